This design comes from an exercise in tuning for small area, a short achievable clock period and few clock cycles per item on the open sky130 flow, not from production work.
RTL that was checked went through simulation tests only; none was proved equivalent to the original.
The runs stand in the order in which they began. Some may have run side by side, so a run need not build on the results above it, and the first need not be the original design.
Not every run is shown, and edits may drop behaviour that the tests do not exercise.
Function not checked in runs 1, 4 and 8: the RTL went through the layout flow alone.

--- design/flow/config.mk ---
export PLATFORM = sky130hd
export DESIGN_NAME = indexed_ordered_list
export DESIGN_NICKNAME = indexed_ordered_list
export VERILOG_FILES = /design/flow/design.v
export SDC_FILE = /design/flow/constraint.sdc
export NUM_CORES = 4
export LEC_CHECK = 0
export CAP_MARGIN = 20
export CORE_MARGIN = 2
export CORE_UTILIZATION = 55
export SETUP_SLACK_MARGIN = 3.0
export SLEW_MARGIN = 20
--- design/flow/constraint.sdc ---
create_clock -name core_clock -period 6.0 [get_ports {i_clk}]
set_input_delay 1.2000 -clock core_clock [delete_from_list [all_inputs] [get_ports {i_clk}]]
set_output_delay 1.2000 -clock core_clock [all_outputs]
set_load 0.01 [all_outputs]
--- design/flow/design.v ---
package iol_pkg;
    localparam int unsigned Cap  = 64;
    localparam int unsigned ValW = 32;
    localparam logic [2:0] MODE_GET  = 3'd0;
    localparam logic [2:0] MODE_HEAD = 3'd1;
    localparam logic [2:0] MODE_TAIL = 3'd2;
    localparam logic [2:0] MODE_AT   = 3'd3;
    localparam logic [2:0] MODE_DEL  = 3'd4;
    localparam logic [1:0] ST_DONE  = 2'd0;
    localparam logic [1:0] ST_RANGE = 2'd1;
    localparam logic [1:0] ST_FULL  = 2'd2;
endpackage
import iol_pkg::*;
module iol_mem (
    input  logic                 i_clk,
    input  logic [Cap-1:0]       i_up,      
    input  logic [Cap-1:0]       i_nw,      
    input  logic [Cap-1:0]       i_dn,      
    input  logic [ValW-1:0]      i_val,
    input  logic [Cap-1:0]       i_rd_sel,  
    output logic [ValW-1:0]      o_rd_data
);
    logic [ValW-1:0] r_d [Cap];
    for (genvar i = 0; i < Cap; i++) begin : g_ent
        logic [ValW-1:0] lo, hi, nxt;
        logic            hold;
        assign lo   = (i == 0)       ? '0 : r_d[(i == 0) ? 0 : i - 1];
        assign hi   = (i == Cap - 1) ? '0 : r_d[(i == Cap - 1) ? i : i + 1];
        assign hold = !(i_up[i] || i_nw[i] || i_dn[i]);
        assign nxt  = ({ValW{i_up[i]}} & lo) | ({ValW{i_nw[i]}} & i_val) |
                      ({ValW{i_dn[i]}} & hi) | ({ValW{hold}} & r_d[i]);
        always_ff @(posedge i_clk) r_d[i] <= nxt;
    end
    always_comb begin
        o_rd_data = '0;
        for (int i = 0; i < Cap; i++) o_rd_data |= {ValW{i_rd_sel[i]}} & r_d[i];
    end
endmodule
import iol_pkg::*;
module iol_ctrl (
    input  logic             i_clk,
    input  logic             i_rst_n,
    input  logic             i_valid,
    output logic             o_ready,
    input  logic [47:0]      i_data,
    output logic [Cap-1:0]   o_up,
    output logic [Cap-1:0]   o_nw,
    output logic [Cap-1:0]   o_dn,
    output logic [ValW-1:0]  o_val,
    output logic [Cap-1:0]   o_rd_sel,
    input  logic [ValW-1:0]  i_rd_data,
    output logic             o_valid,
    input  logic             i_ready,
    output logic [47:0]      o_data
);
    logic            r1_v;
    logic            r1_get, r1_ins, r1_tail, r1_at, r1_del;
    logic [9:0]      r1_pos;
    logic [ValW-1:0] r1_val;
    logic [Cap-1:0]  r1_oh;     
    logic [Cap-1:0]  r1_ge;     
    logic [2:0] in_mode;
    logic [9:0] in_pos;
    logic       in_head, in_tail;
    assign in_mode = i_data[2:0];
    assign in_pos  = i_data[12:3];
    assign in_head = in_mode == MODE_HEAD;
    assign in_tail = in_mode == MODE_TAIL;
    logic [6:0]     r_len;
    logic [Cap-1:0] r_ltl;      
    logic           full;
    assign full = r_ltl[Cap-1];
    logic        r_hv, r_sv;
    logic [47:0] r_h, r_s;
    logic fire, take, pop;
    assign fire = r1_v && !(r_hv && r_sv);
    assign take = i_valid && o_ready;
    assign pop  = r_hv && i_ready;
    logic ins_en, del_en;
    logic [Cap-1:0] eq_len;
    assign ins_en = fire && r1_ins && !full;
    assign del_en = fire && r1_del;
    assign eq_len = ~r_ltl & {r_ltl[Cap-2:0], 1'b1};
    assign o_up = {Cap{ins_en}} & {r1_ge[Cap-2:0], 1'b0};
    assign o_nw = {Cap{ins_en}} & (r1_oh | ({Cap{r1_tail}} & eq_len));
    assign o_dn = {Cap{del_en}} & r1_ge;
    assign o_val = r1_val;
    assign o_rd_sel = r1_oh;
    logic        lt_len, gt_len, ins_ok, del_ok, found;
    logic [1:0]  st;
    logic [6:0]  len_n;
    logic [47:0] res;
    assign lt_len = {3'b0, r_len} > r1_pos;
    assign gt_len = r1_pos > {3'b0, r_len};
    assign ins_ok = r1_ins && !full && !(r1_at && gt_len);
    assign del_ok = r1_del && lt_len;
    assign found  = r1_get && lt_len;
    always_comb begin
        st = ST_DONE;
        if ((r1_get || r1_del) && !lt_len) st = ST_RANGE;
        else if (r1_ins && r1_at && gt_len) st = ST_RANGE;
        else if (r1_ins && full) st = ST_FULL;
    end
    assign len_n = ins_ok ? r_len + 7'd1 : del_ok ? r_len - 7'd1 : r_len;
    assign res = {2'b00, 4'b0, len_n, st, found, i_rd_data | {ValW{!found}}};
    always_ff @(posedge i_clk) begin
        if (take) begin
            r1_get  <= in_mode == MODE_GET;
            r1_ins  <= in_head || in_tail || in_mode == MODE_AT;
            r1_tail <= in_tail;
            r1_at   <= in_mode == MODE_AT;
            r1_del  <= in_mode == MODE_DEL;
            r1_pos  <= in_pos;
            r1_val  <= i_data[44:13];
            for (int i = 0; i < Cap; i++) begin
                r1_oh[i] <= in_head ? (i == 0) : !in_tail && (in_pos == 10'(i));
                r1_ge[i] <= in_head || (in_mode == MODE_AT || in_mode == MODE_DEL) &&
                            (in_pos <= 10'(i));
            end
        end
        if (fire) begin
            r_len <= len_n;
            if (ins_ok) r_ltl <= {r_ltl[Cap-2:0], 1'b1};
            else if (del_ok) r_ltl <= {1'b0, r_ltl[Cap-1:1]};
        end
        if (!r_hv || pop) r_h <= r_sv ? r_s : res;
        if (fire && r_hv && !pop && !r_sv) r_s <= res;
        else if (fire && r_sv) r_s <= res;
        if (!i_rst_n) begin
            r1_v    <= 1'b0;
            r_len   <= '0;
            r_ltl   <= '0;
            r_hv    <= 1'b0;
            r_sv    <= 1'b0;
            o_ready <= 1'b1;
        end else begin
            logic n1v, nhv, nsv;
            n1v = take || (r1_v && !fire);
            nhv = r_hv; nsv = r_sv;
            if (pop) begin nhv = r_sv; nsv = 1'b0; end
            if (fire) begin
                if (!nhv) nhv = 1'b1;
                else nsv = 1'b1;
            end
            r1_v    <= n1v;
            r_hv    <= nhv;
            r_sv    <= nsv;
            o_ready <= !n1v || !(nhv && nsv);
        end
    end
    assign o_valid = r_hv;
    assign o_data  = r_h;
endmodule
import iol_pkg::*;
module indexed_ordered_list (
    input  logic        i_clk,
    input  logic        i_rst_n,
    input  logic        s_axis_tvalid,
    output logic        s_axis_tready,
    input  logic [47:0] s_axis_tdata,    
    output logic        m_axis_tvalid,
    input  logic        m_axis_tready,
    output logic [47:0] m_axis_tdata     
);
    logic [Cap-1:0]  up, nw, dn;
    logic [ValW-1:0] val, rd_data;
    logic [Cap-1:0]  rd_sel;
    iol_mem u_mem (
        .i_clk(i_clk), .i_up(up), .i_nw(nw), .i_dn(dn), .i_val(val),
        .i_rd_sel(rd_sel), .o_rd_data(rd_data)
    );
    iol_ctrl u_ctrl (
        .i_clk(i_clk), .i_rst_n(i_rst_n),
        .i_valid(s_axis_tvalid), .o_ready(s_axis_tready), .i_data(s_axis_tdata),
        .o_up(up), .o_nw(nw), .o_dn(dn), .o_val(val), .o_rd_sel(rd_sel),
        .i_rd_data(rd_data),
        .o_valid(m_axis_tvalid), .i_ready(m_axis_tready), .o_data(m_axis_tdata)
    );
endmodule
--- design/flow/run.sh ---
#!/bin/bash
# synth_recipe.tcl (not shown) runs the flow's synth.tcl, then flattens the netlist and writes it again
# the make line also repeats each setting of config.mk as NAME=value (left out here)
make -C /OpenROAD-flow-scripts/flow DESIGN_CONFIG=/design/flow/config.mk WORK_HOME=/design/flow/orfs CLKGATE_MAP_FILE= SYNTH_SCRIPT=/design/flow/synth_recipe.tcl finish
==> out/metrics.csv, run 1 <==
stage;metric;value;unit
run_status;status;aborted with a tool error;
run_status;Stop stage;global routing (5_1_grt);
run_status;Run Error;[ERROR GRT-0116] Global routing finished with congestion. Check the congestion regions in the DRC Viewer.;
placement;PortBufs;92;
yosys;ys async rst share;0;%
yosys;gate count after technology mapping;11240;
yosys;Cell Area, Synth;110000;um^2
placement;Routability Congestion;1.215;
global_routing;vias in the first global route;127100;
cts;Root Buffer;clkbuf_16;
yosys;Post-synth EDFFs;259;
yosys;Ys Warns;3;
cts;TritonCTS Buffers;280;
yosys;most common flop cell mapped by yosys;dfxtp_1;
floorplanning;Die Wd;451.2;um
global_routing;total grt overflow;26;
yosys;sequential share of the synthesized area;45.72;%
floorplanning;row count;164;
yosys;post-synthesis register bit count;2382;
yosys;Area contributors post-synth;dfxtp_1 39%, a22o_1 12%, a221o_1 11%;
global_routing;first-pass GRT wire length;1174000;um
global_routing;GRT Overall Usage;83.13;%
floorplanning;Initial Util;55.20;%
cts;clock buffer depth;4;
cts;clock sinks;2382;
placement;post-DP HPWL;473000;um
cts;hold buffers post-CTS;0;
floorplanning;top-level I/O count;102;
floorplanning;die height;451.2;um
yosys;Yosys cell types;77;
global_routing;pin count of the biggest net entering global routing;99;
cts;H-Tree Depth;5;
yosys;Post-Syn Area per Cell;9.786;um^2
yosys;dominant cell type by area after synthesis;dfxtp_1;
yosys;post-synth top area share;38.64;%
==> stage by stage <==
| stage | util [%] | setup WS (ns) | instance area [um^2] | instances |
|---|---|---|---|---|
| 2_1_floorplan | - | 2.894 | 110000 | 11240 |
| 3_3_place_gp | 57.10 | 1.609 | 113800 | 13000 |
| 3_5_place_dp | 57.31 | 1.589 | 114200 | 13020 |
| 4_1_cts | 63.22 | 2.752 | 126000 | 13650 |
==> cells in the mapped netlist (all sizes together) (63+ instances only) <==
cell type,n
a221oi,262
buf,210
nand2,1680
nand2b,69
and3,133
edfxtp,259
a22o,1478
a222oi,800
inv,112
a22oi,533
a21oi,277
clkbuf,1240
a221o,1217
nand4,138
a211oi,63
nand3,96
a31oi,67
dfxtp,2123
nor2,156
==> layer usage <==
metal / global-route usage (%) / overflow
met1: 85.79 / 0
met2: 90.83 / 11
met3: 76.22 / 2
met4: 75.60 / 13
met5: 61.72 / 0
==> logic make-up after synthesis <==
group | share of synthesized area (%)
other cells | 0.003410
mux | 0.4073
buf+inv | 5.488
fa+ha+maj | 0.1024
compound gates | 38.59
xor+xnor | 0.04779
simple gates | 9.650
flops | 45.72
==> repair_timing <==
| item | CTS |
|---|---|
| endpoints found under the setup margin | 2164 |
| gates cloned | 12 |
| setup buffers | 151 |
| pin swaps | 49 |
| resized for setup | 316 |
==> how the worst max path moves through the flow <==
stage          slack, ns                    endpoint
2_1_floorplan       2.89   u_ctrl.o_ready$_SDFF_PN1_
3_3_place_gp        1.61  u_ctrl.r1_ge[44]$_DFFE_PP_
3_5_place_dp        1.59  u_ctrl.r1_ge[44]$_DFFE_PP_
4_1_cts             2.75    u_ctrl.r_h[10]$_DFFE_PP_
==> run 2: changes to the inputs <==
==> design/flow/design.v (replaced) <==
package iol_pkg;
    localparam int unsigned Cap  = 64;
    localparam int unsigned ValW = 32;
    localparam logic [2:0] MODE_GET  = 3'd0;
    localparam logic [2:0] MODE_HEAD = 3'd1;
    localparam logic [2:0] MODE_TAIL = 3'd2;
    localparam logic [2:0] MODE_AT   = 3'd3;
    localparam logic [2:0] MODE_DEL  = 3'd4;
    localparam logic [1:0] ST_DONE  = 2'd0;
    localparam logic [1:0] ST_RANGE = 2'd1;
    localparam logic [1:0] ST_FULL  = 2'd2;
endpackage
import iol_pkg::*;
module iol_mem (
    input  logic            i_clk,
    input  logic            i_wr_en,
    input  logic [5:0]      i_wr_slot,
    input  logic [ValW-1:0] i_wr_data,
    input  logic [5:0]      i_rd_slot,
    output logic [ValW-1:0] o_rd_data
);
    logic [ValW-1:0] r_d [Cap];
    for (genvar i = 0; i < Cap; i++) begin : g_slot
        always_ff @(posedge i_clk) begin
            if (i_wr_en && i_wr_slot == 6'(i)) r_d[i] <= i_wr_data;
        end
    end
    always_comb begin
        o_rd_data = '0;
        for (int i = 0; i < Cap; i++)
            o_rd_data |= {ValW{i_rd_slot == 6'(i)}} & r_d[i];
    end
endmodule
import iol_pkg::*;
module iol_ctrl (
    input  logic             i_clk,
    input  logic             i_rst_n,
    input  logic             i_valid,
    output logic             o_ready,
    input  logic [47:0]      i_data,
    output logic             o_wr_en,
    output logic [5:0]       o_wr_slot,
    output logic [ValW-1:0]  o_wr_data,
    output logic [5:0]       o_rd_slot,
    input  logic [ValW-1:0]  i_rd_data,
    output logic             o_valid,
    input  logic             i_ready,
    output logic [47:0]      o_data
);
    logic            r1_v;
    logic [2:0]      r1_mode;
    logic [9:0]      r1_pos;
    logic [ValW-1:0] r1_val;
    logic [6:0] r_len;
    logic [5:0] r_map [Cap];
    logic       full;
    assign full = r_len[6];
    logic        r2_v, r2_found;
    logic [5:0]  r2_slot;
    logic [6:0]  r2_len;
    logic [1:0]  r2_st;
    logic [1:0]  r_qc;                  
    logic [41:0] r_q [3];               
    logic [2:0] tot;
    logic       fire, take, pop;
    assign tot  = {2'b0, r2_v} + {1'b0, r_qc};
    assign fire = r1_v && tot <= 3'd2;
    assign take = i_valid && o_ready;
    assign pop  = (r_qc != 2'd0) && i_ready;
    logic is_get, is_head, is_tail, is_at, is_ins, is_del;
    assign is_get  = r1_mode == MODE_GET;
    assign is_head = r1_mode == MODE_HEAD;
    assign is_tail = r1_mode == MODE_TAIL;
    assign is_at   = r1_mode == MODE_AT;
    assign is_ins  = is_head || is_tail || is_at;
    assign is_del  = r1_mode == MODE_DEL;
    logic [9:0]     pe;         
    logic [Cap-1:0] oh, ge;
    assign pe = is_head ? 10'd0 : is_tail ? {3'b0, r_len} : r1_pos;
    for (genvar i = 0; i < Cap; i++) begin : g_dec
        assign oh[i] = pe == 10'(i);
        assign ge[i] = pe <= 10'(i);
    end
    logic ins_en, del_en;
    assign ins_en = fire && is_ins && !full;
    assign del_en = fire && is_del;
    logic [5:0] look;           
    always_comb begin
        look = '0;
        for (int i = 0; i < Cap; i++) look |= {6{oh[i]}} & r_map[i];
    end
    logic       lt_len, gt_len, ins_ok, del_ok, found;
    logic [1:0] st;
    logic [6:0] len_n;
    assign lt_len = {3'b0, r_len} > r1_pos;
    assign gt_len = r1_pos > {3'b0, r_len};
    assign ins_ok = is_ins && !full && !(is_at && gt_len);
    assign del_ok = is_del && lt_len;
    assign found  = is_get && lt_len;
    always_comb begin
        st = ST_DONE;
        if ((is_get || is_del) && !lt_len) st = ST_RANGE;
        else if (is_at && gt_len) st = ST_RANGE;
        else if (is_ins && full) st = ST_FULL;
    end
    assign len_n = ins_ok ? r_len + 7'd1 : del_ok ? r_len - 7'd1 : r_len;
    assign o_wr_en   = ins_en;
    assign o_wr_slot = r_map[Cap-1];
    assign o_wr_data = r1_val;
    logic [41:0] res;
    assign o_rd_slot = r2_slot;
    assign res = {r2_len, r2_st, r2_found, i_rd_data | {ValW{!r2_found}}};
    always_ff @(posedge i_clk) begin
        if (o_ready) begin
            r1_mode <= i_data[2:0];
            r1_pos  <= i_data[12:3];
            r1_val  <= i_data[44:13];
        end
        if (fire) begin
            r_len    <= len_n;
            r2_slot  <= look;
            r2_found <= found;
            r2_len   <= len_n;
            r2_st    <= st;
        end
        for (int i = 0; i < Cap; i++) begin
            if (ins_en && i > 0 && ge[i-1 < 0 ? 0 : i-1]) r_map[i] <= r_map[i-1 < 0 ? 0 : i-1];
            else if (ins_en && oh[i]) r_map[i] <= r_map[Cap-1];
            else if (del_en && ge[i]) r_map[i] <= (i == Cap - 1) ? look : r_map[i+1 > Cap-1 ? Cap-1 : i+1];
        end
        for (int k = 0; k < 3; k++) begin
            logic [1:0] at;
            at = r_qc - {1'b0, pop};
            if (r2_v && at == 2'(k)) r_q[k] <= res;
            else if (pop) r_q[k] <= (k == 2) ? r_q[2] : r_q[k+1 > 2 ? 2 : k+1];
        end
        if (!i_rst_n) begin
            r1_v    <= 1'b0;
            r2_v    <= 1'b0;
            r_qc    <= '0;
            r_len   <= '0;
            o_ready <= 1'b1;
            for (int i = 0; i < Cap; i++) r_map[i] <= 6'(i);
        end else begin
            logic       n1v;
            logic [1:0] nqc;
            logic [2:0] ntot;
            n1v  = take || (r1_v && !fire);
            nqc  = r_qc - {1'b0, pop} + {1'b0, r2_v};
            ntot = {2'b0, fire} + {1'b0, nqc};
            r1_v    <= n1v;
            r2_v    <= fire;
            r_qc    <= nqc;
            o_ready <= !n1v || ntot <= 3'd2;
        end
    end
    assign o_valid = r_qc != 2'd0;
    assign o_data  = {2'b00, 4'b0, r_q[0]};
endmodule
import iol_pkg::*;
module indexed_ordered_list (
    input  logic        i_clk,
    input  logic        i_rst_n,
    input  logic        s_axis_tvalid,
    output logic        s_axis_tready,
    input  logic [47:0] s_axis_tdata,    
    output logic        m_axis_tvalid,
    input  logic        m_axis_tready,
    output logic [47:0] m_axis_tdata     
);
    logic            wr_en;
    logic [5:0]      wr_slot, rd_slot;
    logic [ValW-1:0] wr_data, rd_data;
    iol_mem u_mem (
        .i_clk(i_clk), .i_wr_en(wr_en), .i_wr_slot(wr_slot), .i_wr_data(wr_data),
        .i_rd_slot(rd_slot), .o_rd_data(rd_data)
    );
    iol_ctrl u_ctrl (
        .i_clk(i_clk), .i_rst_n(i_rst_n),
        .i_valid(s_axis_tvalid), .o_ready(s_axis_tready), .i_data(s_axis_tdata),
        .o_wr_en(wr_en), .o_wr_slot(wr_slot), .o_wr_data(wr_data),
        .o_rd_slot(rd_slot), .i_rd_data(rd_data),
        .o_valid(m_axis_tvalid), .i_ready(m_axis_tready), .o_data(m_axis_tdata)
    );
endmodule
--- a/design/flow/config.mk
+++ b/design/flow/config.mk
@@ -7,6 +7,6 @@
 export LEC_CHECK = 0
 export CAP_MARGIN = 20
 export CORE_MARGIN = 2
-export CORE_UTILIZATION = 55
+export CORE_UTILIZATION = 50
 export SETUP_SLACK_MARGIN = 3.0
 export SLEW_MARGIN = 20
==> out/metrics.csv, run 2 <==
stage;metric;value;unit;change
floorplanning;row count;168;;was 164
floorplanning;Initial Util;50.42;%;was 55.20%
timing;GRT worst endpoint;u_ctrl.r_map[63][2]$_SDFFE_PN1P_/D;;
run_status;Run Error;[ERROR GRT-0232] Routing congestion too high. Check the congestion heatmap in the GUI.;;was [ERROR GRT-0116] Global routing finished with congestion. Check the congestion regions in the DRC Viewer.
floorplanning;top-level I/O count;102;;unchanged
cts;clock sinks;2631;;was 2382
placement;placed inst area;114400;um^2;was 114200 um^2
run_status;status;aborted with a tool error;;unchanged
cts;hold buffers post-CTS;0;;unchanged
yosys;post-synthesis register bit count;2631;;was 2382
placement;Routability Congestion;1.104;;was 1.215
yosys;Yosys cell types;96;;was 77
yosys;top-count cell post-synth;edfxtp_1;;was dfxtp_1
floorplanning;die height;464.4;um;was 451.2 um
global_routing;pin count of the biggest net entering global routing;131;;
floorplanning;Die Wd;464.4;um;was 451.2 um
yosys;sequential share of the synthesized area;70.81;%;was 45.72%
yosys;post-synth top area share;63.33;%;was 38.64%
yosys;gate count after technology mapping;7598;;was 11240
yosys;ys async rst share;0;%;unchanged
yosys;Post-Syn Area per Cell;13.95;um^2;was 9.786 um^2
global_routing;total grt overflow;2;;
timing;Worst EP kind;register input;;
yosys;Ys Warns;5;;was 3
placement;PortBufs;92;;unchanged
yosys;Post-synth EDFFs;2235;;was 259
cts;Root Buffer;clkbuf_16;;unchanged
yosys;dominant cell type by area after synthesis;edfxtp_1;;was dfxtp_1
cts;TritonCTS Buffers;290;;was 280
cts;clock buffer depth;4;;unchanged
yosys;Area contributors post-synth;edfxtp_1 63%, dfxtp_1 7.5%, a22oi_1 3.9%;;was dfxtp_1 39%, a22o_1 12%, a221o_1 11%
yosys;most common flop cell mapped by yosys;edfxtp_1;;was dfxtp_1
global_routing;GRT Overall Usage;63.69;%;
yosys;synth cell count leaders;2235 x edfxtp_1, 673 x nor2_1, 555 x a22oi_1;;was 2123 x dfxtp_1, 1680 x nand2_1, 1478 x a22o_1
yosys;Cell Area, Synth;106000;um^2;was 110000 um^2
placement;post-DP HPWL;316200;um;was 473000 um
run_status;Stop stage;global routing (5_1_grt);;unchanged
cts;H-Tree Depth;5;;unchanged
[run 2: changes by cell type after synthesis, moves of 260 or more]
cell      change
nand2_1    -1149
a22o_1     -1218
a221o_1    -1184
dfxtp_1    -1727
nor2_1      +518
edfxtp_1   +1976
a222oi_1    -750
mux2i_1     +260
clkbuf_1    -867
[run 2: worst max-delay path by stage]
| stage | end | depth (start not counted) | slack (ns) |
|---|---|---|---|
| 4_1_cts | u_ctrl.r_map[63][1]$_SDFFE_PN1P_ | 12 | 2.25 |
| 3_5_place_dp | u_ctrl.r_map[53][1]$_SDFFE_PN0P_ | 10 | 0.90 |
| 3_3_place_gp | u_ctrl.r_map[53][1]$_SDFFE_PN0P_ | 10 | 0.98 |
| 2_1_floorplan | u_mem.r_d[14][0]$_DFFE_PP_ | 11 | 2.68 |
[run 2: kinds of logic after synthesis]
group                    count (synthesis)  synth area share, %
other                                    1             0.003538
flip-flops                            2631                70.81
AND/OR/NAND/NOR                       1870                8.217
multiplexers                           314                3.031
XOR/XNOR                                11              0.09091
AO/OA/AOI/OAI                         2207                15.58
buffers and inverters                  547                2.073
adder cells (fa/ha/maj)                 17               0.2007
[run 2: metal layers]
layer	GRT overflow	GRT usage (%)
met1	0	65.79
met2	2	81.65
met3	0	44.16
met4	0	61.88
met5	0	18.14
[run 2: through the flow]
| stage | instances | util (%) | worst slack (ns) |
|---|---|---|---|
| 2_1_floorplan | 7603 | - | 2.675 |
| 3_3_place_gp | 10510 | 54.39 | 0.9780 |
| 3_5_place_dp | 10510 | 54.40 | 0.9039 |
| 4_1_cts | 12060 | 68.46 | 2.253 |
[run 2: what timing repair did]
item / in CTS
gates cloned: 152
pin swaps: 505
gates resized for setup: 1900
setup endpoints to repair: 2606
setup buffers: 913
Testbench counts for the RTL of run 2, summed over its fixed seeds: cycles 20,024, items 20,000.
==> run 3: changes to the inputs <==
--- a/design/flow/config.mk
+++ b/design/flow/config.mk
@@ -7,6 +7,5 @@
 export LEC_CHECK = 0
 export CAP_MARGIN = 20
 export CORE_MARGIN = 2
-export CORE_UTILIZATION = 50
-export SETUP_SLACK_MARGIN = 3.0
+export CORE_UTILIZATION = 40
 export SLEW_MARGIN = 20
==> out/metrics.csv, run 3 <==
stage;metric;value;unit;change
finish;commonest non-fill, non-tap cells in the layout;2235 x edfxtp_1, 555 x a22oi_1, 538 x nor2_1;;
yosys;sequential share of the synthesized area;70.81;%;unchanged
floorplanning;row count;188;;was 168
finish;Final Cell Area;123600;um^2;
finish;commonest non-fill, non-tap cell in the layout;edfxtp_1;;
cts;H-Tree Depth;5;;unchanged
floorplanning;die area;269100;um^2;
timing;Sum Neg Setup Slack;0;ns;
worst_setup_path;WS Path Type;reg2reg;;
worst_setup_path;crit-path max FO;20;;
floorplanning;top-level I/O count;102;;unchanged
floorplanning;Initial Util;40.30;%;was 50.42%
finish;filler instances;22990;;
yosys;post-synth top area share;63.33;%;unchanged
placement;post-DP HPWL;308900;um;was 316200 um
worst_setup_path;Critical Path Source Type;flop;;
worst_setup_path;CP Data Required Time;6.80;ns;
yosys;Post-synth EDFFs;2235;;unchanged
floorplanning;core area;263000;um^2;
timing;min cycle time layout;5.211;ns;
global_routing;initial antenna violation count;30;;
global_routing;total grt overflow;0;;
detailed_routing;vias per cell;6.995;;
yosys;Post-Syn Area per Cell;13.95;um^2;unchanged
cts;clock buffer depth;4;;unchanged
finish;max reg flops;2048;;
global_routing;GRT Overall Usage;35.64;%;
yosys;ys async rst share;0;%;unchanged
yosys;synth cell count leaders;2235 x edfxtp_1, 673 x nor2_1, 555 x a22oi_1;;unchanged
timing;Slew Viols, Final;0;;
timing;slew margin rel.;16.60;%;
yosys;Yosys cell types;96;;unchanged
worst_setup_path;worst-path cell chain;o21bai_4 > a211o_1 > nor4_4 > buf_4 > nand2_1 > nor2_1 > nor2_1 > nor2b_1 > a221oi_1 > nor2_1;;
timing;final count of hold timing violations;0;;
timing;RSZ-0062 raised after global routing;false;;
yosys;dominant cell type by area after synthesis;edfxtp_1;;unchanged
placement;Routability Congestion;1.041;;was 1.104
timing;Final period util;86.85;%;
cts;post-CTS sizing;0;;was 1900
detailed_routing;drt wl/cell;42.31;um;
worst_setup_path;Crit path largest cell delay;0.81;ns;
cts;Root Buffer;clkbuf_16;;unchanged
hold_path;Min-Delay Path Class;reg2reg;;
timing;fmax;191.9;MHz;
finish;fin nets;8046;;
timing;Hold Slack;0.4750;ns;
job;max_cap viols;0;;
finish;Biggest register;u_mem.r_d;;
detailed_routing;Pre-antenna DRT Iters;9;;
yosys;top-count cell post-synth;edfxtp_1;;unchanged
cts;TritonCTS Buffers;287;;was 290
detailed_routing;ANT nets after route;0;;
yosys;Ys Warns;5;;unchanged
cts;postcts setup bufs;0;;was 913
worst_setup_path;CP most frequent cell;nor2_1;;
timing;Slew @ Worst Pin;1.248;ns;
cts;Reg clk slew, reported paths;0.06;ns;
worst_setup_path;critical path capture point type;flop;;
yosys;Cell Area, Synth;106000;um^2;unchanged
yosys;post-synthesis register bit count;2631;;unchanged
yosys;Area contributors post-synth;edfxtp_1 63%, dfxtp_1 7.5%, a22oi_1 3.9%;;unchanged
detailed_routing;via count;81920;;
finish;Largest regs;u_mem.r_d: 2048 flops, u_ctrl.r_map: 384 flops, u_ctrl.r_q: 126 flops;;
cts;CTS tree;built;;
floorplanning;Die Wd;518.7;um;was 464.4 um
yosys;most common flop cell mapped by yosys;edfxtp_1;;unchanged
placement;placed inst area;114700;um^2;was 114400 um^2
timing;Final Skew;0.08734;ns;
finish;layout cell share with drive strength beyond 1;14.30;%;
finish;synthesis-to-layout area growth;16.59;%;
yosys;gate count after technology mapping;7598;;unchanged
global_routing;pin count of the biggest net entering global routing;80;;
finish;Multi-input gate area;29930;um^2;
detailed_routing;Detailed Route WL;495500;um;
timing;Setup Viol. Count Final;0;;
worst_setup_path;Crit path arrival time;6.01;ns;
floorplanning;die height;518.7;um;was 464.4 um
placement;PortBufs;92;;unchanged
finish;Post-Route Utilization;46.98;%;
run_status;status;timing/DRC/antenna clean;;was aborted with a tool error
global_routing;vias in the first global route;75110;;
worst_setup_path;Top delay family on crit path;simple AND/OR/NAND/NOR gates;;
cts;Clock Latency Late Sink;0.93;ns;
global_routing;first-pass GRT wire length;659200;um;
worst_setup_path;CP max stage cell;nor2_1;;
cts;hold buffers post-CTS;0;;unchanged
worst_setup_path;worst path bufs/invs;1;;
detailed_routing;Starting DRT DRC Count;15210;;
detailed_routing;DRC errors left;0;;
finish;sequential cell area;75050;um^2;
cts;clock sinks;2631;;unchanged
==> run 3: cell counts after synthesis <==
Identical to the previous run, type by type.
==> run 3: final timing paths <==
check / slack (ns) / from / end / cells past startpoint
hold / removal: 0.48 / u_ctrl.r2_len[0]$_DFFE_PP_ / u_ctrl.r_q[2][35]$_DFFE_PP_ / 0
hold reg to reg: 0.48 / u_ctrl.r2_len[0]$_DFFE_PP_ / u_ctrl.r_q[2][35]$_DFFE_PP_ / 0
setup reg to reg: 0.79 / u_ctrl.r1_mode[0]$_DFFE_PP_ / u_ctrl.r_map[51][3]$_SDFFE_PN0P_ / 10
setup / recovery: 0.79 / u_ctrl.r1_mode[0]$_DFFE_PP_ / u_ctrl.r_map[51][3]$_SDFFE_PN0P_ / 10
==> run 3: layout make-up <==
| cell class | count | share of cell area, % |
|---|---|---|
| clock inverters | 134 | 0.9184 |
| repair buffers | 572 | 4.157 |
| multi-input cells | 4425 | 24.23 |
| diodes | 17 | 0.03443 |
| inverters | 60 | 0.1863 |
| well taps | 3515 | 3.559 |
| flip-flops and latches | 2631 | 60.74 |
| clock buffers | 357 | 6.177 |
==> run 3: cell families (layout without fill, tap and decap cells) <==
family	count (synthesis)	count (layout)	share of synthesized area, %
xor gates and xnor gates	11	11	0.09091
adders and majority gates	17	17	0.2007
other	1	23	0.003538
and+or+nand+nor	1870	1870	8.217
muxes	314	314	3.031
DFF	2631	2631	70.81
AOI/OAI and AO/OA	2207	2207	15.58
buffers and inverters	547	1123	2.073
==> run 3: per-stage QoR <==
step / instances / setup WS (ns)
finish: 11710 / 0.7892
global route: 11690 / 0.6363
CTS: 11690 / 0.9383
detailed placement: 11200 / 0.9572
global placement: 11200 / 1.002
floorplan: 7603 / 1.247
==> run 3: per-layer routing <==
layer | GRT usage (%) | part of all wire [%] | vias to the layer above
li1 | - | - | 31460
met1 | 44.12 | 34 | 41280
met2 | 53.91 | 44 | 7272
met3 | 9.260 | 13 | 1875
met4 | 26.24 | 9.2 | 36
met5 | 0 | 0.049 | -
Power of run 3 is not shown: the default activity estimate is doubtful for this run.
==> run 4: changes to the inputs <==
==> design/flow/design.v (replaced) <==
package iol_pkg;
    localparam int unsigned Cap  = 64;
    localparam int unsigned ValW = 32;
    localparam logic [2:0] MODE_GET  = 3'd0;
    localparam logic [2:0] MODE_HEAD = 3'd1;
    localparam logic [2:0] MODE_TAIL = 3'd2;
    localparam logic [2:0] MODE_AT   = 3'd3;
    localparam logic [2:0] MODE_DEL  = 3'd4;
    localparam logic [1:0] ST_DONE  = 2'd0;
    localparam logic [1:0] ST_RANGE = 2'd1;
    localparam logic [1:0] ST_FULL  = 2'd2;
endpackage
import iol_pkg::*;
module iol_mem (
    input  logic            i_clk,
    input  logic [7:0]      i_sel_hi,
    input  logic [7:0]      i_sel_lo,
    input  logic            i_wr_en,
    input  logic [ValW-1:0] i_wr_data,
    output logic [ValW-1:0] o_rd_data
);
    logic [ValW-1:0] r_d [Cap];
    logic [Cap-1:0]  sel;
    for (genvar i = 0; i < Cap; i++) begin : g_slot
        assign sel[i] = i_sel_hi[i / 8] && i_sel_lo[i % 8];
        always_ff @(posedge i_clk) begin
            if (i_wr_en && sel[i]) r_d[i] <= i_wr_data;
        end
    end
    always_comb begin
        o_rd_data = '0;
        for (int i = 0; i < Cap; i++) o_rd_data |= {ValW{sel[i]}} & r_d[i];
    end
endmodule
import iol_pkg::*;
module iol_ctrl (
    input  logic             i_clk,
    input  logic             i_rst_n,
    input  logic             i_valid,
    output logic             o_ready,
    input  logic [47:0]      i_data,
    output logic [7:0]       o_sel_hi,
    output logic [7:0]       o_sel_lo,
    output logic             o_wr_en,
    output logic [ValW-1:0]  o_wr_data,
    input  logic [ValW-1:0]  i_rd_data,
    output logic             o_valid,
    input  logic             i_ready,
    output logic [47:0]      o_data
);
    logic            r1_v, r_fire;
    logic            r1_get, r1_ins, r1_at, r1_del;
    logic            r1_lt, r1_gt;    
    logic [ValW-1:0] r1_val;
    logic [Cap-1:0]  r1_oh;     
    logic [Cap-1:0]  r1_ge;     
    logic [6:0] r_len;
    logic [5:0] r_map [Cap];
    logic       full;
    assign full = r_len[6];
    logic            r2_v, r2_found, r2_wr;
    logic [7:0]      r2_hi, r2_lo;        
    logic [ValW-1:0] r2_val;
    logic [6:0]      r2_len;
    logic [1:0]      r2_st;
    logic [1:0]      r_qc;                
    logic [41:0]     r_q [2];             
    logic fire, take, pop, push;
    assign fire = r_fire;                 
    assign take = i_valid && o_ready;
    assign pop  = o_valid && i_ready;
    assign push = r2_v && (r_qc != 2'd2 || pop);
    logic ins_en, del_en;
    assign ins_en = fire && r1_ins && !full;
    assign del_en = fire && r1_del;
    logic [5:0] look;           
    always_comb begin
        look = '0;
        for (int i = 0; i < Cap; i++) look |= {6{r1_oh[i]}} & r_map[i];
    end
    logic       ins_ok, del_ok, found;
    logic [1:0] st;
    logic [6:0] len_n, len_eff;
    assign ins_ok = r1_ins && !full && !(r1_at && r1_gt);
    assign del_ok = r1_del && r1_lt;
    assign found  = r1_get && r1_lt;
    always_comb begin
        st = ST_DONE;
        if ((r1_get || r1_del) && !r1_lt) st = ST_RANGE;
        else if (r1_at && r1_gt) st = ST_RANGE;
        else if (r1_ins && full) st = ST_FULL;
    end
    assign len_n   = ins_ok ? r_len + 7'd1 : del_ok ? r_len - 7'd1 : r_len;
    assign len_eff = fire ? len_n : r_len;    
    logic [7:0] hi_n, lo_n;
    for (genvar k = 0; k < 8; k++) begin : g_dec
        assign hi_n[k] = r1_get ? look[5:3] == 3'(k) : r_map[Cap-1][5:3] == 3'(k);
        assign lo_n[k] = r1_get ? look[2:0] == 3'(k) : r_map[Cap-1][2:0] == 3'(k);
    end
    logic [2:0] in_mode;
    logic [9:0] in_pos, in_pe;
    logic       in_get, in_head, in_tail, in_at, in_del;
    assign in_mode = i_data[2:0];
    assign in_pos  = i_data[12:3];
    assign in_get  = in_mode == MODE_GET;
    assign in_head = in_mode == MODE_HEAD;
    assign in_tail = in_mode == MODE_TAIL;
    assign in_at   = in_mode == MODE_AT;
    assign in_del  = in_mode == MODE_DEL;
    assign in_pe   = in_head ? 10'd0 : in_tail ? {3'b0, len_eff} : in_pos;
    logic [41:0] res;
    logic        q0_res, q0_next, q0_keep;
    assign o_sel_hi  = r2_hi;
    assign o_sel_lo  = r2_lo;
    assign o_wr_en   = r2_wr;
    assign o_wr_data = r2_val;
    assign res = {r2_len, r2_st, r2_found, i_rd_data | {ValW{!r2_found}}};
    assign q0_res  = push && r_qc - {1'b0, pop} == 2'd0;
    assign q0_next = !q0_res && pop;
    assign q0_keep = !q0_res && !pop;
    always_ff @(posedge i_clk) begin
        if (o_ready) begin
            r1_get <= in_get;
            r1_ins <= in_head || in_tail || in_at;
            r1_at  <= in_at;
            r1_del <= in_del;
            r1_lt  <= in_pos < {3'b0, len_eff};
            r1_gt  <= in_pos > {3'b0, len_eff};
            r1_val <= i_data[44:13];
            for (int i = 0; i < Cap; i++) begin
                r1_oh[i] <= in_pe == 10'(i);
                r1_ge[i] <= !in_get && in_pe <= 10'(i);
            end
        end
        if (fire) begin
            r_len    <= len_n;
            r2_hi    <= hi_n;
            r2_lo    <= lo_n;
            r2_wr    <= ins_en;
            r2_val   <= r1_val;
            r2_found <= found;
            r2_len   <= len_n;
            r2_st    <= st;
        end
        for (int i = 0; i < Cap; i++) begin
            if (ins_en && i > 0 && r1_ge[i-1 < 0 ? 0 : i-1])
                r_map[i] <= r_map[i-1 < 0 ? 0 : i-1];
            else if (ins_en && r1_oh[i]) r_map[i] <= r_map[Cap-1];
            else if (del_en && r1_ge[i])
                r_map[i] <= (i == Cap - 1) ? look : r_map[i+1 > Cap-1 ? Cap-1 : i+1];
        end
        r_q[0] <= ({42{q0_res}} & res) | ({42{q0_next}} & r_q[1]) | ({42{q0_keep}} & r_q[0]);
        if (push && r_qc - {1'b0, pop} == 2'd1) r_q[1] <= res;
        if (!i_rst_n) begin
            r1_v    <= 1'b0;
            r_fire  <= 1'b0;
            r2_v    <= 1'b0;
            r_qc    <= '0;
            o_valid <= 1'b0;
            r_len   <= '0;
            o_ready <= 1'b1;
            for (int i = 0; i < Cap; i++) r_map[i] <= 6'(i);
        end else begin
            logic       n1v, n2v, nfire;
            logic [1:0] nqc;
            n1v   = take || (r1_v && !fire);
            n2v   = fire || (r2_v && !push);
            nqc   = r_qc - {1'b0, pop} + {1'b0, push};
            nfire = n1v && ({1'b0, n2v} + nqc <= 2'd2);
            r1_v    <= n1v;
            r_fire  <= nfire;
            r2_v    <= n2v;
            r_qc    <= nqc;
            o_valid <= nqc != 2'd0;
            o_ready <= !n1v || nfire;
        end
    end
    assign o_data = {2'b00, 4'b0, r_q[0]};
endmodule
import iol_pkg::*;
module indexed_ordered_list (
    input  logic        i_clk,
    input  logic        i_rst_n,
    input  logic        s_axis_tvalid,
    output logic        s_axis_tready,
    input  logic [47:0] s_axis_tdata,    
    output logic        m_axis_tvalid,
    input  logic        m_axis_tready,
    output logic [47:0] m_axis_tdata     
);
    logic [7:0]      sel_hi, sel_lo;
    logic            wr_en;
    logic [ValW-1:0] wr_data, rd_data;
    iol_mem u_mem (
        .i_clk(i_clk), .i_sel_hi(sel_hi), .i_sel_lo(sel_lo), .i_wr_en(wr_en),
        .i_wr_data(wr_data), .o_rd_data(rd_data)
    );
    iol_ctrl u_ctrl (
        .i_clk(i_clk), .i_rst_n(i_rst_n),
        .i_valid(s_axis_tvalid), .o_ready(s_axis_tready), .i_data(s_axis_tdata),
        .o_sel_hi(sel_hi), .o_sel_lo(sel_lo), .o_wr_en(wr_en), .o_wr_data(wr_data),
        .i_rd_data(rd_data),
        .o_valid(m_axis_tvalid), .i_ready(m_axis_tready), .o_data(m_axis_tdata)
    );
endmodule
--- a/design/flow/config.mk
+++ b/design/flow/config.mk
@@ -7,5 +7,8 @@
 export LEC_CHECK = 0
 export CAP_MARGIN = 20
 export CORE_MARGIN = 2
-export CORE_UTILIZATION = 40
+export CORE_UTILIZATION = 50
+export CTS_CLUSTER_DIAMETER = 100
+export CTS_CLUSTER_SIZE = 25
+export SETUP_SLACK_MARGIN = 3.1
 export SLEW_MARGIN = 20
==> out/metrics.csv, run 4 <==
stage;metric;value;unit;change
placement;post-DP HPWL;330900;um;was 308900 um
finish;synthesis-to-layout area growth;16.92;%;was 16.59%
global_routing;first-pass GRT wire length;705300;um;was 659200 um
yosys;Post-Syn Area per Cell;13.89;um^2;was 13.95 um^2
worst_setup_path;WS Path Type;reg2reg;;unchanged
yosys;post-synthesis register bit count;2755;;was 2631
detailed_routing;DRC errors left;0;;unchanged
finish;fin nets;8454;;was 8046
floorplanning;die height;473.7;um;was 518.7 um
placement;dpl cells;10560;;was 11200
cts;clock buffer depth;3;;was 4
yosys;post-synth top area share;63.03;%;was 63.33%
floorplanning;Initial Util;50.24;%;was 40.30%
detailed_routing;Detailed Route WL;545600;um;was 495500 um
timing;Setup Viol. Count Final;0;;unchanged
finish;Largest regs;u_mem.r_d: 2048 flops, u_ctrl.r_map: 384 flops, u_ctrl.r_q: 84 flops;;was u_mem.r_d: 2048 flops, u_ctrl.r_map: 384 flops, u_ctrl.r_q: 126 flops
finish;Biggest register;u_mem.r_d;;unchanged
job;max_cap viols;0;;unchanged
finish;commonest non-fill, non-tap cell in the layout;edfxtp_1;;unchanged
floorplanning;die area;224400;um^2;was 269100 um^2
yosys;ys async rst share;0;%;unchanged
floorplanning;top-level I/O count;102;;unchanged
yosys;synth cell count leaders;2315 x edfxtp_1, 532 x a22oi_1, 502 x nor2_1;;was 2235 x edfxtp_1, 673 x nor2_1, 555 x a22oi_1
cts;H-Tree Depth;4;;was 5
timing;Slew @ Worst Pin;1.333;ns;was 1.248 ns
floorplanning;core area;219500;um^2;was 263000 um^2
cts;CTS tree;built;;unchanged
cts;Root Buffer;clkbuf_16;;unchanged
detailed_routing;Pre-antenna DRT Iters;13;;was 9
cts;clock sinks;2755;;was 2631
worst_setup_path;Critical Path Source Type;flop;;unchanged
timing;Final Skew;0.04839;ns;was 0.08734 ns
timing;Final period util;57.72;%;was 86.85%
yosys;Ys Warns;5;;unchanged
worst_setup_path;crit-path max FO;14;;was 20
yosys;Post-synth EDFFs;2315;;was 2235
timing;fmax;288.8;MHz;was 191.9 MHz
global_routing;initial antenna violation count;40;;was 30
worst_setup_path;critical path capture point type;flop;;unchanged
global_routing;vias in the first global route;76560;;was 75110
finish;Final Cell Area;129000;um^2;was 123600 um^2
yosys;Area contributors post-synth;edfxtp_1 63%, dfxtp_1 8.0%, a22o_1 3.7%;;was edfxtp_1 63%, dfxtp_1 7.5%, a22oi_1 3.9%
timing;final count of hold timing violations;0;;unchanged
cts;Clock Latency Late Sink;0.89;ns;was 0.93 ns
detailed_routing;Starting DRT DRC Count;19000;;was 15210
cts;TritonCTS Buffers;134;;was 287
global_routing;GRT Overall Usage;47.18;%;was 35.64%
floorplanning;Die Wd;473.7;um;was 518.7 um
floorplanning;row count;172;;was 188
yosys;Cell Area, Synth;110300;um^2;was 106000 um^2
worst_setup_path;CP Data Required Time;6.63;ns;was 6.80 ns
finish;layout cell share with drive strength beyond 1;19.11;%;was 14.30%
timing;slew margin rel.;11.15;%;was 16.60%
placement;PortBufs;92;;unchanged
yosys;dominant cell type by area after synthesis;edfxtp_1;;unchanged
timing;Slew Viols, Final;0;;unchanged
worst_setup_path;Crit path arrival time;4.10;ns;was 6.01 ns
yosys;top-count cell post-synth;edfxtp_1;;unchanged
detailed_routing;ANT nets after route;0;;unchanged
finish;Final Non-Filler Cells;11420;;was 11710
yosys;most common flop cell mapped by yosys;edfxtp_1;;unchanged
cts;Reg clk slew, reported paths;0.10;ns;was 0.06 ns
yosys;sequential share of the synthesized area;71.02;%;was 70.81%
finish;max reg flops;2048;;unchanged
placement;Routability Congestion;1.052;;was 1.041
finish;Post-Route Utilization;58.75;%;was 46.98%
placement;placed inst area;115000;um^2;was 114700 um^2
hold_path;Min-Delay Path Class;reg2reg;;unchanged
yosys;gate count after technology mapping;7943;;was 7598
detailed_routing;via count;88040;;was 81920
global_routing;total grt overflow;0;;unchanged
yosys;Yosys cell types;93;;was 96
global_routing;pin count of the biggest net entering global routing;116;;was 80
run_status;status;timing/DRC/antenna clean;;unchanged
timing;Sum Neg Setup Slack;0;ns;unchanged
timing;min cycle time layout;3.463;ns;was 5.211 ns
detailed_routing;vias per cell;7.711;;was 6.995
detailed_routing;drt wl/cell;47.79;um;was 42.31 um
finish;commonest non-fill, non-tap cells in the layout;2315 x edfxtp_1, 568 x buf_4, 513 x a22oi_1;;was 2235 x edfxtp_1, 555 x a22oi_1, 538 x nor2_1
timing;RSZ-0062 raised after global routing;true;;was false
## run 4: final timing paths
kind / from / end / slack [ns] / cells past startpoint
setup reg to reg: u_ctrl.r2_lo[1]$_DFFE_PP_ / u_ctrl.r_q[1][1]$_DFFE_PP_ / 2.54 / 8
setup / recovery: u_ctrl.r2_lo[1]$_DFFE_PP_ / u_ctrl.r_q[1][1]$_DFFE_PP_ / 2.54 / 8
hold reg to reg: u_ctrl.r1_val[29]$_DFFE_PP_ / u_ctrl.r2_val[29]$_DFFE_PP_ / 0.42 / 0
hold / removal: u_ctrl.r1_val[29]$_DFFE_PP_ / u_ctrl.r2_val[29]$_DFFE_PP_ / 0.42 / 0
## run 4: worst max-delay path: stages (launching register included)
cell and delay (ns):
edfxtp_1 0.45, buf_4 0.17, buf_4 0.18, and2_4 0.17, buf_4 0.31, a221oi_2 0.28
nand4_1 0.61, or4_4 0.81, or2_4 0.25
## run 4: metal layers
layer	GRT usage (%)	wire (um)	vias to the layer above
met5	0	321	-
li1	-	-	33010
met2	65.82	221100	9007
met4	31.43	47860	30
met3	18.29	90800	2059
met1	60.88	185500	43940
## run 4: kinds of logic (layout without fill, tap and decap cells)
kind of cell / count (synthesis) / count (layout) / synth area share, %
flops: 2755 / 2755 / 71.02
compound gates: 2454 / 2455 / 17.07
simple gates: 1889 / 1896 / 8.176
buf+inv: 719 / 1263 / 2.571
mux: 101 / 101 / 0.9280
fa+ha+maj: 12 / 12 / 0.1361
xor+xnor: 12 / 12 / 0.09530
other cells: 1 / 53 / 0.003400
## run 4: through the flow
| step | hold slack (ns) | worst slack [ns] |
|---|---|---|
| after floorplan | 0.4003 | 2.775 |
| after global placement | 0.4008 | 1.306 |
| after detailed placement | 0.4045 | 1.255 |
| after CTS | 0.4221 | 2.729 |
| after global routing | 0.4246 | 2.673 |
| final | 0.4184 | 2.537 |
## run 4: layout make-up
class / instances / area [um^2]
clock inverter: 25 / 401.6
multi-input combinational: 4482 / 32200
fill: 17260 / 90560
antenna: 47 / 117.6
clock buffer: 221 / 3784
tap: 2871 / 3592
sequential: 2755 / 78380
inverter: 70 / 371.6
timing repair buffer: 947 / 10100
## run 4: timing repair
item                                    in CTS  in global routing
cloned                                      17                  9
gates resized for setup                    717                326
pin swaps                                  147                158
hold buffers                                 0                  0
setup buffers                              359                179
endpoints found under the setup margin    2165                400
Power of run 4 is not shown: the default activity estimate is doubtful for this run.
==> run 5: changes to the inputs <==
==> design/flow/design.v (replaced) <==
package iol_pkg;
    localparam int unsigned Cap  = 64;
    localparam int unsigned ValW = 32;
    localparam logic [2:0] MODE_GET  = 3'd0;
    localparam logic [2:0] MODE_HEAD = 3'd1;
    localparam logic [2:0] MODE_TAIL = 3'd2;
    localparam logic [2:0] MODE_AT   = 3'd3;
    localparam logic [2:0] MODE_DEL  = 3'd4;
    localparam logic [1:0] ST_DONE  = 2'd0;
    localparam logic [1:0] ST_RANGE = 2'd1;
    localparam logic [1:0] ST_FULL  = 2'd2;
endpackage
import iol_pkg::*;
module iol_mem (
    input  logic            i_clk,
    input  logic [Cap-1:0]  i_sel,
    input  logic            i_wr_en,
    input  logic [ValW-1:0] i_wr_data,
    output logic [ValW-1:0] o_rd_data
);
    logic [ValW-1:0] r_d [Cap];
    for (genvar i = 0; i < Cap; i++) begin : g_slot
        always_ff @(posedge i_clk) begin
            if (i_wr_en && i_sel[i]) r_d[i] <= i_wr_data;
        end
    end
    always_comb begin
        o_rd_data = '0;
        for (int i = 0; i < Cap; i++) o_rd_data |= {ValW{i_sel[i]}} & r_d[i];
    end
endmodule
import iol_pkg::*;
module iol_ctrl (
    input  logic             i_clk,
    input  logic             i_rst_n,
    input  logic             i_valid,
    output logic             o_ready,
    input  logic [47:0]      i_data,
    output logic [Cap-1:0]   o_sel,
    output logic             o_wr_en,
    output logic [ValW-1:0]  o_wr_data,
    input  logic [ValW-1:0]  i_rd_data,
    output logic             o_valid,
    input  logic             i_ready,
    output logic [47:0]      o_data
);
    logic            r1_v, r_fire;
    logic            r1_get, r1_ins, r1_tail, r1_at, r1_del;
    logic [9:0]      r1_pos;
    logic [ValW-1:0] r1_val;
    logic [Cap-1:0]  r1_oh;     
    logic [Cap-1:0]  r1_ge;     
    logic [2:0] in_mode;
    logic [9:0] in_pos;
    logic       in_get, in_head, in_tail, in_at, in_del;
    assign in_mode = i_data[2:0];
    assign in_pos  = i_data[12:3];
    assign in_get  = in_mode == MODE_GET;
    assign in_head = in_mode == MODE_HEAD;
    assign in_tail = in_mode == MODE_TAIL;
    assign in_at   = in_mode == MODE_AT;
    assign in_del  = in_mode == MODE_DEL;
    logic [6:0]     r_len;
    logic [Cap-1:0] r_ltl;      
    logic [5:0]     r_map [Cap];
    logic           full;
    assign full = r_ltl[Cap-1];
    logic        r2_v, r2_found, r2_wr;
    logic [Cap-1:0]  r2_sel;            
    logic [ValW-1:0] r2_val;
    logic [6:0]  r2_len;
    logic [1:0]  r2_st;
    logic [1:0]  r_qc;                  
    logic [41:0] r_q [2];               
    logic fire, take, pop, push;
    assign fire = r_fire;               
    assign take = i_valid && o_ready;
    assign pop  = o_valid && i_ready;
    assign push = r2_v && (r_qc != 2'd2 || pop);
    logic           ins_en, del_en;
    logic [Cap-1:0] eq_len, ge, oh;
    assign ins_en = fire && r1_ins && !full;
    assign del_en = fire && r1_del;
    assign eq_len = ~r_ltl & {r_ltl[Cap-2:0], 1'b1};
    assign ge = r1_ge | ({Cap{r1_tail}} & ~r_ltl);
    assign oh = r1_oh | ({Cap{r1_tail}} & eq_len);
    logic [5:0] look;           
    always_comb begin
        look = '0;
        for (int i = 0; i < Cap; i++) look |= {6{r1_oh[i]}} & r_map[i];
    end
    logic       lt_len, gt_len, ins_ok, del_ok, found;
    logic [1:0] st;
    logic [6:0] len_n;
    assign lt_len = {3'b0, r_len} > r1_pos;
    assign gt_len = r1_pos > {3'b0, r_len};
    assign ins_ok = r1_ins && !full && !(r1_at && gt_len);
    assign del_ok = r1_del && lt_len;
    assign found  = r1_get && lt_len;
    always_comb begin
        st = ST_DONE;
        if ((r1_get || r1_del) && !lt_len) st = ST_RANGE;
        else if (r1_at && gt_len) st = ST_RANGE;
        else if (r1_ins && full) st = ST_FULL;
    end
    assign len_n = ins_ok ? r_len + 7'd1 : del_ok ? r_len - 7'd1 : r_len;
    logic [5:0]     slot;
    logic [Cap-1:0] slot_oh;
    assign slot = r1_get ? look : r_map[Cap-1];
    for (genvar i = 0; i < Cap; i++) begin : g_slot
        assign slot_oh[i] = slot == 6'(i);
    end
    logic [41:0] res;
    assign o_sel     = r2_sel;
    assign o_wr_en   = r2_wr;
    assign o_wr_data = r2_val;
    assign res = {r2_len, r2_st, r2_found, i_rd_data | {ValW{!r2_found}}};
    always_ff @(posedge i_clk) begin
        if (o_ready) begin
            r1_get  <= in_get;
            r1_ins  <= in_head || in_tail || in_at;
            r1_tail <= in_tail;
            r1_at   <= in_at;
            r1_del  <= in_del;
            r1_pos  <= in_pos;
            r1_val  <= i_data[44:13];
            for (int i = 0; i < Cap; i++) begin
                r1_oh[i] <= in_head ? (i == 0) : (in_get || in_at || in_del) && in_pos == 10'(i);
                r1_ge[i] <= in_head || (in_at || in_del) && in_pos <= 10'(i);
            end
        end
        if (fire) begin
            r_len    <= len_n;
            r2_sel   <= slot_oh;
            r2_wr    <= ins_en;
            r2_val   <= r1_val;
            r2_found <= found;
            r2_len   <= len_n;
            r2_st    <= st;
            if (ins_ok) r_ltl <= {r_ltl[Cap-2:0], 1'b1};
            else if (del_ok) r_ltl <= {1'b0, r_ltl[Cap-1:1]};
        end
        for (int i = 0; i < Cap; i++) begin
            if (ins_en && i > 0 && ge[i-1 < 0 ? 0 : i-1]) r_map[i] <= r_map[i-1 < 0 ? 0 : i-1];
            else if (ins_en && oh[i]) r_map[i] <= r_map[Cap-1];
            else if (del_en && r1_ge[i])
                r_map[i] <= (i == Cap - 1) ? look : r_map[i+1 > Cap-1 ? Cap-1 : i+1];
        end
        if (push && r_qc - {1'b0, pop} == 2'd0) r_q[0] <= res;
        else if (pop) r_q[0] <= r_q[1];
        if (push && r_qc - {1'b0, pop} == 2'd1) r_q[1] <= res;
        if (!i_rst_n) begin
            r1_v    <= 1'b0;
            r_fire  <= 1'b0;
            r2_v    <= 1'b0;
            r_qc    <= '0;
            o_valid <= 1'b0;
            r_len   <= '0;
            r_ltl   <= '0;
            o_ready <= 1'b1;
            for (int i = 0; i < Cap; i++) r_map[i] <= 6'(i);
        end else begin
            logic       n1v, n2v, nfire;
            logic [1:0] nqc;
            n1v   = take || (r1_v && !fire);
            n2v   = fire || (r2_v && !push);
            nqc   = r_qc - {1'b0, pop} + {1'b0, push};
            nfire = n1v && ({1'b0, n2v} + nqc <= 2'd2);
            r1_v    <= n1v;
            r_fire  <= nfire;
            r2_v    <= n2v;
            r_qc    <= nqc;
            o_valid <= nqc != 2'd0;
            o_ready <= !n1v || nfire;
        end
    end
    assign o_data = {2'b00, 4'b0, r_q[0]};
endmodule
import iol_pkg::*;
module indexed_ordered_list (
    input  logic        i_clk,
    input  logic        i_rst_n,
    input  logic        s_axis_tvalid,
    output logic        s_axis_tready,
    input  logic [47:0] s_axis_tdata,    
    output logic        m_axis_tvalid,
    input  logic        m_axis_tready,
    output logic [47:0] m_axis_tdata     
);
    logic [Cap-1:0]  sel;
    logic            wr_en;
    logic [ValW-1:0] wr_data, rd_data;
    iol_mem u_mem (
        .i_clk(i_clk), .i_sel(sel), .i_wr_en(wr_en), .i_wr_data(wr_data),
        .o_rd_data(rd_data)
    );
    iol_ctrl u_ctrl (
        .i_clk(i_clk), .i_rst_n(i_rst_n),
        .i_valid(s_axis_tvalid), .o_ready(s_axis_tready), .i_data(s_axis_tdata),
        .o_sel(sel), .o_wr_en(wr_en), .o_wr_data(wr_data), .i_rd_data(rd_data),
        .o_valid(m_axis_tvalid), .i_ready(m_axis_tready), .o_data(m_axis_tdata)
    );
endmodule
--- a/design/flow/config.mk
+++ b/design/flow/config.mk
@@ -7,8 +7,6 @@
 export LEC_CHECK = 0
 export CAP_MARGIN = 20
 export CORE_MARGIN = 2
-export CORE_UTILIZATION = 50
-export CTS_CLUSTER_DIAMETER = 100
-export CTS_CLUSTER_SIZE = 25
-export SETUP_SLACK_MARGIN = 3.1
+export CORE_UTILIZATION = 40
+export SETUP_SLACK_MARGIN = 3.3
 export SLEW_MARGIN = 20
==> out/metrics.csv, run 5 <==
stage;metric;value;unit;change
finish;filler instances;23940;;was 17260
cts;H-Tree Depth;5;;was 4
worst_setup_path;Register-to-Register Path Depth;8;;unchanged
timing;fmax;312.5;MHz;was 288.8 MHz
finish;Final Cell Area;137800;um^2;was 129000 um^2
yosys;post-synth top area share;63.82;%;was 63.03%
worst_setup_path;Critical R2R Capture;u_ctrl.r2_sel[62]$_DFFE_PP_;;was u_ctrl.r_q[1][1]$_DFFE_PP_
finish;commonest non-fill, non-tap cell in the layout;edfxtp_1;;unchanged
cts;CTS tree;built;;unchanged
placement;post-DP HPWL;318100;um;was 330900 um
worst_setup_path;CP Launch Point;u_ctrl.r1_oh[57]$_SDFFCE_PP0P_;;was u_ctrl.r2_lo[1]$_DFFE_PP_
placement;PortBufs;92;;unchanged
worst_setup_path;Crit path arrival time;3.97;ns;was 4.10 ns
yosys;Post-Syn Area per Cell;13.43;um^2;was 13.89 um^2
detailed_routing;Starting DRT DRC Count;18210;;was 19000
yosys;dominant cell type by area after synthesis;edfxtp_1;;unchanged
global_routing;first-pass GRT wire length;715800;um;was 705300 um
finish;sequential cell area;81760;um^2;was 78380 um^2
timing;Final Skew;0.09627;ns;was 0.04839 ns
cts;Root Buffer;clkbuf_16;;unchanged
floorplanning;top-level I/O count;102;;unchanged
cts;TritonCTS Buffers;310;;was 134
yosys;ys async rst share;0;%;unchanged
global_routing;total grt overflow;0;;unchanged
yosys;top-count cell post-synth;edfxtp_1;;unchanged
global_routing;GRT Overall Usage;36.58;%;was 47.18%
yosys;post-synthesis register bit count;2876;;was 2755
yosys;Cell Area, Synth;113600;um^2;was 110300 um^2
worst_setup_path;Critical Path Source Type;flop;;unchanged
detailed_routing;Detailed Route WL;550900;um;was 545600 um
global_routing;pin count of the biggest net entering global routing;132;;was 116
finish;Multi-input gate area;32520;um^2;was 32200 um^2
hold_path;Min-Delay Path Class;reg2reg;;unchanged
placement;worst slack, placed;2.019;ns;was 1.255 ns
floorplanning;Die Wd;536.9;um;was 473.7 um
yosys;synth cell count leaders;2414 x edfxtp_1, 809 x nand2_1, 643 x a22oi_1;;was 2315 x edfxtp_1, 532 x a22oi_1, 502 x nor2_1
placement;Routability Congestion;1.049;;was 1.052
detailed_routing;ANT nets after route;0;;unchanged
yosys;Post-synth EDFFs;2414;;was 2315
worst_setup_path;R2R Setup Slk;2.80;ns;was 2.54 ns
yosys;most common flop cell mapped by yosys;edfxtp_1;;unchanged
worst_setup_path;crit-path max FO;4;;was 14
hold_path;Hold Crit Depth;0;;unchanged
run_status;status;timing/DRC/antenna clean;;unchanged
detailed_routing;vias per cell;6.960;;was 7.711
yosys;Area contributors post-synth;edfxtp_1 64%, dfxtp_1 8.1%, a22oi_1 4.2%;;was edfxtp_1 63%, dfxtp_1 8.0%, a22o_1 3.7%
yosys;sequential share of the synthesized area;71.96;%;was 71.02%
timing;Final period util;53.33;%;was 57.72%
detailed_routing;via count;90680;;was 88040
job;max_cap viols;0;;unchanged
finish;Largest regs;u_mem.r_d: 2048 flops, u_ctrl.r_map: 384 flops, u_ctrl.r_q: 84 flops;;unchanged
finish;Biggest register;u_mem.r_d;;unchanged
detailed_routing;drt wl/cell;42.28;um;was 47.79 um
floorplanning;die height;536.9;um;was 473.7 um
yosys;Yosys cell types;63;;was 93
global_routing;initial antenna violation count;40;;unchanged
worst_setup_path;CP Data Required Time;6.77;ns;was 6.63 ns
timing;Final Worst Setup Slack;2.800;ns;was 2.537 ns
timing;RSZ-0062 raised after global routing;true;;unchanged
finish;layout cell share with drive strength beyond 1;19.29;%;was 19.11%
timing;final count of hold timing violations;0;;unchanged
cts;clock buffer depth;4;;was 3
detailed_routing;DRC errors left;0;;unchanged
hold_path;Worst Hold End;u_ctrl.r2_val[7]$_DFFE_PP_;;was u_ctrl.r2_val[29]$_DFFE_PP_
floorplanning;Initial Util;40.24;%;was 50.24%
finish;max reg flops;2048;;unchanged
hold_path;Worst Hold Launch;u_ctrl.r1_val[7]$_DFFE_PP_;;was u_ctrl.r1_val[29]$_DFFE_PP_
timing;Slew Viols, Final;0;;unchanged
floorplanning;row count;195;;was 172
placement;placed inst area;119500;um^2;was 115000 um^2
finish;fin nets;9076;;was 8454
finish;commonest non-fill, non-tap cells in the layout;2414 x edfxtp_1, 800 x nand2_1, 574 x a21oi_1;;was 2315 x edfxtp_1, 568 x buf_4, 513 x a22oi_1
worst_setup_path;critical path capture point type;flop;;unchanged
timing;Setup Viol. Count Final;0;;unchanged
worst_setup_path;reg2reg start;u_ctrl.r1_oh[57]$_SDFFCE_PP0P_;;was u_ctrl.r2_lo[1]$_DFFE_PP_
yosys;gate count after technology mapping;8458;;was 7943
timing;min cycle time layout;3.200;ns;was 3.463 ns
cts;Clock Latency Late Sink;0.98;ns;was 0.89 ns
worst_setup_path;WS Path Type;reg2reg;;unchanged
timing;Slew @ Worst Pin;1.230;ns;was 1.333 ns
finish;synthesis-to-layout area growth;21.35;%;was 16.92%
timing;Sum Neg Setup Slack;0;ns;unchanged
cts;Reg clk slew, reported paths;0.06;ns;was 0.10 ns
floorplanning;core area;282300;um^2;was 219500 um^2
yosys;Ys Warns;5;;unchanged
global_routing;vias in the first global route;81130;;was 76560
detailed_routing;Pre-antenna DRT Iters;10;;was 13
timing;slew margin rel.;18.02;%;was 11.15%
cts;clock sinks;2876;;was 2755
floorplanning;die area;288300;um^2;was 224400 um^2
## run 5: cell count changes after synthesis, moves of 90 or more
cell / change
a21oi_1: +321
nand2_1: +310
edfxtp_1: +99
a22o_1: -211
a22oi_1: +111
buf_1: -90
nand3_1: +301
## run 5: layout make-up
type                    count  area share (%)
inverters                  26         0.08079
multi-input cells        4993           23.59
flip-flops and latches   2876           59.32
repair buffers            805           6.416
diodes                     22         0.03994
well taps                3743           3.398
clock inverters           179           1.144
clock buffers             385           6.015
## run 5: metal layers
layer,track usage [%],wire length [um],vias up
met5,0,272,-
met1,47.15,189800,45180
li1,-,-,34730
met2,54.08,233500,8653
met4,23.18,45350,20
met3,10.68,82000,2100
## run 5: worst max-delay path by stage
stage,end,depth (start not counted)
after global routing,u_ctrl.r2_sel[1]$_DFFE_PP_,9
after floorplan,u_ctrl.r_q[0][0]$_DFFE_PP_,7
after detailed placement,u_ctrl.r2_sel[46]$_DFFE_PP_,7
after global placement,u_ctrl.r2_sel[30]$_DFFE_PP_,7
after CTS,u_ctrl.r2_sel[11]$_DFFE_PP_,8
final,u_ctrl.r2_sel[62]$_DFFE_PP_,8
## run 5: critical path: stages, from the launching register on
cell,delay [ns]
edfxtp_1,0.52
buf_12,0.20
a22o_1,0.21
a221oi_2,0.28
nand4_1,0.25
or4_4,0.61
mux2i_4,0.30
or4b_4,0.55
nor2_1,0.14
## run 5: cells by family (layout without fill, tap and decap cells)
| logic type | count (synthesis) | count (layout) | share of synthesized area, % |
|---|---|---|---|
| flip-flops | 2876 | 2876 | 71.96 |
| AND/OR/NAND/NOR | 2542 | 2548 | 10.45 |
| other | 1 | 28 | 0.003301 |
| multiplexers | 67 | 67 | 0.6807 |
| AO/OA/AOI/OAI | 2350 | 2350 | 14.68 |
| XOR/XNOR | 10 | 10 | 0.07711 |
| buffers and inverters | 600 | 1395 | 2.017 |
| adder cells (fa/ha/maj) | 12 | 12 | 0.1322 |
## run 5: stage by stage
step / instances / hold WS, ns / util, %
floorplan: 8463 / 0.4003 / -
global placement: 11990 / 0.4039 / 42.30
detailed placement: 12000 / 0.4045 / 42.32
CTS: 12900 / 0.3805 / 48.01
global route: 13010 / 0.3921 / 48.81
finish: 13030 / 0.3811 / 48.83
## run 5: what timing repair did
action / 4_1_cts / 5_1_grt
pin swaps: 200 / 134
cloned: 24 / 11
hold buffers: 0 / 0
setup endpoints to repair: 1840 / 683
gates resized for setup: 897 / 286
setup buffers: 310 / 100
Testbench counts for the RTL of run 5, summed over its fixed seeds: cycles 20,024, items 20,000.
Power of run 5 is not shown: the default activity estimate is doubtful for this run.
==> run 6: changes to the inputs <==
==> design/flow/design.v (replaced) <==
package iol_pkg;
    localparam int unsigned Cap  = 64;
    localparam int unsigned ValW = 32;
    localparam logic [2:0] MODE_GET  = 3'd0;
    localparam logic [2:0] MODE_HEAD = 3'd1;
    localparam logic [2:0] MODE_TAIL = 3'd2;
    localparam logic [2:0] MODE_AT   = 3'd3;
    localparam logic [2:0] MODE_DEL  = 3'd4;
    localparam logic [1:0] ST_DONE  = 2'd0;
    localparam logic [1:0] ST_RANGE = 2'd1;
    localparam logic [1:0] ST_FULL  = 2'd2;
endpackage
import iol_pkg::*;
module iol_mem (
    input  logic            i_clk,
    input  logic [Cap-1:0]  i_sel,
    input  logic            i_wr_en,
    input  logic [ValW-1:0] i_wr_data,
    output logic [ValW-1:0] o_rd_data
);
    logic [ValW-1:0] r_d [Cap];
    for (genvar i = 0; i < Cap; i++) begin : g_slot
        always_ff @(posedge i_clk) begin
            if (i_wr_en && i_sel[i]) r_d[i] <= i_wr_data;
        end
    end
    always_comb begin
        o_rd_data = '0;
        for (int i = 0; i < Cap; i++) o_rd_data |= {ValW{i_sel[i]}} & r_d[i];
    end
endmodule
import iol_pkg::*;
module iol_ctrl (
    input  logic             i_clk,
    input  logic             i_rst_n,
    input  logic             i_valid,
    output logic             o_ready,
    input  logic [47:0]      i_data,
    output logic [Cap-1:0]   o_sel,
    output logic             o_wr_en,
    output logic [ValW-1:0]  o_wr_data,
    input  logic [ValW-1:0]  i_rd_data,
    output logic             o_valid,
    input  logic             i_ready,
    output logic [47:0]      o_data
);
    logic            r1_v, r_fire;
    logic            r1_get, r1_ins, r1_at, r1_del;
    logic            r1_lt, r1_gt;    
    logic [ValW-1:0] r1_val;
    logic [Cap-1:0]  r1_oh;     
    logic [Cap-1:0]  r1_ge;     
    logic [6:0] r_len;
    logic [5:0] r_map [Cap];
    logic       full;
    assign full = r_len[6];
    logic            r2_v, r2_found, r2_wr;
    logic [Cap-1:0]  r2_sel;              
    logic [ValW-1:0] r2_val;
    logic [6:0]      r2_len;
    logic [1:0]      r2_st;
    logic [1:0]      r_qc;                
    logic [41:0]     r_q [2];             
    logic fire, take, pop, push;
    assign fire = r_fire;                 
    assign take = i_valid && o_ready;
    assign pop  = o_valid && i_ready;
    assign push = r2_v && (r_qc != 2'd2 || pop);
    logic ins_en, del_en;
    assign ins_en = fire && r1_ins && !full;
    assign del_en = fire && r1_del;
    logic [5:0] look;           
    always_comb begin
        look = '0;
        for (int i = 0; i < Cap; i++) look |= {6{r1_oh[i]}} & r_map[i];
    end
    logic       ins_ok, del_ok, found;
    logic [1:0] st;
    logic [6:0] len_n, len_eff;
    assign ins_ok = r1_ins && !full && !(r1_at && r1_gt);
    assign del_ok = r1_del && r1_lt;
    assign found  = r1_get && r1_lt;
    always_comb begin
        st = ST_DONE;
        if ((r1_get || r1_del) && !r1_lt) st = ST_RANGE;
        else if (r1_at && r1_gt) st = ST_RANGE;
        else if (r1_ins && full) st = ST_FULL;
    end
    assign len_n   = ins_ok ? r_len + 7'd1 : del_ok ? r_len - 7'd1 : r_len;
    assign len_eff = fire ? len_n : r_len;    
    logic [7:0]     hi_n, lo_n;
    logic [Cap-1:0] sel_n;
    for (genvar k = 0; k < 8; k++) begin : g_dec
        assign hi_n[k] = r1_get ? look[5:3] == 3'(k) : r_map[Cap-1][5:3] == 3'(k);
        assign lo_n[k] = r1_get ? look[2:0] == 3'(k) : r_map[Cap-1][2:0] == 3'(k);
    end
    for (genvar i = 0; i < Cap; i++) begin : g_sel
        assign sel_n[i] = hi_n[i / 8] && lo_n[i % 8];
    end
    logic [2:0] in_mode;
    logic [9:0] in_pos, in_pe;
    logic       in_get, in_head, in_tail, in_at, in_del;
    assign in_mode = i_data[2:0];
    assign in_pos  = i_data[12:3];
    assign in_get  = in_mode == MODE_GET;
    assign in_head = in_mode == MODE_HEAD;
    assign in_tail = in_mode == MODE_TAIL;
    assign in_at   = in_mode == MODE_AT;
    assign in_del  = in_mode == MODE_DEL;
    assign in_pe   = in_head ? 10'd0 : in_tail ? {3'b0, len_eff} : in_pos;
    logic [41:0] res;
    logic        q0_res, q0_next, q0_keep;
    assign o_sel     = r2_sel;
    assign o_wr_en   = r2_wr;
    assign o_wr_data = r2_val;
    assign res = {r2_len, r2_st, r2_found, i_rd_data | {ValW{!r2_found}}};
    assign q0_res  = push && r_qc - {1'b0, pop} == 2'd0;
    assign q0_next = !q0_res && pop;
    assign q0_keep = !q0_res && !pop;
    always_ff @(posedge i_clk) begin
        if (o_ready) begin
            r1_get <= in_get;
            r1_ins <= in_head || in_tail || in_at;
            r1_at  <= in_at;
            r1_del <= in_del;
            r1_lt  <= in_pos < {3'b0, len_eff};
            r1_gt  <= in_pos > {3'b0, len_eff};
            r1_val <= i_data[44:13];
            for (int i = 0; i < Cap; i++) begin
                r1_oh[i] <= in_pe == 10'(i);
                r1_ge[i] <= !in_get && in_pe <= 10'(i);
            end
        end
        if (fire) begin
            r_len    <= len_n;
            r2_sel   <= sel_n;
            r2_wr    <= ins_en;
            r2_val   <= r1_val;
            r2_found <= found;
            r2_len   <= len_n;
            r2_st    <= st;
        end
        for (int i = 0; i < Cap; i++) begin
            if (ins_en && i > 0 && r1_ge[i-1 < 0 ? 0 : i-1])
                r_map[i] <= r_map[i-1 < 0 ? 0 : i-1];
            else if (ins_en && r1_oh[i]) r_map[i] <= r_map[Cap-1];
            else if (del_en && r1_ge[i])
                r_map[i] <= (i == Cap - 1) ? look : r_map[i+1 > Cap-1 ? Cap-1 : i+1];
        end
        r_q[0] <= ({42{q0_res}} & res) | ({42{q0_next}} & r_q[1]) | ({42{q0_keep}} & r_q[0]);
        if (push && r_qc - {1'b0, pop} == 2'd1) r_q[1] <= res;
        if (!i_rst_n) begin
            r1_v    <= 1'b0;
            r_fire  <= 1'b0;
            r2_v    <= 1'b0;
            r_qc    <= '0;
            o_valid <= 1'b0;
            r_len   <= '0;
            o_ready <= 1'b1;
            for (int i = 0; i < Cap; i++) r_map[i] <= 6'(i);
        end else begin
            logic       n1v, n2v, nfire;
            logic [1:0] nqc;
            n1v   = take || (r1_v && !fire);
            n2v   = fire || (r2_v && !push);
            nqc   = r_qc - {1'b0, pop} + {1'b0, push};
            nfire = n1v && ({1'b0, n2v} + nqc <= 2'd2);
            r1_v    <= n1v;
            r_fire  <= nfire;
            r2_v    <= n2v;
            r_qc    <= nqc;
            o_valid <= nqc != 2'd0;
            o_ready <= !n1v || nfire;
        end
    end
    assign o_data = {2'b00, 4'b0, r_q[0]};
endmodule
import iol_pkg::*;
module indexed_ordered_list (
    input  logic        i_clk,
    input  logic        i_rst_n,
    input  logic        s_axis_tvalid,
    output logic        s_axis_tready,
    input  logic [47:0] s_axis_tdata,    
    output logic        m_axis_tvalid,
    input  logic        m_axis_tready,
    output logic [47:0] m_axis_tdata     
);
    logic [Cap-1:0]  sel;
    logic            wr_en;
    logic [ValW-1:0] wr_data, rd_data;
    iol_mem u_mem (
        .i_clk(i_clk), .i_sel(sel), .i_wr_en(wr_en), .i_wr_data(wr_data),
        .o_rd_data(rd_data)
    );
    iol_ctrl u_ctrl (
        .i_clk(i_clk), .i_rst_n(i_rst_n),
        .i_valid(s_axis_tvalid), .o_ready(s_axis_tready), .i_data(s_axis_tdata),
        .o_sel(sel), .o_wr_en(wr_en), .o_wr_data(wr_data), .i_rd_data(rd_data),
        .o_valid(m_axis_tvalid), .i_ready(m_axis_tready), .o_data(m_axis_tdata)
    );
endmodule
--- a/design/flow/config.mk
+++ b/design/flow/config.mk
@@ -7,6 +7,8 @@
 export LEC_CHECK = 0
 export CAP_MARGIN = 20
 export CORE_MARGIN = 2
-export CORE_UTILIZATION = 40
-export SETUP_SLACK_MARGIN = 3.3
+export CORE_UTILIZATION = 45
+export CTS_CLUSTER_DIAMETER = 100
+export CTS_CLUSTER_SIZE = 25
+export SETUP_SLACK_MARGIN = 3.1
 export SLEW_MARGIN = 20
==> out/metrics.csv, run 6 <==
stage;metric;value;unit;change
hold_path;Worst Hold Launch;u_ctrl.r1_val[29]$_DFFE_PP_;;was u_ctrl.r1_val[7]$_DFFE_PP_
detailed_routing;WL met2;209000;um;was 233500 um
timing;Final period util;56.70;%;was 53.33%
placement;worst slack, placed;1.184;ns;was 2.019 ns
global_routing;GRT Overall Usage;40.55;%;was 36.58%
cts;Clock Latency Late Sink;0.89;ns;was 0.98 ns
cts;hold buffers post-CTS;0;;unchanged
timing;min cycle time layout;3.402;ns;was 3.200 ns
finish;Biggest register;u_mem.r_d;;unchanged
worst_setup_path;Register-to-Register Path Depth;8;;unchanged
yosys;post-synth top area share;64.49;%;was 63.82%
detailed_routing;Pre-antenna DRT Iters;9;;was 10
placement;Routability Congestion;1.053;;was 1.049
cts;CTS tree;built;;unchanged
floorplanning;top-level I/O count;102;;unchanged
detailed_routing;Detailed Route WL;519700;um;was 550900 um
worst_setup_path;CP Data Required Time;6.75;ns;was 6.77 ns
floorplanning;Initial Util;45.24;%;was 40.24%
finish;commonest non-fill, non-tap cells in the layout;2363 x edfxtp_1, 767 x a22oi_1, 505 x nand2_1;;was 2414 x edfxtp_1, 800 x nand2_1, 574 x a21oi_1
floorplanning;die area;248500;um^2;was 288300 um^2
yosys;Cell Area, Synth;110000;um^2;was 113600 um^2
worst_setup_path;WS Path Type;reg2reg;;unchanged
global_routing;pin count of the biggest net entering global routing;163;;was 132
worst_setup_path;CP Launch Point;u_ctrl.r_map[51][3]$_SDFFE_PN0P_;;was u_ctrl.r1_oh[57]$_SDFFCE_PP0P_
yosys;sequential share of the synthesized area;72.50;%;was 71.96%
timing;Final Skew;0.06702;ns;was 0.09627 ns
yosys;Post-synth EDFFs;2363;;was 2414
cts;clock sinks;2803;;was 2876
timing;Setup Viol. Count Final;0;;unchanged
finish;Largest regs;u_mem.r_d: 2048 flops, u_ctrl.r_map: 384 flops, u_ctrl.r_q: 84 flops;;unchanged
yosys;most common flop cell mapped by yosys;edfxtp_1;;unchanged
hold_path;Worst Hold End;u_ctrl.r2_val[29]$_DFFE_PP_;;was u_ctrl.r2_val[7]$_DFFE_PP_
finish;layout cell share with drive strength beyond 1;13.44;%;was 19.29%
global_routing;first-pass GRT wire length;678900;um;was 715800 um
yosys;dominant cell type by area after synthesis;edfxtp_1;;unchanged
detailed_routing;ANT nets after route;0;;unchanged
cts;TritonCTS Buffers;137;;was 310
detailed_routing;drt wl/cell;45.98;um;was 42.28 um
timing;Slew Viols, Final;0;;unchanged
timing;slew margin rel.;13.28;%;was 18.02%
cts;Reg clk slew, reported paths;0.11;ns;was 0.06 ns
timing;Sum Neg Setup Slack;0;ns;unchanged
worst_setup_path;Critical Path Source Type;flop;;unchanged
cts;clock buffer depth;3;;was 4
yosys;gate count after technology mapping;7837;;was 8458
hold_path;Hold Crit Depth;0;;unchanged
cts;H-Tree Depth;4;;was 5
finish;synthesis-to-layout area growth;12.43;%;was 21.35%
yosys;Ys Warns;5;;unchanged
yosys;Yosys cell types;75;;was 63
global_routing;vias in the first global route;74230;;was 81130
finish;max reg flops;2048;;unchanged
floorplanning;die height;498.5;um;was 536.9 um
cts;Root Buffer;clkbuf_16;;unchanged
placement;PortBufs;92;;unchanged
detailed_routing;top layer in use;met5;;unchanged
detailed_routing;vias per cell;7.415;;was 6.960
worst_setup_path;reg2reg start;u_ctrl.r_map[51][3]$_SDFFE_PN0P_;;was u_ctrl.r1_oh[57]$_SDFFCE_PP0P_
worst_setup_path;R2R Setup Slk;2.60;ns;was 2.80 ns
yosys;synth cell count leaders;2363 x edfxtp_1, 781 x a22oi_1, 537 x nor2_1;;was 2414 x edfxtp_1, 809 x nand2_1, 643 x a22oi_1
detailed_routing;DRC errors left;0;;unchanged
yosys;ys async rst share;0;%;unchanged
global_routing;initial antenna violation count;45;;was 40
timing;final count of hold timing violations;0;;unchanged
run_status;status;timing/DRC/antenna clean;;unchanged
finish;fin nets;8074;;was 9076
job;max_cap viols;0;;unchanged
yosys;Area contributors post-synth;edfxtp_1 64%, dfxtp_1 8.0%, a22oi_1 5.3%;;was edfxtp_1 64%, dfxtp_1 8.1%, a22oi_1 4.2%
worst_setup_path;critical path capture point type;flop;;unchanged
floorplanning;core area;243200;um^2;was 282300 um^2
yosys;top-count cell post-synth;edfxtp_1;;unchanged
timing;RSZ-0062 raised after global routing;true;;unchanged
detailed_routing;Starting DRT DRC Count;18140;;was 18210
detailed_routing;met1 WL;194700;um;was 189800 um
timing;Hold Slack;0.4262;ns;was 0.3811 ns
timing;Slew @ Worst Pin;1.301;ns;was 1.230 ns
yosys;Post-Syn Area per Cell;14.04;um^2;was 13.43 um^2
finish;filler instances;20540;;was 23940
worst_setup_path;crit-path max FO;8;;was 4
timing;Final Worst Setup Slack;2.598;ns;was 2.800 ns
placement;post-DP HPWL;313800;um;was 318100 um
floorplanning;Die Wd;498.5;um;was 536.9 um
finish;commonest non-fill, non-tap cell in the layout;edfxtp_1;;unchanged
timing;fmax;293.9;MHz;was 312.5 MHz
floorplanning;row count;181;;was 195
finish;Multi-input gate area;29860;um^2;was 32520 um^2
detailed_routing;via count;83810;;was 90680
worst_setup_path;Crit path arrival time;4.15;ns;was 3.97 ns
detailed_routing;met3 routed WL;86040;um;was 82000 um
yosys;post-synthesis register bit count;2803;;was 2876
global_routing;total grt overflow;0;;unchanged
hold_path;Min-Delay Path Class;reg2reg;;unchanged
finish;sequential cell area;79810;um^2;was 81760 um^2
worst_setup_path;Critical R2R Capture;u_ctrl.r2_sel[54]$_DFFE_PP_;;was u_ctrl.r2_sel[62]$_DFFE_PP_
## run 6: repair_timing
action                                  4_1_cts  5_1_grt
setup buffers                               198       28
gates cloned                                  9        2
endpoints found under the setup margin     1392      336
gates resized for setup                     344      146
pin swaps                                    61       67
## run 6: critical path, stage by stage, from the launching register on
cell	delay [ns]
dfxtp_1	0.56
a22o_1	0.44
a221oi_2	0.27
nand4_1	0.49
or4_4	0.74
mux2i_4	0.26
and2_4	0.23
nand2b_4	0.12
nor2_1	0.14
## run 6: how the worst max path moves through the flow
stage,to
2_1_floorplan,u_ctrl.r1_ge[30]$_DFFE_PP_
3_3_place_gp,u_ctrl.r1_ge[6]$_DFFE_PP_
3_5_place_dp,u_ctrl.r1_ge[6]$_DFFE_PP_
4_1_cts,u_ctrl.r2_sel[56]$_DFFE_PP_
5_1_grt,u_ctrl.r2_sel[54]$_DFFE_PP_
6_report,u_ctrl.r2_sel[54]$_DFFE_PP_
## run 6: logic make-up after synthesis
group | share of synthesized area [%]
multiplexers | 1.066
other | 0.003408
XOR/XNOR | 0.1035
adder cells (fa/ha/maj) | 0.1365
flip-flops | 72.50
AO/OA/AOI/OAI | 15.60
AND/OR/NAND/NOR | 8.413
buffers and inverters | 2.184
## run 6: final cells by class
cell class	count	share of cell area, %
Sequential cell	2803	64.52
Multi-Input combinational cell	4422	24.14
Timing Repair Buffer	605	4.570
Tap cell	3202	3.239
Clock buffer	177	2.927
Clock inverter	34	0.4127
Inverter	38	0.1365
Antenna cell	18	0.03641
Timing Repair inverter	3	0.02124
## run 6: per-layer routing
| metal | up-vias | global-route usage [%] |
|---|---|---|
| li1 | 31670 | - |
| met1 | 42620 | 58.06 |
| met2 | 8083 | 55.73 |
| met3 | 1417 | 13.48 |
| met4 | 24 | 18.34 |
| met5 | - | 0 |
## run 6: per-stage QoR
step,cells,instance area [um^2],utilization [%]
finish,11300,123700,50.86
global route,11290,123700,50.84
CTS,11250,122800,50.49
detailed placement,10840,115500,47.50
global placement,10830,115500,47.49
floorplan,7842,110600,-
Testbench counts for the RTL of run 6, summed over its fixed seeds: cycles 20,024, items 20,000.
Power of run 6 is not shown: the default activity estimate is doubtful for this run.
==> run 7: changes to the inputs <==
--- a/design/flow/design.v
+++ b/design/flow/design.v
@@ -45,6 +45,7 @@
     output logic [47:0]      o_data
 );
     logic            r1_v, r_fire;
+    logic            r_hold1, r_hold2;    
     logic            r1_get, r1_ins, r1_at, r1_del;
     logic            r1_lt, r1_gt;    
     logic [ValW-1:0] r1_val;
@@ -108,6 +109,11 @@
     assign in_at   = in_mode == MODE_AT;
     assign in_del  = in_mode == MODE_DEL;
     assign in_pe   = in_head ? 10'd0 : in_tail ? {3'b0, len_eff} : in_pos;
+    logic [Cap-1:0] oh_n, ge_n;
+    for (genvar i = 0; i < Cap; i++) begin : g_in
+        assign oh_n[i] = in_pe == 10'(i);
+        assign ge_n[i] = !in_get && in_pe <= 10'(i);
+    end
     logic [41:0] res;
     logic        q0_res, q0_next, q0_keep;
     assign o_sel     = r2_sel;
@@ -126,16 +132,14 @@
             r1_lt  <= in_pos < {3'b0, len_eff};
             r1_gt  <= in_pos > {3'b0, len_eff};
             r1_val <= i_data[44:13];
-            for (int i = 0; i < Cap; i++) begin
-                r1_oh[i] <= in_pe == 10'(i);
-                r1_ge[i] <= !in_get && in_pe <= 10'(i);
-            end
-        end
+        end
+        r1_oh  <= ({Cap{o_ready}} & oh_n) | ({Cap{r_hold1}} & r1_oh);
+        r1_ge  <= ({Cap{o_ready}} & ge_n) | ({Cap{r_hold1}} & r1_ge);
+        r2_sel <= ({Cap{fire}} & sel_n) | ({Cap{r_hold2}} & r2_sel);
+        r2_val <= ({ValW{fire}} & r1_val) | ({ValW{r_hold2}} & r2_val);
         if (fire) begin
             r_len    <= len_n;
-            r2_sel   <= sel_n;
             r2_wr    <= ins_en;
-            r2_val   <= r1_val;
             r2_found <= found;
             r2_len   <= len_n;
             r2_st    <= st;
@@ -152,6 +156,8 @@
         if (!i_rst_n) begin
             r1_v    <= 1'b0;
             r_fire  <= 1'b0;
+            r_hold2 <= 1'b1;
+            r_hold1 <= 1'b0;
             r2_v    <= 1'b0;
             r_qc    <= '0;
             o_valid <= 1'b0;
@@ -167,6 +173,8 @@
             nfire = n1v && ({1'b0, n2v} + nqc <= 2'd2);
             r1_v    <= n1v;
             r_fire  <= nfire;
+            r_hold2 <= !nfire;
+            r_hold1 <= !(!n1v || nfire);
             r2_v    <= n2v;
             r_qc    <= nqc;
             o_valid <= nqc != 2'd0;
==> out/metrics.csv, run 7 <==
stage;metric;value;unit;change
timing;Setup Viol. Count Final;0;;unchanged
worst_setup_path;crit-path max FO;64;;was 8
timing;Hold Slack;0.4605;ns;was 0.4262 ns
detailed_routing;vias per cell;7.433;;was 7.415
cts;Root Buffer;clkbuf_16;;unchanged
worst_setup_path;Critical R2R Capture;u_mem.r_d[30][23]$_DFFE_PP_;;was u_ctrl.r2_sel[54]$_DFFE_PP_
yosys;Post-synth EDFFs;2139;;was 2363
finish;commonest non-fill, non-tap cell in the layout;edfxtp_1;;unchanged
yosys;post-synthesis register bit count;2805;;was 2803
placement;PortBufs;92;;unchanged
yosys;synth cell count leaders;2139 x edfxtp_1, 848 x a22oi_1, 666 x dfxtp_1;;was 2363 x edfxtp_1, 781 x a22oi_1, 537 x nor2_1
hold_path;Hold Crit Depth;1;;was 0
finish;fin nets;8091;;was 8074
timing;Final Worst Setup Slack;2.802;ns;was 2.598 ns
placement;post-DP HPWL;306600;um;was 313800 um
hold_path;Worst Hold Launch;u_ctrl.r1_val[31]$_DFFE_PP_;;was u_ctrl.r1_val[29]$_DFFE_PP_
detailed_routing;DRC errors left;0;;unchanged
worst_setup_path;Critical Path Source Type;flop;;unchanged
finish;layout cell share with drive strength beyond 1;12.86;%;was 13.44%
placement;worst slack, placed;1.614;ns;was 1.184 ns
global_routing;total grt overflow;0;;unchanged
timing;Slew Viols, Final;0;;unchanged
detailed_routing;via count;84200;;was 83810
yosys;XOR/XNOR Fraction of Synth Area;0.1038;%;was 0.1035%
timing;Sum Neg Setup Slack;0;ns;unchanged
detailed_routing;Detailed Route WL;509400;um;was 519700 um
floorplanning;Die Wd;497.7;um;was 498.5 um
yosys;area fraction in compound gates after synthesis;17.34;%;was 15.60%
worst_setup_path;WS Path Type;reg2reg;;unchanged
timing;Slew @ Worst Pin;1.277;ns;was 1.301 ns
yosys;most common flop cell mapped by yosys;edfxtp_1;;unchanged
worst_setup_path;Register-to-Register Path Depth;3;;was 8
timing;fmax;312.7;MHz;was 293.9 MHz
detailed_routing;drt wl/cell;44.97;um;was 45.98 um
placement;Routability Congestion;1.053;;about the same
cts;clock sinks;2805;;was 2803
yosys;ys async rst share;0;%;unchanged
cts;clock buffer depth;3;;unchanged
worst_setup_path;CP Launch Point;u_ctrl.r2_wr$_DFFE_PP_;;was u_ctrl.r_map[51][3]$_SDFFE_PN0P_
timing;Final Skew;0.07573;ns;was 0.06702 ns
floorplanning;die area;247700;um^2;was 248500 um^2
floorplanning;row count;181;;unchanged
worst_setup_path;Crit path arrival time;3.66;ns;was 4.15 ns
floorplanning;die height;497.7;um;was 498.5 um
timing;slew margin rel.;14.87;%;was 13.28%
floorplanning;Initial Util;45.18;%;was 45.24%
finish;max reg flops;2048;;unchanged
yosys;post-synthesis mux area share;0.7541;%;was 1.066%
global_routing;GRT Overall Usage;39.67;%;was 40.55%
yosys;Ys Warns;5;;unchanged
finish;Biggest register;u_mem.r_d;;unchanged
worst_setup_path;CP Data Required Time;6.46;ns;was 6.75 ns
yosys;Post-Syn Area per Cell;13.50;um^2;was 14.04 um^2
yosys;dominant cell type by area after synthesis;edfxtp_1;;unchanged
timing;final count of hold timing violations;0;;unchanged
timing;Final period util;53.31;%;was 56.70%
yosys;Cell Area, Synth;109700;um^2;was 110000 um^2
floorplanning;top-level I/O count;102;;unchanged
cts;hold buffers post-CTS;0;;unchanged
finish;Largest regs;u_mem.r_d: 2048 flops, u_ctrl.r_map: 384 flops, u_ctrl.r_q: 84 flops;;unchanged
worst_setup_path;critical path capture point type;flop;;unchanged
global_routing;first-pass GRT wire length;670700;um;was 678900 um
timing;min cycle time layout;3.198;ns;was 3.402 ns
cts;CTS tree;built;;unchanged
yosys;simple-gate portion of the synthesized area;8.418;%;was 8.413%
finish;Final Cell Area;121600;um^2;was 123700 um^2
finish;synthesis-to-layout area growth;10.91;%;was 12.43%
yosys;main combinational cell family by area after synthesis;compound AO/OA/AOI/OAI gates;;unchanged
job;max_cap viols;0;;unchanged
yosys;Area contributors post-synth;edfxtp_1 59%, dfxtp_1 12%, a22oi_1 5.8%;;was edfxtp_1 64%, dfxtp_1 8.0%, a22oi_1 5.3%
global_routing;vias in the first global route;75590;;was 74230
yosys;Adder-Cell Fraction of Synth Area;0.1369;%;was 0.1365%
yosys;post-synth top area share;58.56;%;was 64.49%
cts;TritonCTS Buffers;136;;was 137
hold_path;Min-Delay Path Class;reg2reg;;unchanged
detailed_routing;ANT nets after route;0;;unchanged
yosys;Yosys cell types;77;;was 75
worst_setup_path;R2R Setup Slk;2.80;ns;was 2.60 ns
cts;Reg clk slew, reported paths;0.10;ns;was 0.11 ns
global_routing;initial antenna violation count;27;;was 45
cts;H-Tree Depth;4;;unchanged
yosys;sequential share of the synthesized area;70.72;%;was 72.50%
run_status;status;timing/DRC/antenna clean;;unchanged
worst_setup_path;CP endpoint;u_mem.r_d[30][23]$_DFFE_PP_;;was u_ctrl.r2_sel[54]$_DFFE_PP_
finish;commonest non-fill, non-tap cells in the layout;2139 x edfxtp_1, 835 x a22oi_1, 597 x nand2_1;;was 2363 x edfxtp_1, 767 x a22oi_1, 505 x nand2_1
floorplanning;core area;242800;um^2;was 243200 um^2
cts;Clock Latency Late Sink;0.89;ns;about the same
detailed_routing;Starting DRT DRC Count;17330;;was 18140
placement;placed inst area;114300;um^2;was 115500 um^2
global_routing;pin count of the biggest net entering global routing;116;;was 163
yosys;gate count after technology mapping;8127;;was 7837
worst_setup_path;reg2reg start;u_ctrl.r2_wr$_DFFE_PP_;;was u_ctrl.r_map[51][3]$_SDFFE_PN0P_
yosys;top-count cell post-synth;edfxtp_1;;unchanged
timing;RSZ-0062 raised after global routing;true;;unchanged
detailed_routing;Pre-antenna DRT Iters;7;;was 9
## run 7: worst min path at each step
stage                                  endpoint  slack, ns
floorplan           u_ctrl.r_q[1][32]$_DFFE_PP_       0.42
global placement    u_ctrl.r_q[1][38]$_DFFE_PP_       0.43
detailed placement  u_ctrl.r_q[1][40]$_DFFE_PP_       0.44
CTS                   u_ctrl.r2_val[31]$_DFF_P_       0.46
global route          u_ctrl.r2_val[15]$_DFF_P_       0.48
finish                u_ctrl.r2_val[31]$_DFF_P_       0.46
## run 7: cells by family (layout without fill, tap and decap cells)
logic type / Yosys count / count (layout)
other: 1 / 23
multiplexers: 79 / 79
XOR/XNOR: 13 / 13
AO/OA/AOI/OAI: 2550 / 2550
flip-flops: 2805 / 2805
AND/OR/NAND/NOR: 1958 / 1963
adder cells (fa/ha/maj): 12 / 12
buffers and inverters: 709 / 681
## run 7: repair_timing
| item | 4_1_cts | 5_1_grt |
|---|---|---|
| setup buffers | 59 | 46 |
| resized for setup | 433 | 147 |
| cloned | 5 | 4 |
| setup endpoints to repair | 1304 | 615 |
| pin swaps | 42 | 58 |
## run 7: final cells by class
| cell class | count | area, um^2 |
|---|---|---|
| flip-flops and latches | 2805 | 78020 |
| inverters | 29 | 136.4 |
| diodes | 17 | 42.54 |
| repair buffers | 429 | 4034 |
| fillers | 20620 | 121100 |
| repair inverters | 3 | 26.28 |
| multi-input cells | 4623 | 31270 |
| clock buffers | 191 | 3694 |
| well taps | 3202 | 4006 |
| clock inverters | 29 | 420.4 |
## run 7: worst max-delay path: stages (launching register included)
cell and delay, ns:
edfxtp_1 0.35, buf_4 0.74, and2_2 0.96, buf_4 0.67
## run 7: metrics by stage
stage / utilization (%) / std cells
2_1_floorplan: - / 8132
3_3_place_gp: 47.07 / 10980
3_5_place_dp: 47.07 / 10980
4_1_cts: 49.61 / 11260
5_1_grt: 50.09 / 11310
6_report: 50.11 / 11330
## run 7: layer usage
layer	track usage (%)	wire length, um
met4	31.44	50410
met2	59.20	219500
met1	48.78	169500
met5	0	55
met3	10.73	70020
Testbench counts for the RTL of run 7, summed over its fixed seeds: cycles 20,024, items 20,000.
Power of run 7 is not shown: the default activity estimate is doubtful for this run.
==> run 8: changes to the inputs <==
--- a/design/flow/design.v
+++ b/design/flow/design.v
@@ -46,6 +46,7 @@
 );
     logic            r1_v, r_fire;
     logic            r_hold1, r_hold2;    
+    logic            r_ins_go, r_del_go;
     logic            r1_get, r1_ins, r1_at, r1_del;
     logic            r1_lt, r1_gt;    
     logic [ValW-1:0] r1_val;
@@ -68,8 +69,8 @@
     assign pop  = o_valid && i_ready;
     assign push = r2_v && (r_qc != 2'd2 || pop);
     logic ins_en, del_en;
-    assign ins_en = fire && r1_ins && !full;
-    assign del_en = fire && r1_del;
+    assign ins_en = r_ins_go;             
+    assign del_en = r_del_go;             
     logic [5:0] look;           
     always_comb begin
         look = '0;
@@ -158,6 +159,8 @@
             r_fire  <= 1'b0;
             r_hold2 <= 1'b1;
             r_hold1 <= 1'b0;
+            r_ins_go <= 1'b0;
+            r_del_go <= 1'b0;
             r2_v    <= 1'b0;
             r_qc    <= '0;
             o_valid <= 1'b0;
@@ -175,6 +178,9 @@
             r_fire  <= nfire;
             r_hold2 <= !nfire;
             r_hold1 <= !(!n1v || nfire);
+            r_ins_go <= nfire && !len_eff[6] &&
+                        (o_ready ? (in_head || in_tail || in_at) : r1_ins);
+            r_del_go <= nfire && (o_ready ? in_del : r1_del);
             r2_v    <= n2v;
             r_qc    <= nqc;
             o_valid <= nqc != 2'd0;
==> out/metrics.csv, run 8 <==
stage;metric;value;unit;change
run_status;status;timing/DRC/antenna clean;;unchanged
finish;Multi-input gate area;31310;um^2;was 31270 um^2
global_routing;pin count of the biggest net entering global routing;202;;was 116
placement;PortBufs;92;;unchanged
finish;sequential cell area;77990;um^2;was 78020 um^2
timing;final count of hold timing violations;0;;unchanged
cts;H-Tree Depth;4;;unchanged
worst_setup_path;Critical Path Source Type;flop;;unchanged
global_routing;first-pass GRT wire length;664900;um;was 670700 um
floorplanning;die height;498.0;um;was 497.7 um
worst_setup_path;Register-to-Register Path Depth;8;;was 3
timing;Setup Viol. Count Final;0;;unchanged
worst_setup_path;R2R Setup Slk;2.93;ns;was 2.80 ns
global_routing;initial antenna violation count;26;;was 27
yosys;Area contributors post-synth;edfxtp_1 58%, dfxtp_1 12%, a22oi_1 5.4%;;was edfxtp_1 59%, dfxtp_1 12%, a22oi_1 5.8%
finish;Largest regs;u_mem.r_d: 2048 flops, u_ctrl.r_map: 384 flops, u_ctrl.r_q: 84 flops;;unchanged
floorplanning;Initial Util;45.19;%;was 45.18%
timing;Final Skew;0.05447;ns;was 0.07573 ns
global_routing;total grt overflow;0;;unchanged
detailed_routing;drt wl/cell;45.43;um;was 44.97 um
timing;slew margin rel.;16.74;%;was 14.87%
yosys;post-synthesis register bit count;2807;;was 2805
global_routing;GRT Overall Usage;39.29;%;was 39.67%
placement;dpl cells;10760;;was 10980
worst_setup_path;critical path capture point type;flop;;unchanged
finish;commonest non-fill, non-tap cells in the layout;2137 x edfxtp_1, 785 x a22oi_1, 646 x nand2_1;;was 2139 x edfxtp_1, 835 x a22oi_1, 597 x nand2_1
detailed_routing;Detailed Route WL;504700;um;was 509400 um
cts;clock sinks;2807;;was 2805
worst_setup_path;crit-path max FO;8;;was 64
placement;post-DP HPWL;306100;um;was 306600 um
cts;clock buffer depth;3;;unchanged
timing;fmax;325.9;MHz;was 312.7 MHz
floorplanning;top-level I/O count;102;;unchanged
cts;CTS tree;built;;unchanged
floorplanning;row count;181;;unchanged
finish;synthesis-to-layout area growth;11.03;%;was 10.91%
finish;max reg flops;2048;;unchanged
hold_path;Worst Hold End;u_ctrl.r1_ge[63]$_DFF_P_;;was u_ctrl.r2_val[31]$_DFF_P_
floorplanning;Die Wd;498.0;um;was 497.7 um
worst_setup_path;reg2reg start;u_ctrl.r1_oh[10]$_DFF_P_;;was u_ctrl.r2_wr$_DFFE_PP_
detailed_routing;Pre-antenna DRT Iters;7;;unchanged
timing;min cycle time layout;3.069;ns;was 3.198 ns
cts;TritonCTS Buffers;140;;was 136
hold_path;Hold Crit Depth;2;;was 1
timing;RSZ-0062 raised after global routing;true;;unchanged
hold_path;Worst Hold Launch;u_ctrl.r1_ge[63]$_DFF_P_;;was u_ctrl.r1_val[31]$_DFFE_PP_
worst_setup_path;Critical R2R Capture;u_ctrl.r2_sel[50]$_DFF_P_;;was u_mem.r_d[30][23]$_DFFE_PP_
yosys;Post-Syn Area per Cell;13.91;um^2;was 13.50 um^2
detailed_routing;Starting DRT DRC Count;16250;;was 17330
yosys;Cell Area, Synth;109800;um^2;was 109700 um^2
finish;Final Non-Filler Cells;11110;;was 11330
timing;Slew @ Worst Pin;1.249;ns;was 1.277 ns
yosys;ys async rst share;0;%;unchanged
yosys;Post-synth EDFFs;2137;;was 2139
finish;fin nets;7870;;was 8091
cts;Root Buffer;clkbuf_16;;unchanged
floorplanning;core area;243000;um^2;was 242800 um^2
finish;layout cell share with drive strength beyond 1;13.07;%;was 12.86%
yosys;Yosys cell types;83;;was 77
yosys;top-count cell post-synth;edfxtp_1;;unchanged
timing;Sum Neg Setup Slack;0;ns;unchanged
worst_setup_path;CP Data Required Time;6.84;ns;was 6.46 ns
job;max_cap viols;0;;unchanged
detailed_routing;DRC errors left;0;;unchanged
yosys;sequential share of the synthesized area;70.66;%;was 70.72%
floorplanning;die area;248000;um^2;was 247700 um^2
timing;Final period util;51.15;%;was 53.31%
yosys;Ys Warns;5;;unchanged
detailed_routing;via count;82060;;was 84200
worst_setup_path;Crit path arrival time;3.91;ns;was 3.66 ns
worst_setup_path;WS Path Type;reg2reg;;unchanged
cts;Reg clk slew, reported paths;0.11;ns;was 0.10 ns
cts;Clock Latency Late Sink;0.91;ns;was 0.89 ns
detailed_routing;vias per cell;7.387;;was 7.433
placement;Routability Congestion;1.057;;was 1.053
finish;filler instances;20560;;was 20620
yosys;synth cell count leaders;2137 x edfxtp_1, 794 x a22oi_1, 670 x dfxtp_1;;was 2139 x edfxtp_1, 848 x a22oi_1, 666 x dfxtp_1
detailed_routing;ANT nets after route;0;;unchanged
finish;Biggest register;u_mem.r_d;;unchanged
hold_path;Min-Delay Path Class;reg2reg;;unchanged
finish;commonest non-fill, non-tap cell in the layout;edfxtp_1;;unchanged
yosys;post-synth top area share;58.44;%;was 58.56%
yosys;most common flop cell mapped by yosys;edfxtp_1;;unchanged
yosys;gate count after technology mapping;7894;;was 8127
global_routing;vias in the first global route;74240;;was 75590
yosys;dominant cell type by area after synthesis;edfxtp_1;;unchanged
timing;Slew Viols, Final;0;;unchanged
## run 8: timing repair
action                                   CTS  global route
hold endpoints to repair                   0             0
endpoints found under the setup margin  1140           482
gates cloned                               2             3
gates resized for setup                  454           130
setup buffers                             68            37
hold buffers                               0             0
pin swaps                                 69            60
## run 8: worst max-delay path by stage
stage                                   from                    endpoint  depth (start not counted)
finish              u_ctrl.r1_oh[10]$_DFF_P_   u_ctrl.r2_sel[50]$_DFF_P_                          8
global route        u_ctrl.r1_oh[58]$_DFF_P_   u_ctrl.r2_sel[17]$_DFF_P_                         11
CTS                 u_ctrl.r1_oh[10]$_DFF_P_   u_ctrl.r2_sel[18]$_DFF_P_                          8
detailed placement           s_axis_tdata[2]    u_ctrl.r1_ge[22]$_DFF_P_                          8
global placement             s_axis_tdata[2]    u_ctrl.r1_ge[22]$_DFF_P_                          8
floorplan                      m_axis_tready  u_ctrl.r_q[1][0]$_DFFE_PP_                          7
## run 8: critical path, cell delays in order, from the launching register on
cell	delay (ns)
dfxtp_2	0.34
buf_12	0.12
a22oi_2	0.31
nand4_1	0.30
or3_1	0.43
or4_4	0.51
mux2i_4	0.20
or4b_4	0.62
o21ai_2	0.18
## run 8: per-stage QoR
step                      setup WS (ns)  hold WS [ns]  cell area [um^2]  utilization (%)
final                             2.931        0.4616            121900            50.17
after global routing              2.931        0.4850            121900            50.16
after CTS                         2.931        0.4634            120900            49.77
after detailed placement          1.378        0.4472            114500            47.10
after global placement            1.376        0.4516            114400            47.09
after floorplan                   3.034        0.4244            110000                -
## run 8: final cells by class
class	instances	area share [%]
diodes	12	0.02463
clock buffers	197	3.153
clock inverters	34	0.4023
inverters	23	0.08518
multi-input cells	4398	25.68
flip-flops and latches	2807	63.97
well taps	3202	3.286
repair buffers	436	3.400
## run 8: cells by family (layout without fill, tap and decap cells)
group           after synthesis  count (layout)  synth area share [%]
buf+inv                     698             690                 2.462
mux                         158             158                 1.456
compound gates             2419            2419                 17.29
fa+ha+maj                    12              12                0.1367
other cells                   1              18              0.003415
flops                      2807            2807                 70.66
xor+xnor                     11              11               0.08774
simple gates               1788            1792                 7.908
## run 8: layer usage
layer  global-route usage, %  up-vias  part of all wire (%)
met1                   50.55    41750                    35
li1                        -    31580                     -
met5                  0.3280        -                 0.046
met4                   26.66       20                   8.4
met2                   58.42     7079                    43
met3                   10.18     1625                    13
Power of run 8 is not shown: the default activity estimate is doubtful for this run.
==> run 9: changes to the inputs <==
--- a/design/flow/design.v
+++ b/design/flow/design.v
@@ -13,20 +13,20 @@
 import iol_pkg::*;
 module iol_mem (
     input  logic            i_clk,
-    input  logic [Cap-1:0]  i_sel,
-    input  logic            i_wr_en,
+    input  logic [Cap-1:0]  i_wr_sel,
     input  logic [ValW-1:0] i_wr_data,
+    input  logic [Cap-1:0]  i_rd_sel,
     output logic [ValW-1:0] o_rd_data
 );
     logic [ValW-1:0] r_d [Cap];
     for (genvar i = 0; i < Cap; i++) begin : g_slot
         always_ff @(posedge i_clk) begin
-            if (i_wr_en && i_sel[i]) r_d[i] <= i_wr_data;
+            if (i_wr_sel[i]) r_d[i] <= i_wr_data;
         end
     end
     always_comb begin
         o_rd_data = '0;
-        for (int i = 0; i < Cap; i++) o_rd_data |= {ValW{i_sel[i]}} & r_d[i];
+        for (int i = 0; i < Cap; i++) o_rd_data |= {ValW{i_rd_sel[i]}} & r_d[i];
     end
 endmodule
 import iol_pkg::*;
@@ -36,9 +36,9 @@
     input  logic             i_valid,
     output logic             o_ready,
     input  logic [47:0]      i_data,
-    output logic [Cap-1:0]   o_sel,
-    output logic             o_wr_en,
+    output logic [Cap-1:0]   o_wr_sel,
     output logic [ValW-1:0]  o_wr_data,
+    output logic [Cap-1:0]   o_rd_sel,
     input  logic [ValW-1:0]  i_rd_data,
     output logic             o_valid,
     input  logic             i_ready,
@@ -56,9 +56,10 @@
     logic [5:0] r_map [Cap];
     logic       full;
     assign full = r_len[6];
-    logic            r2_v, r2_found, r2_wr;
-    logic [Cap-1:0]  r2_sel;              
-    logic [ValW-1:0] r2_val;
+    logic            r2_v, r2_found;
+    logic [Cap-1:0]  r2_wsel;             
+    logic [Cap-1:0]  r2_rsel;             
+    logic [ValW-1:0] r2_val;              
     logic [6:0]      r2_len;
     logic [1:0]      r2_st;
     logic [1:0]      r_qc;                
@@ -90,14 +91,17 @@
     end
     assign len_n   = ins_ok ? r_len + 7'd1 : del_ok ? r_len - 7'd1 : r_len;
     assign len_eff = fire ? len_n : r_len;    
-    logic [7:0]     hi_n, lo_n;
-    logic [Cap-1:0] sel_n;
+    logic [7:0]     rhi, rlo, whi, wlo;
+    logic [Cap-1:0] rsel_n, wsel_n;
     for (genvar k = 0; k < 8; k++) begin : g_dec
-        assign hi_n[k] = r1_get ? look[5:3] == 3'(k) : r_map[Cap-1][5:3] == 3'(k);
-        assign lo_n[k] = r1_get ? look[2:0] == 3'(k) : r_map[Cap-1][2:0] == 3'(k);
+        assign rhi[k] = look[5:3] == 3'(k);
+        assign rlo[k] = look[2:0] == 3'(k);
+        assign whi[k] = r_map[Cap-1][5:3] == 3'(k);
+        assign wlo[k] = r_map[Cap-1][2:0] == 3'(k);
     end
     for (genvar i = 0; i < Cap; i++) begin : g_sel
-        assign sel_n[i] = hi_n[i / 8] && lo_n[i % 8];
+        assign rsel_n[i] = found && rhi[i / 8] && rlo[i % 8];
+        assign wsel_n[i] = ins_en && whi[i / 8] && wlo[i % 8];
     end
     logic [2:0] in_mode;
     logic [9:0] in_pos, in_pe;
@@ -117,10 +121,10 @@
     end
     logic [41:0] res;
     logic        q0_res, q0_next, q0_keep;
-    assign o_sel     = r2_sel;
-    assign o_wr_en   = r2_wr;
+    assign o_wr_sel  = r2_wsel;
     assign o_wr_data = r2_val;
-    assign res = {r2_len, r2_st, r2_found, i_rd_data | {ValW{!r2_found}}};
+    assign o_rd_sel  = r2_rsel;
+    assign res = {r2_len, r2_st, r2_found, ~i_rd_data};
     assign q0_res  = push && r_qc - {1'b0, pop} == 2'd0;
     assign q0_next = !q0_res && pop;
     assign q0_keep = !q0_res && !pop;
@@ -132,15 +136,15 @@
             r1_del <= in_del;
             r1_lt  <= in_pos < {3'b0, len_eff};
             r1_gt  <= in_pos > {3'b0, len_eff};
-            r1_val <= i_data[44:13];
+            r1_val <= ~i_data[44:13];
         end
         r1_oh  <= ({Cap{o_ready}} & oh_n) | ({Cap{r_hold1}} & r1_oh);
         r1_ge  <= ({Cap{o_ready}} & ge_n) | ({Cap{r_hold1}} & r1_ge);
-        r2_sel <= ({Cap{fire}} & sel_n) | ({Cap{r_hold2}} & r2_sel);
-        r2_val <= ({ValW{fire}} & r1_val) | ({ValW{r_hold2}} & r2_val);
+        r2_rsel <= ({Cap{fire}} & rsel_n) | ({Cap{r_hold2}} & r2_rsel);
+        r2_wsel <= wsel_n;
+        r2_val  <= r1_val;
         if (fire) begin
             r_len    <= len_n;
-            r2_wr    <= ins_en;
             r2_found <= found;
             r2_len   <= len_n;
             r2_st    <= st;
@@ -200,17 +204,16 @@
     input  logic        m_axis_tready,
     output logic [47:0] m_axis_tdata     
 );
-    logic [Cap-1:0]  sel;
-    logic            wr_en;
+    logic [Cap-1:0]  wr_sel, rd_sel;
     logic [ValW-1:0] wr_data, rd_data;
     iol_mem u_mem (
-        .i_clk(i_clk), .i_sel(sel), .i_wr_en(wr_en), .i_wr_data(wr_data),
-        .o_rd_data(rd_data)
+        .i_clk(i_clk), .i_wr_sel(wr_sel), .i_wr_data(wr_data),
+        .i_rd_sel(rd_sel), .o_rd_data(rd_data)
     );
     iol_ctrl u_ctrl (
         .i_clk(i_clk), .i_rst_n(i_rst_n),
         .i_valid(s_axis_tvalid), .o_ready(s_axis_tready), .i_data(s_axis_tdata),
-        .o_sel(sel), .o_wr_en(wr_en), .o_wr_data(wr_data), .i_rd_data(rd_data),
+        .o_wr_sel(wr_sel), .o_wr_data(wr_data), .o_rd_sel(rd_sel), .i_rd_data(rd_data),
         .o_valid(m_axis_tvalid), .i_ready(m_axis_tready), .o_data(m_axis_tdata)
     );
 endmodule
==> out/metrics.csv, run 9 <==
stage;metric;value;unit;change
yosys;synth cell count leaders;2136 x edfxtp_1, 734 x dfxtp_1, 724 x a22oi_1;;was 2137 x edfxtp_1, 794 x a22oi_1, 670 x dfxtp_1
global_routing;vias in the first global route;73400;;was 74240
yosys;Yosys cell types;83;;unchanged
worst_setup_path;crit-path max FO;21;;was 8
timing;final count of hold timing violations;0;;unchanged
floorplanning;core area;245500;um^2;was 243000 um^2
detailed_routing;DRC errors left;0;;unchanged
timing;slew margin rel.;13.28;%;was 16.74%
cts;TritonCTS Buffers;139;;was 140
yosys;ys async rst share;0;%;unchanged
yosys;Post-Syn Area per Cell;14.03;um^2;was 13.91 um^2
placement;Routability Congestion;1.074;;was 1.057
global_routing;gr busiest metal;met1;;was met2
worst_setup_path;Top delay family on crit path;simple AND/OR/NAND/NOR gates;;unchanged
global_routing;first-pass GRT wire length;656000;um;was 664900 um
detailed_routing;ANT nets after route;0;;unchanged
detailed_routing;vias per cell;7.436;;was 7.387
cts;Reg clk slew, reported paths;0.10;ns;was 0.11 ns
timing;RSZ-0062 raised after global routing;true;;unchanged
worst_setup_path;critical path capture point type;flop;;unchanged
global_routing;pin count of the biggest net entering global routing;213;;was 202
yosys;post-synthesis register bit count;2870;;was 2807
global_routing;M2 GR Usage;52.58;%;was 58.42%
worst_setup_path;R2R Setup Slk;3.04;ns;was 2.93 ns
floorplanning;die height;500.3;um;was 498.0 um
finish;fin nets;7867;;was 7870
cts;Clock Latency Late Sink;0.89;ns;was 0.91 ns
worst_setup_path;CP Data Required Time;6.82;ns;was 6.84 ns
worst_setup_path;WS Path Type;reg2reg;;unchanged
global_routing;GRT Overall Usage;38.65;%;was 39.29%
timing;min cycle time layout;2.958;ns;was 3.069 ns
yosys;sequential share of the synthesized area;71.13;%;was 70.66%
detailed_routing;Pre-antenna DRT Iters;6;;was 7
yosys;Area contributors post-synth;edfxtp_1 58%, dfxtp_1 13%, a22oi_1 4.9%;;was edfxtp_1 58%, dfxtp_1 12%, a22oi_1 5.4%
cts;Root Buffer;clkbuf_16;;unchanged
timing;Slew Viols, Final;0;;unchanged
floorplanning;Initial Util;45.15;%;was 45.19%
worst_setup_path;CP max stage cell;or4_1;;was or4b_4
hold_path;Min-Delay Path Class;reg2reg;;unchanged
floorplanning;row count;182;;was 181
placement;post-DP HPWL;296400;um;was 306100 um
global_routing;initial antenna violation count;38;;was 26
yosys;Cell Area, Synth;110800;um^2;was 109800 um^2
run_status;status;timing/DRC/antenna clean;;unchanged
job;max_cap viols;0;;unchanged
yosys;dominant cell type by area after synthesis;edfxtp_1;;unchanged
finish;max reg flops;2048;;unchanged
finish;commonest non-fill, non-tap cells in the layout;2136 x edfxtp_1, 723 x a22oi_1, 701 x nand2_1;;was 2137 x edfxtp_1, 785 x a22oi_1, 646 x nand2_1
timing;Slew @ Worst Pin;1.301;ns;was 1.249 ns
finish;layout cell share with drive strength beyond 1;10.96;%;was 13.07%
yosys;Ys Warns;5;;unchanged
global_routing;GR Util met3;13.28;%;was 10.18%
global_routing;total grt overflow;0;;unchanged
worst_setup_path;worst path bufs/invs;1;;unchanged
cts;clock sinks;2870;;was 2807
yosys;gate count after technology mapping;7900;;was 7894
timing;Setup Viol. Count Final;0;;unchanged
timing;Final period util;49.30;%;was 51.15%
finish;Biggest register;u_mem.r_d;;unchanged
worst_setup_path;worst-path cell chain;buf_6 > a221oi_1 > nand3_1 > or4_1 > nor4_2 > nor2_1 > a21oi_1;;was buf_12 > a22oi_2 > nand4_1 > or3_1 > or4_4 > mux2i_4 > or4b_4 > o21ai_2
timing;Sum Neg Setup Slack;0;ns;unchanged
worst_setup_path;Crit path largest cell delay;0.61;ns;was 0.62 ns
cts;clock buffer depth;3;;unchanged
worst_setup_path;Crit path arrival time;3.77;ns;was 3.91 ns
timing;Final Skew;0.1067;ns;was 0.05447 ns
global_routing;GR Util met1;54.39;%;was 50.55%
finish;Largest regs;u_mem.r_d: 2048 flops, u_ctrl.r_map: 384 flops, u_ctrl.r_q: 84 flops;;unchanged
placement;PortBufs;92;;unchanged
floorplanning;die area;250300;um^2;was 248000 um^2
detailed_routing;Detailed Route WL;499700;um;was 504700 um
floorplanning;Die Wd;500.3;um;was 498.0 um
floorplanning;top-level I/O count;102;;unchanged
timing;fmax;338.1;MHz;was 325.9 MHz
finish;commonest non-fill, non-tap cell in the layout;edfxtp_1;;unchanged
yosys;top-count cell post-synth;edfxtp_1;;unchanged
yosys;Post-synth EDFFs;2136;;was 2137
yosys;most common flop cell mapped by yosys;edfxtp_1;;unchanged
finish;synthesis-to-layout area growth;9.827;%;was 11.03%
cts;H-Tree Depth;4;;unchanged
detailed_routing;Starting DRT DRC Count;18610;;was 16250
timing;Hold Slack;0.3527;ns;was 0.4616 ns
yosys;post-synth top area share;57.87;%;was 58.44%
detailed_routing;drt wl/cell;44.77;um;was 45.43 um
detailed_routing;via count;83000;;was 82060
cts;CTS tree;built;;unchanged
worst_setup_path;Critical Path Source Type;flop;;unchanged
run 9: changes by cell type in the layout (fill, tap and decap cells not counted), sizes merged, moves of 64 or more:
cell | before | now
a22oi | 794 | 724
nor3b | 23 | 94
a221oi | 380 | 456
nor3 | 101 | 20
dfxtp | 670 | 734
o211a | 12 | 83
buf | 344 | 275
run 9: repair_timing:
| item | in CTS | in global routing |
|---|---|---|
| cloned | 1 | 0 |
| pin swaps | 18 | 22 |
| setup endpoints to repair | 345 | 202 |
| gates resized for setup | 220 | 109 |
| setup buffers | 30 | 19 |
| hold buffers | 0 | 0 |
run 9: cells by family after synthesis:
family                   Yosys count  share of synthesized area, %
flip-flops                      2870                         71.13
AO/OA/AOI/OAI                   2435                         17.33
AND/OR/NAND/NOR                 1774                         7.680
buffers and inverters            658                         2.379
multiplexers                     137                         1.241
XOR/XNOR                          13                        0.1027
adder cells (fa/ha/maj)           12                        0.1355
other                              1                      0.003384
run 9: path summary, 6_finish.rpt:
path | end | cells past startpoint | from
setup / recovery | u_ctrl.r_q[0][30]$_DFF_P_ | 7 | u_ctrl.r2_rsel[33]$_DFF_P_
hold / removal | u_ctrl.r2_val[17]$_DFF_P_ | 0 | u_ctrl.r1_val[17]$_DFFE_PP_
setup reg to reg | u_ctrl.r_q[0][30]$_DFF_P_ | 7 | u_ctrl.r2_rsel[33]$_DFF_P_
hold reg to reg | u_ctrl.r2_val[17]$_DFF_P_ | 0 | u_ctrl.r1_val[17]$_DFFE_PP_
run 9: worst register-to-register path, stage by stage (launching register included):
cell and delay [ns]:
dfxtp_2 0.54, buf_6 0.35, a221oi_1 0.49, nand3_1 0.13, or4_1 0.61, nor4_2 0.54
nor2_1 0.11, a21oi_1 0.13
run 9: stage by stage:
stage / util [%] / area (um^2) / setup slack (ns) / std cells
finish: 49.58 / 121700 / 3.042 / 11160
global route: 49.56 / 121700 / 2.980 / 11140
CTS: 49.32 / 121100 / 3.067 / 11120
detailed placement: 47.19 / 115800 / 1.411 / 10830
global placement: 47.18 / 115800 / 1.440 / 10830
floorplan: - / 111100 / 2.833 / 7905
run 9: metal layers:
metal	up-vias	share of wire [%]
met4	34	6.4
met5	-	0.057
met1	42180	37
met2	7888	40
met3	1424	17
li1	31470	-
run 9: area by class of cell:
| class | instances | area [um^2] |
|---|---|---|
| Antenna cell | 23 | 57.56 |
| Clock buffer | 226 | 3869 |
| Clock inverter | 31 | 447.9 |
| Fill cell | 20910 | 123800 |
| Inverter | 50 | 190.2 |
| Multi-Input combinational cell | 4378 | 30500 |
| Sequential cell | 2870 | 79320 |
| Tap cell | 3220 | 4029 |
| Timing Repair Buffer | 364 | 3303 |
Testbench counts for the RTL of run 9, summed over its fixed seeds: cycles 20,024, items 20,000.
Power of run 9 is not shown: the default activity estimate is doubtful for this run.
==> run 10: changes to the inputs <==
--- a/design/flow/config.mk
+++ b/design/flow/config.mk
@@ -10,5 +10,5 @@
 export CORE_UTILIZATION = 45
 export CTS_CLUSTER_DIAMETER = 100
 export CTS_CLUSTER_SIZE = 25
-export SETUP_SLACK_MARGIN = 3.1
+export SETUP_SLACK_MARGIN = 3.35
 export SLEW_MARGIN = 20
==> out/metrics.csv, run 10 <==
stage;metric;value;unit;change
finish;commonest non-fill, non-tap cell in the layout;edfxtp_1;;unchanged
yosys;Cell Area, Synth;110800;um^2;unchanged
placement;Routability Congestion;1.048;;was 1.074
cts;Clock Latency Late Sink;0.89;ns;about the same
finish;max reg flops;2048;;unchanged
timing;RSZ-0062 raised after global routing;true;;unchanged
detailed_routing;Starting DRT DRC Count;17940;;was 18610
yosys;post-synth top area share;57.87;%;unchanged
yosys;main combinational cell family by area after synthesis;compound AO/OA/AOI/OAI gates;;unchanged
floorplanning;Die Wd;500.3;um;unchanged
yosys;Area contributors post-synth;edfxtp_1 58%, dfxtp_1 13%, a22oi_1 4.9%;;unchanged
finish;filler instances;20500;;was 20910
worst_setup_path;worst-path cell chain;buf_8 > a22o_4 > a221oi_4 > nand4_1 > or4_4 > nand2b_4 > or3b_4 > o21ai_2;;was buf_6 > a221oi_1 > nand3_1 > or4_1 > nor4_2 > nor2_1 > a21oi_1
finish;Multi-input gate area;32060;um^2;was 30500 um^2
cts;Root Buffer;clkbuf_16;;unchanged
worst_setup_path;Crit path largest cell delay;0.64;ns;was 0.61 ns
global_routing;gr busiest metal;met1;;unchanged
yosys;most common flop cell mapped by yosys;edfxtp_1;;unchanged
detailed_routing;Detailed Route WL;514400;um;was 499700 um
worst_setup_path;WS Path Type;reg2reg;;unchanged
placement;worst slack, placed;1.504;ns;was 1.411 ns
floorplanning;top-level I/O count;102;;unchanged
worst_setup_path;Critical R2R Capture;u_ctrl.r2_rsel[53]$_DFF_P_;;was u_ctrl.r_q[0][30]$_DFF_P_
cts;Reg clk slew, reported paths;0.11;ns;was 0.10 ns
timing;Setup Viol. Count Final;0;;unchanged
floorplanning;core area;245500;um^2;unchanged
floorplanning;row count;182;;unchanged
finish;synthesis-to-layout area growth;13.04;%;was 9.827%
placement;post-DP HPWL;300600;um;was 296400 um
global_routing;GR Util met1;56.67;%;was 54.39%
floorplanning;die height;500.3;um;unchanged
timing;Sum Neg Setup Slack;0;ns;unchanged
detailed_routing;DRC errors left;0;;unchanged
finish;Biggest register;u_mem.r_d;;unchanged
yosys;Adder-Cell Fraction of Synth Area;0.1355;%;unchanged
yosys;ys async rst share;0;%;unchanged
yosys;gate count after technology mapping;7900;;unchanged
timing;Final period util;48.57;%;was 49.30%
detailed_routing;drt wl/cell;45.37;um;was 44.77 um
hold_path;Min-Delay Path Class;reg2reg;;unchanged
timing;Final Worst Setup Slack;3.086;ns;was 3.042 ns
global_routing;GRT Overall Usage;39.68;%;was 38.65%
yosys;simple-gate portion of the synthesized area;7.680;%;unchanged
detailed_routing;Pre-antenna DRT Iters;8;;was 6
yosys;sequential share of the synthesized area;71.13;%;unchanged
timing;Final Skew;0.07602;ns;was 0.1067 ns
global_routing;pin count of the biggest net entering global routing;204;;was 213
floorplanning;Initial Util;45.15;%;unchanged
finish;sequential cell area;79430;um^2;was 79320 um^2
worst_setup_path;critical path capture point type;flop;;unchanged
detailed_routing;ANT nets after route;0;;unchanged
yosys;synth cell count leaders;2136 x edfxtp_1, 734 x dfxtp_1, 724 x a22oi_1;;unchanged
worst_setup_path;CP max stage cell;or4_4;;was or4_1
cts;hold buffers post-CTS;0;;unchanged
yosys;post-synthesis mux area share;1.241;%;unchanged
timing;min cycle time layout;2.914;ns;was 2.958 ns
worst_setup_path;CP Data Required Time;6.82;ns;about the same
yosys;top-count cell post-synth;edfxtp_1;;unchanged
timing;slew margin rel.;14.69;%;was 13.28%
global_routing;initial antenna violation count;35;;was 38
yosys;dominant cell type by area after synthesis;edfxtp_1;;unchanged
yosys;area fraction in compound gates after synthesis;17.33;%;unchanged
global_routing;GR Util met3;13.16;%;was 13.28%
yosys;Post-Syn Area per Cell;14.03;um^2;unchanged
yosys;Ys Warns;5;;unchanged
yosys;post-synthesis register bit count;2870;;unchanged
run_status;status;timing/DRC/antenna clean;;unchanged
detailed_routing;via count;83850;;was 83000
floorplanning;die area;250300;um^2;unchanged
worst_setup_path;Critical Path Source Type;flop;;unchanged
cts;CTS tree;built;;unchanged
finish;commonest non-fill, non-tap cells in the layout;2136 x edfxtp_1, 718 x a22oi_1, 686 x nand2_1;;was 2136 x edfxtp_1, 723 x a22oi_1, 701 x nand2_1
global_routing;first-pass GRT wire length;670000;um;was 656000 um
worst_setup_path;Register-to-Register Path Depth;8;;was 7
timing;Slew Viols, Final;0;;unchanged
worst_setup_path;CP endpoint;u_ctrl.r2_rsel[53]$_DFF_P_;;was u_ctrl.r_q[0][30]$_DFF_P_
timing;fmax;343.1;MHz;was 338.1 MHz
detailed_routing;vias per cell;7.396;;was 7.436
hold_path;Worst Hold Launch;u_ctrl.r1_val[26]$_DFFE_PP_;;was u_ctrl.r1_val[17]$_DFFE_PP_
global_routing;M2 GR Usage;53.99;%;was 52.58%
yosys;Post-synth EDFFs;2136;;unchanged
placement;PortBufs;92;;unchanged
global_routing;total grt overflow;0;;unchanged
worst_setup_path;crit-path max FO;8;;was 21
cts;clock sinks;2870;;unchanged
worst_setup_path;reg2reg start;u_ctrl.r1_oh[19]$_DFF_P_;;was u_ctrl.r2_rsel[33]$_DFF_P_
worst_setup_path;CP Launch Point;u_ctrl.r1_oh[19]$_DFF_P_;;was u_ctrl.r2_rsel[33]$_DFF_P_
cts;TritonCTS Buffers;140;;was 139
finish;Largest regs;u_mem.r_d: 2048 flops, u_ctrl.r_map: 384 flops, u_ctrl.r_q: 84 flops;;unchanged
finish;fin nets;8048;;was 7867
worst_setup_path;R2R Setup Slk;3.09;ns;was 3.04 ns
cts;H-Tree Depth;4;;unchanged
finish;layout cell share with drive strength beyond 1;16.07;%;was 10.96%
yosys;Yosys cell types;83;;unchanged
worst_setup_path;Crit path arrival time;3.73;ns;was 3.77 ns
timing;Slew @ Worst Pin;1.280;ns;was 1.301 ns
job;max_cap viols;0;;unchanged
global_routing;vias in the first global route;73530;;was 73400
yosys;XOR/XNOR Fraction of Synth Area;0.1027;%;unchanged
timing;final count of hold timing violations;0;;unchanged
cts;clock buffer depth;3;;unchanged
run 10: changes by cell type in the layout (fill, tap and decap cells not counted), moves of 17 or more:
cell	change
a221oi_1	-22
a221oi_4	+17
buf_2	+33
buf_4	+93
buf_6	+59
dfxtp_1	-31
dfxtp_4	+27
dlygate4sd2_1	-38
nand2_4	+18
nand3_1	-17
o21ai_0	-63
o21ai_2	+50
run 10: stage by stage:
stage	area [um^2]	util, %	instances	hold WS [ns]
floorplan	111200	-	7905	0.3233
global placement	115800	47.19	10840	0.3287
detailed placement	115900	47.21	10840	0.3277
CTS	123200	50.21	11230	0.3468
global route	125200	51.01	11320	0.3477
finish	125300	51.03	11340	0.3483
run 10: worst min path at each step:
stage                                      endpoint  slack, ns  cells past startpoint
after floorplan            u_ctrl.r2_val[0]$_DFF_P_       0.32                      0
after global placement     u_ctrl.r2_val[0]$_DFF_P_       0.33                      0
after detailed placement   u_ctrl.r2_val[1]$_DFF_P_       0.33                      0
after CTS                 u_ctrl.r2_val[26]$_DFF_P_       0.35                      0
after global routing      u_ctrl.r2_val[26]$_DFF_P_       0.35                      0
final                     u_ctrl.r2_val[26]$_DFF_P_       0.35                      0
run 10: critical path: cells and delay by family, from the launching register on:
family / cells / cell delay [ns]
and+or+nand+nor: 4 / 1.60
AOI/OAI and AO/OA: 3 / 0.76
DFF: 1 / 0.36
buffers and inverters: 1 / 0.14
run 10: logic make-up (layout without fill, tap and decap cells):
kind of cell,count (synthesis),in the layout
DFF,2870,2870
other,1,28
xor gates and xnor gates,13,13
muxes,137,137
AOI/OAI and AO/OA,2435,2435
adders and majority gates,12,12
and+or+nand+nor,1774,1781
buffers and inverters,658,841
run 10: layout make-up:
cell class / count / share of cell area, %
diodes: 22 / 0.04395
clock buffers: 220 / 3.095
clock inverters: 33 / 0.4005
inverters: 50 / 0.1608
multi-input cells: 4384 / 25.59
flip-flops and latches: 2870 / 63.40
well taps: 3220 / 3.216
repair buffers: 538 / 4.092
run 10: repair_timing:
action | CTS | global route
endpoints found under the setup margin | 481 | 269
gates resized for setup | 658 | 320
cloned | 8 | 6
pin swaps | 85 | 138
setup buffers | 130 | 79
run 10: layer usage:
layer	routed length, um	part of all wire (%)	vias to the layer above
met5	375	0.073	-
met4	32230	6.3	26
met2	205200	40	7730
met1	192600	37	42780
li1	-	-	31860
met3	83940	16	1459
Power of run 10 is not shown: the default activity estimate is doubtful for this run.
==> run 11: changes to the inputs <==
--- a/design/flow/config.mk
+++ b/design/flow/config.mk
@@ -7,8 +7,8 @@
 export LEC_CHECK = 0
 export CAP_MARGIN = 20
 export CORE_MARGIN = 2
-export CORE_UTILIZATION = 45
+export CORE_UTILIZATION = 52
 export CTS_CLUSTER_DIAMETER = 100
 export CTS_CLUSTER_SIZE = 25
-export SETUP_SLACK_MARGIN = 3.35
+export SETUP_SLACK_MARGIN = 3.2
 export SLEW_MARGIN = 20
==> out/metrics.csv, run 11 <==
stage;metric;value;unit;change
timing;min cycle time layout;2.862;ns;was 2.914 ns
cts;Reg clk slew, reported paths;0.11;ns;about the same
finish;Largest regs;u_mem.r_d: 2048 flops, u_ctrl.r_map: 384 flops, u_ctrl.r_q: 84 flops;;unchanged
detailed_routing;vias per cell;7.641;;was 7.396
timing;Final Skew;0.06975;ns;was 0.07602 ns
timing;Slew Viols, Final;0;;unchanged
worst_setup_path;Register-to-Register Path Depth;8;;unchanged
floorplanning;row count;169;;was 182
global_routing;pin count of the biggest net entering global routing;163;;was 204
finish;commonest non-fill, non-tap cell in the layout;edfxtp_1;;unchanged
global_routing;first-pass GRT wire length;668700;um;was 670000 um
timing;Sum Neg Setup Slack;0;ns;unchanged
worst_setup_path;CP max stage cell;or4_4;;unchanged
yosys;gate count after technology mapping;7900;;unchanged
finish;commonest non-fill, non-tap cells in the layout;2136 x edfxtp_1, 722 x a22oi_1, 697 x nand2_1;;was 2136 x edfxtp_1, 718 x a22oi_1, 686 x nand2_1
worst_setup_path;crit-path max FO;8;;unchanged
detailed_routing;Detailed Route WL;511000;um;was 514400 um
cts;clock sinks;2870;;unchanged
hold_path;Min-Delay Path Class;reg2reg;;unchanged
worst_setup_path;Crit path arrival time;3.66;ns;was 3.73 ns
worst_setup_path;Crit path largest cell delay;0.72;ns;was 0.64 ns
job;max_cap viols;0;;unchanged
cts;H-Tree Depth;4;;unchanged
detailed_routing;Pre-antenna DRT Iters;8;;unchanged
yosys;Area contributors post-synth;edfxtp_1 58%, dfxtp_1 13%, a22oi_1 4.9%;;unchanged
yosys;synth cell count leaders;2136 x edfxtp_1, 734 x dfxtp_1, 724 x a22oi_1;;unchanged
yosys;post-synthesis register bit count;2870;;unchanged
finish;Biggest register;u_mem.r_d;;unchanged
floorplanning;core area;211900;um^2;was 245500 um^2
yosys;top-count cell post-synth;edfxtp_1;;unchanged
floorplanning;die height;465.7;um;was 500.3 um
yosys;Yosys cell types;83;;unchanged
floorplanning;die area;216800;um^2;was 250300 um^2
finish;max reg flops;2048;;unchanged
global_routing;vias in the first global route;73560;;was 73530
placement;post-DP HPWL;305700;um;was 300600 um
cts;hold buffers post-CTS;0;;unchanged
yosys;sequential share of the synthesized area;71.13;%;unchanged
finish;synthesis-to-layout area growth;10.96;%;was 13.04%
yosys;post-synth top area share;57.87;%;unchanged
detailed_routing;Starting DRT DRC Count;17940;;about the same
yosys;dominant cell type by area after synthesis;edfxtp_1;;unchanged
timing;Final period util;47.71;%;was 48.57%
detailed_routing;drt wl/cell;47.03;um;was 45.37 um
timing;fmax;349.4;MHz;was 343.1 MHz
global_routing;total grt overflow;0;;unchanged
worst_setup_path;worst-path cell chain;buf_4 > a22o_1 > a221oi_2 > nand4_1 > or4_4 > nor2_4 > nand3_4 > o21ai_1;;was buf_8 > a22o_4 > a221oi_4 > nand4_1 > or4_4 > nand2b_4 > or3b_4 > o21ai_2
yosys;most common flop cell mapped by yosys;edfxtp_1;;unchanged
worst_setup_path;R2R Setup Slk;3.14;ns;was 3.09 ns
finish;layout cell share with drive strength beyond 1;12.88;%;was 16.07%
yosys;Post-Syn Area per Cell;14.03;um^2;unchanged
timing;Setup Viol. Count Final;0;;unchanged
yosys;ys async rst share;0;%;unchanged
detailed_routing;DRC errors left;0;;unchanged
worst_setup_path;Top delay family on crit path;simple AND/OR/NAND/NOR gates;;unchanged
worst_setup_path;Critical Path Source Type;flop;;unchanged
timing;Slew @ Worst Pin;1.289;ns;was 1.280 ns
run_status;status;timing/DRC/antenna clean;;unchanged
worst_setup_path;worst path bufs/invs;1;;unchanged
worst_setup_path;critical path capture point type;flop;;unchanged
floorplanning;top-level I/O count;102;;unchanged
placement;Routability Congestion;1.079;;was 1.048
worst_setup_path;CP Data Required Time;6.80;ns;was 6.82 ns
cts;Root Buffer;clkbuf_16;;unchanged
cts;Clock Latency Late Sink;0.89;ns;about the same
detailed_routing;ANT nets after route;0;;unchanged
worst_setup_path;Levels on crit path;8;;unchanged
timing;slew margin rel.;14.04;%;was 14.69%
global_routing;GRT Overall Usage;45.98;%;was 39.68%
floorplanning;Die Wd;465.7;um;was 500.3 um
detailed_routing;via count;83030;;was 83850
timing;final count of hold timing violations;0;;unchanged
floorplanning;Initial Util;52.31;%;was 45.15%
placement;PortBufs;92;;unchanged
finish;fin nets;7970;;was 8048
yosys;Post-synth EDFFs;2136;;unchanged
global_routing;initial antenna violation count;31;;was 35
cts;TritonCTS Buffers;137;;was 140
timing;RSZ-0062 raised after global routing;true;;unchanged
yosys;Ys Warns;5;;unchanged
cts;clock buffer depth;3;;unchanged
worst_setup_path;WS Path Type;reg2reg;;unchanged
hold_path;Hold Crit Depth;0;;unchanged
cts;CTS tree;built;;unchanged
yosys;Cell Area, Synth;110800;um^2;unchanged
-- run 11: cell counts after synthesis --
No cell type changed its count.
-- run 11: metrics by stage --
stage	cells	utilization, %	hold WS [ns]	setup slack (ns)	area (um^2)
6_report	10870	58.04	0.3453	3.138	123000
4_1_cts	10770	57.40	0.3470	3.006	121600
2_1_floorplan	7905	-	0.3233	2.838	111200
3_5_place_dp	10450	54.47	0.3277	1.410	115400
5_1_grt	10850	58.02	0.3547	3.054	122900
3_3_place_gp	10450	54.46	0.3262	1.469	115400
-- run 11: cell type report --
class | instances | area [um^2]
diodes | 27 | 67.56
clock buffers | 227 | 3882
clock inverters | 24 | 401.6
fillers | 16840 | 88900
inverters | 50 | 195.2
multi-input cells | 4384 | 31140
flip-flops and latches | 2870 | 79390
well taps | 2821 | 3530
repair buffers | 463 | 4368
-- run 11: per-layer routing --
metal	GRT usage, %	part of all wire [%]
met1	62.69	36
met2	64.67	41
met3	13.47	15
met4	28.89	7.9
met5	0.1537	0.017
-- run 11: kinds of logic after synthesis --
logic type / synth area share [%]
mux: 1.241
xor+xnor: 0.1027
other cells: 0.003384
fa+ha+maj: 0.1355
simple gates: 7.680
flops: 71.13
buf+inv: 2.379
compound gates: 17.33
-- run 11: final timing paths --
check / start / endpoint
max: u_ctrl.r1_oh[30]$_DFF_P_ / u_ctrl.r2_rsel[32]$_DFF_P_
min: u_ctrl.r1_val[2]$_DFFE_PP_ / u_ctrl.r2_val[2]$_DFF_P_
max reg2reg: u_ctrl.r1_oh[30]$_DFF_P_ / u_ctrl.r2_rsel[32]$_DFF_P_
min reg2reg: u_ctrl.r1_val[2]$_DFFE_PP_ / u_ctrl.r2_val[2]$_DFF_P_
-- run 11: what timing repair did --
action	4_1_cts	5_1_grt
gates cloned	7	2
pin swaps	43	59
setup buffers	69	62
gates resized for setup	344	198
endpoints found under the setup margin	375	370
Power of run 11 is not shown: the default activity estimate is doubtful for this run.
==> run 12: changes to the inputs <==
--- a/design/flow/config.mk
+++ b/design/flow/config.mk
@@ -7,8 +7,8 @@
 export LEC_CHECK = 0
 export CAP_MARGIN = 20
 export CORE_MARGIN = 2
-export CORE_UTILIZATION = 52
+export CORE_UTILIZATION = 56
 export CTS_CLUSTER_DIAMETER = 100
 export CTS_CLUSTER_SIZE = 25
-export SETUP_SLACK_MARGIN = 3.2
+export SETUP_SLACK_MARGIN = 3.3
 export SLEW_MARGIN = 20
==> out/metrics.csv, run 12 <==
stage;metric;value;unit;change
detailed_routing;ANT nets after route;0;;unchanged
global_routing;initial antenna violation count;29;;was 31
timing;Final period util;48.14;%;was 47.71%
yosys;main combinational cell family by area after synthesis;compound AO/OA/AOI/OAI gates;;unchanged
detailed_routing;vias per cell;7.875;;was 7.641
timing;Final Worst Setup Slack;3.112;ns;was 3.138 ns
global_routing;vias in the first global route;75290;;was 73560
hold_path;Worst Hold End;u_ctrl.r2_val[24]$_DFF_P_;;was u_ctrl.r2_val[2]$_DFF_P_
cts;clock buffer depth;3;;unchanged
yosys;top-count cell post-synth;edfxtp_1;;unchanged
hold_path;Min-Delay Path Class;reg2reg;;unchanged
finish;synthesis-to-layout area growth;11.74;%;was 10.96%
yosys;Ys Warns;5;;unchanged
timing;final count of hold timing violations;0;;unchanged
worst_setup_path;Crit path arrival time;3.67;ns;was 3.66 ns
finish;Largest regs;u_mem.r_d: 2048 flops, u_ctrl.r_map: 384 flops, u_ctrl.r_q: 84 flops;;unchanged
yosys;Area contributors post-synth;edfxtp_1 58%, dfxtp_1 13%, a22oi_1 4.9%;;unchanged
finish;commonest non-fill, non-tap cell in the layout;edfxtp_1;;unchanged
cts;H-Tree Depth;4;;unchanged
floorplanning;die height;448.9;um;was 465.7 um
timing;fmax;346.2;MHz;was 349.4 MHz
yosys;Adder-Cell Fraction of Synth Area;0.1355;%;unchanged
floorplanning;die area;201500;um^2;was 216800 um^2
worst_setup_path;R2R Setup Slk;3.11;ns;was 3.14 ns
yosys;Cell Area, Synth;110800;um^2;unchanged
worst_setup_path;Critical R2R Capture;u_ctrl.r2_rsel[26]$_DFF_P_;;was u_ctrl.r2_rsel[32]$_DFF_P_
timing;Hold Slack;0.3509;ns;was 0.3453 ns
finish;Biggest register;u_mem.r_d;;unchanged
timing;min cycle time layout;2.888;ns;was 2.862 ns
yosys;Post-synth EDFFs;2136;;unchanged
worst_setup_path;critical path capture point type;flop;;unchanged
worst_setup_path;Critical Path Source Type;flop;;unchanged
floorplanning;Die Wd;448.9;um;was 465.7 um
global_routing;total grt overflow;0;;unchanged
yosys;gate count after technology mapping;7900;;unchanged
global_routing;pin count of the biggest net entering global routing;191;;was 163
worst_setup_path;CP Data Required Time;6.78;ns;was 6.80 ns
yosys;dominant cell type by area after synthesis;edfxtp_1;;unchanged
detailed_routing;DRC errors left;0;;unchanged
detailed_routing;drt wl/cell;47.41;um;was 47.03 um
yosys;ys async rst share;0;%;unchanged
placement;Routability Congestion;1.105;;was 1.079
placement;PortBufs;92;;unchanged
yosys;Post-Syn Area per Cell;14.03;um^2;unchanged
job;max_cap viols;0;;unchanged
detailed_routing;Detailed Route WL;511100;um;was 511000 um
finish;fin nets;8050;;was 7970
detailed_routing;via count;84890;;was 83030
floorplanning;row count;163;;was 169
finish;layout cell share with drive strength beyond 1;14.50;%;was 12.88%
yosys;Yosys cell types;83;;unchanged
yosys;synth cell count leaders;2136 x edfxtp_1, 734 x dfxtp_1, 724 x a22oi_1;;unchanged
yosys;post-synth top area share;57.87;%;unchanged
cts;clock sinks;2870;;unchanged
yosys;post-synthesis mux area share;1.241;%;unchanged
cts;Root Buffer;clkbuf_16;;unchanged
floorplanning;Initial Util;56.26;%;was 52.31%
global_routing;first-pass GRT wire length;669500;um;was 668700 um
placement;post-DP HPWL;306500;um;was 305700 um
yosys;most common flop cell mapped by yosys;edfxtp_1;;unchanged
yosys;post-synthesis register bit count;2870;;unchanged
timing;Slew Viols, Final;0;;unchanged
yosys;simple-gate portion of the synthesized area;7.680;%;unchanged
yosys;sequential share of the synthesized area;71.13;%;unchanged
worst_setup_path;reg2reg start;u_ctrl.r_map[46][5]$_SDFFE_PN1P_;;was u_ctrl.r1_oh[30]$_DFF_P_
detailed_routing;Starting DRT DRC Count;18380;;was 17940
finish;max reg flops;2048;;unchanged
yosys;area fraction in compound gates after synthesis;17.33;%;unchanged
worst_setup_path;Register-to-Register Path Depth;8;;unchanged
placement;worst slack, placed;1.385;ns;was 1.410 ns
run_status;status;timing/DRC/antenna clean;;unchanged
hold_path;Hold Crit Depth;0;;unchanged
floorplanning;core area;197000;um^2;was 211900 um^2
cts;TritonCTS Buffers;138;;was 137
cts;Clock Latency Late Sink;0.87;ns;was 0.89 ns
detailed_routing;Pre-antenna DRT Iters;7;;was 8
global_routing;GRT Overall Usage;49.29;%;was 45.98%
cts;CTS tree;built;;unchanged
cts;Reg clk slew, reported paths;0.10;ns;was 0.11 ns
timing;RSZ-0062 raised after global routing;true;;unchanged
worst_setup_path;WS Path Type;reg2reg;;unchanged
timing;Setup Viol. Count Final;0;;unchanged
timing;Slew @ Worst Pin;1.317;ns;was 1.289 ns
worst_setup_path;crit-path max FO;8;;unchanged
finish;commonest non-fill, non-tap cells in the layout;2136 x edfxtp_1, 718 x a22oi_1, 696 x nand2_1;;was 2136 x edfxtp_1, 722 x a22oi_1, 697 x nand2_1
timing;Sum Neg Setup Slack;0;ns;unchanged
yosys;XOR/XNOR Fraction of Synth Area;0.1027;%;unchanged
timing;Final Skew;0.03336;ns;was 0.06975 ns
finish;filler instances;14810;;was 16840
timing;slew margin rel.;12.21;%;was 14.04%
hold_path;Worst Hold Launch;u_ctrl.r1_val[24]$_DFFE_PP_;;was u_ctrl.r1_val[2]$_DFFE_PP_
floorplanning;top-level I/O count;102;;unchanged
## run 12: metrics by stage
step / std cells / cell area, um^2 / utilization (%)
after floorplan: 7905 / 111200 / -
after global placement: 10280 / 115300 / 58.55
after detailed placement: 10280 / 115400 / 58.55
after CTS: 10650 / 122300 / 62.10
after global routing: 10740 / 123700 / 62.81
final: 10780 / 123800 / 62.86
## run 12: layout make-up
| class | count | area (um^2) | share of cell area (%) |
|---|---|---|---|
| Inverter | 50 | 192.7 | 0.1556 |
| Tap cell | 2640 | 3303 | 2.667 |
| Clock inverter | 21 | 280.3 | 0.2263 |
| Multi-Input combinational cell | 4382 | 31320 | 25.29 |
| Timing Repair Buffer | 544 | 5220 | 4.215 |
| Clock buffer | 231 | 3951 | 3.191 |
| Sequential cell | 2870 | 79470 | 64.17 |
| Antenna cell | 42 | 105.1 | 0.08487 |
## run 12: how the worst max path moves through the flow
stage	startpoint	slack (ns)	endpoint	depth (start not counted)
final	u_ctrl.r_map[46][5]$_SDFFE_PN1P_	3.11	u_ctrl.r2_rsel[26]$_DFF_P_	8
after global routing	u_ctrl.r_len[6]$_SDFF_PN0_	3.16	u_ctrl.r1_gt$_DFFE_PP_	12
after floorplan	s_axis_tdata[2]	2.84	u_ctrl.r1_ge[44]$_DFF_P_	9
after detailed placement	s_axis_tdata[1]	1.39	u_ctrl.r1_oh[35]$_DFF_P_	6
after global placement	s_axis_tdata[1]	1.41	u_ctrl.r1_oh[35]$_DFF_P_	6
after CTS	u_ctrl.o_ready$_SDFF_PN1_	3.22	s_axis_tready	2
## run 12: critical path: stages (launching register included)
cell and delay [ns]:
dfxtp_1 0.45, a22o_1 0.28, a221oi_1 0.41, nand4_1 0.22, or4_4 0.69, nor2_4 0.20, buf_12 0.15, nand3_4 0.18
o21ai_2 0.23
## run 12: logic make-up (layout without fill, tap and decap cells)
logic type                 after synthesis  after routing
muxes                                  137            137
buffers and inverters                  658            846
xor gates and xnor gates                13             13
DFF                                   2870           2870
AOI/OAI and AO/OA                     2435           2435
adders and majority gates               12             12
other                                    1             48
and+or+nand+nor                       1774           1779
## run 12: metal layers
| layer | share of wire [%] | global-route usage [%] | up-vias |
|---|---|---|---|
| met5 | 0.041 | 0.2131 | - |
| met4 | 8.6 | 33.48 | 30 |
| met1 | 34 | 64.75 | 42020 |
| met2 | 40 | 67.46 | 8822 |
| li1 | - | - | 31880 |
| met3 | 17 | 19.14 | 2144 |
## run 12: timing repair
action | in CTS | in global routing
gates resized for setup | 482 | 191
setup buffers | 121 | 77
pin swaps | 96 | 53
hold buffers | 0 | 0
endpoints found under the setup margin | 431 | 260
endpoints found under the hold margin | 0 | 0
gates cloned | 6 | 3
Power of run 12 is not shown: the default activity estimate is doubtful for this run.
==> run 13: changes to the inputs <==
--- a/design/flow/config.mk
+++ b/design/flow/config.mk
@@ -7,7 +7,7 @@
 export LEC_CHECK = 0
 export CAP_MARGIN = 20
 export CORE_MARGIN = 2
-export CORE_UTILIZATION = 56
+export CORE_UTILIZATION = 52
 export CTS_CLUSTER_DIAMETER = 100
 export CTS_CLUSTER_SIZE = 25
 export SETUP_SLACK_MARGIN = 3.3
==> out/metrics.csv, run 13 <==
stage;metric;value;unit;change
timing;slew margin rel.;11.76;%;was 12.21%
detailed_routing;ANT nets after route;0;;unchanged
yosys;ys async rst share;0;%;unchanged
floorplanning;Die Wd;465.7;um;was 448.9 um
timing;final count of hold timing violations;0;;unchanged
timing;Final period util;47.04;%;was 48.14%
yosys;sequential share of the synthesized area;71.13;%;unchanged
worst_setup_path;CP Launch Point;u_ctrl.r1_oh[38]$_DFF_P_;;was u_ctrl.r_map[46][5]$_SDFFE_PN1P_
cts;Clock Latency Late Sink;0.86;ns;was 0.87 ns
timing;Final Skew;0.05908;ns;was 0.03336 ns
yosys;gate count after technology mapping;7900;;unchanged
yosys;Cell Area, Synth;110800;um^2;unchanged
timing;Hold Slack;0.3439;ns;was 0.3509 ns
timing;min cycle time layout;2.822;ns;was 2.888 ns
job;max_cap viols;0;;unchanged
yosys;post-synth top area share;57.87;%;unchanged
floorplanning;die area;216800;um^2;was 201500 um^2
floorplanning;core area;211900;um^2;was 197000 um^2
cts;CTS tree;built;;unchanged
yosys;Post-synth EDFFs;2136;;unchanged
global_routing;vias in the first global route;73510;;was 75290
detailed_routing;Starting DRT DRC Count;17570;;was 18380
cts;clock sinks;2870;;unchanged
timing;Slew @ Worst Pin;1.324;ns;was 1.317 ns
yosys;synth cell count leaders;2136 x edfxtp_1, 734 x dfxtp_1, 724 x a22oi_1;;unchanged
yosys;Ys Warns;5;;unchanged
global_routing;first-pass GRT wire length;667900;um;was 669500 um
yosys;Post-Syn Area per Cell;14.03;um^2;unchanged
placement;dpl cells;10430;;was 10280
worst_setup_path;Critical Path Source Type;flop;;unchanged
global_routing;pin count of the biggest net entering global routing;195;;was 191
detailed_routing;DRC errors left;0;;unchanged
worst_setup_path;Crit path arrival time;3.60;ns;was 3.67 ns
worst_setup_path;CP Data Required Time;6.78;ns;about the same
floorplanning;die height;465.7;um;was 448.9 um
finish;Final Cell Area;123700;um^2;was 123800 um^2
finish;Final Non-Filler Cells;10910;;was 10780
finish;commonest non-fill, non-tap cells in the layout;2136 x edfxtp_1, 721 x a22oi_1, 696 x nand2_1;;was 2136 x edfxtp_1, 718 x a22oi_1, 696 x nand2_1
yosys;Area contributors post-synth;edfxtp_1 58%, dfxtp_1 13%, a22oi_1 4.9%;;unchanged
yosys;most common flop cell mapped by yosys;edfxtp_1;;unchanged
cts;Reg clk slew, reported paths;0.10;ns;about the same
finish;fin nets;7985;;was 8050
worst_setup_path;crit-path max FO;8;;unchanged
finish;Biggest register;u_mem.r_d;;unchanged
cts;Root Buffer;clkbuf_16;;unchanged
worst_setup_path;worst-path cell chain;buf_12 > a22o_1 > a221oi_2 > nand4_1 > or4_4 > or2_4 > or2_4 > o21ai_1;;was a22o_1 > a221oi_1 > nand4_1 > or4_4 > nor2_4 > buf_12 > nand3_4 > o21ai_2
finish;Largest regs;u_mem.r_d: 2048 flops, u_ctrl.r_map: 384 flops, u_ctrl.r_q: 84 flops;;unchanged
global_routing;initial antenna violation count;27;;was 29
worst_setup_path;CP max stage cell;or4_4;;unchanged
hold_path;Min-Delay Path Class;reg2reg;;unchanged
worst_setup_path;reg2reg start;u_ctrl.r1_oh[38]$_DFF_P_;;was u_ctrl.r_map[46][5]$_SDFFE_PN1P_
timing;Sum Neg Setup Slack;0;ns;unchanged
cts;TritonCTS Buffers;138;;unchanged
detailed_routing;Detailed Route WL;515000;um;was 511100 um
detailed_routing;via count;83240;;was 84890
yosys;Yosys cell types;83;;unchanged
finish;synthesis-to-layout area growth;11.57;%;was 11.74%
detailed_routing;drt wl/cell;47.22;um;was 47.41 um
worst_setup_path;critical path capture point type;flop;;unchanged
hold_path;Worst Hold Launch;u_ctrl.r1_val[1]$_DFFE_PP_;;was u_ctrl.r1_val[24]$_DFFE_PP_
timing;Setup Viol. Count Final;0;;unchanged
cts;H-Tree Depth;4;;unchanged
worst_setup_path;WS Path Type;reg2reg;;unchanged
placement;Routability Congestion;1.087;;was 1.105
cts;clock buffer depth;3;;unchanged
worst_setup_path;CP most frequent cell;or2_4;;
yosys;post-synthesis register bit count;2870;;unchanged
floorplanning;row count;169;;was 163
yosys;top-count cell post-synth;edfxtp_1;;unchanged
placement;post-DP HPWL;306800;um;was 306500 um
timing;fmax;354.3;MHz;was 346.2 MHz
timing;Slew Viols, Final;0;;unchanged
cts;hold buffers post-CTS;0;;unchanged
run_status;status;timing/DRC/antenna clean;;unchanged
detailed_routing;vias per cell;7.633;;was 7.875
finish;max reg flops;2048;;unchanged
finish;commonest non-fill, non-tap cell in the layout;edfxtp_1;;unchanged
floorplanning;Initial Util;52.31;%;was 56.26%
yosys;dominant cell type by area after synthesis;edfxtp_1;;unchanged
finish;layout cell share with drive strength beyond 1;14.44;%;was 14.50%
global_routing;GRT Overall Usage;46.01;%;was 49.29%
placement;PortBufs;92;;unchanged
detailed_routing;Pre-antenna DRT Iters;9;;was 7
worst_setup_path;Crit path largest cell delay;0.66;ns;was 0.69 ns
global_routing;total grt overflow;0;;unchanged
placement;placed inst area;115300;um^2;was 115400 um^2
timing;RSZ-0062 raised after global routing;true;;unchanged
floorplanning;top-level I/O count;102;;unchanged
-- run 13: what timing repair did --
item | in CTS | in global routing
pin swaps | 54 | 99
setup buffers | 97 | 63
setup endpoints to repair | 393 | 306
resized for setup | 526 | 245
gates cloned | 4 | 4
-- run 13: final cells by class --
type                    instances  area, um^2
fillers                     16690       88220
flip-flops and latches       2870       79490
multi-input cells            4381       31420
repair buffers                480        4628
clock buffers                 228        3918
well taps                    2821        3530
clock inverters                25       346.6
inverters                      50       197.7
diodes                         50       125.1
-- run 13: final timing paths --
| check | end | slack (ns) | cells past startpoint |
|---|---|---|---|
| max reg2reg | u_ctrl.r2_rsel[36]$_DFF_P_ | 3.18 | 8 |
| min | u_ctrl.r2_val[1]$_DFF_P_ | 0.34 | 0 |
| min reg2reg | u_ctrl.r2_val[1]$_DFF_P_ | 0.34 | 0 |
| max | u_ctrl.r2_rsel[36]$_DFF_P_ | 3.18 | 8 |
-- run 13: per-layer routing --
layer  vias up  part of all wire, %  track usage, %
li1      31750                    -               -
met1     42110                   36           62.51
met2      7714                   41           64.64
met3      1651                   15           13.44
met4        14                  8.3           29.57
met5         -                0.029          0.2635
-- run 13: kinds of logic after synthesis --
kind of cell    after synthesis  share of synthesized area [%]
other cells                   1                       0.003384
fa+ha+maj                    12                         0.1355
simple gates               1774                          7.680
flops                      2870                          71.13
compound gates             2435                          17.33
buf+inv                     658                          2.379
xor+xnor                     13                         0.1027
mux                         137                          1.241
-- run 13: worst max-delay path: cells and delay by family, from the launching register on --
kind	cells	cell delay (ns)
and+or+nand+nor	4	1.63
AOI/OAI and AO/OA	3	0.61
DFF	1	0.35
buffers and inverters	1	0.14
-- run 13: per-stage QoR --
step | setup WS [ns] | util [%]
global route | 3.138 | 58.34
finish | 3.178 | 58.36
CTS | 3.226 | 57.62
floorplan | 2.838 | -
detailed placement | 1.351 | 54.44
global placement | 1.375 | 54.43
Power of run 13 is not shown: the default activity estimate is doubtful for this run.
==> run 14: changes to the inputs <==
--- a/design/flow/config.mk
+++ b/design/flow/config.mk
@@ -10,5 +10,6 @@
 export CORE_UTILIZATION = 52
 export CTS_CLUSTER_DIAMETER = 100
 export CTS_CLUSTER_SIZE = 25
-export SETUP_SLACK_MARGIN = 3.3
+export PLACE_DENSITY = 0.65
+export SETUP_SLACK_MARGIN = 3.2
 export SLEW_MARGIN = 20
==> out/metrics.csv, run 14 <==
stage;metric;value;unit;change
finish;Multi-input gate area;31240;um^2;was 31420 um^2
timing;RSZ-0062 raised after global routing;true;;unchanged
hold_path;Min-Delay Path Class;reg2reg;;unchanged
worst_setup_path;Crit path arrival time;3.64;ns;was 3.60 ns
worst_setup_path;critical path capture point type;flop;;unchanged
floorplanning;core area;211900;um^2;unchanged
yosys;post-synth top area share;57.87;%;unchanged
floorplanning;die area;216800;um^2;unchanged
global_routing;vias in the first global route;74240;;was 73510
worst_setup_path;CP Launch Point;u_ctrl.r1_oh[30]$_DFF_P_;;was u_ctrl.r1_oh[38]$_DFF_P_
worst_setup_path;Top delay family on crit path;simple AND/OR/NAND/NOR gates;;unchanged
detailed_routing;ANT nets after route;0;;unchanged
yosys;Yosys cell types;83;;unchanged
cts;clock sinks;2870;;unchanged
cts;TritonCTS Buffers;138;;unchanged
finish;Biggest register;u_mem.r_d;;unchanged
finish;filler instances;16750;;was 16690
global_routing;pin count of the biggest net entering global routing;155;;was 195
worst_setup_path;crit-path max FO;11;;was 8
worst_setup_path;worst path bufs/invs;2;;was 1
yosys;Cell Area, Synth;110800;um^2;unchanged
detailed_routing;Pre-antenna DRT Iters;8;;was 9
floorplanning;top-level I/O count;102;;unchanged
floorplanning;Die Wd;465.7;um;unchanged
finish;commonest non-fill, non-tap cells in the layout;2136 x edfxtp_1, 723 x a22oi_1, 695 x nand2_1;;was 2136 x edfxtp_1, 721 x a22oi_1, 696 x nand2_1
floorplanning;die height;465.7;um;unchanged
detailed_routing;Detailed Route WL;509000;um;was 515000 um
yosys;gate count after technology mapping;7900;;unchanged
worst_setup_path;CP endpoint;u_ctrl.r2_rsel[15]$_DFF_P_;;was u_ctrl.r2_rsel[36]$_DFF_P_
run_status;status;timing/DRC/antenna clean;;unchanged
timing;Slew @ Worst Pin;1.304;ns;was 1.324 ns
worst_setup_path;R2R Setup Slk;3.09;ns;was 3.18 ns
finish;max reg flops;2048;;unchanged
detailed_routing;vias per cell;7.738;;was 7.633
finish;fin nets;7958;;was 7985
global_routing;GRT Overall Usage;45.75;%;was 46.01%
yosys;ys async rst share;0;%;unchanged
yosys;synth cell count leaders;2136 x edfxtp_1, 734 x dfxtp_1, 724 x a22oi_1;;unchanged
job;max_cap viols;0;;unchanged
worst_setup_path;WS Path Type;reg2reg;;unchanged
worst_setup_path;CP Data Required Time;6.73;ns;was 6.78 ns
detailed_routing;via count;83920;;was 83240
yosys;most common flop cell mapped by yosys;edfxtp_1;;unchanged
cts;Clock Latency Late Sink;0.86;ns;about the same
global_routing;total grt overflow;0;;unchanged
detailed_routing;Starting DRT DRC Count;17940;;was 17570
finish;sequential cell area;79360;um^2;was 79490 um^2
floorplanning;Initial Util;52.31;%;unchanged
cts;H-Tree Depth;4;;unchanged
placement;Routability Congestion;1.110;;was 1.087
floorplanning;row count;169;;unchanged
yosys;top-count cell post-synth;edfxtp_1;;unchanged
worst_setup_path;Crit path largest cell delay;0.69;ns;was 0.66 ns
worst_setup_path;worst-path cell chain;buf_12 > a22o_4 > a221oi_4 > nand4_1 > or4_4 > buf_4 > nor2b_4 > nand2_2 > o21ai_0;;was buf_12 > a22o_1 > a221oi_2 > nand4_1 > or4_4 > or2_4 > or2_4 > o21ai_1
cts;Reg clk slew, reported paths;0.10;ns;about the same
yosys;Ys Warns;5;;unchanged
worst_setup_path;Levels on crit path;9;;was 8
finish;commonest non-fill, non-tap cell in the layout;edfxtp_1;;unchanged
yosys;Post-synth EDFFs;2136;;unchanged
worst_setup_path;reg2reg start;u_ctrl.r1_oh[30]$_DFF_P_;;was u_ctrl.r1_oh[38]$_DFF_P_
yosys;Post-Syn Area per Cell;14.03;um^2;unchanged
yosys;Area contributors post-synth;edfxtp_1 58%, dfxtp_1 13%, a22oi_1 4.9%;;unchanged
detailed_routing;drt wl/cell;46.93;um;was 47.22 um
finish;Largest regs;u_mem.r_d: 2048 flops, u_ctrl.r_map: 384 flops, u_ctrl.r_q: 84 flops;;unchanged
worst_setup_path;Register-to-Register Path Depth;9;;was 8
global_routing;initial antenna violation count;33;;was 27
timing;final count of hold timing violations;0;;unchanged
worst_setup_path;Critical Path Source Type;flop;;unchanged
placement;PortBufs;92;;unchanged
timing;slew margin rel.;13.04;%;was 11.76%
timing;min cycle time layout;2.909;ns;was 2.822 ns
timing;Slew Viols, Final;0;;unchanged
finish;layout cell share with drive strength beyond 1;13.09;%;was 14.44%
worst_setup_path;CP max stage cell;or4_4;;unchanged
timing;Final period util;48.49;%;was 47.04%
cts;CTS tree;built;;unchanged
timing;Sum Neg Setup Slack;0;ns;unchanged
global_routing;first-pass GRT wire length;666900;um;was 667900 um
yosys;dominant cell type by area after synthesis;edfxtp_1;;unchanged
worst_setup_path;Critical R2R Capture;u_ctrl.r2_rsel[15]$_DFF_P_;;was u_ctrl.r2_rsel[36]$_DFF_P_
detailed_routing;DRC errors left;0;;unchanged
timing;Final Skew;0.04469;ns;was 0.05908 ns
cts;Root Buffer;clkbuf_16;;unchanged
timing;Setup Viol. Count Final;0;;unchanged
timing;fmax;343.7;MHz;was 354.3 MHz
cts;clock buffer depth;3;;unchanged
finish;synthesis-to-layout area growth;10.80;%;was 11.57%
placement;post-DP HPWL;299600;um;was 306800 um
yosys;sequential share of the synthesized area;71.13;%;unchanged
yosys;post-synthesis register bit count;2870;;unchanged
[run 14: cell counts after synthesis]
Identical to the previous run, type by type.
[run 14: repair_timing]
item | 4_1_cts | 5_1_grt
resized for setup | 357 | 214
hold buffers | 0 | 0
setup endpoints to repair | 365 | 196
pin swaps | 41 | 80
cloned | 4 | 0
setup buffers | 68 | 66
[run 14: per-stage QoR]
step           setup WS (ns)  area (um^2)  hold WS, ns  utilization, %  instances
4_1_cts                3.175       121300       0.3523           57.27      10750
3_5_place_dp           1.331       115400       0.3287           54.44      10440
6_report               3.091       122800       0.3509           57.96      10850
5_1_grt                3.092       122700       0.3545           57.93      10820
2_1_floorplan          2.838       111200       0.3233               -       7905
3_3_place_gp           1.355       115300       0.3283           54.43      10440
[run 14: worst register-to-register path: stages, from the launching register on]
cell and delay [ns]:
dfxtp_2 0.34, buf_12 0.14, a22o_4 0.28, a221oi_4 0.32
nand4_1 0.32, or4_4 0.69, buf_4 0.20, nor2b_4 0.14
nand2_2 0.22, o21ai_0 0.13
[run 14: metal layers]
| layer | share of wire [%] | global-route usage [%] | vias up |
|---|---|---|---|
| met5 | 0.035 | 0.3074 | - |
| met2 | 39 | 60.33 | 8293 |
| met4 | 6.4 | 22.86 | 22 |
| li1 | - | - | 31680 |
| met1 | 37 | 64.90 | 42370 |
| met3 | 18 | 18.59 | 1558 |
[run 14: worst min-delay path by stage]
stage                                 from                        end  slack, ns  cells past startpoint
4_1_cts        u_ctrl.r1_val[21]$_DFFE_PP_  u_ctrl.r2_val[21]$_DFF_P_       0.35                      0
3_3_place_gp   u_ctrl.r1_val[19]$_DFFE_PP_  u_ctrl.r2_val[19]$_DFF_P_       0.33                      0
5_1_grt        u_ctrl.r1_val[14]$_DFFE_PP_  u_ctrl.r2_val[14]$_DFF_P_       0.35                      0
3_5_place_dp   u_ctrl.r1_val[19]$_DFFE_PP_  u_ctrl.r2_val[19]$_DFF_P_       0.33                      0
2_1_floorplan   u_ctrl.r1_val[0]$_DFFE_PP_   u_ctrl.r2_val[0]$_DFF_P_       0.32                      0
6_report       u_ctrl.r1_val[16]$_DFFE_PP_  u_ctrl.r2_val[16]$_DFF_P_       0.35                      0
[run 14: layout make-up]
| type | count | share of cell area [%] |
|---|---|---|
| multi-input combinational | 4381 | 25.44 |
| timing repair buffer | 453 | 3.456 |
| inverter | 50 | 0.1671 |
| antenna | 27 | 0.05502 |
| tap | 2821 | 2.874 |
| clock inverter | 24 | 0.2456 |
| sequential | 2870 | 64.63 |
| clock buffer | 220 | 3.131 |
[run 14: cells by family (layout without fill, tap and decap cells)]
group | Yosys count | in the layout | share of synthesized area (%)
DFF | 2870 | 2870 | 71.13
xor gates and xnor gates | 13 | 13 | 0.1027
other | 1 | 33 | 0.003384
muxes | 137 | 137 | 1.241
AOI/OAI and AO/OA | 2435 | 2435 | 17.33
buffers and inverters | 658 | 747 | 2.379
and+or+nand+nor | 1774 | 1778 | 7.680
adders and majority gates | 12 | 12 | 0.1355
Power of run 14 is not shown: the default activity estimate is doubtful for this run.
==> run 15: changes to the inputs <==
--- a/design/flow/config.mk
+++ b/design/flow/config.mk
@@ -7,9 +7,8 @@
 export LEC_CHECK = 0
 export CAP_MARGIN = 20
 export CORE_MARGIN = 2
-export CORE_UTILIZATION = 52
+export CORE_UTILIZATION = 50
 export CTS_CLUSTER_DIAMETER = 100
 export CTS_CLUSTER_SIZE = 25
-export PLACE_DENSITY = 0.65
-export SETUP_SLACK_MARGIN = 3.2
+export SETUP_SLACK_MARGIN = 3.3
 export SLEW_MARGIN = 20
==> out/metrics.csv, run 15 <==
stage;metric;value;unit;change
worst_setup_path;R2R Setup Slk;3.11;ns;was 3.09 ns
floorplanning;top-level I/O count;102;;unchanged
timing;RSZ-0062 raised after global routing;true;;unchanged
global_routing;GRT Overall Usage;45.45;%;was 45.75%
detailed_routing;top layer in use;met5;;unchanged
detailed_routing;DRC errors left;0;;unchanged
finish;fin nets;8041;;was 7958
timing;Final Skew;0.05922;ns;was 0.04469 ns
placement;Routability Congestion;1.089;;was 1.110
yosys;Ys Warns;5;;unchanged
yosys;sequential share of the synthesized area;71.13;%;unchanged
yosys;dominant cell type by area after synthesis;edfxtp_1;;unchanged
worst_setup_path;worst-path cell chain;buf_6 > a22o_1 > a221oi_4 > nand4_1 > or4_4 > nand2b_4 > or3b_4 > o21ai_2;;was buf_12 > a22o_4 > a221oi_4 > nand4_1 > or4_4 > buf_4 > nor2b_4 > nand2_2 > o21ai_0
cts;clock buffer depth;3;;unchanged
worst_setup_path;worst path bufs/invs;1;;was 2
finish;Largest regs;u_mem.r_d: 2048 flops, u_ctrl.r_map: 384 flops, u_ctrl.r_q: 84 flops;;unchanged
worst_setup_path;WS Path Type;reg2reg;;unchanged
floorplanning;core area;219900;um^2;was 211900 um^2
yosys;Area contributors post-synth;edfxtp_1 58%, dfxtp_1 13%, a22oi_1 4.9%;;unchanged
cts;Root Buffer;clkbuf_16;;unchanged
cts;CTS tree;built;;unchanged
detailed_routing;met3 routed WL;83540;um;was 91370 um
detailed_routing;ANT nets after route;0;;unchanged
hold_path;Hold Crit Depth;0;;unchanged
run_status;status;timing/DRC/antenna clean;;unchanged
finish;max reg flops;2048;;unchanged
timing;Setup Viol. Count Final;0;;unchanged
worst_setup_path;Top delay family on crit path;simple AND/OR/NAND/NOR gates;;unchanged
yosys;post-synth top area share;57.87;%;unchanged
placement;post-DP HPWL;316100;um;was 299600 um
timing;Slew @ Worst Pin;1.337;ns;was 1.304 ns
yosys;post-synthesis register bit count;2870;;unchanged
finish;Biggest register;u_mem.r_d;;unchanged
timing;Slew Viols, Final;0;;unchanged
floorplanning;die area;225400;um^2;was 216800 um^2
cts;hold buffers post-CTS;0;;unchanged
placement;PortBufs;92;;unchanged
yosys;gate count after technology mapping;7900;;unchanged
detailed_routing;Pre-antenna DRT Iters;7;;was 8
yosys;Yosys cell types;83;;unchanged
global_routing;total grt overflow;0;;unchanged
hold_path;Min-Delay Path Class;reg2reg;;unchanged
worst_setup_path;Register-to-Register Path Depth;8;;was 9
yosys;most common flop cell mapped by yosys;edfxtp_1;;unchanged
worst_setup_path;CP max stage cell;or4_4;;unchanged
finish;filler instances;17820;;was 16750
global_routing;vias in the first global route;73890;;was 74240
timing;fmax;346.5;MHz;was 343.7 MHz
yosys;Cell Area, Synth;110800;um^2;unchanged
global_routing;first-pass GRT wire length;682300;um;was 666900 um
cts;TritonCTS Buffers;138;;unchanged
timing;Sum Neg Setup Slack;0;ns;unchanged
detailed_routing;met1 WL;191400;um;was 186500 um
timing;slew margin rel.;10.89;%;was 13.04%
yosys;synth cell count leaders;2136 x edfxtp_1, 734 x dfxtp_1, 724 x a22oi_1;;unchanged
yosys;Post-synth EDFFs;2136;;unchanged
detailed_routing;vias per cell;7.564;;was 7.738
cts;Clock Latency Late Sink;0.86;ns;about the same
timing;min cycle time layout;2.886;ns;was 2.909 ns
timing;Final period util;48.10;%;was 48.49%
floorplanning;Initial Util;50.39;%;was 52.31%
detailed_routing;Starting DRT DRC Count;18110;;was 17940
worst_setup_path;Crit path largest cell delay;0.55;ns;was 0.69 ns
worst_setup_path;Critical R2R Capture;u_ctrl.r2_rsel[5]$_DFF_P_;;was u_ctrl.r2_rsel[15]$_DFF_P_
finish;layout cell share with drive strength beyond 1;14.62;%;was 13.09%
worst_setup_path;CP Data Required Time;6.77;ns;was 6.73 ns
detailed_routing;drt wl/cell;47.43;um;was 46.93 um
yosys;ys async rst share;0;%;unchanged
cts;clock sinks;2870;;unchanged
cts;Reg clk slew, reported paths;0.10;ns;about the same
worst_setup_path;Crit path arrival time;3.66;ns;was 3.64 ns
job;max_cap viols;0;;unchanged
timing;Hold Slack;0.3493;ns;was 0.3509 ns
detailed_routing;Detailed Route WL;525900;um;was 509000 um
finish;synthesis-to-layout area growth;12.12;%;was 10.80%
yosys;top-count cell post-synth;edfxtp_1;;unchanged
detailed_routing;WL met2;215400;um;was 198500 um
global_routing;initial antenna violation count;37;;was 33
floorplanning;row count;172;;was 169
finish;commonest non-fill, non-tap cell in the layout;edfxtp_1;;unchanged
floorplanning;Die Wd;474.8;um;was 465.7 um
worst_setup_path;crit-path max FO;8;;was 11
worst_setup_path;Critical Path Source Type;flop;;unchanged
worst_setup_path;reg2reg start;u_ctrl.r1_oh[36]$_DFF_P_;;was u_ctrl.r1_oh[30]$_DFF_P_
worst_setup_path;critical path capture point type;flop;;unchanged
finish;commonest non-fill, non-tap cells in the layout;2136 x edfxtp_1, 718 x a22oi_1, 695 x nand2_1;;was 2136 x edfxtp_1, 723 x a22oi_1, 695 x nand2_1
hold_path;Worst Hold Launch;u_ctrl.r1_val[23]$_DFFE_PP_;;was u_ctrl.r1_val[16]$_DFFE_PP_
global_routing;pin count of the biggest net entering global routing;181;;was 155
hold_path;Worst Hold End;u_ctrl.r2_val[23]$_DFF_P_;;was u_ctrl.r2_val[16]$_DFF_P_
cts;H-Tree Depth;4;;unchanged
detailed_routing;via count;83880;;was 83920
floorplanning;die height;474.8;um;was 465.7 um
yosys;Post-Syn Area per Cell;14.03;um^2;unchanged
timing;final count of hold timing violations;0;;unchanged
## run 15: stage by stage
| stage | cell area, um^2 | setup slack, ns | utilization, % | cells |
|---|---|---|---|---|
| 4_1_cts | 122900 | 3.078 | 55.90 | 10980 |
| 3_3_place_gp | 115700 | 1.544 | 52.62 | 10590 |
| 5_1_grt | 124200 | 3.133 | 56.47 | 11060 |
| 6_report | 124300 | 3.114 | 56.50 | 11090 |
| 2_1_floorplan | 111200 | 2.838 | - | 7905 |
| 3_5_place_dp | 115800 | 1.481 | 52.63 | 10590 |
## run 15: cell families (layout without fill, tap and decap cells)
| family | count (synthesis) | in the layout | synth area share [%] |
|---|---|---|---|
| flip-flops | 2870 | 2870 | 71.13 |
| AO/OA/AOI/OAI | 2435 | 2436 | 17.33 |
| AND/OR/NAND/NOR | 1774 | 1780 | 7.680 |
| buffers and inverters | 658 | 836 | 2.379 |
| multiplexers | 137 | 137 | 1.241 |
| XOR/XNOR | 13 | 13 | 0.1027 |
| adder cells (fa/ha/maj) | 12 | 12 | 0.1355 |
| other | 1 | 47 | 0.003384 |
## run 15: how the worst max path moves through the flow
stage | startpoint | to | slack, ns | depth (start not counted)
2_1_floorplan | s_axis_tdata[2] | u_ctrl.r1_ge[44]$_DFF_P_ | 2.84 | 9
3_3_place_gp | s_axis_tdata[1] | u_ctrl.r1_ge[58]$_DFF_P_ | 1.54 | 8
5_1_grt | u_ctrl.r1_oh[4]$_DFF_P_ | u_ctrl.r2_rsel[25]$_DFF_P_ | 3.13 | 9
3_5_place_dp | s_axis_tdata[1] | u_ctrl.r1_ge[8]$_DFF_P_ | 1.48 | 8
4_1_cts | u_ctrl.r_fire$_SDFF_PN0_ | u_ctrl.r1_oh[7]$_DFF_P_ | 3.08 | 10
6_report | u_ctrl.r1_oh[36]$_DFF_P_ | u_ctrl.r2_rsel[5]$_DFF_P_ | 3.11 | 8
## run 15: metal layers
layer / global-route usage (%) / vias up
met5: 0 / -
met4: 23.53 / 28
met3: 14.93 / 1531
met2: 63.54 / 7831
met1: 63.07 / 42630
li1: - / 31860
## run 15: final cells by class
type | count | area [um^2] | area share (%)
Timing Repair Buffer | 533 | 5177 | 4.167
Sequential cell | 2870 | 79440 | 63.93
Tap cell | 2958 | 3701 | 2.979
Antenna cell | 41 | 102.6 | 0.08257
Inverter | 50 | 211.5 | 0.1702
Clock inverter | 23 | 346.6 | 0.2789
Multi-Input combinational cell | 4384 | 31380 | 25.25
Clock buffer | 230 | 3904 | 3.142
## run 15: worst reg2reg max path, cell delays in order, from the launching register on
cell and delay, ns:
dfxtp_1 0.37, buf_6 0.19, a22o_1 0.28, a221oi_4 0.28, nand4_1 0.30, or4_4 0.55
nand2b_4 0.18, or3b_4 0.50, o21ai_2 0.16
## run 15: timing repair
item	CTS	global route
pin swaps	103	65
setup buffers	129	63
gates cloned	7	5
gates resized for setup	532	175
endpoints found under the setup margin	369	289
Power of run 15 is not shown: the default activity estimate is doubtful for this run.
==> run 16: changes to the inputs <==
--- a/design/flow/config.mk
+++ b/design/flow/config.mk
@@ -7,8 +7,8 @@
 export LEC_CHECK = 0
 export CAP_MARGIN = 20
 export CORE_MARGIN = 2
-export CORE_UTILIZATION = 50
+export CORE_UTILIZATION = 54
 export CTS_CLUSTER_DIAMETER = 100
 export CTS_CLUSTER_SIZE = 25
-export SETUP_SLACK_MARGIN = 3.3
+export SETUP_SLACK_MARGIN = 3.4
 export SLEW_MARGIN = 20
==> out/metrics.csv, run 16 <==
stage;metric;value;unit;change
floorplanning;row count;166;;was 172
cts;Clock Latency Late Sink;0.90;ns;was 0.86 ns
finish;fin nets;8092;;was 8041
yosys;most common flop cell mapped by yosys;edfxtp_1;;unchanged
detailed_routing;Starting DRT DRC Count;18020;;was 18110
run_status;status;timing/DRC/antenna clean;;unchanged
finish;layout cell share with drive strength beyond 1;17.57;%;was 14.62%
yosys;Area contributors post-synth;edfxtp_1 58%, dfxtp_1 13%, a22oi_1 4.9%;;unchanged
yosys;Yosys cell types;83;;unchanged
placement;Routability Congestion;1.066;;was 1.089
cts;H-Tree Depth;4;;unchanged
worst_setup_path;worst-path cell chain;buf_12 > buf_6;;was buf_6 > a22o_1 > a221oi_4 > nand4_1 > or4_4 > nand2b_4 > or3b_4 > o21ai_2
worst_setup_path;Crit path arrival time;1.61;ns;was 3.66 ns
finish;Biggest register;u_mem.r_d;;unchanged
yosys;Post-Syn Area per Cell;14.03;um^2;unchanged
yosys;Ys Warns;5;;unchanged
timing;Setup Viol. Count Final;0;;unchanged
yosys;Post-synth EDFFs;2136;;unchanged
worst_setup_path;worst path bufs/invs;2;;was 1
detailed_routing;ANT nets after route;0;;unchanged
cts;TritonCTS Buffers;136;;was 138
global_routing;total grt overflow;0;;unchanged
yosys;dominant cell type by area after synthesis;edfxtp_1;;unchanged
timing;Final Skew;0.03804;ns;was 0.05922 ns
worst_setup_path;WS Path Type;reg2out;;was reg2reg
timing;Slew @ Worst Pin;1.324;ns;was 1.337 ns
floorplanning;die area;208900;um^2;was 225400 um^2
global_routing;pin count of the biggest net entering global routing;190;;was 181
worst_setup_path;critical path capture point type;primary output;;was flop
finish;commonest non-fill, non-tap cell in the layout;edfxtp_1;;unchanged
placement;post-DP HPWL;305400;um;was 316100 um
worst_setup_path;Top delay family on crit path;flip-flops;;was simple AND/OR/NAND/NOR gates
yosys;gate count after technology mapping;7900;;unchanged
global_routing;first-pass GRT wire length;665800;um;was 682300 um
floorplanning;Initial Util;54.23;%;was 50.39%
timing;Slew Viols, Final;0;;unchanged
yosys;top-count cell post-synth;edfxtp_1;;unchanged
cts;Reg clk slew, reported paths;0.10;ns;about the same
cts;clock sinks;2870;;unchanged
finish;synthesis-to-layout area growth;13.28;%;was 12.12%
detailed_routing;DRC errors left;0;;unchanged
timing;Hold Slack;0.3480;ns;was 0.3493 ns
cts;CTS tree;built;;unchanged
finish;Largest regs;u_mem.r_d: 2048 flops, u_ctrl.r_map: 384 flops, u_ctrl.r_q: 84 flops;;unchanged
global_routing;GRT Overall Usage;47.45;%;was 45.45%
worst_setup_path;Critical Path Source Type;flop;;unchanged
floorplanning;top-level I/O count;102;;unchanged
worst_setup_path;CP max stage cell;dfxtp_4;;was or4_4
job;max_cap viols;0;;unchanged
detailed_routing;vias per cell;7.743;;was 7.564
timing;Sum Neg Setup Slack;0;ns;unchanged
yosys;ys async rst share;0;%;unchanged
yosys;Cell Area, Synth;110800;um^2;unchanged
yosys;sequential share of the synthesized area;71.13;%;unchanged
global_routing;initial antenna violation count;38;;was 37
global_routing;vias in the first global route;74990;;was 73890
timing;min cycle time layout;2.808;ns;was 2.886 ns
yosys;post-synth top area share;57.87;%;unchanged
finish;commonest non-fill, non-tap cells in the layout;2136 x edfxtp_1, 720 x a22oi_1, 688 x nand2_1;;was 2136 x edfxtp_1, 718 x a22oi_1, 695 x nand2_1
detailed_routing;drt wl/cell;46.86;um;was 47.43 um
worst_setup_path;Crit path largest cell delay;0.37;ns;was 0.55 ns
yosys;synth cell count leaders;2136 x edfxtp_1, 734 x dfxtp_1, 724 x a22oi_1;;unchanged
floorplanning;die height;457.0;um;was 474.8 um
timing;Final period util;46.79;%;was 48.10%
detailed_routing;Detailed Route WL;508600;um;was 525900 um
floorplanning;core area;204400;um^2;was 219900 um^2
cts;clock buffer depth;3;;unchanged
yosys;post-synthesis register bit count;2870;;unchanged
timing;fmax;356.2;MHz;was 346.5 MHz
timing;RSZ-0062 raised after global routing;true;;unchanged
timing;slew margin rel.;11.76;%;was 10.89%
floorplanning;Die Wd;457.0;um;was 474.8 um
detailed_routing;via count;84020;;was 83880
timing;final count of hold timing violations;0;;unchanged
placement;PortBufs;92;;unchanged
hold_path;Min-Delay Path Class;reg2reg;;unchanged
cts;Root Buffer;clkbuf_16;;unchanged
finish;max reg flops;2048;;unchanged
worst_setup_path;crit-path max FO;2;;was 8
finish;filler instances;15370;;was 17820
detailed_routing;Pre-antenna DRT Iters;9;;was 7
worst_setup_path;CP Data Required Time;4.80;ns;was 6.77 ns
[run 16: cell types whose count changed in the layout (fill, tap and decap cells not counted), sizes merged]
cell and change:
nor2 +2, bufbuf +3, buf +86, inv -3
dlygate4sd2 -4, clkbuf -7, clkdlybuf4s15 -27, a21boi -1
diode -17, bufinv +1
[run 16: worst paths after layout]
kind / start / end / slack (ns) / depth (start not counted)
worst max-delay path: u_ctrl.o_ready$_SDFF_PN1_ / s_axis_tready / 3.19 / 2
worst min-delay path: u_ctrl.r1_val[5]$_DFFE_PP_ / u_ctrl.r2_val[5]$_DFF_P_ / 0.35 / 0
worst max register to register: u_ctrl.r_map[18][0]$_SDFFE_PN0P_ / u_ctrl.r2_rsel[20]$_DFF_P_ / 3.22 / 7
worst min register to register: u_ctrl.r1_val[5]$_DFFE_PP_ / u_ctrl.r2_val[5]$_DFF_P_ / 0.35 / 0
[run 16: kinds of logic (layout without fill, tap and decap cells)]
| kind of cell | count (synthesis) | count (layout) | synth area share, % |
|---|---|---|---|
| mux | 137 | 137 | 1.241 |
| compound gates | 2435 | 2435 | 17.33 |
| buf+inv | 658 | 885 | 2.379 |
| simple gates | 1774 | 1782 | 7.680 |
| other cells | 1 | 30 | 0.003384 |
| flops | 2870 | 2870 | 71.13 |
| xor+xnor | 13 | 13 | 0.1027 |
| fa+ha+maj | 12 | 12 | 0.1355 |
[run 16: metal layers]
metal  global-route usage [%]  wire [um]  vias to the layer above
li1                         -          -                    31960
met1                    63.09     176100                    41790
met2                    65.37     205200                     8277
met3                    17.71      84150                     1970
met4                    30.47      42880                       26
met5                        0        234                        -
[run 16: final cells by class]
cell class	instances	area (um^2)	share of cell area [%]
Sequential cell	2870	79600	63.40
Multi-Input combinational cell	4385	32350	25.77
Timing Repair Buffer	585	5778	4.602
Clock buffer	229	3847	3.065
Tap cell	2688	3363	2.679
Clock inverter	21	350.3	0.2790
Inverter	50	196.4	0.1565
Antenna cell	24	60.06	0.04784
[run 16: worst register-to-register path: cells and delay by family, from the launching register on]
family / cells / cell delay, ns
flip-flops: 1 / 0.48
AND/OR/NAND/NOR: 4 / 1.47
AO/OA/AOI/OAI: 3 / 0.76
[run 16: metrics by stage]
stage	cell area (um^2)	utilization (%)	setup WS (ns)	std cells
finish	125500	61.43	3.192	10850
global route	125500	61.40	3.131	10830
floorplan	111200	-	2.838	7905
global placement	115200	56.38	1.528	10310
CTS	122900	60.14	3.171	10720
detailed placement	115200	56.38	1.478	10310
[run 16: repair_timing]
item                       CTS  global route
gates cloned                11             2
pin swaps                  100           167
gates resized for setup    749           390
setup buffers              147           104
hold buffers                 0             0
setup endpoints to repair  479           377
Power of run 16 is not shown: the default activity estimate is doubtful for this run.

static timing again, ports no longer ideal:
The results above use ideal ports. As a check the final layouts listed here were re-extracted and re-timed, cells and wires unchanged. Step 1 assumes that a clkbuf_16 drives the clock port and a buf_2 every other input. Step 2 moves the port delays by t, midway between the first and last clock arrival at a register: inputs arrive t later, outputs are due t later. That takes back most of the time a late clock gives input paths. a / b / c = ideal / step 1 / step 2; a / b = the first two.
run	t, ns	setup WS [ns]	worst setup path after step 2	latest minus earliest clock arrival (ns)	worst data-port slew with drivers (ns)
run 3	0.996	0.789 / 0.789 / 0.789	register to register	0.125 / 0.125	0.07
run 4	0.955	2.537 / 2.537 / 2.232	input to register	0.051 / 0.051	0.15
run 5	1.040	2.800 / 2.800 / 2.222	input to register	0.097 / 0.097	0.13
run 6	0.955	2.598 / 2.598 / 2.271	input to register	0.072 / 0.073	0.14
run 7	0.949	2.802 / 2.802 / 2.451	input to register	0.103 / 0.102	0.15
run 8	0.971	2.931 / 2.931 / 2.321	input to register	0.066 / 0.066	0.09
run 9	0.948	3.042 / 3.032 / 2.257	input to register	0.115 / 0.115	0.26
run 10	0.964	3.086 / 3.086 / 2.449	input to register	0.083 / 0.084	0.12
run 11	0.943	3.138 / 3.135 / 2.379	input to register	0.071 / 0.071	0.14
run 12	0.941	3.112 / 3.112 / 2.401	input to register	0.038 / 0.039	0.10
run 13	0.928	3.178 / 3.165 / 2.439	input to register	0.071 / 0.071	0.13
run 14	0.946	3.091 / 3.091 / 2.368	input to register	0.046 / 0.047	0.10
run 15	0.925	3.114 / 3.114 / 2.387	input to register	0.071 / 0.071	0.14
run 16	0.969	3.192 / 3.101 / 2.400	input to register	0.041 / 0.042	0.22
After both steps setup and hold are still met in every run listed. For run 16, which loses most, drivers alone change the setup slack by -0.091 ns; drivers and shift together by -0.792 ns.
